From an optimization exercise on the open Yosys and OpenROAD flow, aimed at small area; shortcuts taken in it are not production practice.
RTL that was checked went through simulation tests only; none was proved equivalent to the original.
The runs stand in the order in which they began. Some may have run side by side, so a run need not build on the results above it, and the first need not be the original design.
Some runs may be left out. An edit can pass the tests and still lose a function that they never use.
For runs 4 and 5, only the layout was checked, not whether the RTL still works.
Power is estimated from default activity; no workload was simulated.

[flow/config.mk]
export PLATFORM = sky130hd
export DESIGN_NAME = id_stage_pipe
export DESIGN_NICKNAME = id_stage_pipe
export VERILOG_FILES = /design/flow/design.v
export SDC_FILE = /design/flow/constraint.sdc
export NUM_CORES = 8
export LEC_CHECK = 0
export CAP_MARGIN = 20
export CORE_MARGIN = 2
export CORE_UTILIZATION = 40
export SLEW_MARGIN = 20
export SYNTH_HIERARCHICAL = 1
[flow/constraint.sdc]
create_clock -name core_clock -period 6.0 [get_ports {clk}]
set_input_delay 1.2000 -clock core_clock [delete_from_list [all_inputs] [get_ports {clk}]]
set_output_delay 1.2000 -clock core_clock [all_outputs]
set_load 0.01 [all_outputs]
[flow/design.v]
package id_pkg;
  localparam logic [5:0] OP_RTYPE = 6'h00;
  localparam logic [5:0] OP_BEQ   = 6'h04;
  localparam logic [5:0] OP_ADDI  = 6'h08;
  localparam logic [5:0] OP_LW    = 6'h23;
  localparam logic [5:0] OP_SW    = 6'h2B;
endpackage
module rf_aoi3 (
  input  logic [2:0] s,
  input  logic [2:0] d,
  output logic       y
);
  assign y = !(|(s & d));
endmodule
module rf_aoi2 (
  input  logic [1:0] s,
  input  logic [1:0] d,
  output logic       y
);
  assign y = !(|(s & d));
endmodule
module rf_nand11 (
  input  logic [10:0] x,
  output logic        y
);
  assign y = !(&x);
endmodule
module rf_ao22 (
  input  logic a,
  input  logic b,
  input  logic c,
  input  logic d,
  output logic y
);
  assign y = (a & b) | (c & d);
endmodule
module rf_rdbit #(
  parameter int N = 33
) (
  input  logic [N-1:0] s,
  input  logic [N-1:0] d,
  output logic         y
);
  localparam int NG = N / 3;
  logic [10:0] t;
  genvar g;
  generate
    for (g = 0; g < NG; g++) begin : g_aoi
      rf_aoi3 u_aoi (.s(s[3*g +: 3]), .d(d[3*g +: 3]), .y(t[g]));
    end
    if (N - 3 * NG == 2) begin : g_tail
      rf_aoi2 u_aoi (.s(s[N-1 -: 2]), .d(d[N-1 -: 2]), .y(t[10]));
    end
  endgenerate
  rf_nand11 u_or (.x(t), .y(y));
endmodule
module id_stage_pipe (
  input  logic        clk,
  input  logic        rst,
  input  logic        in_valid,
  output logic        in_ready,
  input  logic [31:0] instn,
  input  logic        wb_we,
  input  logic [4:0]  wb_addr,
  input  logic [31:0] wb_data,
  input  logic        ex_load_pending,
  input  logic [4:0]  ex_load_rt,
  input  logic        flush,
  input  logic        ex_ready,
  output logic        out_valid,
  output logic [31:0] out_rs_data,
  output logic [31:0] out_rt_data,
  output logic [31:0] out_imm,
  output logic [4:0]  out_rs,
  output logic [4:0]  out_rt,
  output logic [4:0]  out_rd,
  output logic [4:0]  out_shamt,
  output logic [5:0]  out_funct,
  output logic [5:0]  out_opcode,
  output logic [7:0]  out_ctrl,
  output logic        peri_req,
  input  logic        peri_ack,
  output logic [15:0] peri_addr,
  output logic [15:0] peri_data
);
  logic [5:0]  opcode;
  logic [4:0]  rs, rt;
  logic uses_rt, haz, peri_store, slot_free, idle;
  logic normal_ready, consume, load_slot, launch;
  logic hold, killed, was_idle;
  logic [15:0] imm_q;
  assign opcode = instn[31:26];
  assign rs     = instn[25:21];
  assign rt     = instn[20:16];
  assign slot_free = !out_valid || ex_ready;
  logic [31:0] regs [1:31];
  logic [31:0] regs_d [1:31];
  logic [31:1] valid, wsel, nwsel, live;
  logic [31:1] sel_a, sel_bh, sel_bl;
  logic        byp_a, byp_bh, byp_bl, a_hit, b_hit;
  logic [31:0] rs_next, rt_next;
  genvar i, b;
  generate
    for (i = 1; i < 32; i++) begin : g_reg
      assign wsel[i]   = wb_we && (wb_addr == i);
      assign nwsel[i]  = !wsel[i];
      assign live[i]   = valid[i] && !wsel[i];
      assign sel_a[i]  = slot_free && live[i] && (rs == i);
      assign sel_bh[i] = slot_free && live[i] && (rt == i);
      assign sel_bl[i] = live[i] && (rt == i);
      for (b = 0; b < 32; b++) begin : g_bit
        rf_ao22 u_hold (.a(wsel[i]), .b(wb_data[b]), .c(nwsel[i]), .d(regs[i][b]),
                        .y(regs_d[i][b]));
      end
      always_ff @(posedge clk) begin
        regs[i] <= regs_d[i];
      end
      always_ff @(posedge clk or posedge rst) begin
        if (rst) valid[i] <= 1'b0;
        else     valid[i] <= valid[i] || wsel[i];
      end
    end
  endgenerate
  assign a_hit  = wb_we && (wb_addr == rs) && (rs != 5'd0);
  assign b_hit  = wb_we && (wb_addr == rt) && (rt != 5'd0);
  assign byp_a  = slot_free && a_hit;
  assign byp_bh = slot_free && b_hit;
  assign byp_bl = b_hit;
  generate
    for (b = 0; b < 32; b++) begin : g_rd
      logic [32:0] sa, da;
      for (i = 1; i < 32; i++) begin : g_t
        assign sa[i-1] = sel_a[i];
        assign da[i-1] = regs[i][b];
      end
      assign sa[32:31] = {!slot_free, byp_a};
      assign da[32:31] = {out_rs_data[b], wb_data[b]};
      rf_rdbit #(.N(33)) u_a (.s(sa), .d(da), .y(rs_next[b]));
      if (b >= 16) begin : g_bh
        logic [32:0] sb, db;
        for (i = 1; i < 32; i++) begin : g_t
          assign sb[i-1] = sel_bh[i];
          assign db[i-1] = regs[i][b];
        end
        assign sb[32:31] = {!slot_free, byp_bh};
        assign db[32:31] = {out_rt_data[b], wb_data[b]};
        rf_rdbit #(.N(33)) u_b (.s(sb), .d(db), .y(rt_next[b]));
      end else begin : g_bl
        logic [31:0] sb, db;
        for (i = 1; i < 32; i++) begin : g_t
          assign sb[i-1] = sel_bl[i];
          assign db[i-1] = regs[i][b];
        end
        assign sb[31] = byp_bl;
        assign db[31] = wb_data[b];
        rf_rdbit #(.N(32)) u_b (.s(sb), .d(db), .y(rt_next[b]));
      end
    end
  endgenerate
  assign uses_rt = (opcode == id_pkg::OP_RTYPE) || (opcode == id_pkg::OP_SW) ||
                   (opcode == id_pkg::OP_BEQ);
  assign haz = ex_load_pending && (ex_load_rt != 5'd0) &&
               ((ex_load_rt == rs) || ((ex_load_rt == rt) && uses_rt));
  assign peri_store = (opcode == id_pkg::OP_SW) && (instn[15:8] != 8'd0);
  assign idle         = !peri_req && !hold;
  assign normal_ready = slot_free && !haz && idle && !peri_store;
  assign consume      = slot_free && ((peri_req && peri_ack) || hold);
  assign in_ready     = !rst && (normal_ready || consume);
  assign load_slot    = (in_valid && normal_ready) || (consume && !killed);
  assign launch       = idle && in_valid && peri_store && !haz;
  always_ff @(posedge clk or posedge rst) begin
    if (rst) begin
      out_valid <= 1'b0;
      peri_req  <= 1'b0;
      hold      <= 1'b0;
      killed    <= 1'b0;
    end else begin
      out_valid <= !flush && (load_slot || !slot_free);
      if (idle) begin
        peri_req <= launch;
      end else if (peri_req) begin
        if (peri_ack) begin
          peri_req <= 1'b0;
          hold     <= !slot_free;
        end
      end else if (slot_free) begin
        hold <= 1'b0;
      end
      killed <= !idle && !consume && (killed || flush);
    end
  end
  logic [31:0] f_d, f_q, f_in;
  logic [15:0] rtlo_d, peri_d;
  assign f_in = {instn[15:0], rs, rt, opcode};
  assign f_q  = {imm_q, out_rs, out_rt, out_opcode};
  generate
    for (b = 0; b < 32; b++) begin : g_f
      rf_ao22 u_hold (.a(slot_free), .b(f_in[b]), .c(!slot_free),
                      .d(f_q[b]), .y(f_d[b]));
    end
    for (b = 0; b < 16; b++) begin : g_lo
      rf_ao22 u_rt (.a(slot_free), .b(rt_next[b]), .c(!slot_free), .d(out_rt_data[b]),
                    .y(rtlo_d[b]));
      rf_ao22 u_pd (.a(launch), .b(rt_next[b]), .c(!launch), .d(peri_data[b]),
                    .y(peri_d[b]));
    end
  endgenerate
  always_ff @(posedge clk) begin
    out_rs_data         <= rs_next;
    out_rt_data[31:16]  <= rt_next[31:16];
    out_rt_data[15:0]   <= rtlo_d;
    {imm_q, out_rs, out_rt, out_opcode} <= f_d;
    peri_data           <= peri_d;
    if (slot_free) was_idle <= idle;
  end
  assign out_imm   = {{16{imm_q[15]}}, imm_q};
  assign out_rd    = imm_q[15:11];
  assign out_shamt = imm_q[10:6];
  assign out_funct = imm_q[5:0];
  always_comb begin
    case (out_opcode)
      id_pkg::OP_RTYPE: out_ctrl = 8'b1_10_0_0_0_1_0;
      id_pkg::OP_ADDI:  out_ctrl = 8'b0_00_1_0_0_1_0;
      id_pkg::OP_LW:    out_ctrl = 8'b0_00_1_0_0_1_1;
      id_pkg::OP_SW:    out_ctrl = {5'b0_00_1_0, was_idle, 2'b0_0};
      id_pkg::OP_BEQ:   out_ctrl = 8'b0_01_0_1_0_0_0;
      default:          out_ctrl = 8'h00;
    endcase
  end
  assign peri_addr = instn[15:0];
endmodule
[flow/run.sh]
#!/bin/bash
# synth_recipe.tcl (not shown) runs the flow's synth.tcl, then flattens the netlist and writes it again
# the make line also repeats each setting of config.mk as NAME=value (left out here)
make -C /OpenROAD-flow-scripts/flow DESIGN_CONFIG=/design/flow/config.mk WORK_HOME=/design/flow/orfs CLKGATE_MAP_FILE= SYNTH_SCRIPT=/design/flow/synth_recipe.tcl finish
==> out/metrics.cfg, run 1 <==
[route]
drt_wl_total_um=200000
vias_per_cell=7.60
wire_per_inst_um=35.8
drc=0
vias=42566
dr.pass1.iters=13
ant_nets=0
drt-initial-drc-count=9551

[logic_synthesis]
synth-edff-count=1
ys_seq_area_share_pct=52.9
async_flop_share_pct=3.07
yosysTopAreaCellShare_pct=50.8
synth.largest_area_cell=dfxtp_1
synth_warnings=10
ys_types=43
ys.flop_type=dfxtp_1
synthCells=3622
syn_area_mm2=0.0435
yosys_register_bits=1140
syn_area_per_cell_um2=12.0
synth_nets=3704
synth_area_leaders=dfxtp_1 51%, a22o_1 21%, a222oi_1 16%

[clocking]
cts_setup_buffers=0
clk_pin_slew_ns=0.06
cts_root_buf=clkbuf_16
cts_hold_buf=0
post_cts_resized=0
clockBufferDepth=3
cts_tree=built
cts.sinks=1140
htree_levels=3
cts_made_buffers=115
clk_latency_ns=0.71

[sta]
final_hold_viol_count=0
period_needed_ns=4.95
timing.slew.headroom_pct=19.4
clock_skew_ns=0.0223
maxSlewViolCount=0
tightest_slew_ns=1.20
period_share_pct=82.5
setup_viol=0
fmax_mhz=202
finalSetupTns_ns=0
grt_setup_unrepaired=no

[critical_path]
path_cells=clkdlybuf4s50_1 > xnor2_1 > nand3_1 > nor4_1 > o31ai_1 > clkdlybuf4s50_1
rr_worst_depth=9
r2r-start=out_valid
r2r_end=out_rs_data[13]
path_class=in -> out
end_kind=output port
critPathMaxFanout=6
required_ns=4.80
max_stage_delay_ns=0.82
reg2reg_slack_ns=2.61
slowest_stage=clkdlybuf4s50_1
startpoint_type=input pin
arrival_ns=3.75
cp_common_cell=clkdlybuf4s50_1

[global_route]
grt_pass1_wl_um=283000
antenna_found_initial=9
grt_max_degree=44
first_global_vias=39479
grt_usage_pct=34.0
grt_overflow=0

[layout]
final_common_cell=dfxtp_1
fin_util_pct=49.5
nets=4177
final_cell_mix=1,104 x dfxtp_1, 1,056 x a22o_1, 688 x a222oi_1
drive_gt1_share_pct=12.8
finalNonFillerCells=5598
area_growth_pct=22.4
stdcell_area_mm2=0.0532

[power]
power.density_mw_per_mm2=383
leakagePower_nw=21.4
peakVddDrop_mv=0.244
total_power_mw=20.4

[placement]
routabilityCongestion=0.969
dpl.cell_count=5381
place.detailed.hpwl_um=120000
dpl_cell_area_mm2=0.0492
port_buffers=252

[die]
dieWidth_um=334
start_util_pct=40.5
die_y_um=334
coreArea_mm2=0.108
ios=253
die_area_mm2=0.111
core.rowCount=120

[run_status]
status=complete, no violations

[worst_hold_path]
hold_class=reg -> reg
hold_end=valid[25]
min-delay-start=valid[25]
hold_depth=1

[job]
cap_violations=0

## report_power, final
part           total [mW]  leakage, nW  switching, mW  internal (mW)
clock                7.60         1.96           3.15           4.45
combinational        2.49         9.81           1.12           1.37
sequential           10.3         9.60           1.25           9.06
## logic make-up (layout without fill, tap and decap cells)
family                    after synthesis  after routing  synth area share, %
AOI/OAI and AO/OA                    1775           1775                 37.8
DFF                                  1140           1140                 52.9
and+or+nand+nor                       546            546                 7.01
buffers and inverters                 143            711                 1.95
xor gates and xnor gates               18             18                0.362
other                                   0              5                    0
## synthesized netlist by cell type, types with 3 or more instances
cell / number
nand3_1: 79
nor2_1: 24
xor2_1: 7
a222oi_1: 688
xnor2_1: 11
nand2b_1: 45
or4_1: 3
nor2b_1: 4
buf_4: 82
o21ai_0: 3
nand4_1: 133
nor3_1: 73
dfrtp_1: 35
nor4b_1: 5
nor4_1: 15
or2_2: 4
o31ai_1: 3
a22oi_2: 16
a21oi_1: 3
a22o_1: 1056
dfxtp_1: 1104
clkbuf_1: 21
inv_1: 36
and4b_1: 3
nand2_1: 73
or3_1: 72
## modules after synthesis, one instance, submodules excluded, excerpt
module	cell area [µm²]	copies in the design
rf_aoi2	12.5	16
id_stage_pipe	25600	1
rf_aoi3	10.0	688
rf_nand11	23.8	64
rf_ao22	8.76	1056
## routing by layer
layer	vias to the layer above	GRT usage [%]	share of wire (%)
li1	17388	-	-
met1	20663	45.1	38
met2	3775	48.3	41
met3	730	9.83	14
met4	10	21.5	7.3
met5	-	0.130	0.030
## worst max-delay path by stage
stage	from	to	slack (ns)	cells past startpoint
after detailed placement	instn[23]	in_ready	1.10	6
after CTS	instn[23]	in_ready	1.09	6
after global placement	wb_addr[2]	out_rs_data[30]	1.02	10
final	instn[23]	in_ready	1.05	6
after global routing	instn[23]	in_ready	1.00	6
after floorplan	ex_ready	out_rs_data[0]	0.06	7
## per-stage QoR
| stage | hold slack [ns] | setup WS (ns) |
|---|---|---|
| after floorplan | 0.435 | 0.0591 |
| after global placement | 0.449 | 1.02 |
| after detailed placement | 0.453 | 1.10 |
| after CTS | 0.467 | 1.09 |
| after global routing | 0.481 | 1.00 |
| final | 0.466 | 1.05 |
## registers in the layout, indices dropped and copies added, names as in the netlist
signal       flops
out_rt           5
out_rs_data     32
imm_q           16
regs           992
out_rt_data     32
out_valid        1
valid           31
peri_data       16
was_idle         1
out_opcode       6
hold             1
out_rs           5
killed           1
peri_req         1
## worst max-delay path, delay by kind of cell
family | cells | cell delay, ns
AO/OA/AOI/OAI | 1 | 0.23
XOR/XNOR | 1 | 0.18
AND/OR/NAND/NOR | 2 | 0.79
buffers and inverters | 2 | 1.35
## final cells by class
class                           instances  area, µm²
Sequential cell                      1140      23000
Tap cell                             1403       1760
Clock inverter                         49        594
Inverter                               36        138
Clock buffer                          163       3390
Timing Repair Buffer                  463       4130
Antenna cell                            5       12.5
Multi-Input combinational cell       2339      20200
Fill cell                            9571      54300
==> inputs of run 2 (changes only) <==
==> flow/flow/run.sh (new file) <==
#!/bin/bash
# Own layout flow: the standard ORFS flow (standard.sh, unchanged synthesis) with
#  - plain buf_1 cells as the port buffers instead of the default delay buffers, and
#  - a clock tree without dummy loads, with larger sink clusters (fewer leaf buffers).
# make's full output goes to flow_make.log here; each ORFS step's log is under orfs/logs/.
set -euo pipefail
export BUFFER_PORTS_ARGS="-buffer_cell sky130_fd_sc_hd__buf_1"
export CTS_ARGS="-sink_clustering_enable -repair_clock_nets -dont_use_dummy_load -sink_clustering_size 25 -sink_clustering_max_diameter 80"
bash standard.sh finish > flow_make.log 2>&1
==> flow/standard.sh (new file) <==
#!/bin/bash
# synth_recipe.tcl (not shown) runs the flow's synth.tcl, then flattens the netlist and writes it again
# the make line also repeats each setting of config.mk as NAME=value (left out here)
make -C /OpenROAD-flow-scripts/flow DESIGN_CONFIG=/design/flow/config.mk WORK_HOME=/design/flow/orfs CLKGATE_MAP_FILE= SYNTH_SCRIPT=/design/flow/synth_recipe.tcl "${@:-finish}"
--- a/flow/config.mk
+++ b/flow/config.mk
@@ -7,6 +7,6 @@
 export LEC_CHECK = 0
 export CAP_MARGIN = 20
 export CORE_MARGIN = 2
-export CORE_UTILIZATION = 40
+export CORE_UTILIZATION = 60
 export SLEW_MARGIN = 20
 export SYNTH_HIERARCHICAL = 1
removed: flow/run.sh
==> run 2 against run 1 <==
Sequential cell count stayed put. Clock power down 48%. Non-clock buffer count is 3 lower. Sequential share of layout area up 4.4 points. Clock skew is 0.029 ns higher. Critical path depth up 1. Setup slack improved by 0.39 ns.
==> out/metrics.cfg, run 2 <==
[sta]
grt_setup_unrepaired=no
maxSlewViolCount=0  ; unchanged
finalSetupTns_ns=0  ; unchanged
timing.slew.headroom_pct=22.4  ; +3.0 points
period_needed_ns=4.56  ; -0.391 ns
hold_ws_ns=0.479  ; +0.0133 ns
setup_viol=0  ; unchanged
tightest_slew_ns=1.16  ; -0.0410 ns
fin_ws_ns=1.44  ; +0.391 ns
clock_skew_ns=0.0512  ; +0.0289 ns
final_hold_viol_count=0  ; unchanged
period_share_pct=76.0  ; -6.5 points
fmax_mhz=219  ; +8.6%

[logic_synthesis]
synth_nets=3704  ; unchanged
ys_top_cells_by_count=1,104 x dfxtp_1, 1,056 x a22o_1, 688 x a222oi_1
synthMostInstantiatedCell=dfxtp_1
ys_types=43  ; unchanged
syn_area_per_cell_um2=12.0  ; unchanged
synthCells=3622  ; unchanged
yosys_register_bits=1140  ; unchanged
yosysTopAreaCellShare_pct=50.8  ; unchanged
synth-edff-count=1  ; unchanged
ys_seq_area_share_pct=52.9  ; unchanged
synth.largest_area_cell=dfxtp_1
ys.flop_type=dfxtp_1
synth_warnings=10  ; unchanged
async_flop_share_pct=3.07  ; unchanged
syn_area_mm2=0.0435  ; unchanged
synth_area_leaders=dfxtp_1 51%, a22o_1 21%, a222oi_1 16%

[route]
wire_per_inst_um=39.2  ; +9.6%
drt-initial-drc-count=11607  ; +22%
vias=44032  ; +3.4%
vias_per_cell=8.84  ; +16%
dr.pass1.iters=13  ; unchanged
drt_wl_total_um=195000  ; -2.5%
drc=0  ; unchanged
ant_nets=0  ; unchanged

[critical_path]
path_cells=buf_1 > buf_4 > xnor2_1 > nand3_1 > nor4_1 > o31ai_1 > buf_1
end_kind=output port
max_stage_delay_ns=0.69  ; -0.13 ns
slowest_stage=nor4_1
arrival_ns=3.36  ; -0.39 ns
cp_common_cell=buf_1
required_ns=4.80  ; about the same
startpoint_type=input pin
path_class=in -> out
critPathMaxFanout=7  ; +1

[global_route]
grt_overflow=0  ; unchanged
grt_pass1_wl_um=280000  ; -0.89%
first_global_vias=42072  ; +6.6%
grt_usage_pct=50.0  ; +16 points
grt_max_degree=62  ; +41%
antenna_found_initial=9  ; unchanged

[layout]
stdcell_area_mm2=0.0483  ; -9.2%
regMostFlops=regs
finalNonFillerCells=4981  ; -11%
ff_latch_area_mm2=0.0230  ; unchanged
final_cell_mix=1,104 x dfxtp_1, 1,056 x a22o_1, 688 x a222oi_1
nets=4111  ; -1.6%
multiInputGateArea_mm2=0.0202  ; -0.22%
largestRegisters=regs (992), out_rs_data (32), out_rt_data (32)
final_common_cell=dfxtp_1
drive_gt1_share_pct=9.49  ; -3.3 points
n_fill_cell=5451  ; -43%
area_growth_pct=11.1
largest_register_ffs=992  ; unchanged

[clocking]
cts_root_buf=clkbuf_16
htree_levels=2  ; -1
clk_pin_slew_ns=0.10  ; +0.04 ns
clockBufferDepth=3  ; unchanged
post_cts_resized=0  ; unchanged
cts_setup_buffers=0  ; unchanged
cts.sinks=1140  ; unchanged
cts_hold_buf=0  ; unchanged
clk_latency_ns=0.67  ; -0.04 ns
cts_made_buffers=52  ; -55%
cts_tree=built

[placement]
port_buffers=252  ; unchanged
routabilityCongestion=1.02  ; +5.0%
pre_cts_ws_ns=1.12  ; +0.0161 ns
dpl.cell_count=4924  ; -8.5%
dpl_cell_area_mm2=0.0470  ; -4.6%
place.detailed.hpwl_um=117000  ; -2.8%

[worst_hold_path]
hold_class=reg -> reg

[die]
die_y_um=273  ; -18%
core.rowCount=98  ; -18%
ios=253  ; unchanged
coreArea_mm2=0.0716  ; -33%
dieWidth_um=273  ; -18%
die_area_mm2=0.0747  ; -33%
start_util_pct=60.7  ; +20 points

[run_status]
status=complete, no violations

[power]
power.density_mw_per_mm2=344  ; -10%
peakVddDrop_mv=0.296  ; +21%
leakagePower_nw=19.4  ; -9.3%

[job]
cap_violations=0  ; unchanged

-- run 2: cell count changes in the layout (fill, tap and decap cells not counted), moves of 22 or more --
cell             previous run  this run
buf_1                       0       246
clkbuf_16                 120        52
clkbuf_8                   23         0
clkdlybuf4s50_1           252         0
clkinv_2                   22         0
-- run 2: per-stage QoR --
| stage | utilization [%] | total power [mW] |
|---|---|---|
| floorplan | - | 11.6 |
| global placement | 65.6 | 12.4 |
| detailed placement | 65.6 | 12.6 |
| CTS | 67.5 | 16.4 |
| global route | 67.5 | 17.1 |
| finish | 67.5 | 16.6 |
-- run 2: final timing paths --
| kind | from | to | slack (ns) | depth (start not counted) |
|---|---|---|---|---|
| max in group asynchronous | rst | valid[12] | 4.81 | 3 |
| min in group asynchronous | rst | hold | 0.75 | 3 |
| hold / removal | out_rt[1] | out_rt[1] | 0.48 | 1 |
| setup reg to reg | out_valid | out_rs_data[10] | 1.91 | 8 |
| hold reg to reg | out_rt[1] | out_rt[1] | 0.48 | 1 |
| setup / recovery | instn[21] | in_ready | 1.44 | 7 |
-- run 2: per-module statistics from Yosys (local to each module, per instance), excerpt --
module | flops+latches | times used
rf_aoi2 | 0 | 16
rf_aoi3 | 0 | 688
rf_nand11 | 0 | 64
id_stage_pipe | 1140 | 1
rf_ao22 | 0 | 1056
-- run 2: worst max-delay path: cells and delay by family --
| kind | cells | cell delay [ns] |
|---|---|---|
| buf+inv | 3 | 1.06 |
| xor+xnor | 1 | 0.14 |
| compound gates | 1 | 0.18 |
| simple gates | 2 | 0.78 |
-- run 2: layer usage --
| metal | track usage (%) | part of all wire, % | vias up | wire length, µm |
|---|---|---|---|---|
| met5 | 0.513 | 0.053 | - | 103 |
| met4 | 37.9 | 9.5 | 12 | 18600 |
| met3 | 19.7 | 17 | 1174 | 33700 |
| met2 | 69.7 | 40 | 4816 | 77600 |
| met1 | 62.0 | 33 | 20911 | 65300 |
| li1 | - | - | 17119 | - |
-- run 2: cell families after synthesis --
kind of cell              after synthesis  share of synthesized area, %
DFF                                  1140                          52.9
buffers and inverters                 143                          1.95
AOI/OAI and AO/OA                    1775                          37.8
xor gates and xnor gates               18                         0.362
and+or+nand+nor                       546                          7.01
-- run 2: power by group --
| part | switching (mW) | internal, mW | total (mW) |
|---|---|---|---|
| sequential | 1.27 | 9.05 | 10.3 |
| combinational | 1.16 | 1.17 | 2.33 |
| clock | 2.41 | 1.55 | 3.96 |
-- run 2: area by class of cell --
type | instances | area share (%)
antenna | 4 | 0.0207
timing repair buffer | 460 | 5.21
tap | 950 | 2.46
inverter | 36 | 0.285
multi-input combinational | 2339 | 41.7
sequential | 1140 | 47.6
clock buffer | 52 | 2.69
==> inputs of run 3 (changes only) <==
--- a/flow/design.v
+++ b/flow/design.v
@@ -96,8 +96,8 @@
   logic [31:0] regs [1:31];
   logic [31:0] regs_d [1:31];
   logic [31:1] valid, wsel, nwsel, live;
-  logic [31:1] sel_a, sel_bh, sel_bl;
-  logic        byp_a, byp_bh, byp_bl, a_hit, b_hit;
+  logic [31:1] sel_a, sel_b;
+  logic        byp_a, byp_b, a_hit, b_hit;
   logic [31:0] rs_next, rt_next;
   genvar i, b;
   generate
@@ -106,8 +106,7 @@
       assign nwsel[i]  = !wsel[i];
       assign live[i]   = valid[i] && !wsel[i];
       assign sel_a[i]  = slot_free && live[i] && (rs == i);
-      assign sel_bh[i] = slot_free && live[i] && (rt == i);
-      assign sel_bl[i] = live[i] && (rt == i);
+      assign sel_b[i]  = live[i] && (rt == i);
       for (b = 0; b < 32; b++) begin : g_bit
         rf_ao22 u_hold (.a(wsel[i]), .b(wb_data[b]), .c(nwsel[i]), .d(regs[i][b]),
                         .y(regs_d[i][b]));
@@ -124,37 +123,23 @@
   assign a_hit  = wb_we && (wb_addr == rs) && (rs != 5'd0);
   assign b_hit  = wb_we && (wb_addr == rt) && (rt != 5'd0);
   assign byp_a  = slot_free && a_hit;
-  assign byp_bh = slot_free && b_hit;
-  assign byp_bl = b_hit;
+  assign byp_b  = b_hit;
   generate
     for (b = 0; b < 32; b++) begin : g_rd
       logic [32:0] sa, da;
+      logic [31:0] sb, db;
       for (i = 1; i < 32; i++) begin : g_t
         assign sa[i-1] = sel_a[i];
         assign da[i-1] = regs[i][b];
+        assign sb[i-1] = sel_b[i];
+        assign db[i-1] = regs[i][b];
       end
       assign sa[32:31] = {!slot_free, byp_a};
       assign da[32:31] = {out_rs_data[b], wb_data[b]};
+      assign sb[31]    = byp_b;
+      assign db[31]    = wb_data[b];
       rf_rdbit #(.N(33)) u_a (.s(sa), .d(da), .y(rs_next[b]));
-      if (b >= 16) begin : g_bh
-        logic [32:0] sb, db;
-        for (i = 1; i < 32; i++) begin : g_t
-          assign sb[i-1] = sel_bh[i];
-          assign db[i-1] = regs[i][b];
-        end
-        assign sb[32:31] = {!slot_free, byp_bh};
-        assign db[32:31] = {out_rt_data[b], wb_data[b]};
-        rf_rdbit #(.N(33)) u_b (.s(sb), .d(db), .y(rt_next[b]));
-      end else begin : g_bl
-        logic [31:0] sb, db;
-        for (i = 1; i < 32; i++) begin : g_t
-          assign sb[i-1] = sel_bl[i];
-          assign db[i-1] = regs[i][b];
-        end
-        assign sb[31] = byp_bl;
-        assign db[31] = wb_data[b];
-        rf_rdbit #(.N(32)) u_b (.s(sb), .d(db), .y(rt_next[b]));
-      end
+      rf_rdbit #(.N(32)) u_b (.s(sb), .d(db), .y(rt_next[b]));
     end
   endgenerate
   assign uses_rt = (opcode == id_pkg::OP_RTYPE) || (opcode == id_pkg::OP_SW) ||
@@ -190,7 +175,8 @@
     end
   end
   logic [31:0] f_d, f_q, f_in;
-  logic [15:0] rtlo_d, peri_d;
+  logic [31:0] rt_d;
+  logic [15:0] peri_d;
   assign f_in = {instn[15:0], rs, rt, opcode};
   assign f_q  = {imm_q, out_rs, out_rt, out_opcode};
   generate
@@ -198,17 +184,18 @@
       rf_ao22 u_hold (.a(slot_free), .b(f_in[b]), .c(!slot_free),
                       .d(f_q[b]), .y(f_d[b]));
     end
-    for (b = 0; b < 16; b++) begin : g_lo
+    for (b = 0; b < 32; b++) begin : g_rt
       rf_ao22 u_rt (.a(slot_free), .b(rt_next[b]), .c(!slot_free), .d(out_rt_data[b]),
-                    .y(rtlo_d[b]));
+                    .y(rt_d[b]));
+    end
+    for (b = 0; b < 16; b++) begin : g_pd
       rf_ao22 u_pd (.a(launch), .b(rt_next[b]), .c(!launch), .d(peri_data[b]),
                     .y(peri_d[b]));
     end
   endgenerate
   always_ff @(posedge clk) begin
     out_rs_data         <= rs_next;
-    out_rt_data[31:16]  <= rt_next[31:16];
-    out_rt_data[15:0]   <= rtlo_d;
+    out_rt_data         <= rt_d;
     {imm_q, out_rs, out_rt, out_opcode} <= f_d;
     peri_data           <= peri_d;
     if (slot_free) was_idle <= idle;
==> run 3 against run 2 <==
Fmax grew 2.2%. Via count down 1.9%. Largest cell class unchanged. Synthesized cell count fell by 1.2%. Die area fell by 0.26%. Sequential cell count is the same. Still clean on timing, DRC and antenna. Critical path depth rose by 4.
==> out/metrics.cfg, run 3 <==
[run_status]
status=complete, no violations

[sta]
final_hold_viol_count=0  ; unchanged
tightest_slew_ns=1.24  ; +0.0722 ns
period_needed_ns=4.46  ; -0.0987 ns
finalSetupTns_ns=0  ; unchanged
timing.slew.headroom_pct=17.6  ; -4.8 points
setup_viol=0  ; unchanged
grt_setup_unrepaired=no
maxSlewViolCount=0  ; unchanged
fmax_mhz=224  ; +2.2%
period_share_pct=74.3  ; -1.6 points
clock_skew_ns=0.0266  ; -0.0246 ns
hold_ws_ns=0.474  ; -0.00431 ns

[logic_synthesis]
synthAdderAreaFrac_pct=0  ; unchanged
syn_area_mm2=0.0434  ; -0.26%
synth_area_leaders=dfxtp_1 51%, a22o_1 22%, a222oi_1 16%
synthMostInstantiatedCell=dfxtp_1
synth-simple-area-share_pct=6.45  ; -0.56 points
synth_xor_area_share_pct=0.363  ; +0.00095 points
synth.mux.area_fraction_pct=0  ; unchanged
syn_area_per_cell_um2=12.1  ; +0.91%
ys.flop_type=dfxtp_1
async_flop_share_pct=3.07  ; unchanged
ys_types=42  ; -2.3%
synth_comb_area_leader=compound AO/OA/AOI/OAI gates
yosys_register_bits=1140  ; unchanged
ys_top_cells_by_count=1,104 x dfxtp_1, 1,072 x a22o_1, 672 x a222oi_1
synth-compound-area-share_pct=38.3  ; +0.47 points
synth_nets=3662  ; -1.1%
synth-edff-count=1  ; unchanged
synthCells=3580  ; -1.2%
yosysTopAreaCellShare_pct=50.9  ; +0.13 points
synth_warnings=10  ; unchanged
synth.largest_area_cell=dfxtp_1
ys_seq_area_share_pct=53.0  ; +0.14 points

[clocking]
clk_pin_slew_ns=0.10  ; about the same
cts_made_buffers=52  ; unchanged
cts_setup_buffers=0  ; unchanged
htree_levels=2  ; unchanged
cts.sinks=1140  ; unchanged
clockBufferDepth=3  ; unchanged
post_cts_resized=0  ; unchanged
clk_latency_ns=0.66  ; about the same
cts_hold_buf=0  ; unchanged
cts_root_buf=clkbuf_16
cts_tree=built

[global_route]
grt_max_degree=54  ; -13%
grt_pass1_wl_um=273000  ; -2.4%
first_global_vias=41203  ; -2.1%
grt_overflow=0  ; unchanged
grt_usage_pct=48.7  ; -1.2 points
antenna_found_initial=6  ; -3

[placement]
routabilityCongestion=1.08  ; +6.2%
place.detailed.hpwl_um=109000  ; -6.4%
port_buffers=252  ; unchanged

[die]
core.rowCount=98  ; unchanged
die_area_mm2=0.0745  ; -0.26%
start_util_pct=60.7  ; about the same
coreArea_mm2=0.0715  ; -0.17%
die_y_um=273  ; -0.13%
dieWidth_um=273  ; -0.13%
ios=253  ; unchanged

[critical_path]
required_ns=6.55  ; +1.75 ns
end_kind=flop
arrival_ns=5.01  ; +1.65 ns
path_class=in -> reg
critPathMaxFanout=35  ; +28
startpoint_type=input pin

[route]
dr.pass1.iters=13  ; unchanged
routed-wl-met2_um=76000  ; -2.0%
wire_per_inst_um=39.0  ; -0.66%
vias=43205  ; -1.9%
met1_length_um=64700  ; -0.93%
drt-initial-drc-count=10772  ; -7.2%
drc=0  ; unchanged
drt_wl_total_um=191000  ; -2.2%
highest_layer=met5
ant_nets=0  ; unchanged
vias_per_cell=8.81  ; -0.34%
wl_met3_um=34000  ; +1.1%

[layout]
regMostFlops=regs
final_cell_mix=1,104 x dfxtp_1, 1,072 x a22o_1, 672 x a222oi_1
drive_gt1_share_pct=8.26  ; -1.2 points
area_growth_pct=10.1
n_fill_cell=5428  ; -0.42%
nets=4033  ; -1.9%
final_common_cell=dfxtp_1
largest_register_ffs=992  ; unchanged
largestRegisters=regs (992), out_rs_data (32), out_rt_data (32)

[worst_hold_path]
hold_class=reg -> reg

[power]
leakagePower_nw=19.1  ; -1.3%
peakVddDrop_mv=0.262  ; -11%
power.density_mw_per_mm2=347  ; +0.86%

[job]
cap_violations=0  ; unchanged

==> run 3: cell count changes after synthesis, moves of 5 or more <==
cell      delta
or3_1        -5
a22oi_2     +16
nand3_1      -6
a22o_1      +16
nor2_1      -16
a222oi_1    -16
nor3_1      -12
==> run 3: cells by family (layout without fill, tap and decap cells) <==
group	Yosys count	in the layout
buf+inv	137	506
simple gates	496	496
xor+xnor	18	18
other cells	0	5
flops	1140	1140
compound gates	1789	1789
==> run 3: path summary, 6_finish.rpt <==
path / from / to / slack [ns] / cells after the start
max in group asynchronous: rst / valid[14] / 4.94 / 3
min in group asynchronous: rst / out_valid / 0.67 / 3
max: wb_we / peri_data[9] / 1.54 / 11
min reg2reg: valid[11] / valid[11] / 0.47 / 1
max reg2reg: out_valid / out_rs_data[4] / 2.42 / 9
min: valid[11] / valid[11] / 0.47 / 1
==> run 3: through the flow <==
stage	utilization, %	total power [mW]	instances	area, µm²	worst slack (ns)
floorplan	-	11.6	3580	43400	0.00221
global placement	65.0	12.4	4847	46500	1.19
detailed placement	65.0	12.6	4847	46500	1.10
CTS	66.8	16.4	4899	47800	1.79
global route	66.8	17.0	4899	47800	1.49
finish	66.8	16.6	4904	47800	1.54
==> run 3: worst max-delay path, stage by stage <==
cell	delay, ns
buf_1	0.28
nor4b_1	0.80
nand2_1	0.17
buf_4	0.36
nand2_1	0.20
nor4_2	0.06
buf_4	0.34
a222oi_1	0.31
nand4_1	0.48
or3_1	0.55
a22o_1	0.22
==> run 3: where the power goes <==
part	internal [mW]	switching, mW	total, mW	leakage [nW]
clock network	1.55	2.40	3.95	0.641
registers	9.05	1.27	10.3	9.60
logic	1.17	1.12	2.29	8.88
==> run 3: final cells by class <==
cell class	count	area [µm²]	share of cell area, %
sequential	1140	23000	48.2
multi-input combinational	2303	19900	41.7
timing repair buffer	419	2200	4.60
clock buffer	52	1300	2.72
tap	950	1190	2.49
inverter	35	134	0.280
antenna	5	12.5	0.0262
==> run 3: metal layers <==
layer  vias to the layer above  GRT usage [%]
met5                         -          0.193
met4                         6           35.3
met3                       999           16.9
met2                      4694           68.1
met1                     20618           62.5
li1                      16888              -
==> run 3: per-module statistics from Yosys, one instance, submodules excluded, excerpt <==
module,times used,flops+latches,cell area (µm²),cells inside
id_stage_pipe,1,1140,25300,1548
rf_aoi3,672,0,10.0,1
rf_ao22,1072,0,8.76,1
rf_aoi2,32,0,12.5,1
rf_nand11,64,0,23.8,4
==> inputs of run 4 (changes only) <==
--- a/flow/design.v
+++ b/flow/design.v
@@ -53,6 +53,28 @@
     end
   endgenerate
   rf_nand11 u_or (.x(t), .y(y));
+endmodule
+module rf_and3 (
+  input  logic a,
+  input  logic b,
+  input  logic c,
+  output logic y
+);
+  assign y = a & b & c;
+endmodule
+module rf_and2 (
+  input  logic a,
+  input  logic b,
+  output logic y
+);
+  assign y = a & b;
+endmodule
+module rf_nand2 (
+  input  logic a,
+  input  logic b,
+  output logic y
+);
+  assign y = !(a & b);
 endmodule
 module id_stage_pipe (
   input  logic        clk,
@@ -95,28 +117,47 @@
   assign slot_free = !out_valid || ex_ready;
   logic [31:0] regs [1:31];
   logic [31:0] regs_d [1:31];
-  logic [31:1] valid, wsel, nwsel, live;
-  logic [31:1] sel_a, sel_b;
-  logic        byp_a, byp_b, a_hit, b_hit;
-  logic [31:0] rs_next, rt_next;
-  genvar i, b;
-  generate
+  localparam int NH = 2;
+  localparam int BW = 32 / NH;
+  logic [31:1]   valid, live;
+  logic [NH-1:0] wsel [1:31];
+  logic [NH-1:0] nwsel [1:31];
+  logic [NH-1:0] sel_a [1:31];
+  logic [NH-1:0] sel_b [1:31];
+  logic [7:0]    wh, ah, bh;
+  logic [3:0]    wl, al, bl;
+  logic          byp_a, byp_b, a_hit, b_hit;
+  logic [31:0]   rs_next, rt_next;
+  genvar i, b, h;
+  generate
+    for (h = 0; h < 8; h++) begin : g_hi
+      assign wh[h] = wb_we && (wb_addr[4:2] == h);
+      assign ah[h] = (rs[4:2] == h);
+      assign bh[h] = (rt[4:2] == h);
+    end
+    for (h = 0; h < 4; h++) begin : g_lo
+      assign wl[h] = (wb_addr[1:0] == h);
+      assign al[h] = slot_free && (rs[1:0] == h);
+      assign bl[h] = (rt[1:0] == h);
+    end
     for (i = 1; i < 32; i++) begin : g_reg
-      assign wsel[i]   = wb_we && (wb_addr == i);
-      assign nwsel[i]  = !wsel[i];
-      assign live[i]   = valid[i] && !wsel[i];
-      assign sel_a[i]  = slot_free && live[i] && (rs == i);
-      assign sel_b[i]  = live[i] && (rt == i);
+      assign live[i] = valid[i] && nwsel[i][0];
+      for (h = 0; h < NH; h++) begin : g_drv
+        rf_and2  u_w  (.a(wh[i/4]), .b(wl[i%4]), .y(wsel[i][h]));
+        rf_nand2 u_nw (.a(wh[i/4]), .b(wl[i%4]), .y(nwsel[i][h]));
+        rf_and3  u_sa (.a(ah[i/4]), .b(al[i%4]), .c(live[i]), .y(sel_a[i][h]));
+        rf_and3  u_sb (.a(bh[i/4]), .b(bl[i%4]), .c(live[i]), .y(sel_b[i][h]));
+      end
       for (b = 0; b < 32; b++) begin : g_bit
-        rf_ao22 u_hold (.a(wsel[i]), .b(wb_data[b]), .c(nwsel[i]), .d(regs[i][b]),
-                        .y(regs_d[i][b]));
+        rf_ao22 u_hold (.a(wsel[i][b/BW]), .b(wb_data[b]), .c(nwsel[i][b/BW]),
+                        .d(regs[i][b]), .y(regs_d[i][b]));
       end
       always_ff @(posedge clk) begin
         regs[i] <= regs_d[i];
       end
       always_ff @(posedge clk or posedge rst) begin
         if (rst) valid[i] <= 1'b0;
-        else     valid[i] <= valid[i] || wsel[i];
+        else     valid[i] <= valid[i] || wsel[i][0];
       end
     end
   endgenerate
@@ -129,9 +170,9 @@
       logic [32:0] sa, da;
       logic [31:0] sb, db;
       for (i = 1; i < 32; i++) begin : g_t
-        assign sa[i-1] = sel_a[i];
+        assign sa[i-1] = sel_a[i][b/BW];
         assign da[i-1] = regs[i][b];
-        assign sb[i-1] = sel_b[i];
+        assign sb[i-1] = sel_b[i][b/BW];
         assign db[i-1] = regs[i][b];
       end
       assign sa[32:31] = {!slot_free, byp_a};
==> run 4 against run 3 <==
Global-route usage is 6.1 points lower. Routed wire length shrank 10%. Sequential power barely moved. Die area rose by 2.0%. Clock skew is 0.028 ns higher. Still clean on timing, DRC and antenna. Fmax shrank 18%. Sequential cell count is the same. Setup slack got worse by 0.96 ns. Clock power up 1%. Cell area hardly changed. Sequential share of layout area hardly changed. Non-clock buffer count shrank 95.
==> out/metrics.cfg, run 4 <==
[global_route]
grt_pass1_wl_um=250000  ; -8.4%
grt_overflow=0  ; unchanged
first_global_vias=38535  ; -6.5%
grt_use_met2_pct=62.5  ; -5.6 points
met3_usage_pct=16.1  ; -0.73 points
met1_usage_pct=58.9  ; -3.6 points
busiest_layer=met2
grt_max_degree=53  ; -1.9%
antenna_found_initial=9  ; +3
grt_usage_pct=42.6  ; -6.1 points

[logic_synthesis]
synth.largest_area_cell=dfxtp_1
syn_area_mm2=0.0443  ; +2.0%
async_flop_share_pct=3.07  ; unchanged
synth-edff-count=1  ; unchanged
syn_area_per_cell_um2=12.0  ; -1.2%
ys.flop_type=dfxtp_1
yosysTopAreaCellShare_pct=49.9  ; -1.0 points
ys_top_cells_by_count=1,104 x dfxtp_1, 1,072 x a22o_1, 672 x a222oi_1
synthCells=3695  ; +3.2%
ys_seq_area_share_pct=52.0  ; -1.0 points
synth_nets=3777  ; +3.1%
synth_warnings=14  ; +4
ys_types=42  ; unchanged
synth_area_leaders=dfxtp_1 50%, a22o_1 21%, a222oi_1 15%
yosys_register_bits=1140  ; unchanged
synthMostInstantiatedCell=dfxtp_1

[sta]
finalSetupTns_ns=0  ; unchanged
period_needed_ns=5.42  ; +0.958 ns
final_hold_viol_count=0  ; unchanged
fin_ws_ns=0.582  ; -0.958 ns
period_share_pct=90.3  ; +16 points
clock_skew_ns=0.0545  ; +0.0280 ns
fmax_mhz=185  ; -18%
timing.slew.headroom_pct=15.8  ; -1.8 points
setup_viol=0  ; unchanged
maxSlewViolCount=0  ; unchanged
hold_ws_ns=0.420  ; -0.0541 ns
tightest_slew_ns=1.26  ; +0.0196 ns
grt_setup_unrepaired=no

[route]
wire_per_inst_um=34.8  ; -11%
dr.pass1.iters=14  ; +1
vias=42490  ; -1.7%
drt_wl_total_um=172000  ; -10%
drt-initial-drc-count=11069  ; +2.8%
vias_per_cell=8.60  ; -2.4%
ant_nets=0  ; unchanged
drc=0  ; unchanged

[die]
coreArea_mm2=0.0730  ; +2.1%
ios=253  ; unchanged
start_util_pct=60.7  ; about the same
die_area_mm2=0.0759  ; +2.0%
die_y_um=276  ; +0.98%
dieWidth_um=276  ; +0.98%
core.rowCount=99  ; +1.0%

[layout]
regMostFlops=regs
nets=4064  ; +0.77%
area_growth_pct=7.93
largestRegisters=regs (992), out_rs_data (32), out_rt_data (32)
final_common_cell=dfxtp_1
drive_gt1_share_pct=5.95  ; -2.3 points
largest_register_ffs=992  ; unchanged
final_cell_mix=1,104 x dfxtp_1, 1,072 x a22o_1, 672 x a222oi_1

[critical_path]
slowest_stage=nor2_1
critPathMaxFanout=17  ; -51%
end_kind=flop
path_cells=buf_1 > buf_4 > nand2b_1 > nor2_1 > buf_4 > nand2_1 > and2_1 > and3_1 > a222oi_1 > nand4_1 > or3_1 > a22o_1
cp_common_cell=buf_4
crit_family=simple AND/OR/NAND/NOR gates
required_ns=6.58  ; +0.03 ns
arrival_ns=5.99  ; +0.98 ns
cp.buffers_inverters=3  ; unchanged
startpoint_type=input pin
path_class=in -> reg
max_stage_delay_ns=0.86  ; +0.06 ns

[placement]
place.detailed.hpwl_um=115000  ; +5.5%
routabilityCongestion=0.970  ; -10%
pre_cts_ws_ns=0.391  ; -0.712 ns
port_buffers=252  ; unchanged

[clocking]
cts_made_buffers=54  ; +3.8%
cts_root_buf=clkbuf_16
clockBufferDepth=3  ; unchanged
cts_setup_buffers=0  ; unchanged
clk_pin_slew_ns=0.10  ; about the same
cts_hold_buf=0  ; unchanged
post_cts_resized=0  ; unchanged
cts_tree=built
clk_latency_ns=0.67  ; about the same
htree_levels=2  ; unchanged
cts.sinks=1140  ; unchanged

[worst_hold_path]
hold_class=in -> async

[power]
leakagePower_nw=19.2  ; +0.59%
peakVddDrop_mv=0.368  ; +40%
power.density_mw_per_mm2=349  ; +0.56%

[run_status]
status=complete, no violations

[job]
cap_violations=0  ; unchanged

run 4: changes by cell type in the layout (fill, tap and decap cells not counted), moves of 5 or more:
cell and change:
nor3_4 -5, nor3b_1 +6, nor3_2 -49, or2_2 +27, buf_4 -96, and3_1 +127
nand2b_1 -35, inv_1 -32, and2_1 +94, xnor2_1 +5, nor4_2 -7, clkbuf_2 +32
buf_1 -32
run 4: worst reg2reg max path: stages, from the launching register on:
cell and delay, ns:
dfrtp_1 0.42, nand2b_4 0.39, inv_4 0.36, nor3_2 1.04
and3_1 0.99, a222oi_1 0.26, nand4_1 0.38, or3_1 0.17
run 4: path summary, 6_finish.rpt:
kind / startpoint / slack (ns) / depth (start not counted) / to
worst max register to register: out_valid / 1.93 / 7 / out_rs_data[20]
worst min register to register: valid[20] / 0.46 / 1 / valid[20]
worst min-delay path: rst / 0.42 / 2 / hold
worst max-delay path: wb_addr[3] / 0.58 / 12 / out_rt_data[14]
min in group core_clock: valid[20] / 0.46 / 1 / valid[20]
max in group asynchronous: rst / 4.73 / 3 / valid[20]
run 4: routing by layer:
| layer | wire, µm | up-vias | share of wire [%] |
|---|---|---|---|
| li1 | - | 17166 | - |
| met1 | 65000 | 20674 | 38 |
| met2 | 71700 | 4069 | 42 |
| met3 | 29200 | 575 | 17 |
| met4 | 5940 | 6 | 3.5 |
| met5 | 141 | - | 0.082 |
run 4: Yosys stat by module, one instance, submodules excluded, a selection:
module         times used  flops+latches  cells inside  cell area, µm²
id_stage_pipe           1           1140          1415           24800
rf_ao22              1072              0             1            8.76
rf_aoi2                32              0             1            12.5
rf_and2                62              0             1            6.26
rf_nand11              64              0             4            23.8
rf_nand2               62              0             1            3.75
rf_aoi3               672              0             1            10.0
rf_and3               124              0             1            6.26
run 4: cell type report:
cell class	count	area, µm²
multi-input cells	2459	20600
fillers	5616	25200
inverters	3	13.8
clock buffers	54	1350
repair buffers	324	1540
well taps	959	1200
flip-flops and latches	1140	23000
diodes	4	10.0
run 4: where the power goes:
part	switching (mW)	total (mW)	internal (mW)
registers	1.28	10.3	9.05
clock network	2.38	3.99	1.61
logic	1.14	2.33	1.20
total	4.80	16.6	11.8
run 4: logic make-up after synthesis:
family	Yosys count	share of synthesized area (%)
buf+inv	96	1.51
simple gates	648	8.56
xor+xnor	19	0.376
compound gates	1792	37.6
flops	1140	52.0
run 4: per-stage QoR:
step | util [%] | area [µm²] | std cells | total power, mW
final | 65.5 | 47800 | 4943 | 16.6
after global routing | 65.5 | 47800 | 4939 | 17.1
after CTS | 65.4 | 47700 | 4939 | 16.5
after detailed placement | 63.6 | 46400 | 4885 | 12.6
after global placement | 63.6 | 46400 | 4885 | 12.4
after floorplan | - | 44300 | 3695 | 11.6
==> inputs of run 5 (changes only) <==
--- a/flow/design.v
+++ b/flow/design.v
@@ -117,7 +117,7 @@
   assign slot_free = !out_valid || ex_ready;
   logic [31:0] regs [1:31];
   logic [31:0] regs_d [1:31];
-  localparam int NH = 2;
+  localparam int NH = 1;
   localparam int BW = 32 / NH;
   logic [31:1]   valid, live;
   logic [NH-1:0] wsel [1:31];
==> flow/flow/run.sh (replaced) <==
#!/bin/bash
# Own layout flow: the standard ORFS flow (standard.sh, unchanged synthesis) with
#  - plain buf_1 cells as the port buffers instead of the default delay buffers,
#  - a clock tree without dummy loads, with larger sink clusters (fewer leaf buffers), and
#  - power recovery (downsizing gates off the critical paths) after global routing.
# make's full output goes to flow_make.log here; each ORFS step's log is under orfs/logs/.
set -euo pipefail
export BUFFER_PORTS_ARGS="-buffer_cell sky130_fd_sc_hd__buf_1"
export CTS_ARGS="-sink_clustering_enable -repair_clock_nets -dont_use_dummy_load -sink_clustering_size 25 -sink_clustering_max_diameter 80"
export RECOVER_POWER=100
bash standard.sh finish > flow_make.log 2>&1
==> run 5 against run 4 <==
Now fails the layout checks on capacitance limit, slew limit. Clock power is essentially flat. Final cell count fell by 0.63%. Utilization increased by 0.92 points. Non-clock buffer count up 106. Synthesized cell count down 3.4%. Critical endpoint is now out_rt_data[28]. Via count grew 2.4%. Hold slack better by 0.048 ns. Largest power group unchanged.
==> out/metrics.cfg, run 5 <==
[logic_synthesis]
ys.flop_type=dfxtp_1
ys_types=42  ; unchanged
syn_area_mm2=0.0436  ; -1.6%
yosys_register_bits=1140  ; unchanged
synth_area_leaders=dfxtp_1 51%, a22o_1 22%, a222oi_1 15%
ys_top_cells_by_count=1,104 x dfxtp_1, 1,072 x a22o_1, 672 x a222oi_1
ys_seq_area_share_pct=52.8  ; +0.83 points
synth_nets=3653  ; -3.3%
synth.largest_area_cell=dfxtp_1
yosysTopAreaCellShare_pct=50.7  ; +0.80 points
synthMostInstantiatedCell=dfxtp_1
async_flop_share_pct=3.07  ; unchanged
synth_warnings=14  ; unchanged
synthCells=3571  ; -3.4%
synth-edff-count=1  ; unchanged
syn_area_per_cell_um2=12.2  ; +1.8%

[power]
sequentialPowerShare_pct=62.2  ; about the same
peakVddDrop_mv=0.323  ; -12%
swShare_pct=28.8  ; -0.029 points
leakagePower_nw=19.0  ; -1.0%
netSwitchingPower_mw=4.78  ; -0.40%
power.density_mw_per_mm2=349  ; about the same
p_int_mw=11.8  ; -0.26%
total_power_mw=16.6  ; -0.30%
p_clk_share_pct=24.0  ; about the same
power_frac_comb_pct=13.8  ; -0.2 points

[sta]
period_share_pct=89.7  ; -0.64 points
clock_skew_ns=0.0613  ; +0.00683 ns
fin_ws_ns=0.620  ; +0.0387 ns
maxSlewViolCount=1087  ; +1,087
tightest_slew_ns=3.09  ; +1.83 ns
setup_viol=0  ; unchanged
fmax_mhz=186  ; +0.72%
finalSetupTns_ns=0  ; unchanged
grt_setup_unrepaired=no
hold_ws_ns=0.469  ; +0.0483 ns
timing.slew.headroom_pct=-106  ; -120 points
period_needed_ns=5.38  ; -0.0387 ns
final_hold_viol_count=0  ; unchanged

[layout]
stdcell_area_mm2=0.0476  ; -0.31%
final_cell_mix=1,104 x dfxtp_1, 1,072 x a22o_1, 672 x a222oi_1
drive_gt1_share_pct=6.87  ; +0.91 points
final_common_cell=dfxtp_1
largestRegisters=regs (992), out_rs_data (32), out_rt_data (32)
nets=4045  ; -0.47%
largest_register_ffs=992  ; unchanged
area_growth_pct=9.32
n_fill_cell=5532  ; -1.5%
regMostFlops=regs

[critical_path]
r2r-start=out_valid
end_kind=flop
arrival_ns=5.96  ; -0.03 ns
required_ns=6.58  ; about the same
path_class=in -> reg
rr_worst_depth=9  ; +2
cp-startpoint=wb_addr[0]
critPathMaxFanout=33  ; +16
r2r_end=out_rs_data[19]
startpoint_type=input pin
reg2reg_slack_ns=2.55  ; +0.62 ns

[die]
core.rowCount=98  ; -1.0%
dieWidth_um=273  ; -0.78%
die_area_mm2=0.0748  ; -1.6%
start_util_pct=60.7  ; +0.065 points
ios=253  ; unchanged
coreArea_mm2=0.0717  ; -1.7%
die_y_um=273  ; -0.78%

[clocking]
clockBufferDepth=3  ; unchanged
post_cts_resized=0  ; unchanged
cts_root_buf=clkbuf_16
cts.sinks=1140  ; unchanged
cts_hold_buf=0  ; unchanged
htree_levels=2  ; unchanged
cts_tree=built
cts_setup_buffers=0  ; unchanged
clk_latency_ns=0.68  ; about the same
cts_made_buffers=53  ; -1.9%
clk_pin_slew_ns=0.10  ; about the same

[run_status]
status=failed layout checks
violations=capacitance limit, slew limit

[route]
drt-initial-drc-count=11365  ; +2.7%
drc=0  ; unchanged
vias_per_cell=8.85  ; +3.0%
ant_nets=0  ; unchanged
vias=43493  ; +2.4%
drt_wl_total_um=193000  ; +13%
wire_per_inst_um=39.4  ; +13%
dr.pass1.iters=15  ; +1

[worst_hold_path]
hold_end=valid[12]
min-delay-start=valid[12]
hold_depth=1
hold_class=reg -> reg

[global_route]
grt_overflow=0  ; unchanged
antenna_found_initial=7  ; -2
grt_max_degree=70  ; +32%
busiest_layer=met2
first_global_vias=41275  ; +7.1%
met1_usage_pct=62.3  ; +3.4 points
grt_use_met2_pct=68.0  ; +5.5 points
grt_usage_pct=49.3  ; +6.6 points
met3_usage_pct=18.8  ; +2.7 points
grt_pass1_wl_um=276000  ; +10%

[placement]
routabilityCongestion=1.04  ; +7.1%
port_buffers=252  ; unchanged
pre_cts_ws_ns=0.693  ; +0.302 ns
dpl_cell_area_mm2=0.0464  ; about the same
place.detailed.hpwl_um=111000  ; -4.0%

[job]
cap_violations=32  ; +32

-- run 5: worst max-delay path by stage --
| stage | endpoint | slack (ns) | cells after the start |
|---|---|---|---|
| CTS | out_rt_data[18] | 1.38 | 11 |
| finish | out_rt_data[28] | 0.62 | 12 |
| detailed placement | out_rt_data[18] | 0.69 | 11 |
| floorplan | in_ready | 0.22 | 6 |
| global route | out_rt_data[28] | 0.63 | 12 |
| global placement | out_rt_data[25] | 0.64 | 11 |
-- run 5: cells by family (layout without fill, tap and decap cells) --
family | Yosys count | in the layout | synth area share [%]
AO/OA/AOI/OAI | 1792 | 1792 | 38.2
flip-flops | 1140 | 1140 | 52.8
AND/OR/NAND/NOR | 524 | 524 | 7.09
buffers and inverters | 96 | 486 | 1.53
XOR/XNOR | 19 | 19 | 0.382
other | 0 | 1 | 0
-- run 5: area by class of cell --
class                      count  area, µm²  share of cell area, %
clock buffer                  53       1330                   2.79
tap                          950       1190                   2.50
sequential                  1140      23000                   48.3
inverter                       3       13.8                 0.0289
antenna                        1       2.50                0.00526
multi-input combinational   2335      19900                   41.8
timing repair buffer         430       2160                   4.54
-- run 5: Yosys stat by module, one instance, submodules excluded, excerpt --
| module | times used | area (µm²) | cells inside | flip-flops and latches |
|---|---|---|---|---|
| rf_aoi3 | 672 | 10.0 | 1 | 0 |
| rf_and2 | 31 | 6.26 | 1 | 0 |
| rf_nand11 | 64 | 23.8 | 4 | 0 |
| id_stage_pipe | 1 | 24800 | 1415 | 1140 |
| rf_and3 | 62 | 6.26 | 1 | 0 |
| rf_nand2 | 31 | 3.75 | 1 | 0 |
| rf_ao22 | 1072 | 8.76 | 1 | 0 |
| rf_aoi2 | 32 | 12.5 | 1 | 0 |
-- run 5: layer usage --
| metal | routed length, µm | vias up | share of wire, % |
|---|---|---|---|
| met5 | 49 | - | 0.025 |
| met4 | 17400 | 8 | 9.0 |
| met3 | 35600 | 993 | 18 |
| met2 | 76500 | 4883 | 40 |
| met1 | 63800 | 20669 | 33 |
| li1 | - | 16940 | - |
-- run 5: through the flow --
stage / utilization, % / cells
final: 66.4 / 4912
after global placement: 64.7 / 4857
after CTS: 66.6 / 4911
after global routing: 66.4 / 4911
after floorplan: - / 3571
after detailed placement: 64.7 / 4858
-- run 5: worst max-delay path: stages --
cell and delay [ns]:
clkbuf_1 0.25, nor2b_1 0.55, clkbuf_1 0.43, nand2_1 0.09, clkbuf_2 0.74, and2_0 0.41
and3_1 0.18, buf_4 0.32, a222oi_1 0.46, nand4_1 0.53, or3_1 0.54, a22o_1 0.22
-- run 5: power by group through the flow --
| stage | sequential (mW) | clock [mW] | combinational [mW] |
|---|---|---|---|
| after detailed placement | 10.4 | 0 | 2.22 |
| after floorplan | 10.0 | 0 | 1.57 |
| after CTS | 10.2 | 3.95 | 2.23 |
| final | 10.3 | 3.99 | 2.30 |
| after global placement | 10.3 | 0 | 2.11 |
| after global routing | 10.4 | 4.22 | 2.42 |
==> inputs of run 6 (changes only) <==
==> flow/design.v: back to that of run 3 <==
==> run 6 against run 5 <==
The layout still fails its checks (capacitance limit, slew limit). Cell area about the same. Register-to-register slack got worse by 0.24 ns. Fmax decreased by 2.5%. Utilization increased by 0.16 points. Sequential share of layout area about the same. Via count decreased by 0.56%. Synthesized area decreased by 0.39%. Non-clock buffer count decreased by 11. Synthesized cell count increased by 0.25%. Clock power decreased by 1%. Critical path depth decreased by 5. First-iteration DRC count decreased by 5.0%. Largest power group unchanged.
==> out/metrics.cfg, run 6 <==
[run_status]
status=failed layout checks
violations=capacitance limit, slew limit

[power]
power.density_mw_per_mm2=348  ; -0.23%
peakVddDrop_mv=0.264  ; -18%
leakagePower_nw=19.0  ; -0.38%

[critical_path]
arrival_ns=6.04  ; +0.08 ns
critPathMaxFanout=34  ; +3.0%
end_kind=flop
required_ns=6.53  ; -0.05 ns
path_class=in -> reg
startpoint_type=input pin

[clocking]
htree_levels=2  ; unchanged
clockBufferDepth=3  ; unchanged
cts_setup_buffers=0  ; unchanged
clk_latency_ns=0.66  ; -0.02 ns
post_cts_resized=0  ; unchanged
cts_made_buffers=52  ; -1.9%
cts_root_buf=clkbuf_16
cts_tree=built
cts_hold_buf=0  ; unchanged
clk_pin_slew_ns=0.09  ; about the same
cts.sinks=1140  ; unchanged

[route]
ant_nets=0  ; unchanged
vias=43249  ; -0.56%
wl_met3_um=34000  ; -4.7%
wire_per_inst_um=38.9  ; -1.2%
drt_wl_total_um=191000  ; -1.4%
met1_length_um=64300  ; +0.65%
highest_layer=met5
routed-wl-met2_um=75300  ; -1.6%
drt-initial-drc-count=10799  ; -5.0%
dr.pass1.iters=17  ; +2
vias_per_cell=8.82  ; -0.38%
drc=0  ; unchanged

[die]
coreArea_mm2=0.0715  ; -0.34%
core.rowCount=98  ; unchanged
die_area_mm2=0.0745  ; -0.39%
die_y_um=273  ; -0.19%
start_util_pct=60.7  ; about the same
ios=253  ; unchanged
dieWidth_um=273  ; -0.19%

[layout]
area_growth_pct=9.65
nets=4033  ; -0.30%
final_common_cell=dfxtp_1
drive_gt1_share_pct=7.09  ; +0.22 points
largest_register_ffs=992  ; unchanged
largestRegisters=regs (992), out_rs_data (32), out_rt_data (32)
finalNonFillerCells=4903  ; -0.18%
regMostFlops=regs
final_cell_mix=1,104 x dfxtp_1, 1,072 x a22o_1, 672 x a222oi_1

[logic_synthesis]
ys_seq_area_share_pct=53.0  ; +0.21 points
synth_warnings=10  ; -4
yosys_register_bits=1140  ; unchanged
ys_top_cells_by_count=1,104 x dfxtp_1, 1,072 x a22o_1, 672 x a222oi_1
synth_nets=3662  ; +0.25%
synthMostInstantiatedCell=dfxtp_1
syn_area_mm2=0.0434  ; -0.39%
ys_types=42  ; unchanged
synthCells=3580  ; +0.25%
synth_area_leaders=dfxtp_1 51%, a22o_1 22%, a222oi_1 16%
synth-edff-count=1  ; unchanged
syn_area_per_cell_um2=12.1  ; -0.64%
yosysTopAreaCellShare_pct=50.9  ; +0.20 points
ys.flop_type=dfxtp_1
synth.largest_area_cell=dfxtp_1
async_flop_share_pct=3.07  ; unchanged

[sta]
clock_skew_ns=0.0323  ; -0.0290 ns
maxSlewViolCount=1092  ; +0.46%
final_hold_viol_count=0  ; unchanged
period_share_pct=91.9  ; +2.3 points
period_needed_ns=5.52  ; +0.135 ns
setup_viol=0  ; unchanged
timing.slew.headroom_pct=-104  ; +1.8 points
fmax_mhz=181  ; -2.5%
grt_setup_unrepaired=no
tightest_slew_ns=3.06  ; -0.0276 ns
finalSetupTns_ns=0  ; unchanged

[global_route]
grt_usage_pct=48.7  ; -0.51 points
grt_max_degree=54  ; -23%
grt_overflow=0  ; unchanged
grt_pass1_wl_um=273000  ; -0.93%
first_global_vias=41203  ; -0.17%
antenna_found_initial=6  ; -1

[placement]
port_buffers=252  ; unchanged
dpl.cell_count=4847  ; -0.23%
routabilityCongestion=1.08  ; +4.0%
place.detailed.hpwl_um=109000  ; -1.3%

[job]
cap_violations=32  ; unchanged

[worst_hold_path]
hold_class=reg -> reg

==> run 6: cell types whose count changed in the layout (fill, tap and decap cells not counted), sizes merged, moves of 5 or more <==
cell,previous run,this run
nor3b,8,1
nor3,8,61
nand2,40,71
nor4,7,17
inv,3,34
and3,65,0
clkbuf,96,107
buf,387,364
nand2b,6,41
and2,64,1
nor2,14,8
or2,31,4
xnor2,16,11
==> run 6: power breakdown <==
| part | internal (mW) | switching, mW |
|---|---|---|
| registers | 9.05 | 1.27 |
| logic | 1.17 | 1.11 |
| clock network | 1.55 | 2.40 |
| total | 11.8 | 4.78 |
==> run 6: modules after synthesis, one instance, submodules excluded, excerpt <==
module,copies in the design,flip-flops and latches,cells,cell area (µm²)
id_stage_pipe,1,1140,1548,25300
rf_nand11,64,0,4,23.8
rf_aoi2,32,0,1,12.5
rf_aoi3,672,0,1,10.0
rf_ao22,1072,0,1,8.76
==> run 6: worst paths after layout <==
| check | start | cells after the start | to | slack [ns] |
|---|---|---|---|---|
| worst min-delay path | valid[11] | 1 | valid[11] | 0.47 |
| worst max-delay path | wb_addr[2] | 7 | regs[25][11] | 0.48 |
| max in group asynchronous | rst | 3 | valid[14] | 3.34 |
| worst max register to register | out_valid | 9 | out_rs_data[9] | 2.31 |
| worst min register to register | valid[11] | 1 | valid[11] | 0.47 |
| min in group asynchronous | rst | 3 | valid[17] | 1.36 |
==> run 6: cell type report <==
cell class | count | area [µm²]
diodes | 4 | 10.0
clock buffers | 52 | 1300
fillers | 5485 | 23900
inverters | 35 | 133
multi-input cells | 2303 | 19900
flip-flops and latches | 1140 | 23000
well taps | 950 | 1190
repair buffers | 419 | 2030
==> run 6: worst max-delay path, stage by stage <==
cell and delay [ns]:
clkbuf_1 0.33, and4b_1 0.32, nand2_1 0.11, clkbuf_1 1.86
inv_1 1.07, clkbuf_2 0.68, a22o_1 0.40
==> run 6: metal layers <==
metal,up-vias,track usage (%)
li1,16916,-
met1,20589,62.5
met2,4702,68.1
met3,1038,16.9
met4,4,35.3
met5,-,0.193
==> run 6: cell families after synthesis <==
| family | after synthesis | share of synthesized area [%] |
|---|---|---|
| compound gates | 1789 | 38.3 |
| flops | 1140 | 53.0 |
| simple gates | 496 | 6.45 |
| buf+inv | 137 | 1.90 |
| xor+xnor | 18 | 0.363 |
==> run 6: stage by stage <==
stage                     cell area [µm²]  total power [mW]  setup WS (ns)  util (%)  hold slack [ns]
after floorplan                     43400              11.6        0.00221         -            0.435
after global placement              46500              12.4           1.19      65.0            0.450
after detailed placement            46500              12.6           1.10      65.0            0.452
after CTS                           47800              16.4           1.79      66.8            0.476
after global routing                47600              17.0          0.748      66.5            0.482
final                               47600              16.5          0.485      66.5            0.474
==> inputs of run 7 (changes only) <==
--- a/flow/design.v
+++ b/flow/design.v
@@ -12,16 +12,18 @@
 );
   assign y = !(|(s & d));
 endmodule
-module rf_aoi2 (
-  input  logic [1:0] s,
-  input  logic [1:0] d,
-  output logic       y
-);
-  assign y = !(|(s & d));
-endmodule
-module rf_nand11 (
-  input  logic [10:0] x,
-  output logic        y
+module rf_nand2 (
+  input  logic a,
+  input  logic b,
+  output logic y
+);
+  assign y = !(a & b);
+endmodule
+module rf_nandn #(
+  parameter int M = 11
+) (
+  input  logic [M-1:0] x,
+  output logic         y
 );
   assign y = !(&x);
 endmodule
@@ -42,17 +44,18 @@
   output logic         y
 );
   localparam int NG = N / 3;
-  logic [10:0] t;
+  localparam int NR = N - 3 * NG;
+  logic [NG+NR-1:0] t;
   genvar g;
   generate
     for (g = 0; g < NG; g++) begin : g_aoi
       rf_aoi3 u_aoi (.s(s[3*g +: 3]), .d(d[3*g +: 3]), .y(t[g]));
     end
-    if (N - 3 * NG == 2) begin : g_tail
-      rf_aoi2 u_aoi (.s(s[N-1 -: 2]), .d(d[N-1 -: 2]), .y(t[10]));
-    end
-  endgenerate
-  rf_nand11 u_or (.x(t), .y(y));
+    for (g = 0; g < NR; g++) begin : g_tail
+      rf_nand2 u_nand (.a(s[3*NG+g]), .b(d[3*NG+g]), .y(t[NG+g]));
+    end
+  endgenerate
+  rf_nandn #(.M(NG + NR)) u_or (.x(t), .y(y));
 endmodule
 module id_stage_pipe (
   input  logic        clk,
==> flow/flow/run.sh (replaced) <==
#!/bin/bash
# Own layout flow: the standard ORFS flow (standard.sh, unchanged synthesis) with
#  - plain buf_1 cells as the port buffers instead of the default delay buffers, and
#  - a clock tree without dummy loads, with larger sink clusters (fewer leaf buffers).
# make's full output goes to flow_make.log here; each ORFS step's log is under orfs/logs/.
set -euo pipefail
export BUFFER_PORTS_ARGS="-buffer_cell sky130_fd_sc_hd__buf_1"
export CTS_ARGS="-sink_clustering_enable -repair_clock_nets -dont_use_dummy_load -sink_clustering_size 25 -sink_clustering_max_diameter 80"
bash standard.sh finish > flow_make.log 2>&1
==> run 7 against run 6 <==
Final cell count increased by 1.3%. Clock power increased by 2%. Critical endpoint is now out_rt_data[7]. The run now finishes clean. Critical path type unchanged. Combinational power increased by 3%. Synthesized cell count increased by 0.89%. Synthesized area decreased by 0.28%. First-iteration DRC count increased by 7.9%. Critical path depth increased by 3. Utilization increased by 0.38 points. Routed wire length increased by 8.3%.
==> out/metrics.cfg, run 7 <==
[logic_synthesis]
ys.flop_type=dfxtp_1
synthCells=3612  ; +0.89%
synth_warnings=10  ; unchanged
synth-edff-count=1  ; unchanged
synthMostInstantiatedCell=dfxtp_1
async_flop_share_pct=3.07  ; unchanged
yosysTopAreaCellShare_pct=51.1  ; +0.14 points
ys_top_cells_by_count=1,104 x dfxtp_1, 1,072 x a22o_1, 672 x a222oi_1
yosys_register_bits=1140  ; unchanged
synth_area_leaders=dfxtp_1 51%, a22o_1 22%, a222oi_1 16%
synth.largest_area_cell=dfxtp_1
syn_area_mm2=0.0433  ; -0.28%
ys_seq_area_share_pct=53.2  ; +0.15 points
ys_types=41  ; -2.4%
syn_area_per_cell_um2=12.0  ; -1.2%
synth_nets=3694  ; +0.87%

[critical_path]
rr_worst_depth=9  ; unchanged
path_class=in -> reg
critPathMaxFanout=20  ; -41%
r2r-start=out_valid
r2r_end=out_rs_data[28]
arrival_ns=5.28  ; -0.76 ns
end_kind=flop
startpoint_type=input pin
reg2reg_slack_ns=2.30  ; about the same
cp-startpoint=wb_we
required_ns=6.59  ; +0.06 ns

[global_route]
grt_pass1_wl_um=293000  ; +7.1%
first_global_vias=42350  ; +2.8%
antenna_found_initial=19  ; +13
grt_overflow=0  ; unchanged
grt_usage_pct=53.2  ; +4.4 points
grt_max_degree=73  ; +35%

[sta]
maxSlewViolCount=0  ; -100%
timing.slew.headroom_pct=16.6  ; +120 points
clock_skew_ns=0.0718  ; +0.0395 ns
tightest_slew_ns=1.25  ; -1.81 ns
period_share_pct=78.1  ; -14 points
final_hold_viol_count=0  ; unchanged
period_needed_ns=4.69  ; -0.828 ns
setup_viol=0  ; unchanged
fin_ws_ns=1.31  ; +0.828 ns
grt_setup_unrepaired=no
fmax_mhz=213  ; +18%
finalSetupTns_ns=0  ; unchanged

[run_status]
status=complete, no violations

[route]
wire_per_inst_um=41.6  ; +6.9%
drt-initial-drc-count=11657  ; +7.9%
vias_per_cell=9.01  ; +2.2%
dr.pass1.iters=15  ; -2
vias=44738  ; +3.4%
ant_nets=0  ; unchanged
drc=0  ; unchanged
drt_wl_total_um=207000  ; +8.3%

[layout]
largest_register_ffs=992  ; unchanged
final_cell_mix=1,104 x dfxtp_1, 1,072 x a22o_1, 672 x a222oi_1
largestRegisters=regs (992), out_rs_data (32), out_rt_data (32)
multiInputGateArea_mm2=0.0198  ; -0.45%
final_common_cell=dfxtp_1
area_growth_pct=10.6
nets=4085  ; +1.3%
fin_util_pct=66.9  ; +0.38 points
n_fill_cell=5499  ; +0.26%
regMostFlops=regs
drive_gt1_share_pct=7.90  ; +0.81 points
ff_latch_area_mm2=0.0230  ; unchanged

[clocking]
cts_hold_buf=0  ; unchanged
clockBufferDepth=3  ; unchanged
post_cts_resized=0  ; unchanged
cts_tree=built
htree_levels=2  ; unchanged
cts_made_buffers=53  ; +1.9%
cts.sinks=1140  ; unchanged
cts_setup_buffers=0  ; unchanged
clk_latency_ns=0.71  ; +0.05 ns
cts_root_buf=clkbuf_16
clk_pin_slew_ns=0.09  ; about the same

[die]
core.rowCount=98  ; unchanged
die_area_mm2=0.0743  ; -0.27%
coreArea_mm2=0.0715  ; unchanged
start_util_pct=60.5  ; -0.17 points
die_y_um=273  ; -0.14%
ios=253  ; unchanged
dieWidth_um=273  ; -0.14%

[power]
leakagePower_nw=19.2  ; +1.1%
power.density_mw_per_mm2=350  ; +0.52%
peakVddDrop_mv=0.308  ; +17%

[placement]
pre_cts_ws_ns=1.13  ; +0.0242 ns
place.detailed.hpwl_um=122000  ; +12%
routabilityCongestion=1.06  ; -1.7%
port_buffers=252  ; unchanged

[worst_hold_path]
hold_depth=1  ; unchanged
hold_class=reg -> reg
min-delay-start=valid[20]
hold_end=valid[20]

[job]
cap_violations=0  ; -100%

## run 7: changes by cell type after synthesis, sizes merged
cell,delta
nand3,-32
nand2,+64
a22oi,-32
nand4,+32
## run 7: stage by stage
stage | instance area (µm²) | instances | hold slack, ns | power [mW]
2_1_floorplan | 43300 | 3612 | 0.435 | 11.6
3_3_place_gp | 46400 | 4891 | 0.450 | 12.4
3_5_place_dp | 46400 | 4891 | 0.451 | 12.6
4_1_cts | 47700 | 4944 | 0.474 | 16.4
5_1_grt | 47800 | 4952 | 0.477 | 17.1
6_report | 47800 | 4965 | 0.471 | 16.7
## run 7: report_power, final
part	internal, mW	leakage (nW)	switching [mW]
clock	1.58	0.653	2.45
combinational	1.17	8.92	1.18
sequential	9.05	9.60	1.31
total	11.8	19.2	4.93
## run 7: kinds of logic (layout without fill, tap and decap cells)
logic type	Yosys count	after routing	share of synthesized area [%]
AOI/OAI and AO/OA	1757	1757	37.4
xor gates and xnor gates	18	18	0.364
buffers and inverters	137	526	1.90
DFF	1140	1140	53.2
other	0	14	0
and+or+nand+nor	560	560	7.11
## run 7: routing by layer
layer | up-vias | wire length, µm | GRT usage [%]
met2 | 5114 | 80800 | 73.5
met5 | - | 183 | 1.09
met3 | 1530 | 36400 | 23.1
met1 | 21051 | 65000 | 62.5
li1 | 17021 | - | -
met4 | 22 | 24300 | 46.7
## run 7: worst max-delay path by stage
| stage | endpoint | slack [ns] | depth (start not counted) |
|---|---|---|---|
| global placement | out_rt_data[19] | 1.19 | 10 |
| global route | out_rt_data[15] | 1.23 | 11 |
| detailed placement | out_rt_data[19] | 1.13 | 10 |
| finish | out_rt_data[7] | 1.31 | 10 |
| floorplan | out_rs_data[0] | 0.002 | 9 |
| CTS | out_rt_data[19] | 1.78 | 10 |
## run 7: modules after synthesis, one instance, submodules excluded, excerpt
module / copies in the design / area, µm² / cells inside / flops+latches
rf_nand2: 64 / 3.75 / 1 / 0
rf_ao22: 1072 / 8.76 / 1 / 0
rf_aoi3: 672 / 10.0 / 1 / 0
id_stage_pipe: 1 / 25300 / 1548 / 1140
## run 7: critical path: stages
cell and delay [ns]:
buf_1 0.28, nor4bb_1 0.95, nand2_1 0.20, nand2_1 0.19, nor3_4 0.14, buf_4 0.28
a222oi_1 0.41, nand4_1 0.76, or3_1 0.64, a22o_1 0.22
## run 7: final cells by class
| type | count | area share (%) |
|---|---|---|
| Antenna cell | 14 | 0.0732 |
| Sequential cell | 1140 | 48.1 |
| Multi-Input combinational cell | 2335 | 41.4 |
| Timing Repair Buffer | 438 | 4.90 |
| Tap cell | 950 | 2.48 |
| Inverter | 35 | 0.280 |
| Clock buffer | 53 | 2.77 |
==> inputs of run 8 (changes only) <==
--- a/flow/design.v
+++ b/flow/design.v
@@ -179,7 +179,7 @@
   end
   logic [31:0] f_d, f_q, f_in;
   logic [31:0] rt_d;
-  logic [15:0] peri_d;
+  logic [15:0] peri_d, pa_d;
   assign f_in = {instn[15:0], rs, rt, opcode};
   assign f_q  = {imm_q, out_rs, out_rt, out_opcode};
   generate
@@ -192,6 +192,7 @@
                     .y(rt_d[b]));
     end
     for (b = 0; b < 16; b++) begin : g_pd
+      rf_ao22 u_pa (.a(launch), .b(instn[b]), .c(!launch), .d(peri_addr[b]), .y(pa_d[b]));
       rf_ao22 u_pd (.a(launch), .b(rt_next[b]), .c(!launch), .d(peri_data[b]),
                     .y(peri_d[b]));
     end
@@ -201,6 +202,7 @@
     out_rt_data         <= rt_d;
     {imm_q, out_rs, out_rt, out_opcode} <= f_d;
     peri_data           <= peri_d;
+    peri_addr           <= pa_d;
     if (slot_free) was_idle <= idle;
   end
   assign out_imm   = {{16{imm_q[15]}}, imm_q};
@@ -217,5 +219,4 @@
       default:          out_ctrl = 8'h00;
     endcase
   end
-  assign peri_addr = instn[15:0];
-endmodule
+endmodule
==> run 8 against run 7 <==
Sequential cell count up 16. Sequential share of layout area up 0.12 points. Non-clock buffer count fell by 6. Routed wire length is 3.6% lower. Critical endpoint is now peri_data[2]. First-iteration DRC count shrank 1.8%. Clock power barely moved.
==> out/metrics.cfg, run 8 <==
[layout]
final_cell_mix=1,120 x dfxtp_1, 1,088 x a22o_1, 672 x a222oi_1
ff_latch_area_mm2=0.0233  ; +1.4%
stdcell_area_mm2=0.0484  ; +1.1%
largest_register_ffs=992  ; unchanged
area_growth_pct=10.9
n_fill_cell=5465  ; -0.62%
largestRegisters=regs (992), out_rs_data (32), out_rt_data (32)
regMostFlops=regs
nets=4112  ; +0.66%
final_common_cell=dfxtp_1
drive_gt1_share_pct=7.77  ; -0.13 points
multiInputGateArea_mm2=0.0200  ; +1.2%

[critical_path]
slowest_stage=nor4bb_1
arrival_ns=5.21  ; -0.07 ns
path_cells=buf_1 > nor4bb_1 > nand2_1 > buf_4 > nand2_1 > nor3_2 > buf_4 > a222oi_1 > nand4_1 > or3_1 > a22o_1
end_kind=flop
cp.buffers_inverters=3  ; +1
crit_family=simple AND/OR/NAND/NOR gates
path_class=in -> reg
startpoint_type=input pin
critPathMaxFanout=35  ; +75%
max_stage_delay_ns=0.89  ; -0.06 ns
required_ns=6.58  ; about the same

[clocking]
cts_setup_buffers=0  ; unchanged
htree_levels=2  ; unchanged
cts_hold_buf=0  ; unchanged
post_cts_resized=0  ; unchanged
cts_tree=built
clockBufferDepth=3  ; unchanged
clk_latency_ns=0.68  ; -0.03 ns
clk_pin_slew_ns=0.10  ; about the same
cts_made_buffers=53  ; unchanged
cts.sinks=1156  ; +1.4%
cts_root_buf=clkbuf_16

[sta]
final_hold_viol_count=0  ; unchanged
clock_skew_ns=0.0732  ; +0.00133 ns
fmax_mhz=216  ; +1.2%
fin_ws_ns=1.37  ; +0.0547 ns
tightest_slew_ns=1.24  ; -0.0132 ns
period_share_pct=77.2  ; -0.91 points
maxSlewViolCount=0  ; unchanged
finalSetupTns_ns=0  ; unchanged
grt_setup_unrepaired=no
setup_viol=0  ; unchanged
period_needed_ns=4.63  ; -0.0547 ns
timing.slew.headroom_pct=17.5  ; +0.88 points

[run_status]
status=complete, no violations

[route]
ant_nets=0  ; unchanged
dr.pass1.iters=14  ; -1
vias=44108  ; -1.4%
wire_per_inst_um=40.0  ; -4.0%
drt-initial-drc-count=11453  ; -1.8%
drc=0  ; unchanged
drt_wl_total_um=199000  ; -3.6%
vias_per_cell=8.85  ; -1.8%

[logic_synthesis]
synth_nets=3708  ; +0.38%
ys_seq_area_share_pct=53.5  ; +0.31 points
synth_area_leaders=dfxtp_1 51%, a22o_1 22%, a222oi_1 15%
ys.flop_type=dfxtp_1
synth-edff-count=1  ; unchanged
synthMostInstantiatedCell=dfxtp_1
syn_area_per_cell_um2=12.0  ; +0.41%
syn_area_mm2=0.0436  ; +0.80%
yosys_register_bits=1156  ; +1.4%
synth_warnings=10  ; unchanged
async_flop_share_pct=3.03  ; -0.042 points
ys_types=42  ; +2.4%
synth.largest_area_cell=dfxtp_1
yosysTopAreaCellShare_pct=51.4  ; +0.33 points
ys_top_cells_by_count=1,120 x dfxtp_1, 1,088 x a22o_1, 672 x a222oi_1
synthCells=3626  ; +0.39%

[global_route]
grt_max_degree=100  ; +37%
met1_usage_pct=62.4  ; -0.18 points
grt_overflow=0  ; unchanged
met3_usage_pct=14.7  ; -8.4 points
first_global_vias=41376  ; -2.3%
busiest_layer=met2
grt_usage_pct=51.2  ; -2.0 points
antenna_found_initial=16  ; -3
grt_use_met2_pct=73.9  ; +0.43 points
grt_pass1_wl_um=287000  ; -2.0%

[job]
cap_violations=0  ; unchanged

[power]
sequentialPowerShare_pct=62.2  ; +0.3 points
peakVddDrop_mv=0.274  ; -11%
swShare_pct=29.2  ; -0.29 points
p_clk_share_pct=23.8  ; -0.2 points
netSwitchingPower_mw=4.92  ; -0.22%
power.density_mw_per_mm2=348  ; -0.36%
power_frac_comb_pct=14.0  ; about the same
total_power_mw=16.9  ; +0.76%
p_int_mw=11.9  ; +1.2%
leakagePower_nw=19.4  ; +1.2%

[die]
dieWidth_um=274  ; +0.39%
start_util_pct=60.8  ; +0.28 points
coreArea_mm2=0.0717  ; +0.34%
core.rowCount=98  ; unchanged
ios=253  ; unchanged
die_area_mm2=0.0749  ; +0.79%
die_y_um=274  ; +0.39%

[placement]
port_buffers=252  ; unchanged
dpl_cell_area_mm2=0.0470  ; +1.3%
routabilityCongestion=1.00  ; -5.7%
place.detailed.hpwl_um=122000  ; about the same
pre_cts_ws_ns=1.24  ; +0.110 ns

[worst_hold_path]
hold_class=reg -> reg

[run 8: changes by cell type after synthesis, sizes merged, moves of 2 or more]
cell,delta
buf,-18
a22o,+16
dfxtp,+16
nor3,-8
nor4,+6
nand2b,+2
or3,+2
or3b,+2
[run 8: logic make-up (layout without fill, tap and decap cells)]
| family | after synthesis | after routing | share of synthesized area [%] |
|---|---|---|---|
| compound gates | 1774 | 1774 | 37.5 |
| flops | 1156 | 1156 | 53.5 |
| simple gates | 560 | 560 | 7.08 |
| xor+xnor | 18 | 18 | 0.361 |
| other cells | 0 | 7 | 0 |
| buf+inv | 118 | 520 | 1.59 |
[run 8: layer usage]
metal  wire, µm  vias up  part of all wire, %
li1           -    17137                    -
met1      64100    20970                   32
met2      81200     4793                   41
met3      30900     1192                   16
met4      22900       16                   11
met5        102        -                0.051
[run 8: per-module statistics from Yosys (local to each module, per instance), excerpt]
module | cell area [µm²] | times used | flip-flops and latches | cells
rf_nand2 | 3.75 | 64 | 0 | 1
rf_ao22 | 8.76 | 1088 | 0 | 1
id_stage_pipe | 25600 | 1 | 1156 | 1546
rf_aoi3 | 10.0 | 672 | 0 | 1
[run 8: final cells by class]
type	instances	share of cell area (%)
inverter	35	0.277
multi-input combinational	2352	41.4
clock buffer	53	2.74
tap	950	2.46
timing repair buffer	432	4.83
antenna	7	0.0362
sequential	1156	48.2
[run 8: path summary, 6_finish.rpt]
check / start / end / slack, ns / cells after the start
setup / recovery: wb_we / peri_data[2] / 1.37 / 11
hold / removal: out_rs[4] / out_rs[4] / 0.47 / 1
setup reg to reg: out_valid / out_rs_data[28] / 2.24 / 8
hold reg to reg: out_rs[4] / out_rs[4] / 0.47 / 1
max in group asynchronous: rst / valid[16] / 4.91 / 3
min in group asynchronous: rst / peri_req / 0.64 / 3
[run 8: metrics by stage]
stage          utilization [%]  std cells  hold slack (ns)
3_3_place_gp              65.5       4922            0.449
4_1_cts                   67.4       4976            0.474
6_report                  67.4       4985            0.469
5_1_grt                   67.4       4981            0.486
2_1_floorplan                -       3626            0.435
3_5_place_dp              65.5       4923            0.452
[run 8: power groups by stage]
stage                     Sequential [mW]  Combinational (mW)  Clock, mW
final                                10.5                2.35       4.01
after global routing                 10.6                2.48       4.25
after CTS                            10.4                2.27       3.96
after detailed placement             10.5                2.26          0
after global placement               10.4                2.16          0
after floorplan                      10.2                1.55          0
[run 8: worst register-to-register path, cell delays in order (launching register included)]
cell and delay (ns):
dfrtp_1 0.41, nand2b_4 0.47, buf_4 0.67, nand4_1 0.43
nor3_2 0.27, buf_4 0.50, a222oi_1 0.29, nand3_1 0.45
or3_1 0.20
==> inputs of run 9 (changes only) <==
--- a/flow/design.v
+++ b/flow/design.v
@@ -179,7 +179,7 @@
   end
   logic [31:0] f_d, f_q, f_in;
   logic [31:0] rt_d;
-  logic [15:0] peri_d, pa_d;
+  logic [15:0] peri_d;
   assign f_in = {instn[15:0], rs, rt, opcode};
   assign f_q  = {imm_q, out_rs, out_rt, out_opcode};
   generate
@@ -192,7 +192,6 @@
                     .y(rt_d[b]));
     end
     for (b = 0; b < 16; b++) begin : g_pd
-      rf_ao22 u_pa (.a(launch), .b(instn[b]), .c(!launch), .d(peri_addr[b]), .y(pa_d[b]));
       rf_ao22 u_pd (.a(launch), .b(rt_next[b]), .c(!launch), .d(peri_data[b]),
                     .y(peri_d[b]));
     end
@@ -202,7 +201,6 @@
     out_rt_data         <= rt_d;
     {imm_q, out_rs, out_rt, out_opcode} <= f_d;
     peri_data           <= peri_d;
-    peri_addr           <= pa_d;
     if (slot_free) was_idle <= idle;
   end
   assign out_imm   = {{16{imm_q[15]}}, imm_q};
@@ -219,4 +217,5 @@
       default:          out_ctrl = 8'h00;
     endcase
   end
-endmodule
+  assign peri_addr = instn[15:0];
+endmodule
--- a/flow/flow/run.sh
+++ b/flow/flow/run.sh
@@ -5,5 +5,5 @@
 # make's full output goes to flow_make.log here; each ORFS step's log is under orfs/logs/.
 set -euo pipefail
 export BUFFER_PORTS_ARGS="-buffer_cell sky130_fd_sc_hd__buf_1"
-export CTS_ARGS="-sink_clustering_enable -repair_clock_nets -dont_use_dummy_load -sink_clustering_size 25 -sink_clustering_max_diameter 80"
+export CTS_ARGS="-sink_clustering_enable -repair_clock_nets -dont_use_dummy_load -sink_clustering_size 27 -sink_clustering_max_diameter 90"
 bash standard.sh finish > flow_make.log 2>&1
--- a/flow/config.mk
+++ b/flow/config.mk
@@ -7,6 +7,6 @@
 export LEC_CHECK = 0
 export CAP_MARGIN = 20
 export CORE_MARGIN = 2
-export CORE_UTILIZATION = 60
+export CORE_UTILIZATION = 50
 export SLEW_MARGIN = 20
 export SYNTH_HIERARCHICAL = 1
==> run 9 against run 8 <==
Via count shrank 3.5%. Die area grew 19%. Non-clock buffer count rose by 7. Combinational power fell by 2%. Hold slack gained 0.0046 ns. First-iteration DRC count fell by 20%. Clock skew decreased by 0.012 ns. Setup slack better by 0.14 ns. Sequential power hardly changed. Synthesized cell count decreased by 0.39%. Critical path type unchanged. Critical endpoint is now peri_data[11]. Largest power group unchanged.
==> out/metrics.cfg, run 9 <==
[route]
vias_per_cell=8.27  ; -6.6%
dr.pass1.iters=12  ; -2
vias=42543  ; -3.5%
met1_length_um=71400  ; +11%
drt-initial-drc-count=9212  ; -20%
drt_wl_total_um=204000  ; +2.3%
routed-wl-met2_um=85500  ; +5.2%
wire_per_inst_um=39.6  ; -0.93%
wl_met3_um=26300  ; -15%
highest_layer=met5
ant_nets=0  ; unchanged
drc=0  ; unchanged

[global_route]
grt_max_degree=65  ; -35%
grt_overflow=0  ; unchanged
grt_usage_pct=43.6  ; -7.6 points
grt_pass1_wl_um=289000  ; +0.79%
antenna_found_initial=12  ; -4
first_global_vias=39929  ; -3.5%

[clocking]
cts_tree=built
clk_latency_ns=0.67  ; about the same
cts_made_buffers=49  ; -7.5%
cts_root_buf=clkbuf_16
cts.sinks=1140  ; -1.4%
cts_hold_buf=0  ; unchanged
post_cts_resized=0  ; unchanged
clk_pin_slew_ns=0.09  ; about the same
clockBufferDepth=3  ; unchanged
cts_setup_buffers=0  ; unchanged
htree_levels=2  ; unchanged

[critical_path]
crit_family=simple AND/OR/NAND/NOR gates
end_kind=flop
r2r_end=out_rs_data[30]
max_stage_delay_ns=0.96  ; +0.07 ns
rr_worst_depth=9  ; +1
path_class=in -> reg
slowest_stage=a222oi_1
required_ns=6.54  ; -0.04 ns
cp_common_cell=nand2_1
arrival_ns=5.04  ; -0.17 ns
r2r-start=out_valid
critPathMaxFanout=32  ; -8.6%
cp.buffers_inverters=2  ; -1
path_cells=buf_1 > nor4bb_1 > nand2_1 > nand2_1 > nor3_2 > buf_4 > a222oi_1 > nand4_1 > or3_1 > a22o_1
startpoint_type=input pin
reg2reg_slack_ns=2.10  ; -0.14 ns

[die]
start_util_pct=50.7  ; -10 points
coreArea_mm2=0.0854  ; +19%
die_area_mm2=0.0889  ; +19%
die_y_um=298  ; +9.0%
ios=253  ; unchanged
core.rowCount=107  ; +9.2%
dieWidth_um=298  ; +9.0%

[worst_hold_path]
min-delay-start=out_rt[0]
hold_class=reg -> reg
hold_end=out_rt[0]
hold_depth=1  ; unchanged

[logic_synthesis]
synth-compound-area-share_pct=37.4  ; -0.041 points
async_flop_share_pct=3.07  ; +0.042 points
synthMostInstantiatedCell=dfxtp_1
synth.largest_area_cell=dfxtp_1
yosys_register_bits=1140  ; -1.4%
synthCells=3612  ; -0.39%
syn_area_per_cell_um2=12.0  ; -0.41%
syn_area_mm2=0.0433  ; -0.79%
synth-simple-area-share_pct=7.11  ; +0.034 points
yosysTopAreaCellShare_pct=51.1  ; -0.33 points
synth_area_leaders=dfxtp_1 51%, a22o_1 22%, a222oi_1 16%
synth_comb_area_leader=compound AO/OA/AOI/OAI gates
ys_types=41  ; -2.4%
synth_nets=3694  ; -0.38%
synth_xor_area_share_pct=0.364  ; +0.0029 points
ys_seq_area_share_pct=53.2  ; -0.31 points
synth_warnings=10  ; unchanged
ys.flop_type=dfxtp_1
ys_top_cells_by_count=1,104 x dfxtp_1, 1,072 x a22o_1, 672 x a222oi_1
synth.mux.area_fraction_pct=0  ; unchanged
synth-edff-count=1  ; unchanged
synthAdderAreaFrac_pct=0  ; unchanged

[run_status]
status=complete, no violations

[sta]
clock_skew_ns=0.0611  ; -0.0121 ns
fmax_mhz=222  ; +3.0%
maxSlewViolCount=0  ; unchanged
final_hold_viol_count=0  ; unchanged
grt_setup_unrepaired=no
setup_viol=0  ; unchanged
period_share_pct=74.9  ; -2.3 points
tightest_slew_ns=1.34  ; +0.100 ns
finalSetupTns_ns=0  ; unchanged
hold_ws_ns=0.473  ; +0.00455 ns
timing.slew.headroom_pct=10.9  ; -6.6 points
period_needed_ns=4.50  ; -0.137 ns

[job]
cap_violations=0  ; unchanged

[power]
sequentialPowerShare_pct=62.4  ; +0.2 points
power_frac_comb_pct=13.9  ; about the same
p_int_mw=11.7  ; -2.1%
power.density_mw_per_mm2=344  ; -1.2%
swShare_pct=29.2  ; +0.030 points
netSwitchingPower_mw=4.83  ; -1.9%
leakagePower_nw=19.1  ; -1.3%
p_clk_share_pct=23.6  ; -0.2 points
peakVddDrop_mv=0.236  ; -14%

[layout]
drive_gt1_share_pct=7.98  ; +0.21 points
final_cell_mix=1,104 x dfxtp_1, 1,072 x a22o_1, 672 x a222oi_1
multiInputGateArea_mm2=0.0198  ; -1.2%
regMostFlops=regs
area_growth_pct=10.9  ; about the same
n_fill_cell=7317  ; +34%
fin_util_pct=56.2  ; -11 points
ff_latch_area_mm2=0.0230  ; -1.4%
final_common_cell=dfxtp_1
nets=4082  ; -0.73%
largestRegisters=regs (992), out_rs_data (32), out_rt_data (32)
stdcell_area_mm2=0.0480  ; -0.82%
largest_register_ffs=992  ; unchanged

[placement]
place.detailed.hpwl_um=128000  ; +4.8%
routabilityCongestion=0.983  ; -1.8%
port_buffers=252  ; unchanged
dpl_cell_area_mm2=0.0467  ; -0.58%

## run 9: cell count changes in the layout (fill, tap and decap cells not counted), sizes merged, moves of 4 or more
cell,delta
a22o,-16
buf,+4
dfxtp,-16
nor3,+8
nor4,-6
## run 9: cells by family after synthesis
group,Yosys count
AO/OA/AOI/OAI,1757
flip-flops,1140
XOR/XNOR,18
AND/OR/NAND/NOR,560
buffers and inverters,137
## run 9: worst max path at each step
| stage | from | to | slack (ns) | cells past startpoint |
|---|---|---|---|---|
| after CTS | wb_addr[2] | out_rt_data[29] | 1.61 | 11 |
| after floorplan | ex_ready | out_rs_data[0] | 0.002 | 9 |
| after detailed placement | wb_addr[2] | out_rt_data[29] | 0.94 | 11 |
| final | wb_addr[2] | peri_data[11] | 1.50 | 10 |
| after global placement | wb_addr[2] | out_rt_data[29] | 0.94 | 11 |
| after global routing | wb_addr[2] | out_rt_data[13] | 1.45 | 11 |
## run 9: area by class of cell
type | count | share of cell area (%)
repair buffers | 439 | 4.94
multi-input cells | 2335 | 41.3
clock buffers | 49 | 2.56
inverters | 35 | 0.279
well taps | 1144 | 2.98
flip-flops and latches | 1140 | 47.9
diodes | 5 | 0.0261
## run 9: power by group through the flow
stage                     Combinational, mW  Clock, mW  Sequential, mW
after global routing                   2.44       4.16            10.4
after CTS                              2.26       3.91            10.2
after global placement                 2.17          0            10.3
after floorplan                        1.55          0            10.0
after detailed placement               2.25          0            10.4
final                                  2.30       3.90            10.3
## run 9: Yosys stat by module (local to each module, per instance), a selection
module         cells inside  cell area (µm²)  times used
rf_nand2                  1             3.75          64
rf_ao22                   1             8.76        1072
id_stage_pipe          1548            25300           1
rf_aoi3                   1             10.0         672
## run 9: per-stage QoR
| step | total power [mW] | setup slack [ns] | std cells |
|---|---|---|---|
| finish | 16.5 | 1.50 | 5147 |
| global route | 17.0 | 1.45 | 5142 |
| CTS | 16.4 | 1.61 | 5142 |
| detailed placement | 12.6 | 0.935 | 5093 |
| global placement | 12.5 | 0.937 | 5093 |
| floorplan | 11.6 | 0.00221 | 3612 |
## run 9: worst register-to-register path, stage by stage, from the launching register on
cell and delay, ns:
dfrtp_1 0.42, nand2b_4 0.17, inv_4 0.28, nor2_1 0.33, nand3b_1 0.38, nor3_4 1.00
buf_4 0.47, a222oi_1 0.17, nand4_1 0.45, or3_1 0.19
## run 9: metal layers
layer	vias to the layer above	track usage [%]
li1	17014	-
met3	742	9.40
met2	3910	64.7
met4	8	35.4
met1	20869	54.5
met5	-	0.379
==> inputs of run 10 (changes only) <==
==> flow/run.sh (new file) <==
#!/bin/bash
# synth_recipe.tcl (not shown) runs the flow's synth.tcl, then flattens the netlist and writes it again
# the make line also repeats each setting of config.mk as NAME=value (left out here)
make -C /OpenROAD-flow-scripts/flow DESIGN_CONFIG=/design/flow/config.mk WORK_HOME=/design/flow/orfs CLKGATE_MAP_FILE= SYNTH_SCRIPT=/design/flow/synth_recipe.tcl finish
--- a/flow/config.mk
+++ b/flow/config.mk
@@ -8,5 +8,7 @@
 export CAP_MARGIN = 20
 export CORE_MARGIN = 2
 export CORE_UTILIZATION = 50
+export CTS_CLUSTER_DIAMETER = 80
+export CTS_CLUSTER_SIZE = 25
 export SLEW_MARGIN = 20
 export SYNTH_HIERARCHICAL = 1
removed: flow/flow/run.sh
removed: flow/standard.sh
==> run 10 against run 9 <==
Cell area up 4.3%. Utilization up 2.4 points. Register-to-register slack about the same. First-iteration DRC count up 12%. Count of clock-buffer cells in the layout up 14. Hold slack better by 0.0036 ns. Synthesized area unchanged. Sequential share of layout area down 2.0 points. Sequential power about the same. Clock skew down 0.027 ns. Non-clock buffer count up 12. Die area unchanged. Critical path type unchanged. Largest power group unchanged.
==> out/metrics.cfg, run 10 <==
[layout]
nets=4099  ; +0.42%
final_cell_mix=1,104 x dfxtp_1, 1,072 x a22o_1, 672 x a222oi_1
area_growth_pct=15.6
final_common_cell=dfxtp_1
largest_register_ffs=992  ; unchanged
drive_gt1_share_pct=8.60  ; +0.62 points
regMostFlops=regs
largestRegisters=regs (992), out_rs_data (32), out_rt_data (32)

[clocking]
htree_levels=2  ; unchanged
cts_tree=built
cts_hold_buf=0  ; unchanged
post_cts_resized=0  ; unchanged
cts_setup_buffers=0  ; unchanged
cts_root_buf=clkbuf_16
clockBufferDepth=3  ; unchanged
clk_pin_slew_ns=0.09  ; about the same
clk_latency_ns=0.68  ; about the same
cts_made_buffers=54  ; +10%
cts.sinks=1140  ; unchanged

[sta]
timing.slew.headroom_pct=21.7  ; +11 points
period_needed_ns=4.98  ; +0.482 ns
final_hold_viol_count=0  ; unchanged
clock_skew_ns=0.0339  ; -0.0272 ns
finalSetupTns_ns=0  ; unchanged
maxSlewViolCount=0  ; unchanged
tightest_slew_ns=1.17  ; -0.162 ns
fin_ws_ns=1.02  ; -0.482 ns
fmax_mhz=201  ; -9.7%
setup_viol=0  ; unchanged
period_share_pct=83.0  ; +8.0 points
grt_setup_unrepaired=no

[worst_hold_path]
min-delay-start=valid[30]
hold_depth=1  ; unchanged
hold_class=reg -> reg
hold_end=valid[30]

[critical_path]
critPathMaxFanout=27  ; -16%
rr_worst_depth=8  ; -1
end_kind=flop
reg2reg_slack_ns=2.09  ; about the same
path_class=in -> reg
arrival_ns=5.55  ; +0.51 ns
startpoint_type=input pin
required_ns=6.57  ; +0.03 ns
r2r_end=out_rs_data[1]
r2r-start=out_valid

[global_route]
met3_usage_pct=11.1  ; +1.7 points
antenna_found_initial=9  ; -3
busiest_layer=met2
grt_overflow=0  ; unchanged
first_global_vias=40864  ; +2.3%
grt_pass1_wl_um=299000  ; +3.4%
met1_usage_pct=55.5  ; +1.0 points
grt_usage_pct=45.0  ; +1.5 points
grt_max_degree=54  ; -17%
grt_use_met2_pct=66.5  ; +1.9 points

[logic_synthesis]
synth_warnings=10  ; unchanged
ys_types=41  ; unchanged
synth_area_leaders=dfxtp_1 51%, a22o_1 22%, a222oi_1 16%
synth_nets=3694  ; unchanged
async_flop_share_pct=3.07  ; unchanged
synth.largest_area_cell=dfxtp_1
synthCells=3612  ; unchanged
syn_area_mm2=0.0433  ; unchanged
syn_area_per_cell_um2=12.0  ; unchanged
synth-edff-count=1  ; unchanged
ys_top_cells_by_count=1,104 x dfxtp_1, 1,072 x a22o_1, 672 x a222oi_1
ys.flop_type=dfxtp_1
synthMostInstantiatedCell=dfxtp_1
yosys_register_bits=1140  ; unchanged
yosysTopAreaCellShare_pct=51.1  ; unchanged
ys_seq_area_share_pct=53.2  ; unchanged

[placement]
port_buffers=252  ; unchanged
pre_cts_ws_ns=0.848  ; -0.0875 ns
place.detailed.hpwl_um=130000  ; +1.6%
routabilityCongestion=1.03  ; +4.9%

[power]
peakVddDrop_mv=0.263  ; +12%
leakagePower_nw=20.0  ; +4.5%
power.density_mw_per_mm2=345  ; +0.33%
total_power_mw=17.3  ; +4.6%

[route]
drc=0  ; unchanged
dr.pass1.iters=14  ; +2
drt-initial-drc-count=10352  ; +12%
vias_per_cell=8.33  ; +0.77%
wire_per_inst_um=40.6  ; +2.4%
ant_nets=0  ; unchanged
drt_wl_total_um=210000  ; +3.2%
vias=43195  ; +1.5%

[die]
ios=253  ; unchanged
die_y_um=298  ; unchanged
dieWidth_um=298  ; unchanged
coreArea_mm2=0.0854  ; unchanged
die_area_mm2=0.0889  ; unchanged
start_util_pct=50.7  ; unchanged
core.rowCount=107  ; unchanged

[job]
cap_violations=0  ; unchanged

[run_status]
status=complete, no violations

run 10: cell counts after synthesis:
Identical to the previous run, type by type.
run 10: kinds of logic (layout without fill, tap and decap cells):
group / Yosys count / after routing / share of synthesized area (%)
compound gates: 1757 / 1757 / 37.4
flops: 1140 / 1140 / 53.2
simple gates: 560 / 560 / 7.11
buf+inv: 137 / 561 / 1.90
xor+xnor: 18 / 18 / 0.364
other cells: 0 / 6 / 0
run 10: cell type report:
cell class                      instances  area [µm²]
Clock buffer                           63        1440
Multi-Input combinational cell       2335       19800
Tap cell                             1144        1430
Clock inverter                         12         163
Timing Repair Buffer                  451        4040
Fill cell                            7163       35400
Antenna cell                            6        15.0
Sequential cell                      1140       23000
Inverter                               35         134
run 10: worst max path at each step:
| stage | endpoint | startpoint | depth (start not counted) | slack [ns] |
|---|---|---|---|---|
| after floorplan | out_rs_data[0] | ex_ready | 9 | 0.002 |
| after global routing | peri_data[9] | wb_addr[4] | 10 | 0.89 |
| after CTS | in_ready | instn[23] | 6 | 1.22 |
| after detailed placement | peri_data[9] | wb_addr[2] | 10 | 0.85 |
| after global placement | peri_data[11] | wb_addr[2] | 11 | 0.83 |
| final | peri_data[9] | wb_we | 10 | 1.02 |
run 10: Yosys stat by module, one instance, submodules excluded, a selection:
module         times used  cells  area [µm²]  flops+latches
rf_nand2               64      1        3.75              0
rf_aoi3               672      1        10.0              0
id_stage_pipe           1   1548       25300           1140
rf_ao22              1072      1        8.76              0
run 10: metal layers:
metal / share of wire, % / wire length [µm]
met1: 34 / 70900
met4: 11 / 22200
met3: 14 / 29700
met2: 42 / 87500
met5: 0.020 / 42
run 10: where the power goes:
part | switching (mW) | internal, mW | total, mW
combinational | 1.17 | 1.38 | 2.55
sequential | 1.30 | 9.05 | 10.3
clock | 2.56 | 1.81 | 4.38
total | 5.03 | 12.2 | 17.3
run 10: critical path, stage by stage:
cell,delay (ns)
clkdlybuf4s50_1,0.62
nor4bb_1,0.82
nand2_1,0.17
nand2_1,0.16
nor3_2,0.10
buf_4,0.30
a222oi_1,0.43
nand4_1,0.74
or3_1,0.73
a22o_1,0.24
run 10: metrics by stage:
step | utilization [%] | instances | instance area [µm²] | hold WS [ns]
floorplan | - | 3612 | 43300 | 0.435
global placement | 56.7 | 5103 | 48400 | 0.451
detailed placement | 56.7 | 5103 | 48400 | 0.452
CTS | 58.5 | 5178 | 50000 | 0.475
global route | 58.6 | 5181 | 50000 | 0.495
finish | 58.6 | 5186 | 50000 | 0.477
==> inputs of run 11 (changes only) <==
==> flow/flow/run.sh (new file) <==
#!/bin/bash
# Own layout flow: the standard ORFS flow (standard.sh, unchanged synthesis) with
#  - plain buf_1 cells as the port buffers instead of the default delay buffers,
#  - before global placement (flow/upsize.tcl): synthesis buffers removed and the gates
#    that drive a whole select/enable line sized up, so the line needs no extra buffer,
#  - after global placement (flow/merge_port_buffers.tcl): an input port buffer that only
#    feeds one repair buffer takes that buffer's size, and the repair buffer is removed,
#  - a clock tree without dummy loads, with larger sink clusters (fewer leaf buffers), and
#  - before global routing (flow/downsize.tcl): logic gates that drive at most two pins set
#    to drive strength 1; global route's own repair_design/repair_timing follow as usual.
# make's full output goes to flow_make.log here; each ORFS step's log is under orfs/logs/.
set -euo pipefail
export BUFFER_PORTS_ARGS="-buffer_cell sky130_fd_sc_hd__buf_1"
export CTS_ARGS="-sink_clustering_enable -repair_clock_nets -dont_use_dummy_load -sink_clustering_size 27 -sink_clustering_max_diameter 90"
export PRE_GLOBAL_PLACE_TCL="$PWD/flow/upsize.tcl"
export POST_GLOBAL_PLACE_TCL="$PWD/flow/merge_port_buffers.tcl"
export PRE_GLOBAL_ROUTE_TCL="$PWD/flow/downsize.tcl"
bash standard.sh finish > flow_make.log 2>&1
==> flow/flow/downsize.tcl (new file) <==
# Downsize logic gates (not buffers or clock cells) whose output drives at most two
# pins to the _1 drive strength; global route's repair_design fixes any new slew/cap
# issue afterwards.
set n_down 0
foreach inst [get_cells *] {
  set m [get_property $inst ref_name]
  if {![regexp {^(sky130_fd_sc_hd__(?:nor|nand|and|or|a2|a3|a4|o2|o3|o4|xor|xnor|inv)[0-9a-z]*)_([2468])$} $m -> base size]} { continue }
  set new_cell [get_lib_cells -quiet */${base}_1]
  if {$new_cell == ""} { continue }
  set out ""
  foreach p [get_pins -of_objects $inst] {
    if {[get_property $p direction] == "output"} { set out $p }
  }
  if {$out == ""} { continue }
  set net [get_nets -of_objects $out]
  set loads [get_pins -of_objects $net -filter "direction == input"]
  if {[llength $loads] > 2} { continue }
  if {[llength [get_ports -quiet -of_objects $net]] > 0} { continue }
  replace_cell $inst $new_cell
  incr n_down
}
puts "DOWNSIZED $n_down"
==> flow/flow/merge_port_buffers.tcl (new file) <==
# After global placement: where an input port's buffer feeds only one other buffer
# (added by repair_design for a high-fanout input net), remove that second buffer and
# give the port buffer its drive strength instead.
set n_merge 0
foreach inst [get_cells input*] {
  set m [get_property $inst ref_name]
  if {![string match "sky130_fd_sc_hd__buf_*" $m]} { continue }
  set out [get_pins -of_objects $inst -filter "direction == output"]
  set net [get_nets -of_objects $out]
  set loads [get_pins -of_objects $net -filter "direction == input"]
  if {[llength $loads] != 1} { continue }
  set b2 [get_cells -of_objects $loads]
  set m2 [get_property $b2 ref_name]
  if {![regexp {^sky130_fd_sc_hd__buf_[0-9]+$} $m2]} { continue }
  remove_buffers [list $b2]
  replace_cell $inst [get_lib_cells */$m2]
  incr n_merge
}
puts "MERGED $n_merge"
==> flow/flow/upsize.tcl (new file) <==
# Before global placement: drop synthesis buffers, then size
# up the drivers of high-fanout nets (select lines, write enables, write data) so that
# those nets need no extra buffer.
remove_buffers
set n_up 0
foreach inst [get_cells *] {
  set m [get_property $inst ref_name]
  if {![regexp {^(sky130_fd_sc_hd__(?:and3|and2|nand2|nand3|nor2|nor3|inv|nand2b|nor2b|and3b|nor3b|and4|nand4|nor4))_[012]$} $m -> base]} { continue }
  set out ""
  foreach p [get_pins -of_objects $inst] {
    if {[get_property $p direction] == "output"} { set out $p }
  }
  if {$out == ""} { continue }
  set net [get_nets -of_objects $out]
  if {[get_property $net name] == "clk"} { continue }
  set nl [llength [get_pins -of_objects $net -filter "direction == input"]]
  if {$nl < 12} { continue }
  set sz [expr {$nl >= 40 ? 4 : 2}]
  set new_cell [get_lib_cells -quiet */${base}_$sz]
  if {$new_cell == ""} { continue }
  replace_cell $inst $new_cell
  incr n_up
}
puts "UPSIZED $n_up"
==> flow/standard.sh (new file) <==
#!/bin/bash
# synth_recipe.tcl (not shown) runs the flow's synth.tcl, then flattens the netlist and writes it again
# the make line also repeats each setting of config.mk as NAME=value (left out here)
make -C /OpenROAD-flow-scripts/flow DESIGN_CONFIG=/design/flow/config.mk WORK_HOME=/design/flow/orfs CLKGATE_MAP_FILE= SYNTH_SCRIPT=/design/flow/synth_recipe.tcl "${@:-finish}"
--- a/flow/config.mk
+++ b/flow/config.mk
@@ -8,7 +8,5 @@
 export CAP_MARGIN = 20
 export CORE_MARGIN = 2
 export CORE_UTILIZATION = 50
-export CTS_CLUSTER_DIAMETER = 80
-export CTS_CLUSTER_SIZE = 25
 export SLEW_MARGIN = 20
 export SYNTH_HIERARCHICAL = 1
removed: flow/run.sh
==> run 11 against run 10 <==
Non-clock buffer count shrank 73. Synthesized cell count is the same. Critical path depth grew 2. Register-to-register slack lost 0.05 ns. Power shrank 4.5%. Critical path type unchanged. Combinational power shrank 11%. Sequential cell count is the same. Die area is the same. Highest routed layer unchanged. Sequential share of layout area grew 2.6 points. Global-route usage shrank 2.6 points. First-iteration DRC count shrank 9.2%. Largest power group unchanged.
==> out/metrics.cfg, run 11 <==
[logic_synthesis]
yosys_register_bits=1140  ; unchanged
ys.flop_type=dfxtp_1
synth_warnings=10  ; unchanged
ys_top_cells_by_count=1,104 x dfxtp_1, 1,072 x a22o_1, 672 x a222oi_1
synthAdderAreaFrac_pct=0  ; unchanged
synth_xor_area_share_pct=0.364  ; unchanged
synth-simple-area-share_pct=7.11  ; unchanged
syn_area_per_cell_um2=12.0  ; unchanged
synth_area_leaders=dfxtp_1 51%, a22o_1 22%, a222oi_1 16%
synthCells=3612  ; unchanged
ys_types=41  ; unchanged
syn_area_mm2=0.0433  ; unchanged
synth-edff-count=1  ; unchanged
synth-compound-area-share_pct=37.4  ; unchanged
synth.largest_area_cell=dfxtp_1
synthMostInstantiatedCell=dfxtp_1
synth_nets=3694  ; unchanged
yosysTopAreaCellShare_pct=51.1  ; unchanged
synth.mux.area_fraction_pct=0  ; unchanged
async_flop_share_pct=3.07  ; unchanged
synth_comb_area_leader=compound AO/OA/AOI/OAI gates
ys_seq_area_share_pct=53.2  ; unchanged

[critical_path]
startpoint_type=input pin
arrival_ns=4.92  ; -0.63 ns
critPathMaxFanout=35  ; +30%
required_ns=6.55  ; -0.02 ns
crit_family=simple AND/OR/NAND/NOR gates
cp.buffers_inverters=4  ; +2
path_class=in -> reg
cp_common_cell=buf_4
slowest_stage=a222oi_1
max_stage_delay_ns=0.64  ; -0.18 ns
path_cells=buf_1 > nor4bb_1 > buf_4 > nand2_1 > buf_4 > nand2_1 > nor3_4 > buf_4 > a222oi_1 > nand4_1 > or3_1 > a22o_1
end_kind=flop

[route]
highest_layer=met5
drt_wl_total_um=199000  ; -5.2%
wl_met3_um=25300  ; -15%
ant_nets=0  ; unchanged
met1_length_um=69200  ; -2.4%
routed-wl-met2_um=84900  ; -3.0%
vias=42256  ; -2.2%
drc=0  ; unchanged
dr.pass1.iters=13  ; -1
drt-initial-drc-count=9400  ; -9.2%
wire_per_inst_um=39.2  ; -3.4%
vias_per_cell=8.31  ; -0.27%

[power]
leakagePower_nw=18.9  ; -5.5%
power.density_mw_per_mm2=348  ; +0.84%
peakVddDrop_mv=0.309  ; +17%
total_power_mw=16.5  ; -4.5%

[sta]
period_needed_ns=4.37  ; -0.609 ns
tightest_slew_ns=1.17  ; -0.00243 ns
grt_setup_unrepaired=no
maxSlewViolCount=0  ; unchanged
clock_skew_ns=0.0810  ; +0.0471 ns
finalSetupTns_ns=0  ; unchanged
period_share_pct=72.8  ; -10 points
setup_viol=0  ; unchanged
hold_ws_ns=0.473  ; -0.00397 ns
fmax_mhz=229  ; +14%
timing.slew.headroom_pct=21.6  ; -0.092 points
final_hold_viol_count=0  ; unchanged

[clocking]
clockBufferDepth=3  ; unchanged
cts_tree=built
cts_made_buffers=50  ; -7.4%
clk_pin_slew_ns=0.09  ; about the same
cts_hold_buf=0  ; unchanged
clk_latency_ns=0.68  ; about the same
cts_root_buf=clkbuf_16
cts.sinks=1140  ; unchanged
post_cts_resized=0  ; unchanged
cts_setup_buffers=0  ; unchanged
htree_levels=2  ; unchanged

[die]
die_y_um=298  ; unchanged
core.rowCount=107  ; unchanged
coreArea_mm2=0.0854  ; unchanged
die_area_mm2=0.0889  ; unchanged
dieWidth_um=298  ; unchanged
start_util_pct=50.7  ; unchanged
ios=253  ; unchanged

[global_route]
first_global_vias=39359  ; -3.7%
grt_usage_pct=42.5  ; -2.6 points
antenna_found_initial=7  ; -2
grt_max_degree=100  ; +85%
grt_overflow=0  ; unchanged
grt_pass1_wl_um=285000  ; -4.7%

[placement]
port_buffers=252  ; unchanged
place.detailed.hpwl_um=124000  ; -4.6%
dpl.cell_count=5032  ; -1.4%

[layout]
drive_gt1_share_pct=6.50  ; -2.1 points
nets=4022  ; -1.9%
final_common_cell=dfxtp_1
area_growth_pct=9.55
largest_register_ffs=992  ; unchanged
fin_util_pct=55.5  ; -3.1 points
finalNonFillerCells=5087  ; -1.9%
final_cell_mix=1,104 x dfxtp_1, 1,072 x a22o_1, 672 x a222oi_1
largestRegisters=regs (992), out_rs_data (32), out_rt_data (32)
regMostFlops=regs

[run_status]
status=complete, no violations

[job]
cap_violations=0  ; unchanged

[worst_hold_path]
hold_class=reg -> reg

-- run 11: cell counts after synthesis --
Identical to the previous run, type by type.
-- run 11: stage by stage --
stage | setup slack [ns] | cell area, µm²
floorplan | 0.00221 | 43300
global placement | 1.01 | 47000
detailed placement | 1.02 | 46900
CTS | 1.59 | 48100
global route | 1.58 | 47400
finish | 1.63 | 47400
-- run 11: cells by family after synthesis --
group,count (synthesis)
compound gates,1757
xor+xnor,18
buf+inv,137
flops,1140
simple gates,560
-- run 11: per-layer routing --
metal  vias to the layer above  global-route usage (%)
met4                         4                    33.6
met1                     20740                    54.0
met5                         -                       0
li1                      16887                       -
met3                       731                    6.82
met2                      3894                    64.3
-- run 11: final cells by class --
cell class / instances / area [µm²]
sequential: 1140 / 23000
tap: 1144 / 1430
timing repair buffer: 378 / 2010
inverter: 35 / 131
clock buffer: 50 / 1250
multi-input combinational: 2335 / 19600
fill: 7419 / 38000
antenna: 5 / 12.5
-- run 11: per-module statistics from Yosys, one instance, submodules excluded, excerpt --
module | copies in the design | cells | cell area [µm²]
rf_nand2 | 64 | 1 | 3.75
rf_aoi3 | 672 | 1 | 10.0
rf_ao22 | 1072 | 1 | 8.76
id_stage_pipe | 1 | 1548 | 25300
-- run 11: final timing paths --
| kind | cells past startpoint | slack [ns] | end | startpoint |
|---|---|---|---|---|
| setup / recovery | 12 | 1.63 | peri_data[9] | wb_addr[4] |
| hold / removal | 1 | 0.47 | valid[1] | valid[1] |
| setup reg to reg | 8 | 2.04 | out_rs_data[15] | out_valid |
| hold reg to reg | 1 | 0.47 | valid[1] | valid[1] |
| max in group asynchronous | 2 | 4.63 | valid[1] | rst |
| min in group asynchronous | 2 | 0.74 | out_valid | rst |
-- run 11: power by group --
group | switching, mW | internal [mW] | total (mW)
Sequential | 1.26 | 9.05 | 10.3
Clock | 2.41 | 1.50 | 3.91
Combinational | 1.12 | 1.16 | 2.28
Total | 4.80 | 11.7 | 16.5
==> inputs of run 12 (changes only) <==
--- a/flow/flow/upsize.tcl
+++ b/flow/flow/upsize.tcl
@@ -1,6 +1,6 @@
-# Before global placement: drop synthesis buffers, then size
-# up the drivers of high-fanout nets (select lines, write enables, write data) so that
-# those nets need no extra buffer.
+# Before global placement: drop the synthesis buffers, then size up the logic gates
+# that drive a high-fanout net (the register file's select and write-enable lines),
+# so that those nets need no extra buffer.
 remove_buffers
 set n_up 0
 foreach inst [get_cells *] {
--- a/flow/config.mk
+++ b/flow/config.mk
@@ -7,6 +7,6 @@
 export LEC_CHECK = 0
 export CAP_MARGIN = 20
 export CORE_MARGIN = 2
-export CORE_UTILIZATION = 50
+export CORE_UTILIZATION = 60
 export SLEW_MARGIN = 20
 export SYNTH_HIERARCHICAL = 1
==> run 12 against run 11 <==
Global-route usage increased by 7.9 points. Sequential share of layout area increased by 0.35 points. Sequential cell count unchanged. Count of clock-buffer cells in the layout decreased by 2. Setup slack got worse by 0.28 ns. Via count increased by 3.2%. Largest power group unchanged. Still clean on timing, DRC and antenna. Highest routed layer unchanged. Sequential power about the same. Critical path type unchanged. Die area decreased by 16%. Final cell count decreased by 3.7%. Power decreased by 0.12%. Clock skew decreased by 0.039 ns.
==> out/metrics.cfg, run 12 <==
[run_status]
status=complete, no violations

[clocking]
htree_levels=2  ; unchanged
clk_pin_slew_ns=0.11  ; +0.02 ns
cts_setup_buffers=0  ; unchanged
cts_hold_buf=0  ; unchanged
cts_tree=built
cts_made_buffers=48  ; -4.0%
clk_latency_ns=0.68  ; about the same
cts_root_buf=clkbuf_16
clockBufferDepth=3  ; unchanged
post_cts_resized=0  ; unchanged
cts.sinks=1140  ; unchanged

[layout]
nets=4024  ; +0.050%
fin_util_pct=65.8  ; +10 points
stdcell_area_mm2=0.0471  ; -0.72%
area_growth_pct=8.76
drive_gt1_share_pct=6.22  ; -0.28 points
final_cell_mix=1,104 x dfxtp_1, 1,072 x a22o_1, 672 x a222oi_1
regMostFlops=regs
largestRegisters=regs (992), out_rs_data (32), out_rt_data (32)
largest_register_ffs=992  ; unchanged
final_common_cell=dfxtp_1

[logic_synthesis]
ys.flop_type=dfxtp_1
yosys_register_bits=1140  ; unchanged
synthAdderAreaFrac_pct=0  ; unchanged
syn_area_per_cell_um2=12.0  ; unchanged
synth_xor_area_share_pct=0.364  ; unchanged
synth-simple-area-share_pct=7.11  ; unchanged
ys_top_cells_by_count=1,104 x dfxtp_1, 1,072 x a22o_1, 672 x a222oi_1
synth_nets=3694  ; unchanged
ys_types=41  ; unchanged
synth-edff-count=1  ; unchanged
yosysTopAreaCellShare_pct=51.1  ; unchanged
synth_area_leaders=dfxtp_1 51%, a22o_1 22%, a222oi_1 16%
async_flop_share_pct=3.07  ; unchanged
synth.largest_area_cell=dfxtp_1
ys_seq_area_share_pct=53.2  ; unchanged
syn_area_mm2=0.0433  ; unchanged
synth_warnings=10  ; unchanged
synthCells=3612  ; unchanged
synthMostInstantiatedCell=dfxtp_1
synth-compound-area-share_pct=37.4  ; unchanged
synth_comb_area_leader=compound AO/OA/AOI/OAI gates
synth.mux.area_fraction_pct=0  ; unchanged

[critical_path]
max_stage_delay_ns=0.76  ; +0.12 ns
path_class=in -> reg
arrival_ns=5.23  ; +0.31 ns
r2r_end=out_rs_data[3]
path_cells=buf_1 > nor4b_1 > nand2_1 > buf_4 > nand2_1 > nor4_1 > buf_4 > a222oi_1 > nand4_1 > or3_1 > a22o_1
cp_num_cells=11  ; -1
r2r-start=out_valid
cp.buffers_inverters=3  ; -1
rr_worst_depth=8  ; unchanged
cp-startpoint=wb_addr[2]
cp-endpoint=out_rt_data[30]
startpoint_type=input pin
crit_family=simple AND/OR/NAND/NOR gates
end_kind=flop
slowest_stage=nor4b_1
required_ns=6.58  ; +0.03 ns
critPathMaxFanout=35  ; unchanged
reg2reg_slack_ns=1.86  ; -0.18 ns

[worst_hold_path]
hold_depth=1  ; unchanged
hold_class=reg -> reg

[global_route]
grt_usage_pct=50.3  ; +7.9 points
antenna_found_initial=11  ; +4
grt_pass1_wl_um=282000  ; -1.2%
first_global_vias=40199  ; +2.1%
grt_overflow=0  ; unchanged
grt_max_degree=74  ; -26%

[route]
highest_layer=met5
wl_met3_um=28900  ; +14%
vias=43603  ; +3.2%
drt-initial-drc-count=11673  ; +24%
dr.pass1.iters=14  ; +1
drt_wl_total_um=195000  ; -2.2%
routed-wl-met2_um=80800  ; -4.8%
vias_per_cell=8.90  ; +7.1%
met1_length_um=62800  ; -9.3%
wire_per_inst_um=39.8  ; +1.5%
ant_nets=0  ; unchanged
drc=0  ; unchanged

[die]
coreArea_mm2=0.0715  ; -16%
die_area_mm2=0.0743  ; -16%
start_util_pct=60.5  ; +9.9 points
dieWidth_um=273  ; -8.6%
ios=253  ; unchanged
die_y_um=273  ; -8.6%
core.rowCount=98  ; -8.4%

[sta]
fmax_mhz=215  ; -5.9%
grt_setup_unrepaired=no
finalSetupTns_ns=0  ; unchanged
period_needed_ns=4.64  ; +0.275 ns
maxSlewViolCount=0  ; unchanged
clock_skew_ns=0.0419  ; -0.0392 ns
timing.slew.headroom_pct=17.9  ; -3.7 points
hold_ws_ns=0.480  ; +0.00702 ns
setup_viol=0  ; unchanged
final_hold_viol_count=0  ; unchanged
tightest_slew_ns=1.23  ; +0.0586 ns
period_share_pct=77.4  ; +4.6 points

[job]
cap_violations=0  ; unchanged

[placement]
place.detailed.hpwl_um=122000  ; -1.8%
port_buffers=252  ; unchanged
dpl_cell_area_mm2=0.0466  ; -0.52%

[power]
power.density_mw_per_mm2=350  ; +0.61%
leakagePower_nw=18.8  ; -0.40%
peakVddDrop_mv=0.261  ; -16%

## run 12: cell counts after synthesis
No cell type changed its count.
## run 12: metal layers
metal	vias up	GRT usage, %
li1	16881	-
met1	20820	62.3
met2	4701	74.3
met3	1195	12.8
met4	6	41.4
met5	-	0
## run 12: worst min path at each step
stage,startpoint,to,slack (ns)
detailed placement,valid[12],valid[12],0.45
finish,valid[20],valid[20],0.48
floorplan,valid[10],valid[10],0.43
global route,valid[12],valid[12],0.49
global placement,valid[22],valid[22],0.45
CTS,valid[12],valid[12],0.48
## run 12: final cells by class
type | count | area, µm²
Antenna cell | 11 | 27.5
Clock buffer | 48 | 1200
Fill cell | 5492 | 24400
Inverter | 35 | 134
Multi-Input combinational cell | 2335 | 19500
Sequential cell | 1140 | 23000
Tap cell | 950 | 1190
Timing Repair Buffer | 382 | 2010
## run 12: power breakdown
group,total [mW],internal (mW),switching (mW)
clock network,3.84,1.44,2.40
registers,10.3,9.05,1.28
logic,2.31,1.16,1.15
total,16.5,11.6,4.83
## run 12: per-stage QoR
stage	total power, mW	instances	worst slack (ns)
2_1_floorplan	11.6	3612	0.00221
3_3_place_gp	12.5	4865	0.995
3_5_place_dp	12.7	4841	0.853
4_1_cts	16.3	4889	1.53
5_1_grt	16.9	4892	1.28
6_report	16.5	4901	1.36
## run 12: per-module statistics from Yosys (local to each module, per instance), excerpt
module | area [µm²] | flops+latches | times used | cells inside
id_stage_pipe | 25300 | 1140 | 1 | 1548
rf_ao22 | 8.76 | 0 | 1072 | 1
rf_aoi3 | 10.0 | 0 | 672 | 1
rf_nand2 | 3.75 | 0 | 64 | 1
## run 12: logic make-up (layout without fill, tap and decap cells)
group | count (synthesis) | in the layout
AO/OA/AOI/OAI | 1757 | 1757
XOR/XNOR | 18 | 18
flip-flops | 1140 | 1140
other | 0 | 11
AND/OR/NAND/NOR | 560 | 560
buffers and inverters | 137 | 465
==> inputs of run 13 (changes only) <==
--- a/flow/design.v
+++ b/flow/design.v
@@ -179,7 +179,7 @@
   end
   logic [31:0] f_d, f_q, f_in;
   logic [31:0] rt_d;
-  logic [15:0] peri_d;
+  logic [15:0] peri_d, pa_d;
   assign f_in = {instn[15:0], rs, rt, opcode};
   assign f_q  = {imm_q, out_rs, out_rt, out_opcode};
   generate
@@ -192,6 +192,7 @@
                     .y(rt_d[b]));
     end
     for (b = 0; b < 16; b++) begin : g_pd
+      rf_ao22 u_pa (.a(launch), .b(instn[b]), .c(!launch), .d(peri_addr[b]), .y(pa_d[b]));
       rf_ao22 u_pd (.a(launch), .b(rt_next[b]), .c(!launch), .d(peri_data[b]),
                     .y(peri_d[b]));
     end
@@ -201,6 +202,7 @@
     out_rt_data         <= rt_d;
     {imm_q, out_rs, out_rt, out_opcode} <= f_d;
     peri_data           <= peri_d;
+    peri_addr           <= pa_d;
     if (slot_free) was_idle <= idle;
   end
   assign out_imm   = {{16{imm_q[15]}}, imm_q};
@@ -217,5 +219,4 @@
       default:          out_ctrl = 8'h00;
     endcase
   end
-  assign peri_addr = instn[15:0];
-endmodule
+endmodule
==> run 13 against run 12 <==
Clock skew grew 0.022 ns. Fmax grew 2.9%. Synthesized cell count grew 0.39%. Clock power is essentially flat. First-iteration DRC count shrank 2.1%. Count of clock-buffer cells in the layout grew 1. Critical endpoint is now peri_data[10]. Largest power group unchanged.
==> out/metrics.cfg, run 13 <==
[sta]
finalSetupTns_ns=0  ; unchanged
grt_setup_unrepaired=no
timing.slew.headroom_pct=10.4  ; -7.5 points
setup_viol=0  ; unchanged
maxSlewViolCount=0  ; unchanged
tightest_slew_ns=1.34  ; +0.113 ns
fmax_mhz=222  ; +2.9%
clock_skew_ns=0.0636  ; +0.0217 ns
period_needed_ns=4.51  ; -0.132 ns
final_hold_viol_count=0  ; unchanged
period_share_pct=75.2  ; -2.2 points

[clocking]
cts_hold_buf=0  ; unchanged
cts_setup_buffers=0  ; unchanged
clk_pin_slew_ns=0.10  ; about the same
clockBufferDepth=3  ; unchanged
cts.sinks=1156  ; +1.4%
clk_latency_ns=0.67  ; about the same
cts_root_buf=clkbuf_16
cts_made_buffers=49  ; +2.1%
post_cts_resized=0  ; unchanged
cts_tree=built
htree_levels=2  ; unchanged

[logic_synthesis]
yosysTopAreaCellShare_pct=51.4  ; +0.33 points
synth_nets=3708  ; +0.38%
async_flop_share_pct=3.03  ; -0.042 points
synth_area_leaders=dfxtp_1 51%, a22o_1 22%, a222oi_1 15%
synth.largest_area_cell=dfxtp_1
syn_area_per_cell_um2=12.0  ; +0.41%
ys_top_cells_by_count=1,120 x dfxtp_1, 1,088 x a22o_1, 672 x a222oi_1
ys.flop_type=dfxtp_1
synthMostInstantiatedCell=dfxtp_1
ys_types=42  ; +2.4%
synth-edff-count=1  ; unchanged
synth_warnings=10  ; unchanged
syn_area_mm2=0.0436  ; +0.80%
yosys_register_bits=1156  ; +1.4%
synthCells=3626  ; +0.39%
ys_seq_area_share_pct=53.5  ; +0.31 points

[run_status]
status=complete, no violations

[power]
power.density_mw_per_mm2=350  ; -0.20%
power_frac_comb_pct=14.0  ; about the same
swShare_pct=29.0  ; -0.33 points
leakagePower_nw=19.0  ; +1.2%
total_power_mw=16.6  ; +0.91%
netSwitchingPower_mw=4.82  ; -0.23%
p_int_mw=11.8  ; +1.4%
sequentialPowerShare_pct=62.7  ; about the same
peakVddDrop_mv=0.286  ; +9.6%
p_clk_share_pct=23.3  ; about the same

[die]
dieWidth_um=274  ; +0.39%
start_util_pct=60.8  ; +0.28 points
core.rowCount=98  ; unchanged
coreArea_mm2=0.0717  ; +0.34%
die_y_um=274  ; +0.39%
ios=253  ; unchanged
die_area_mm2=0.0749  ; +0.79%

[critical_path]
path_class=in -> reg
critPathMaxFanout=35  ; unchanged
arrival_ns=5.08  ; -0.15 ns
end_kind=flop
startpoint_type=input pin
required_ns=6.56  ; -0.02 ns

[layout]
area_growth_pct=9.10
nets=4062  ; +0.94%
regMostFlops=regs
largest_register_ffs=992  ; unchanged
finalNonFillerCells=4932  ; +0.63%
final_cell_mix=1,120 x dfxtp_1, 1,088 x a22o_1, 672 x a222oi_1
largestRegisters=regs (992), out_rs_data (32), out_rt_data (32)
final_common_cell=dfxtp_1
drive_gt1_share_pct=6.39  ; +0.17 points
fin_util_pct=66.3  ; +0.51 points

[global_route]
first_global_vias=40492  ; +0.73%
grt_max_degree=71  ; -4.1%
antenna_found_initial=12  ; +1
grt_usage_pct=49.7  ; -0.62 points
grt_overflow=0  ; unchanged
grt_pass1_wl_um=279000  ; -0.75%

[route]
dr.pass1.iters=15  ; +1
drc=0  ; unchanged
drt_wl_total_um=195000  ; +0.28%
vias_per_cell=8.86  ; -0.45%
vias=43681  ; +0.18%
wire_per_inst_um=39.6  ; -0.35%
ant_nets=0  ; unchanged
drt-initial-drc-count=11423  ; -2.1%

[job]
cap_violations=0  ; unchanged

[placement]
place.detailed.hpwl_um=119000  ; -2.5%
port_buffers=252  ; unchanged
dpl.cell_count=4878  ; +0.76%

[worst_hold_path]
hold_class=reg -> reg

==> run 13: power by group through the flow <==
stage	clock network, mW	logic, mW	registers [mW]
finish	3.87	2.33	10.4
global placement	0	2.22	10.4
detailed placement	0	2.32	10.5
global route	4.10	2.45	10.6
floorplan	0	1.55	10.2
CTS	3.83	2.32	10.3
==> run 13: kinds of logic after synthesis <==
kind of cell	synth area share, %
AOI/OAI and AO/OA	37.5
buffers and inverters	1.59
DFF	53.5
xor gates and xnor gates	0.361
and+or+nand+nor	7.08
==> run 13: final cells by class <==
type	instances	area, µm²
Fill cell	5508	24200
Multi-Input combinational cell	2352	19700
Timing Repair Buffer	386	2040
Clock buffer	49	1230
Sequential cell	1156	23300
Inverter	35	134
Antenna cell	4	10.0
Tap cell	950	1190
==> run 13: path summary, 6_finish.rpt <==
check / start / to / slack (ns) / cells after the start
setup / recovery: wb_addr[2] / peri_data[10] / 1.49 / 12
hold / removal: out_rt[4] / out_rt[4] / 0.47 / 1
setup reg to reg: out_valid / out_rs_data[25] / 2.13 / 9
hold reg to reg: out_rt[4] / out_rt[4] / 0.47 / 1
max in group asynchronous: rst / valid[23] / 4.71 / 2
min in group asynchronous: rst / out_valid / 0.71 / 2
==> run 13: metrics by stage <==
step / instance area (µm²) / setup WS, ns / hold slack, ns
2_1_floorplan: 43700 / 0.0321 / 0.435
3_3_place_gp: 47200 / 1.18 / 0.449
3_5_place_dp: 47200 / 1.05 / 0.452
4_1_cts: 48400 / 1.73 / 0.472
5_1_grt: 47600 / 1.52 / 0.489
6_report: 47600 / 1.49 / 0.471
==> run 13: per-module statistics from Yosys (local to each module, per instance), excerpt <==
module / area, µm² / times used / flops+latches / cells
rf_ao22: 8.76 / 1088 / 0 / 1
rf_aoi3: 10.0 / 672 / 0 / 1
id_stage_pipe: 25600 / 1 / 1156 / 1546
rf_nand2: 3.75 / 64 / 0 / 1
==> run 13: layer usage <==
layer	GRT usage, %	routed length [µm]	vias to the layer above
met5	0	84	-
met4	41.7	21800	14
met3	13.4	29700	1135
met2	72.8	80900	4685
met1	61.0	63100	20816
li1	-	-	17031
==> run 13: worst max-delay path: stages <==
cell      delay, ns
buf_1          0.21
nor4b_1        0.37
buf_4          0.19
nand2_1        0.06
buf_4          0.31
nand2_1        0.23
nor4_4         0.11
buf_4          0.34
a222oi_1       0.36
nand4_1        0.75
or3_1          0.67
a22o_1         0.23
==> inputs of run 14 (changes only) <==
--- a/flow/design.v
+++ b/flow/design.v
@@ -98,18 +98,17 @@
   assign slot_free = !out_valid || ex_ready;
   logic [31:0] regs [1:31];
   logic [31:0] regs_d [1:31];
-  logic [31:1] valid, wsel, nwsel, live;
+  logic [31:1] valid, valid_d, wsel, nwsel;
   logic [31:1] sel_a, sel_b;
-  logic        byp_a, byp_b, a_hit, b_hit;
   logic [31:0] rs_next, rt_next;
   genvar i, b;
   generate
     for (i = 1; i < 32; i++) begin : g_reg
-      assign wsel[i]   = wb_we && (wb_addr == i);
-      assign nwsel[i]  = !wsel[i];
-      assign live[i]   = valid[i] && !wsel[i];
-      assign sel_a[i]  = slot_free && live[i] && (rs == i);
-      assign sel_b[i]  = live[i] && (rt == i);
+      assign wsel[i]    = wb_we && (wb_addr == i);
+      assign nwsel[i]   = !wsel[i];
+      assign valid_d[i] = valid[i] || wsel[i];
+      assign sel_a[i]   = slot_free && valid_d[i] && (rs == i);
+      assign sel_b[i]   = valid_d[i] && (rt == i);
       for (b = 0; b < 32; b++) begin : g_bit
         rf_ao22 u_hold (.a(wsel[i]), .b(wb_data[b]), .c(nwsel[i]), .d(regs[i][b]),
                         .y(regs_d[i][b]));
@@ -119,30 +118,24 @@
       end
       always_ff @(posedge clk or posedge rst) begin
         if (rst) valid[i] <= 1'b0;
-        else     valid[i] <= valid[i] || wsel[i];
-      end
-    end
-  endgenerate
-  assign a_hit  = wb_we && (wb_addr == rs) && (rs != 5'd0);
-  assign b_hit  = wb_we && (wb_addr == rt) && (rt != 5'd0);
-  assign byp_a  = slot_free && a_hit;
-  assign byp_b  = b_hit;
+        else     valid[i] <= valid_d[i];
+      end
+    end
+  endgenerate
   generate
     for (b = 0; b < 32; b++) begin : g_rd
-      logic [32:0] sa, da;
-      logic [31:0] sb, db;
+      logic [31:0] sa, da;
+      logic [30:0] sb, db;
       for (i = 1; i < 32; i++) begin : g_t
         assign sa[i-1] = sel_a[i];
-        assign da[i-1] = regs[i][b];
+        assign da[i-1] = regs_d[i][b];
         assign sb[i-1] = sel_b[i];
-        assign db[i-1] = regs[i][b];
-      end
-      assign sa[32:31] = {!slot_free, byp_a};
-      assign da[32:31] = {out_rs_data[b], wb_data[b]};
-      assign sb[31]    = byp_b;
-      assign db[31]    = wb_data[b];
-      rf_rdbit #(.N(33)) u_a (.s(sa), .d(da), .y(rs_next[b]));
-      rf_rdbit #(.N(32)) u_b (.s(sb), .d(db), .y(rt_next[b]));
+        assign db[i-1] = regs_d[i][b];
+      end
+      assign sa[31] = !slot_free;
+      assign da[31] = out_rs_data[b];
+      rf_rdbit #(.N(32)) u_a (.s(sa), .d(da), .y(rs_next[b]));
+      rf_rdbit #(.N(31)) u_b (.s(sb), .d(db), .y(rt_next[b]));
     end
   endgenerate
   assign uses_rt = (opcode == id_pkg::OP_RTYPE) || (opcode == id_pkg::OP_SW) ||
@@ -179,7 +172,7 @@
   end
   logic [31:0] f_d, f_q, f_in;
   logic [31:0] rt_d;
-  logic [15:0] peri_d, pa_d;
+  logic [15:0] peri_d;
   assign f_in = {instn[15:0], rs, rt, opcode};
   assign f_q  = {imm_q, out_rs, out_rt, out_opcode};
   generate
@@ -192,7 +185,6 @@
                     .y(rt_d[b]));
     end
     for (b = 0; b < 16; b++) begin : g_pd
-      rf_ao22 u_pa (.a(launch), .b(instn[b]), .c(!launch), .d(peri_addr[b]), .y(pa_d[b]));
       rf_ao22 u_pd (.a(launch), .b(rt_next[b]), .c(!launch), .d(peri_data[b]),
                     .y(peri_d[b]));
     end
@@ -202,7 +194,6 @@
     out_rt_data         <= rt_d;
     {imm_q, out_rs, out_rt, out_opcode} <= f_d;
     peri_data           <= peri_d;
-    peri_addr           <= pa_d;
     if (slot_free) was_idle <= idle;
   end
   assign out_imm   = {{16{imm_q[15]}}, imm_q};
@@ -219,4 +210,5 @@
       default:          out_ctrl = 8'h00;
     endcase
   end
-endmodule
+  assign peri_addr = instn[15:0];
+endmodule
--- a/flow/flow/run.sh
+++ b/flow/flow/run.sh
@@ -2,7 +2,8 @@
 # Own layout flow: the standard ORFS flow (standard.sh, unchanged synthesis) with
 #  - plain buf_1 cells as the port buffers instead of the default delay buffers,
 #  - before global placement (flow/upsize.tcl): synthesis buffers removed and the gates
-#    that drive a whole select/enable line sized up, so the line needs no extra buffer,
+#    (inverters, AND and NAND gates) that drive a whole select/enable line sized up, so
+#    the line needs no extra buffer,
 #  - after global placement (flow/merge_port_buffers.tcl): an input port buffer that only
 #    feeds one repair buffer takes that buffer's size, and the repair buffer is removed,
 #  - a clock tree without dummy loads, with larger sink clusters (fewer leaf buffers), and
==> flow/flow/upsize.tcl (replaced) <==
# Before global placement: drop the synthesis buffers, then size up the logic gates
# that drive a high-fanout net (the register file's select and write-enable lines),
# so that those nets need no extra buffer. Only gates whose larger sizes drive well
# (inverters, AND and NAND gates) are sized up.
remove_buffers
set n_up 0
foreach inst [get_cells *] {
  set m [get_property $inst ref_name]
  if {![regexp {^sky130_fd_sc_hd__(inv|and2|and3|and4|nand2|nand3)_[01]$} $m -> fam]} { continue }
  set out ""
  foreach p [get_pins -of_objects $inst] {
    if {[get_property $p direction] == "output"} { set out $p }
  }
  if {$out == ""} { continue }
  set net [get_nets -of_objects $out]
  if {[get_property $net name] == "clk"} { continue }
  set nl [llength [get_pins -of_objects $net -filter "direction == input"]]
  if {$nl < 12} { continue }
  if {$fam == "inv"} {
    set sz [expr {$nl >= 24 ? 4 : 2}]
  } else {
    set sz [expr {$nl >= 40 ? 4 : 2}]
  }
  set new_cell [get_lib_cells -quiet */sky130_fd_sc_hd__${fam}_$sz]
  if {$new_cell == ""} { continue }
  replace_cell $inst $new_cell
  incr n_up
}
puts "UPSIZED $n_up"
--- a/flow/config.mk
+++ b/flow/config.mk
@@ -7,6 +7,6 @@
 export LEC_CHECK = 0
 export CAP_MARGIN = 20
 export CORE_MARGIN = 2
-export CORE_UTILIZATION = 60
+export CORE_UTILIZATION = 65
 export SLEW_MARGIN = 20
 export SYNTH_HIERARCHICAL = 1
==> run 14 against run 13 <==
Still clean. Via count decreased by 1.7%. Power decreased by 1.2%. Global-route usage increased by 4.1 points. Cell area decreased by 2.0%. Utilization increased by 4.8 points. Count of clock-buffer cells in the layout decreased by 1. Critical path depth unchanged. Fmax decreased by 9.5%. Sequential share of layout area increased by 0.32 points. Critical path type unchanged.
==> out/metrics.cfg, run 14 <==
[run_status]
status=complete, no violations

[route]
ant_nets=0  ; unchanged
drc=0  ; unchanged
vias=42959  ; -1.7%
dr.pass1.iters=15  ; unchanged
vias_per_cell=8.96  ; +1.2%
drt_wl_total_um=190000  ; -2.8%
drt-initial-drc-count=11570  ; +1.3%
wire_per_inst_um=39.6  ; about the same

[sta]
grt_setup_unrepaired=no
timing.slew.headroom_pct=12.8  ; +2.4 points
tightest_slew_ns=1.31  ; -0.0359 ns
period_needed_ns=4.98  ; +0.472 ns
fmax_mhz=201  ; -9.5%
setup_viol=0  ; unchanged
period_share_pct=83.1  ; +7.9 points
final_hold_viol_count=0  ; unchanged
finalSetupTns_ns=0  ; unchanged
clock_skew_ns=0.0314  ; -0.0322 ns
maxSlewViolCount=0  ; unchanged

[layout]
n_fill_cell=4752  ; -14%
stdcell_area_mm2=0.0466  ; -2.0%
area_growth_pct=8.93
drive_gt1_share_pct=6.48  ; +0.094 points
nets=4004  ; -1.4%
regMostFlops=regs
largest_register_ffs=992  ; unchanged
final_cell_mix=1,104 x dfxtp_1, 1,072 x a22o_1, 640 x a222oi_1
final_common_cell=dfxtp_1
largestRegisters=regs (992), out_rs_data (32), out_rt_data (32)

[clocking]
post_cts_resized=0  ; unchanged
htree_levels=2  ; unchanged
cts_hold_buf=0  ; unchanged
cts_root_buf=clkbuf_16
cts_made_buffers=48  ; -2.0%
clockBufferDepth=3  ; unchanged
cts_tree=built
cts.sinks=1140  ; -1.4%
clk_pin_slew_ns=0.10  ; about the same
cts_setup_buffers=0  ; unchanged
clk_latency_ns=0.67  ; about the same

[die]
die_area_mm2=0.0679  ; -9.3%
ios=253  ; unchanged
die_y_um=261  ; -4.7%
coreArea_mm2=0.0655  ; -8.7%
core.rowCount=94  ; -4.1%
dieWidth_um=261  ; -4.7%
start_util_pct=65.3  ; +4.5 points

[power]
power.density_mw_per_mm2=352  ; +0.80%
peakVddDrop_mv=0.270  ; -5.4%
leakagePower_nw=18.7  ; -1.5%

[logic_synthesis]
synth_area_leaders=dfxtp_1 52%, a22o_1 22%, a222oi_1 15%
ys_seq_area_share_pct=53.7  ; +0.26 points
yosysTopAreaCellShare_pct=51.6  ; +0.22 points
ys.flop_type=dfxtp_1
synthCells=3590  ; -0.99%
ys_top_cells_by_count=1,104 x dfxtp_1, 1,072 x a22o_1, 640 x a222oi_1
synth_warnings=10  ; unchanged
synth_nets=3672  ; -0.97%
synth-edff-count=1  ; unchanged
synthMostInstantiatedCell=dfxtp_1
ys_types=38  ; -9.5%
syn_area_per_cell_um2=11.9  ; -0.86%
yosys_register_bits=1140  ; -1.4%
syn_area_mm2=0.0428  ; -1.8%
synth.largest_area_cell=dfxtp_1
async_flop_share_pct=3.07  ; +0.042 points

[worst_hold_path]
hold_class=reg -> reg
hold_depth=1  ; unchanged

[global_route]
grt_pass1_wl_um=273000  ; -2.4%
antenna_found_initial=15  ; +3
grt_usage_pct=53.8  ; +4.1 points
grt_overflow=0  ; unchanged
grt_max_degree=53  ; -25%
first_global_vias=39228  ; -3.1%

[placement]
dpl_cell_area_mm2=0.0458  ; -2.9%
port_buffers=252  ; unchanged
place.detailed.hpwl_um=117000  ; -1.8%

[critical_path]
end_kind=flop
arrival_ns=5.55  ; +0.47 ns
required_ns=6.56  ; about the same
path_class=in -> reg
startpoint_type=input pin
rr_worst_depth=7  ; -2
critPathMaxFanout=33  ; -5.7%

[job]
cap_violations=0  ; unchanged

-- run 14: changes by cell type in the layout (fill, tap and decap cells not counted), moves of 10 or more --
| cell | before | now |
|---|---|---|
| a222oi_1 | 672 | 640 |
| a22o_1 | 1088 | 1072 |
| buf_1 | 228 | 218 |
| dfxtp_1 | 1120 | 1104 |
| inv_1 | 2 | 41 |
| inv_2 | 32 | 0 |
| inv_4 | 1 | 25 |
| nand2b_1 | 42 | 12 |
| nor2_1 | 9 | 45 |
-- run 14: per-layer routing --
layer	up-vias	track usage [%]	wire, µm
met5	-	0	72
met4	10	45.6	22300
met3	1269	16.8	31300
met2	4834	75.9	75500
met1	20191	66.9	60800
li1	16655	-	-
-- run 14: modules after synthesis, one instance, submodules excluded, excerpt --
module / times used / flops+latches / area, µm²
rf_ao22: 1072 / 0 / 8.76
id_stage_pipe: 1 / 1140 / 25100
rf_aoi3: 640 / 0 / 10.0
rf_nand2: 96 / 0 / 3.75
-- run 14: metrics by stage --
step	hold slack [ns]	util (%)	setup WS, ns	cells	total power [mW]
final	0.475	71.2	1.02	4795	16.4
after global routing	0.496	71.1	1.14	4785	16.8
after CTS	0.479	71.7	1.52	4784	16.2
after detailed placement	0.452	69.9	0.871	4736	12.6
after global placement	0.450	70.1	0.909	4770	12.4
after floorplan	0.427	-	0.00609	3590	11.6
-- run 14: cells by family (layout without fill, tap and decap cells) --
family,Yosys count,count (layout),share of synthesized area (%)
flops,1140,1140,53.7
xor+xnor,10,10,0.205
simple gates,557,557,6.85
buf+inv,160,490,2.13
compound gates,1723,1723,37.1
other cells,0,11,0
-- run 14: final cells by class --
| cell class | instances | area [µm²] | share of cell area [%] |
|---|---|---|---|
| Tap cell | 864 | 1080 | 2.32 |
| Clock buffer | 48 | 1200 | 2.58 |
| Timing Repair Buffer | 376 | 2040 | 4.38 |
| Sequential cell | 1140 | 23000 | 49.3 |
| Inverter | 66 | 310 | 0.666 |
| Multi-Input combinational cell | 2290 | 19000 | 40.7 |
| Antenna cell | 11 | 27.5 | 0.0590 |
-- run 14: path summary, 6_finish.rpt --
check                               start         endpoint  slack, ns
setup / recovery               wb_addr[4]  out_rt_data[12]       1.02
hold / removal             out_rt_data[3]   out_rt_data[3]       0.47
setup reg to reg                out_valid   out_rs_data[2]       1.66
hold reg to reg            out_rt_data[3]   out_rt_data[3]       0.47
max in group asynchronous             rst        valid[24]       4.96
min in group asynchronous             rst        valid[12]       0.63
-- run 14: worst max-delay path, cell delays in order --
cell	delay, ns
buf_1	0.10
nand2b_1	0.23
nor2_1	0.14
nand2_2	0.74
inv_4	0.22
nor2_1	0.24
nor3_1	0.09
buf_4	0.30
a222oi_1	0.34
nand4_1	0.79
or3_1	0.79
a22o_1	0.26
-- run 14: power by group --
group	leakage [nW]	internal (mW)	total, mW	switching, mW
Sequential	9.60	9.02	9.56	0.540
Combinational	8.56	1.21	3.06	1.86
Clock	0.592	1.44	3.81	2.36
==> inputs of run 15 (changes only) <==
--- a/flow/config.mk
+++ b/flow/config.mk
@@ -7,6 +7,6 @@
 export LEC_CHECK = 0
 export CAP_MARGIN = 20
 export CORE_MARGIN = 2
-export CORE_UTILIZATION = 65
+export CORE_UTILIZATION = 60
 export SLEW_MARGIN = 20
 export SYNTH_HIERARCHICAL = 1
==> run 15 against run 14 <==
Still clean. Combinational power about the same. Register-to-register slack improved by 0.19 ns. Largest cell class unchanged. Sequential cell count stayed put.
==> out/metrics.cfg, run 15 <==
[logic_synthesis]
ys_top_cells_by_count=1,104 x dfxtp_1, 1,072 x a22o_1, 640 x a222oi_1
synth_area_leaders=dfxtp_1 52%, a22o_1 22%, a222oi_1 15%
async_flop_share_pct=3.07  ; unchanged
yosys_register_bits=1140  ; unchanged
synth.largest_area_cell=dfxtp_1
synthCells=3590  ; unchanged
synth_nets=3672  ; unchanged
synthMostInstantiatedCell=dfxtp_1
yosysTopAreaCellShare_pct=51.6  ; unchanged
syn_area_mm2=0.0428  ; unchanged
ys_seq_area_share_pct=53.7  ; unchanged
syn_area_per_cell_um2=11.9  ; unchanged
ys_types=38  ; unchanged
synth_warnings=10  ; unchanged
synth-edff-count=1  ; unchanged
ys.flop_type=dfxtp_1

[clocking]
cts_root_buf=clkbuf_16
cts_hold_buf=0  ; unchanged
clk_latency_ns=0.69  ; +0.02 ns
cts.sinks=1140  ; unchanged
clockBufferDepth=3  ; unchanged
htree_levels=2  ; unchanged
cts_made_buffers=48  ; unchanged
cts_setup_buffers=0  ; unchanged
clk_pin_slew_ns=0.10  ; about the same
post_cts_resized=0  ; unchanged
cts_tree=built

[layout]
fin_util_pct=66.7  ; -4.5 points
largest_register_ffs=992  ; unchanged
final_cell_mix=1,104 x dfxtp_1, 1,072 x a22o_1, 640 x a222oi_1
nets=4020  ; +0.40%
final_common_cell=dfxtp_1
drive_gt1_share_pct=6.71  ; +0.23 points
area_growth_pct=9.50
stdcell_area_mm2=0.0469  ; +0.53%
finalNonFillerCells=4883  ; +1.8%
largestRegisters=regs (992), out_rs_data (32), out_rt_data (32)
regMostFlops=regs

[sta]
setup_viol=0  ; unchanged
maxSlewViolCount=0  ; unchanged
grt_setup_unrepaired=no
tightest_slew_ns=1.18  ; -0.126 ns
fin_ws_ns=1.02  ; +0.00554 ns
finalSetupTns_ns=0  ; unchanged
hold_ws_ns=0.479  ; +0.00408 ns
timing.slew.headroom_pct=21.2  ; +8.4 points
final_hold_viol_count=0  ; unchanged
period_needed_ns=4.98  ; -0.00554 ns
period_share_pct=83.0  ; -0.092 points
clock_skew_ns=0.0621  ; +0.0307 ns
fmax_mhz=201  ; +0.11%

[route]
ant_nets=0  ; unchanged
drc=0  ; unchanged
drt-initial-drc-count=11635  ; +0.56%
vias_per_cell=8.81  ; -1.7%
wire_per_inst_um=40.1  ; +1.2%
drt_wl_total_um=196000  ; +3.0%
vias=42996  ; +0.086%
dr.pass1.iters=15  ; unchanged

[global_route]
antenna_found_initial=16  ; +1
grt_max_degree=99  ; +87%
first_global_vias=40268  ; +2.7%
grt_pass1_wl_um=281000  ; +3.0%
grt_overflow=0  ; unchanged
grt_usage_pct=51.0  ; -2.8 points

[die]
dieWidth_um=271  ; +4.0%
die_y_um=271  ; +4.0%
ios=253  ; unchanged
start_util_pct=60.9  ; -4.4 points
coreArea_mm2=0.0703  ; +7.3%
core.rowCount=97  ; +3.2%
die_area_mm2=0.0735  ; +8.2%

[placement]
dpl_cell_area_mm2=0.0460  ; +0.51%
place.detailed.hpwl_um=119000  ; +2.2%
port_buffers=252  ; unchanged
pre_cts_ws_ns=0.654  ; -0.217 ns
dpl.cell_count=4825  ; +1.9%

[critical_path]
slowest_stage=nor2b_1
cp_common_cell=a22o_1
path_class=in -> reg
max_stage_delay_ns=0.81  ; +0.02 ns
required_ns=6.58  ; +0.02 ns
path_cells=buf_1 > nor2b_1 > nand2_2 > buf_4 > a22o_1 > a222oi_1 > nand4_1 > or3_1 > a22o_1
reg2reg_slack_ns=1.85  ; +0.19 ns
critPathMaxFanout=22  ; -33%
startpoint_type=input pin
arrival_ns=5.56  ; about the same
end_kind=flop

[power]
power.density_mw_per_mm2=351  ; -0.35%
leakagePower_nw=18.9  ; +0.54%
total_power_mw=16.5  ; +0.17%
peakVddDrop_mv=0.304  ; +12%

[run_status]
status=complete, no violations

[job]
cap_violations=0  ; unchanged

[worst_hold_path]
hold_class=reg -> reg

run 15: changes by cell type in the layout (fill, tap and decap cells not counted), sizes merged:
cell    before  now
clkbuf      48   49
diode       11    7
buf        376  391
run 15: final timing paths:
path	end	startpoint	depth (start not counted)
max	out_rt_data[27]	wb_addr[0]	9
min	out_rt[0]	out_rt[0]	1
max reg2reg	out_rs_data[1]	out_valid	8
min reg2reg	out_rt[0]	out_rt[0]	1
max in group asynchronous	valid[14]	rst	2
min in group asynchronous	valid[6]	rst	2
run 15: cells by family (layout without fill, tap and decap cells):
logic type | count (synthesis) | count (layout) | synth area share [%]
compound gates | 1723 | 1723 | 37.1
flops | 1140 | 1140 | 53.7
simple gates | 557 | 557 | 6.85
buf+inv | 160 | 506 | 2.13
xor+xnor | 10 | 10 | 0.205
other cells | 0 | 7 | 0
run 15: worst max-delay path, delay by kind of cell:
kind	cells	cell delay [ns]
AND/OR/NAND/NOR	4	2.79
buffers and inverters	2	0.57
AO/OA/AOI/OAI	3	0.97
run 15: layer usage:
| metal | global-route usage [%] | vias to the layer above | wire [µm] |
|---|---|---|---|
| met5 | 0.132 | - | 110 |
| met4 | 42.5 | 16 | 21900 |
| met3 | 16.4 | 1181 | 31700 |
| met2 | 72.8 | 4722 | 78800 |
| met1 | 62.5 | 20373 | 63300 |
| li1 | - | 16704 | - |
run 15: power by group:
| group | switching, mW | total (mW) | internal (mW) | leakage (nW) |
|---|---|---|---|---|
| Clock | 2.39 | 3.83 | 1.44 | 0.592 |
| Sequential | 0.541 | 9.56 | 9.02 | 9.60 |
| Combinational | 1.86 | 3.06 | 1.21 | 8.66 |
run 15: cell type report:
class | instances | area [µm²]
clock buffer | 48 | 1200
sequential | 1140 | 23000
tap | 940 | 1180
timing repair buffer | 392 | 2200
multi-input combinational | 2290 | 19000
antenna | 7 | 17.5
fill | 5417 | 23400
inverter | 66 | 298
run 15: modules after synthesis, one instance, submodules excluded, excerpt:
module / cells / flip-flops and latches / area, µm²
rf_aoi3: 1 / 0 / 10.0
id_stage_pipe: 1526 / 1140 / 25100
rf_ao22: 1 / 0 / 8.76
rf_nand2: 1 / 0 / 3.75
==> inputs of run 16 (changes only) <==
--- a/flow/design.v
+++ b/flow/design.v
@@ -172,7 +172,7 @@
   end
   logic [31:0] f_d, f_q, f_in;
   logic [31:0] rt_d;
-  logic [15:0] peri_d;
+  logic [15:0] peri_d, pa_d;
   assign f_in = {instn[15:0], rs, rt, opcode};
   assign f_q  = {imm_q, out_rs, out_rt, out_opcode};
   generate
@@ -185,6 +185,7 @@
                     .y(rt_d[b]));
     end
     for (b = 0; b < 16; b++) begin : g_pd
+      rf_ao22 u_pa (.a(launch), .b(instn[b]), .c(!launch), .d(peri_addr[b]), .y(pa_d[b]));
       rf_ao22 u_pd (.a(launch), .b(rt_next[b]), .c(!launch), .d(peri_data[b]),
                     .y(peri_d[b]));
     end
@@ -194,6 +195,7 @@
     out_rt_data         <= rt_d;
     {imm_q, out_rs, out_rt, out_opcode} <= f_d;
     peri_data           <= peri_d;
+    peri_addr           <= pa_d;
     if (slot_free) was_idle <= idle;
   end
   assign out_imm   = {{16{imm_q[15]}}, imm_q};
@@ -210,5 +212,4 @@
       default:          out_ctrl = 8'h00;
     endcase
   end
-  assign peri_addr = instn[15:0];
-endmodule
+endmodule
--- a/flow/config.mk
+++ b/flow/config.mk
@@ -7,6 +7,6 @@
 export LEC_CHECK = 0
 export CAP_MARGIN = 20
 export CORE_MARGIN = 2
-export CORE_UTILIZATION = 60
+export CORE_UTILIZATION = 65
 export SLEW_MARGIN = 20
 export SYNTH_HIERARCHICAL = 1
==> run 16 against run 15 <==
Still clean on timing, DRC and antenna. Setup slack improved by 0.27 ns. Count of clock-buffer cells in the layout unchanged. Critical endpoint is now out_rs_data[9]. Synthesized area increased by 0.80%. Cell area increased by 0.52%. Combinational power increased by 1%. Register-to-register slack improved by 0.25 ns. Largest cell class unchanged. Hold slack improved by 0.0016 ns. Synthesized cell count increased by 0.45%. Final cell count decreased by 0.90%.
==> out/metrics.cfg, run 16 <==
[run_status]
status=complete, no violations

[clocking]
cts.sinks=1156  ; +1.4%
cts_hold_buf=0  ; unchanged
htree_levels=2  ; unchanged
cts_made_buffers=48  ; unchanged
cts_tree=built
clk_latency_ns=0.69  ; about the same
cts_root_buf=clkbuf_16
cts_setup_buffers=0  ; unchanged
post_cts_resized=0  ; unchanged
clockBufferDepth=3  ; unchanged
clk_pin_slew_ns=0.10  ; about the same

[logic_synthesis]
ys_seq_area_share_pct=54.1  ; +0.32 points
synth_nets=3688  ; +0.44%
syn_area_per_cell_um2=12.0  ; +0.35%
yosysTopAreaCellShare_pct=52.0  ; +0.34 points
synthCells=3606  ; +0.45%
synth_area_leaders=dfxtp_1 52%, a22o_1 22%, a222oi_1 15%
ys_types=38  ; unchanged
synth_warnings=10  ; unchanged
synth.largest_area_cell=dfxtp_1
async_flop_share_pct=3.03  ; -0.042 points
yosys_register_bits=1156  ; +1.4%
synthMostInstantiatedCell=dfxtp_1
syn_area_mm2=0.0431  ; +0.80%
synth-edff-count=1  ; unchanged
ys_top_cells_by_count=1,120 x dfxtp_1, 1,088 x a22o_1, 640 x a222oi_1
ys.flop_type=dfxtp_1

[route]
drc=0  ; unchanged
drt-initial-drc-count=12854  ; +10%
drt_wl_total_um=198000  ; +0.97%
dr.pass1.iters=17  ; +2
vias_per_cell=9.08  ; +3.1%
wire_per_inst_um=40.8  ; +1.9%
ant_nets=0  ; unchanged
vias=43949  ; +2.2%

[die]
coreArea_mm2=0.0657  ; -6.4%
dieWidth_um=262  ; -3.5%
die_area_mm2=0.0685  ; -6.9%
ios=253  ; unchanged
core.rowCount=94  ; -3.1%
die_y_um=262  ; -3.5%
start_util_pct=65.6  ; +4.7 points

[global_route]
grt_usage_pct=55.4  ; +4.5 points
antenna_found_initial=17  ; +1
grt_max_degree=54  ; -45%
first_global_vias=39874  ; -0.98%
grt_overflow=0  ; unchanged
grt_pass1_wl_um=281000  ; +0.11%

[placement]
port_buffers=252  ; unchanged
dpl.cell_count=4780  ; -0.93%
pre_cts_ws_ns=1.15  ; +0.495 ns
place.detailed.hpwl_um=121000  ; +1.1%
dpl_cell_area_mm2=0.0463  ; +0.70%

[layout]
drive_gt1_share_pct=6.25  ; -0.45 points
finalNonFillerCells=4839  ; -0.90%
area_growth_pct=9.20
nets=4049  ; +0.72%
final_cell_mix=1,120 x dfxtp_1, 1,088 x a22o_1, 640 x a222oi_1
largest_register_ffs=992  ; unchanged
final_common_cell=dfxtp_1
stdcell_area_mm2=0.0471  ; +0.52%
regMostFlops=regs
largestRegisters=regs (992), out_rs_data (32), out_rt_data (32)
n_fill_cell=4744  ; -12%

[power]
p_clk_share_pct=23.1  ; -0.2 points
power_frac_comb_pct=18.6  ; about the same
peakVddDrop_mv=0.325  ; +7.0%
p_int_mw=11.8  ; +1.1%
swShare_pct=29.3  ; +0.22 points
netSwitchingPower_mw=4.89  ; +2.2%
leakagePower_nw=19.0  ; +0.87%
power.density_mw_per_mm2=354  ; +0.93%
sequentialPowerShare_pct=58.3  ; +0.2 points
total_power_mw=16.7  ; +1.5%

[critical_path]
path_class=in -> reg
r2r-start=out_valid
r2r_end=out_rs_data[9]
cp-startpoint=wb_addr[2]
cp-endpoint=out_rs_data[9]
end_kind=flop
arrival_ns=5.26  ; -0.30 ns
reg2reg_slack_ns=2.10  ; +0.25 ns
critPathMaxFanout=33  ; +50%
required_ns=6.55  ; -0.03 ns
startpoint_type=input pin
rr_worst_depth=7  ; -1

[sta]
period_needed_ns=4.71  ; -0.271 ns
setup_viol=0  ; unchanged
final_hold_viol_count=0  ; unchanged
grt_setup_unrepaired=no
finalSetupTns_ns=0  ; unchanged
period_share_pct=78.5  ; -4.5 points
clock_skew_ns=0.0428  ; -0.0193 ns
fmax_mhz=212  ; +5.8%
fin_ws_ns=1.29  ; +0.271 ns
timing.slew.headroom_pct=19.9  ; -1.3 points
tightest_slew_ns=1.20  ; +0.0201 ns
maxSlewViolCount=0  ; unchanged

[worst_hold_path]
min-delay-start=out_rs[0]
hold_class=reg -> reg

[job]
cap_violations=0  ; unchanged

run 16: cell count changes in the layout (fill, tap and decap cells not counted), moves of 3 or more:
cell / previous run / this run
a22o_1: 1072 / 1088
dfxtp_1: 1104 / 1120
diode_2: 7 / 10
inv_1: 46 / 49
inv_4: 20 / 17
nor3_1: 54 / 59
nor3_2: 4 / 0
run 16: per-stage QoR:
stage          hold slack, ns  util, %
3_5_place_dp            0.453     70.5
6_report                0.480     71.7
5_1_grt                 0.495     71.6
4_1_cts                 0.481     72.3
2_1_floorplan           0.427        -
3_3_place_gp            0.451     70.7
run 16: cells by family (layout without fill, tap and decap cells):
| kind of cell | Yosys count | in the layout | share of synthesized area (%) |
|---|---|---|---|
| other cells | 0 | 10 | 0 |
| flops | 1156 | 1156 | 54.1 |
| simple gates | 557 | 557 | 6.79 |
| xor+xnor | 10 | 10 | 0.203 |
| compound gates | 1739 | 1739 | 37.1 |
| buf+inv | 144 | 503 | 1.83 |
run 16: power groups by stage:
stage	clock network (mW)	logic (mW)	registers (mW)
floorplan	0	2.05	9.66
global placement	0	2.78	9.81
detailed placement	0	2.93	9.85
CTS	3.78	2.96	9.69
global route	4.04	3.22	9.82
finish	3.86	3.10	9.74
run 16: cell type report:
type / count / area, µm² / area share (%)
diodes: 10 / 25.0 / 0.0531
repair buffers: 389 / 2140 / 4.55
flip-flops and latches: 1156 / 23300 / 49.5
inverters: 66 / 290 / 0.616
clock buffers: 48 / 1200 / 2.55
multi-input cells: 2306 / 19000 / 40.4
well taps: 864 / 1080 / 2.29
run 16: worst min path at each step:
| stage | end | cells after the start |
|---|---|---|
| 6_report | out_rs[0] | 1 |
| 5_1_grt | valid[8] | 2 |
| 4_1_cts | out_rt[3] | 1 |
| 3_5_place_dp | peri_addr[9] | 1 |
| 3_3_place_gp | peri_addr[11] | 1 |
| 2_1_floorplan | valid[20] | 2 |
run 16: routing by layer:
metal  vias to the layer above  part of all wire (%)  global-route usage (%)
met1                     20649                    32                    66.6
met4                        12                    12                    46.2
li1                      16824                     -                       -
met3                      1416                    17                    21.8
met2                      5048                    39                    77.8
met5                         -                  0.11                    2.22
run 16: per-module statistics from Yosys (local to each module, per instance), excerpt:
module	flops+latches	cells inside	cell area, µm²
id_stage_pipe	1156	1526	25300
rf_aoi3	0	1	10.0
rf_ao22	0	1	8.76
rf_nand2	0	1	3.75
run 16: worst max-delay path: stages:
cell and delay, ns:
buf_1 0.17, nand2b_1 0.17, nor2_1 0.10, nand2_1 0.12, buf_4 0.37, inv_4 0.24
nor2_1 0.30, nor3_1 0.08, buf_4 0.30, a222oi_1 0.57, nand4_1 0.92, or3_1 0.66
==> inputs of run 17 (changes only) <==
--- a/flow/design.v
+++ b/flow/design.v
@@ -172,7 +172,7 @@
   end
   logic [31:0] f_d, f_q, f_in;
   logic [31:0] rt_d;
-  logic [15:0] peri_d, pa_d;
+  logic [15:0] peri_d;
   assign f_in = {instn[15:0], rs, rt, opcode};
   assign f_q  = {imm_q, out_rs, out_rt, out_opcode};
   generate
@@ -185,7 +185,6 @@
                     .y(rt_d[b]));
     end
     for (b = 0; b < 16; b++) begin : g_pd
-      rf_ao22 u_pa (.a(launch), .b(instn[b]), .c(!launch), .d(peri_addr[b]), .y(pa_d[b]));
       rf_ao22 u_pd (.a(launch), .b(rt_next[b]), .c(!launch), .d(peri_data[b]),
                     .y(peri_d[b]));
     end
@@ -195,7 +194,6 @@
     out_rt_data         <= rt_d;
     {imm_q, out_rs, out_rt, out_opcode} <= f_d;
     peri_data           <= peri_d;
-    peri_addr           <= pa_d;
     if (slot_free) was_idle <= idle;
   end
   assign out_imm   = {{16{imm_q[15]}}, imm_q};
@@ -212,4 +210,5 @@
       default:          out_ctrl = 8'h00;
     endcase
   end
-endmodule
+  assign peri_addr = instn[15:0];
+endmodule
--- a/flow/config.mk
+++ b/flow/config.mk
@@ -7,6 +7,6 @@
 export LEC_CHECK = 0
 export CAP_MARGIN = 20
 export CORE_MARGIN = 2
-export CORE_UTILIZATION = 65
+export CORE_UTILIZATION = 68
 export SLEW_MARGIN = 20
 export SYNTH_HIERARCHICAL = 1
==> run 17 against run 16 <==
Still clean. Final cell count decreased by 1.8%. Combinational power about the same. Global-route usage increased by 1.5 points. Count of clock-buffer cells in the layout unchanged. Die area decreased by 5.1%. Clock skew increased by 0.014 ns. Via count decreased by 1.4%. Synthesized area decreased by 0.79%. Critical endpoint is now out_rt_data[19].
==> out/metrics.cfg, run 17 <==
[run_status]
status=complete, no violations

[global_route]
met3_usage_pct=22.0  ; +0.24 points
first_global_vias=40618  ; +1.9%
grt_use_met2_pct=80.2  ; +2.4 points
grt_usage_pct=57.0  ; +1.5 points
met1_usage_pct=66.7  ; +0.083 points
grt_overflow=0  ; unchanged
antenna_found_initial=22  ; +5
grt_max_degree=64  ; +19%
grt_pass1_wl_um=276000  ; -1.9%
busiest_layer=met2

[sta]
grt_setup_unrepaired=no
finalSetupTns_ns=0  ; unchanged
setup_viol=0  ; unchanged
period_needed_ns=4.82  ; +0.113 ns
tightest_slew_ns=1.26  ; +0.0590 ns
fmax_mhz=207  ; -2.4%
maxSlewViolCount=0  ; unchanged
clock_skew_ns=0.0568  ; +0.0140 ns
fin_ws_ns=1.18  ; -0.113 ns
period_share_pct=80.4  ; +1.9 points
final_hold_viol_count=0  ; unchanged
timing.slew.headroom_pct=15.9  ; -3.9 points

[logic_synthesis]
syn_area_per_cell_um2=11.9  ; -0.35%
ys_types=38  ; unchanged
synth_area_leaders=dfxtp_1 52%, a22o_1 22%, a222oi_1 15%
yosysTopAreaCellShare_pct=51.6  ; -0.34 points
synth_warnings=10  ; unchanged
ys.flop_type=dfxtp_1
yosys_register_bits=1140  ; -1.4%
synthMostInstantiatedCell=dfxtp_1
ys_seq_area_share_pct=53.7  ; -0.32 points
syn_area_mm2=0.0428  ; -0.79%
synth-edff-count=1  ; unchanged
ys_top_cells_by_count=1,104 x dfxtp_1, 1,072 x a22o_1, 640 x a222oi_1
synth_nets=3672  ; -0.43%
async_flop_share_pct=3.07  ; +0.042 points
synth.largest_area_cell=dfxtp_1
synthCells=3590  ; -0.44%

[die]
core.rowCount=91  ; -3.2%
die_area_mm2=0.0650  ; -5.1%
start_util_pct=69.1  ; +3.5 points
dieWidth_um=255  ; -2.6%
ios=253  ; unchanged
coreArea_mm2=0.0619  ; -5.8%
die_y_um=255  ; -2.6%

[layout]
largest_register_ffs=992  ; unchanged
nets=3986  ; -1.6%
area_growth_pct=8.35
regMostFlops=regs
final_cell_mix=1,104 x dfxtp_1, 1,072 x a22o_1, 640 x a222oi_1
drive_gt1_share_pct=5.82  ; -0.44 points
largestRegisters=regs (992), out_rs_data (32), out_rt_data (32)
final_common_cell=dfxtp_1
stdcell_area_mm2=0.0464  ; -1.6%

[critical_path]
cp-startpoint=wb_addr[0]
arrival_ns=5.41  ; +0.15 ns
critPathMaxFanout=32  ; -3.0%
path_class=in -> reg
required_ns=6.59  ; +0.04 ns
end_kind=flop
startpoint_type=input pin
r2r-start=out_valid

[route]
vias_per_cell=9.12  ; +0.40%
drt-initial-drc-count=12858  ; +0.031%
drt_wl_total_um=190000  ; -3.9%
drc=0  ; unchanged
wire_per_inst_um=40.0  ; -2.1%
ant_nets=0  ; unchanged
dr.pass1.iters=15  ; -2
vias=43322  ; -1.4%

[clocking]
cts_made_buffers=48  ; unchanged
clk_pin_slew_ns=0.10  ; about the same
clockBufferDepth=3  ; unchanged
cts_root_buf=clkbuf_16
clk_latency_ns=0.69  ; about the same
cts_setup_buffers=0  ; unchanged
post_cts_resized=0  ; unchanged
cts.sinks=1140  ; -1.4%
htree_levels=2  ; unchanged
cts_tree=built
cts_hold_buf=0  ; unchanged

[placement]
place.detailed.hpwl_um=116000  ; -4.1%
pre_cts_ws_ns=0.993  ; -0.156 ns
dpl_cell_area_mm2=0.0455  ; -1.7%
port_buffers=252  ; unchanged

[power]
peakVddDrop_mv=0.278  ; -15%
power.density_mw_per_mm2=356  ; +0.41%
leakagePower_nw=18.6  ; -2.1%

[job]
cap_violations=0  ; unchanged

[worst_hold_path]
min-delay-start=valid[11]
hold_class=reg -> reg

-- run 17: cell count changes after synthesis --
cell	change
a22o_1	-16
buf_4	+16
dfxtp_1	-16
-- run 17: worst paths after layout --
| kind | endpoint | slack [ns] | depth (start not counted) |
|---|---|---|---|
| worst max-delay path | out_rt_data[19] | 1.18 | 11 |
| worst min-delay path | valid[11] | 0.48 | 2 |
| worst max register to register | out_rs_data[19] | 1.74 | 9 |
| worst min register to register | valid[11] | 0.48 | 2 |
| max in group asynchronous | valid[4] | 5.01 | 2 |
| min in group asynchronous | hold | 0.59 | 2 |
-- run 17: cell type report --
cell class | count | area (µm²)
Sequential cell | 1140 | 23000
Multi-Input combinational cell | 2290 | 18900
Fill cell | 4219 | 15600
Timing Repair Buffer | 358 | 1850
Clock buffer | 48 | 1200
Tap cell | 837 | 1050
Inverter | 66 | 318
Antenna cell | 12 | 30.0
-- run 17: power breakdown --
part | switching [mW] | leakage (nW) | internal [mW] | total (mW)
combinational | 1.87 | 8.43 | 1.20 | 3.07
sequential | 0.584 | 9.60 | 9.02 | 9.60
clock | 2.38 | 0.592 | 1.44 | 3.82
total | 4.84 | 18.6 | 11.7 | 16.5
-- run 17: kinds of logic (layout without fill, tap and decap cells) --
logic type / after synthesis / in the layout / share of synthesized area (%)
flops: 1140 / 1140 / 53.7
other cells: 0 / 12 / 0
simple gates: 557 / 557 / 6.85
buf+inv: 160 / 472 / 2.13
compound gates: 1723 / 1723 / 37.1
xor+xnor: 10 / 10 / 0.205
-- run 17: metal layers --
metal  part of all wire [%]  vias to the layer above
li1                       -                    16631
met4                     13                       20
met2                     40                     5027
met5                  0.069                        -
met3                     17                     1485
met1                     30                    20159
-- run 17: critical path, stage by stage --
cell and delay [ns]:
buf_1 0.10, and2_1 0.27, nand2_2 0.66, inv_1 0.13
nor2_1 0.27, nor3_1 0.12, buf_4 0.31, a222oi_1 0.62
nand4_1 0.83, or3_1 0.63, a22o_1 0.21
-- run 17: modules after synthesis, one instance, submodules excluded, a selection --
module / copies in the design / flops+latches / cells / cell area (µm²)
id_stage_pipe: 1 / 1140 / 1526 / 25100
rf_aoi3: 640 / 0 / 1 / 10.0
rf_nand2: 96 / 0 / 1 / 3.75
rf_ao22: 1072 / 0 / 1 / 8.76
-- run 17: metrics by stage --
stage | cells | hold slack [ns] | utilization (%) | total power [mW]
CTS | 4736 | 0.481 | 75.5 | 16.2
finish | 4751 | 0.475 | 74.9 | 16.5
global route | 4742 | 0.495 | 74.8 | 16.9
detailed placement | 4688 | 0.457 | 73.5 | 12.6
global placement | 4720 | 0.452 | 73.7 | 12.4
floorplan | 3590 | 0.427 | - | 11.6

-- separate check: timing with driven ports --
No port has a modelled driver above. Below, the same layouts with a new extraction and two added sets of constraints.
Step 1 assumes that a clkbuf_16 drives the clock port and a buf_2 every other input.
Step 2 adds t to the input delays and takes it off the output delays; t is the mean of the earliest and latest rising clock arrival at the registers after step 1. Input paths then give back, and output paths get back, about the clock's delay inside the block.
Slacks: ideal / step 1 / step 2; pairs: ideal / step 1.
run	t, ns	setup WS [ns]	worst hold slack (ns)	worst setup path after step 2	worst slew at a driven data input, ns
run 1	0.772	1.050 / 1.018 / 0.738	0.466 / 0.466 / 0.466	input to register	0.17
run 2	0.724	1.441 / 1.406 / 0.894	0.479 / 0.479 / 0.479	input to register	0.04
run 3	0.721	1.540 / 1.587 / 0.866	0.474 / 0.474 / 0.474	input to register	0.05
run 4	0.718	0.582 / 0.623 / -0.095	0.420 / 0.372 / 0.463	input to register	0.06
run 5	0.727	0.620 / 0.671 / -0.056	0.469 / 0.469 / 0.469	input to register	0.06
run 6	0.722	0.485 / 0.532 / -0.190	0.474 / 0.474 / 0.474	input to register	0.05
run 7	0.740	1.313 / 1.337 / 0.598	0.471 / 0.471 / 0.471	input to register	0.05
run 8	0.723	1.367 / 1.418 / 0.695	0.469 / 0.469 / 0.469	input to register	0.04
run 9	0.718	1.504 / 1.520 / 0.802	0.473 / 0.473 / 0.473	input to register	0.06
run 10	0.735	1.022 / 1.038 / 0.303	0.477 / 0.477 / 0.477	input to register	0.06
run 11	0.708	1.631 / 1.631 / 0.945	0.473 / 0.473 / 0.473	input to register	0.08
run 12	0.732	1.356 / 1.400 / 0.668	0.480 / 0.480 / 0.480	input to register	0.06
run 13	0.715	1.488 / 1.522 / 0.808	0.471 / 0.471 / 0.471	input to register	0.05
run 14	0.716	1.016 / 1.059 / 0.343	0.475 / 0.475 / 0.475	input to register	0.05
run 15	0.733	1.021 / 1.069 / 0.336	0.479 / 0.479 / 0.479	input to register	0.07
run 16	0.738	1.292 / 1.327 / 0.589	0.480 / 0.480 / 0.480	input to register	0.04
run 17	0.730	1.179 / 1.221 / 0.491	0.475 / 0.475 / 0.475	input to register	0.06
For run 10, which loses most, drivers alone change the setup slack by +0.016 ns; drivers and shift together by -0.719 ns.
